This design comes from an exercise in tuning for small area, a short achievable clock period and few clock cycles per item on the open sky130 flow, not from production work. Where RTL was checked, it was by simulation tests only, not by an equivalence proof against the original. Order is by start time. A run may have started before the one above it ended, and the first run may already hold edits. The series may have gaps, and a smaller design here may also do less where the tests do not look. Function not checked in runs 2 and 3: the RTL went through the layout flow alone.

`flow/config.mk`:
```
export PLATFORM = sky130hd
export DESIGN_NAME = alu_mc
export DESIGN_NICKNAME = alu_mc
export VERILOG_FILES = /design/flow/design.v
export SDC_FILE = /design/flow/constraint.sdc
export NUM_CORES = 4
export LEC_CHECK = 0
export CAP_MARGIN = 20
export CORE_MARGIN = 2
export CORE_UTILIZATION = 40
export SLEW_MARGIN = 20
```
`flow/design.v`:
```
package risc_constants;
    localparam int unsigned FN_W = 6;
    typedef logic [FN_W-1:0] alu_fn_t;
    localparam alu_fn_t alu_ADD    = 6'h00;
    localparam alu_fn_t alu_SUB    = 6'h01;
    localparam alu_fn_t alu_AND    = 6'h02;
    localparam alu_fn_t alu_OR     = 6'h03;
    localparam alu_fn_t alu_XOR    = 6'h04;
    localparam alu_fn_t alu_XNOR   = 6'h05;
    localparam alu_fn_t alu_A      = 6'h06;
    localparam alu_fn_t alu_SHL    = 6'h07;
    localparam alu_fn_t alu_SHR    = 6'h08;
    localparam alu_fn_t alu_SRA    = 6'h09;
    localparam alu_fn_t alu_CMPEQ  = 6'h0A;
    localparam alu_fn_t alu_CMPLT  = 6'h0B;
    localparam alu_fn_t alu_CMPLE  = 6'h0C;
    localparam alu_fn_t alu_MUL    = 6'h0D;
    localparam alu_fn_t alu_DIV    = 6'h0E;
    localparam alu_fn_t alu_CMPLTU = 6'h10;
    localparam alu_fn_t alu_REM    = 6'h11;
    typedef struct packed {
        logic div_zero;
        logic illegal_fn;
    } alu_flags_t;
endpackage
module alu_div_iter #(
    parameter int unsigned WIDTH = 32
) (
    input  logic             clk,
    input  logic             rst_n,
    input  logic             start,
    input  logic [WIDTH-1:0] dividend,
    input  logic [WIDTH-1:0] divisor,
    output logic             done,
    output logic [WIDTH-1:0] quotient,
    output logic [WIDTH-1:0] remainder
);
    localparam int unsigned CW = $clog2(WIDTH + 1);
    logic [WIDTH-1:0] rem_q, rem_d;
    logic [WIDTH-1:0] quo_q, quo_d;
    logic [WIDTH-1:0] dsr_q, dsr_d;
    logic [CW-1:0]    cnt_q, cnt_d;
    logic             busy_q, busy_d;
    logic             done_q, done_d;
    logic [WIDTH:0]   shifted;
    logic [WIDTH:0]   diff;
    always_ff @(posedge clk or negedge rst_n) begin
        if (!rst_n) begin
            rem_q  <= '0;
            quo_q  <= '0;
            dsr_q  <= '0;
            cnt_q  <= '0;
            busy_q <= 1'b0;
            done_q <= 1'b0;
        end else begin
            rem_q  <= rem_d;
            quo_q  <= quo_d;
            dsr_q  <= dsr_d;
            cnt_q  <= cnt_d;
            busy_q <= busy_d;
            done_q <= done_d;
        end
    end
    always_comb begin
        rem_d   = rem_q;
        quo_d   = quo_q;
        dsr_d   = dsr_q;
        cnt_d   = cnt_q;
        busy_d  = busy_q;
        done_d  = 1'b0;
        shifted = {rem_q, quo_q[WIDTH-1]};
        diff    = shifted - {1'b0, dsr_q};
        if (start) begin
            rem_d  = '0;
            quo_d  = dividend;
            dsr_d  = divisor;
            cnt_d  = CW'(WIDTH);
            busy_d = 1'b1;
        end else if (busy_q) begin
            if (cnt_q != '0) begin
                rem_d  = diff[WIDTH] ? shifted[WIDTH-1:0] : diff[WIDTH-1:0];
                quo_d  = {quo_q[WIDTH-2:0], ~diff[WIDTH]};
                cnt_d  = cnt_q - CW'(1);
                done_d = (cnt_q == CW'(1));
            end else begin
                busy_d = 1'b0;
            end
        end
    end
    assign done      = done_q;
    assign quotient  = quo_q;
    assign remainder = rem_q;
endmodule
module alu_mc
#(
    parameter int unsigned WIDTH  = 32,
    parameter int unsigned DIV_EN = 1
) (
    input  logic             clk,
    input  logic             rst_n,
    input  logic             in_valid,
    output logic             in_ready,
    input  logic [WIDTH-1:0] a,
    input  logic [WIDTH-1:0] b,
    input  logic [risc_constants::FN_W-1:0] fn,
    output logic             out_valid,
    input  logic             out_ready,
    output logic [WIDTH-1:0] result,
    output logic             div_zero,
    output logic             illegal_fn
);
    localparam int unsigned SHW    = $clog2(WIDTH);
    localparam bit          DIV_ON = (DIV_EN != 0);
    typedef enum logic [1:0] {IDLE, DIVIDE, HOLD} state_t;
    state_t           state_q, state_d;
    logic             out_valid_q, out_valid_d;
    logic [WIDTH-1:0] result_q, result_d;
    risc_constants::alu_flags_t       flags_q, flags_d;
    logic [WIDTH-1:0] a_q, a_d;
    logic             b_neg_q, b_neg_d;
    logic             b_zero_q, b_zero_d;
    logic             is_rem_q, is_rem_d;
    logic             accept;
    logic             is_div;
    logic             div_start;
    logic             div_done;
    logic [SHW-1:0]   shamt;
    logic [WIDTH-1:0] a_mag, b_mag;
    logic [WIDTH-1:0] quo_mag, rem_mag;
    logic [WIDTH-1:0] quo_s, rem_s;
    logic [WIDTH-1:0] div_res;
    logic [WIDTH-1:0] alu_res;
    logic             alu_legal;
    assign in_ready = (state_q == IDLE) && (!out_valid_q || out_ready);
    assign accept   = in_valid && in_ready;
    assign is_div   = DIV_ON && ((fn == risc_constants::alu_DIV) || (fn == risc_constants::alu_REM));
    assign shamt    = b[SHW-1:0];
    assign a_mag    = a[WIDTH-1] ? (WIDTH'(0) - a) : a;
    assign b_mag    = b[WIDTH-1] ? (WIDTH'(0) - b) : b;
    always_ff @(posedge clk or negedge rst_n) begin
        if (!rst_n) begin
            state_q     <= IDLE;
            out_valid_q <= 1'b0;
            result_q    <= '0;
            flags_q     <= '0;
            a_q         <= '0;
            b_neg_q     <= 1'b0;
            b_zero_q    <= 1'b0;
            is_rem_q    <= 1'b0;
        end else begin
            state_q     <= state_d;
            out_valid_q <= out_valid_d;
            result_q    <= result_d;
            flags_q     <= flags_d;
            a_q         <= a_d;
            b_neg_q     <= b_neg_d;
            b_zero_q    <= b_zero_d;
            is_rem_q    <= is_rem_d;
        end
    end
    always_comb begin
        alu_res   = '0;
        alu_legal = 1'b1;
        case (fn)
            risc_constants::alu_ADD:    alu_res = a + b;
            risc_constants::alu_SUB:    alu_res = a - b;
            risc_constants::alu_MUL:    alu_res = WIDTH'(a * b);
            risc_constants::alu_AND:    alu_res = a & b;
            risc_constants::alu_OR:     alu_res = a | b;
            risc_constants::alu_XOR:    alu_res = a ^ b;
            risc_constants::alu_XNOR:   alu_res = ~(a ^ b);
            risc_constants::alu_A:      alu_res = a;
            risc_constants::alu_SHL:    alu_res = a << shamt;
            risc_constants::alu_SHR:    alu_res = a >> shamt;
            risc_constants::alu_SRA:    alu_res = WIDTH'($signed(a) >>> shamt);
            risc_constants::alu_CMPEQ:  alu_res = WIDTH'(a == b);
            risc_constants::alu_CMPLT:  alu_res = WIDTH'($signed(a) < $signed(b));
            risc_constants::alu_CMPLTU: alu_res = WIDTH'(a < b);
            risc_constants::alu_CMPLE:  alu_res = WIDTH'($signed(a) <= $signed(b));
            default:    alu_legal = 1'b0;
        endcase
    end
    always_comb begin
        quo_s = (a_q[WIDTH-1] ^ b_neg_q) ? (WIDTH'(0) - quo_mag) : quo_mag;
        rem_s = a_q[WIDTH-1] ? (WIDTH'(0) - rem_mag) : rem_mag;
        if (b_zero_q) begin
            div_res = is_rem_q ? a_q : '1;
        end else begin
            div_res = is_rem_q ? rem_s : quo_s;
        end
    end
    always_comb begin
        state_d     = state_q;
        out_valid_d = out_valid_q;
        result_d    = result_q;
        flags_d     = flags_q;
        a_d         = a_q;
        b_neg_d     = b_neg_q;
        b_zero_d    = b_zero_q;
        is_rem_d    = is_rem_q;
        div_start   = 1'b0;
        case (state_q)
            IDLE: begin
                if (out_valid_q && out_ready) begin
                    out_valid_d = 1'b0;
                end
                if (accept) begin
                    if (is_div) begin
                        state_d   = DIVIDE;
                        div_start = 1'b1;
                        a_d       = a;
                        b_neg_d   = b[WIDTH-1];
                        b_zero_d  = (b == '0);
                        is_rem_d  = (fn == risc_constants::alu_REM);
                    end else begin
                        out_valid_d        = 1'b1;
                        result_d           = alu_res;
                        flags_d.div_zero   = 1'b0;
                        flags_d.illegal_fn = !alu_legal;
                    end
                end
            end
            DIVIDE: begin
                if (div_done) begin
                    state_d            = HOLD;
                    out_valid_d        = 1'b1;
                    result_d           = div_res;
                    flags_d.div_zero   = b_zero_q;
                    flags_d.illegal_fn = 1'b0;
                end
            end
            HOLD: begin
                if (out_ready) begin
                    state_d     = IDLE;
                    out_valid_d = 1'b0;
                end
            end
            default: state_d = IDLE;
        endcase
    end
    generate
        if (DIV_ON) begin : g_div
            alu_div_iter #(.WIDTH(WIDTH)) u_div (
                .clk       (clk),
                .rst_n     (rst_n),
                .start     (div_start),
                .dividend  (a_mag),
                .divisor   (b_mag),
                .done      (div_done),
                .quotient  (quo_mag),
                .remainder (rem_mag)
            );
        end else begin : g_no_div
            assign div_done = 1'b0;
            assign quo_mag  = '0;
            assign rem_mag  = '0;
        end
    endgenerate
    assign out_valid  = out_valid_q;
    assign result     = result_q;
    assign div_zero   = flags_q.div_zero;
    assign illegal_fn = flags_q.illegal_fn;
endmodule
```
`flow/run.sh`:
```
#!/bin/bash
# synth_recipe.tcl (not shown) runs the flow's synth.tcl, then flattens the netlist and writes it again
# the make line also repeats each setting of config.mk as NAME=value (left out here)
make -C /OpenROAD-flow-scripts/flow DESIGN_CONFIG=/design/flow/config.mk WORK_HOME=/design/flow/orfs CLKGATE_MAP_FILE= SYNTH_SCRIPT=/design/flow/synth_recipe.tcl finish
```
`flow/constraint.sdc`:
```
create_clock -name core_clock -period 9.0 [get_ports {clk}]
set_input_delay 1.8000 -clock core_clock [delete_from_list [all_inputs] [get_ports {clk}]]
set_output_delay 1.8000 -clock core_clock [all_outputs]
set_load 0.01 [all_outputs]
```
==> impl_metrics.py, run 1 <==
metrics = {
    "placed_design": {
        "hpwl_um": 144000,
        "gp_congestion": 1.05,
        "port_buffers": 109,
    },
    "synth": {
        "synth_area_leader_cell": "fa_1",
        "async_flop_share": 1.00,
        "synth_top_area_frac": 0.227,
        "synth_edf_count": 0,
        "synth.distinct_cells": 83,
        "postSynthCellCount": 4593,
        "synthTopCellsByCount": "636 x nor2_1, 534 x nand2_1, 510 x inv_1",
        "synthFlopType": "dfrtp_1",
        "syn_area_um2": 36300,
        "synthTopCellsByArea": "fa_1 23%, dfrtp_1 12%, ha_1 9.1%",
        "synth.most_common_cell": "nor2_1",
        "ys_seq_area_frac": 0.121,
        "synth_warnings": 2,
        "synth-seq-cells": 176,
        "syn_area_per_cell_um2": 7.90,
        "synth_nets": 5341,
    },
    "clocking": {
        "cts_tree": "built",
        "root_buffer": "clkbuf_16",
        "clock_latency_ns": 0.48,
        "cts_max_level": 4,
        "clk_pin_slew_ns": 0.07,
        "cts_made_buffers": 17,
        "cts_sinks": 176,
        "ctsLongestPathBuffers": 2,
    },
    "finish": {
        "multi_input_area_um2": 29000,
        "syn_to_final_growth_pct": 15.8,
        "diodes": 0,
        "final_nets": 5577,
        "fillerInstances": 8968,
        "drive_gt1_frac": 0.129,
        "ff_latch_area_um2": 4400,
    },
    "sta": {
        "layout_min_cycle_time_ns": 8.78,
        "hold_viol": 0,
        "fin_crit_sh": 0.976,
        "maxSlewViolCount": 0,
        "setup-tns-final_ns": 0,
        "worstMarginPinSlew_ns": 1.17,
        "final-setup-viol-count": 0,
        "slew_headroom": 0.219,
        "skew_ns": 0.0181,
        "max_freq_ghz": 0.114,
    },
    "worst_setup_path": {
        "startpoint_type": "primary input",
        "critPathLaunch": "a[12]",
        "crit_top_cell": "fa_1",
        "r2r_cells": 9,
        "worstPathMaxFanout": 7,
        "r2r_start": "g_div.u_div.rem_q[13]",
        "critical_path_required_ns": 9.33,
        "arrival_ns": 9.11,
        "crit_type": "in2reg",
        "worstSetupEndpointType": "flip-flop",
        "slowest_stage": "fa_1",
        "max_stage_delay_ns": 0.58,
    },
    "floorplan": {
        "start_util": 0.403,
        "rows": 110,
        "core_area_um2": 90000,
        "die_w_um": 305,
        "ios": 110,
        "die_h_um": 305,
        "die_area_um2": 93200,
    },
    "route": {
        "wire_per_inst_um": 29.9,
        "drcViolationCount": 0,
        "vias_per_cell": 6.17,
        "vias": 37146,
        "ant_nets": 0,
        "drt_iter0_drc": 4945,
        "finalWirelength_um": 180000,
        "firstDrtPassIters": 6,
    },
    "global_route": {
        "grt_remaining_overflow": 0,
        "antenna_found_initial": 9,
        "grt_util_all_layers": 0.382,
        "grt_max_degree": 136,
        "grt_pass1_wl_um": 259000,
        "grt_pass1_vias": 35977,
    },
    "run": {
        "cap_violations": 0,
    },
    "hold_path": {
        "hp-class": "reg2reg",
        "hold_start": "a_q[8]",
        "hold_path_depth": 2,
    },
    "run_status": {
        "status": "complete, no violations",
    },
}
==> cell type report <==
class,count,share of cell area
clock buffers,17,0.0101
clock inverters,13,0.00313
inverters,533,0.0479
multi-input cells,3566,0.690
flip-flops and latches,176,0.105
well taps,1176,0.0350
repair buffers,535,0.110
==> critical path, delay by kind of cell <==
family                   cells  cell delay, ns
AO/OA/AOI/OAI                4            0.45
adder cells (fa/ha/maj)      9            4.18
buffers and inverters        9            1.67
AND/OR/NAND/NOR              4            0.99
==> registers in the layout (all words and copies together) (netlist names) <==
name                cells
b_zero_q                1
b_neg_q                 1
state_q                 2
out_valid_q             1
g_div.u_div.busy_q      1
g_div.u_div.cnt_q       6
g_div.u_div.dsr_q      32
result_q               32
is_rem_q                1
flags_q                 2
g_div.u_div.quo_q      32
g_div.u_div.rem_q      32
a_q                    32
g_div.u_div.done_q      1
==> worst paths after layout <==
kind | slack, ns | endpoint
worst max-delay path | 0.22 | result_q[27]
worst min-delay path | 0.47 | a_q[8]
worst max register to register | 4.87 | result_q[31]
worst min register to register | 0.47 | a_q[8]
max in group asynchronous | 6.36 | g_div.u_div.cnt_q[5]
min in group asynchronous | 1.30 | result_q[1]
==> cells in the final DEF, fill, tap and decap left out, types with 25 or more instances in the layout <==
| master | synthesis | routed |
|---|---|---|
| o21ai_0 | 304 | 295 |
| buf_12 | 0 | 26 |
| nand3_1 | 44 | 44 |
| nor2b_1 | 30 | 29 |
| xnor2_1 | 193 | 193 |
| nor3_1 | 55 | 50 |
| a21o_1 | 35 | 35 |
| fa_1 | 411 | 411 |
| dfrtp_1 | 176 | 176 |
| a31oi_1 | 72 | 72 |
| nand2b_1 | 30 | 29 |
| nor2_1 | 636 | 626 |
| ha_1 | 263 | 259 |
| a221oi_1 | 31 | 31 |
| a211oi_1 | 34 | 33 |
| o22ai_1 | 25 | 25 |
| nand2_1 | 534 | 530 |
| buf_4 | 0 | 401 |
| o31ai_1 | 37 | 35 |
| xor2_1 | 54 | 54 |
| mux2i_1 | 64 | 63 |
| clkdlybuf4s50_1 | 0 | 99 |
| inv_1 | 510 | 503 |
| mux4_2 | 59 | 59 |
| o221ai_1 | 36 | 36 |
| a21oi_1 | 239 | 235 |
==> cell families after synthesis <==
kind of cell,after synthesis,synth area share
compound gates,1031,0.181
buf+inv,851,0.0883
fa+ha+maj,674,0.317
flops,176,0.121
xor+xnor,247,0.0596
simple gates,1482,0.175
mux,132,0.0571
==> per-stage QoR <==
stage	instances	hold WS [ns]	utilization	setup WS [ns]	instance area, µm²
global placement	5983	0.457	0.458	-0.755	41200
finish	6016	0.474	0.467	0.220	42000
global route	6016	0.506	0.467	-0.0266	42000
floorplan	4593	0.445	-	0.0394	36300
detailed placement	5983	0.466	0.458	-0.784	41200
CTS	6015	0.482	0.464	0.0138	41800
==> routing by layer <==
layer,share of wire,GRT usage,routed length (µm),vias to the layer above
met1,0.41,0.533,73600,18506
met4,0.059,0.185,10700,8
met2,0.42,0.561,75600,2326
li1,-,-,-,15883
met5,0.00032,0,57,-
met3,0.11,0.0834,20200,423
==> repair_timing <==
action / 4_1_cts / 5_1_grt
hold buffers: 0 / 0
pin swaps: 0 / 17
setup buffers: 2 / 1
resized for setup: 7 / 49
endpoints found under the setup margin: 6 / 10
Testbench counts, summed over its fixed seeds: cycles 492,664, ops 160,000.
Power of run 1 is left out: the tool's default activity adds up to more than one toggle a clock period on the data nets, which glitch-free logic cannot reach.
==> inputs of run 2 (changes only) <==
==> flow/design.v (replaced) <==
package risc_constants;
    localparam int unsigned FN_W = 6;
    typedef logic [FN_W-1:0] alu_fn_t;
    localparam alu_fn_t alu_ADD    = 6'h00;
    localparam alu_fn_t alu_SUB    = 6'h01;
    localparam alu_fn_t alu_AND    = 6'h02;
    localparam alu_fn_t alu_OR     = 6'h03;
    localparam alu_fn_t alu_XOR    = 6'h04;
    localparam alu_fn_t alu_XNOR   = 6'h05;
    localparam alu_fn_t alu_A      = 6'h06;
    localparam alu_fn_t alu_SHL    = 6'h07;
    localparam alu_fn_t alu_SHR    = 6'h08;
    localparam alu_fn_t alu_SRA    = 6'h09;
    localparam alu_fn_t alu_CMPEQ  = 6'h0A;
    localparam alu_fn_t alu_CMPLT  = 6'h0B;
    localparam alu_fn_t alu_CMPLE  = 6'h0C;
    localparam alu_fn_t alu_MUL    = 6'h0D;
    localparam alu_fn_t alu_DIV    = 6'h0E;
    localparam alu_fn_t alu_CMPLTU = 6'h10;
    localparam alu_fn_t alu_REM    = 6'h11;
    typedef struct packed {
        logic div_zero;
        logic illegal_fn;
    } alu_flags_t;
endpackage
module alu_div_iter (
    input  logic [31:0] x,
    input  logic [32:0] z_in,
    input  logic        one0, two0, neg0,
    input  logic        one1, two1, neg1,
    input  logic        cin,
    output logic [32:0] sum
);
    logic [32:0] row0, row1, s, c;
    always_comb begin
        row0 = ({33{one0}} & {1'b0, x}) | ({33{two0}} & {x, 1'b0});
        row0 = row0 ^ {33{neg0}};
        row1 = ({33{one1}} & {x[30:0], 2'b0}) | ({33{two1}} & {x[29:0], 3'b0});
        row1 = row1 ^ {33{neg1}};
        s    = z_in ^ row0 ^ row1;
        c    = (z_in & row0) | (z_in & row1) | (row0 & row1);
    end
    assign sum = s + {c[31:0], neg0} + {32'd0, neg1 | cin};
endmodule
module alu_mc
#(
    parameter int unsigned WIDTH  = 32,
    parameter int unsigned DIV_EN = 1
) (
    input  logic             clk,
    input  logic             rst_n,
    input  logic             in_valid,
    output logic             in_ready,
    input  logic [WIDTH-1:0] a,
    input  logic [WIDTH-1:0] b,
    input  logic [risc_constants::FN_W-1:0] fn,
    output logic             out_valid,
    input  logic             out_ready,
    output logic [WIDTH-1:0] result,
    output logic             div_zero,
    output logic             illegal_fn
);
    localparam int U_IDLE = 0, U_WAIT = 1, U_MUL = 2, U_ABS = 3, U_ALIGN = 4, U_DIV = 5, U_FIN = 6;
    logic        iv_q, in_ready_q;
    logic [31:0] ia_q;
    logic [32:0] ib_q;
    logic        sel_add, sel_and, sel_or, sel_xor, sel_xnor, sel_a, sel_shl, sel_shr;
    logic        sel_eq, sel_lt, sel_ltu, sel_le, sel_il;
    logic        sub_q, sra_q, long_q, mul_q, rem_q;
    logic        rv_q, zv_q;
    logic [31:0] r_q, z_q;
    logic        rdz_q, ril_q, zdz_q, zil_q;
    logic [6:0]  u_q;                
    logic        one0_q, two0_q, neg0_q, one1_q, two1_q, neg1_q;    
    logic        mlast_q;            
    logic [4:0]  cnt_q;
    logic        dlast_q;            
    logic [5:0]  n_q;
    logic        triv_q, bz_q, sa_q, negq_q;
    logic accept, pop;
    assign accept = in_valid && in_ready_q;
    assign pop    = rv_q && out_ready;
    function automatic logic [5:0] lzc32(input logic [31:0] v);
        lzc32 = 6'd32;
        for (int i = 0; i < 32; i++) if (v[i]) lzc32 = 6'(31 - i);
    endfunction
    function automatic logic negpow2(input logic [31:0] v);
        logic [31:0] pre;
        pre[0] = v[0];
        for (int i = 1; i < 32; i++) pre[i] = pre[i-1] | v[i];
        negpow2 = v[31] && (pre == v);
    endfunction
    function automatic logic sign_run(input logic [28:0] v);
        sign_run = (v == 29'd0) || (v == {29{1'b1}});
    endfunction
    logic        m_mul, m_abs, m_align, m_div, m_fin;
    logic [31:0] add_a, add_b;
    logic [32:0] add_s;
    logic        ltu, lts, eq;
    logic [31:0] x_ab;
    logic [31:0] sh_in, sh_out, sh_rev;
    logic [32:0] sh_wide;
    logic [4:0]  sh_amt;
    logic [31:0] e;
    assign m_mul   = u_q[U_MUL];
    assign m_abs   = u_q[U_ABS];
    assign m_align = u_q[U_ALIGN];
    assign m_div   = u_q[U_DIV];
    assign m_fin   = u_q[U_FIN];
    assign add_a = ia_q & {32{!m_abs}};
    assign add_b = ib_q[31:0] ^ {32{sub_q}};
    assign add_s = {1'b0, add_a} + {1'b0, add_b} + {32'd0, sub_q};
    assign ltu   = !add_s[32];
    assign lts   = (ia_q[31] ^ ib_q[31]) ? ia_q[31] : ltu;
    assign x_ab  = ia_q ^ ib_q[31:0];
    assign eq    = (x_ab == 32'd0);
    always_comb begin
        for (int i = 0; i < 32; i++) sh_in[i] = sel_shl ? ia_q[31-i] : ia_q[i];
    end
    assign sh_amt  = m_align ? n_q[4:0] : ib_q[4:0];
    assign sh_wide = $unsigned($signed({sra_q & ia_q[31], sh_in}) >>> sh_amt);
    assign sh_out  = sh_wide[31:0];
    always_comb begin
        for (int i = 0; i < 32; i++) sh_rev[i] = sh_out[31-i];
    end
    assign e = ({32{sel_add}}  & add_s[31:0])
             | ({32{sel_and}}  & (ia_q & ib_q[31:0]))
             | ({32{sel_or}}   & (ia_q | ib_q[31:0]))
             | ({32{sel_xor}}  & x_ab)
             | ({32{sel_xnor}} & ~x_ab)
             | ({32{sel_a}}    & ia_q)
             | ({32{sel_shl}}  & sh_rev)
             | ({32{sel_shr}}  & sh_out)
             | {31'd0, (sel_eq & eq) | (sel_lt & lts) | (sel_ltu & ltu) | (sel_le & (lts | eq))};
    logic [32:0] zsel, z_in, usum;
    logic        zinv, ucin;
    logic        u_one0, u_two0, u_neg0;
    logic        qbit;
    always_comb begin
        zsel   = {1'b0, z_q};
        zinv   = 1'b0;
        ucin   = 1'b0;
        u_one0 = one0_q;
        u_two0 = two0_q;
        u_neg0 = neg0_q;
        if (m_abs) begin
            zsel = {1'b0, ia_q};
            zinv = ia_q[31];
            ucin = ia_q[31];
        end else if (m_align) begin
            zsel = rem_q ? {1'b0, z_q} : 33'd0;
            zinv = bz_q & !rem_q;
        end else if (m_div) begin
            zsel = ib_q;
        end else if (m_fin) begin
            zsel = rem_q ? ib_q : {1'b0, z_q};
            zinv = negq_q;
            ucin = negq_q;
        end
    end
    assign z_in = zsel ^ {33{zinv}};
    alu_div_iter u_dp (
        .x    (ia_q),
        .z_in (z_in),
        .one0 (u_one0),
        .two0 (u_two0),
        .neg0 (u_neg0),
        .one1 (one1_q),
        .two1 (two1_q),
        .neg1 (neg1_q),
        .cin  (ucin),
        .sum  (usum)
    );
    assign qbit = !usum[32];
    logic        u_push, move, push, i_free;
    logic [31:0] push_d;
    logic        push_dz, push_il;
    assign u_push  = (m_mul && mlast_q) || (m_align && triv_q) || m_fin;
    assign move    = iv_q && !long_q && !(rv_q && !pop && zv_q);
    assign push    = move || u_push;
    assign push_d  = move ? e : usum[31:0];
    assign push_dz = !move && m_align && bz_q;
    assign push_il = move && sel_il;
    assign i_free  = !iv_q || move || u_push;
    logic iv_d, rv_d, zv_d;
    always_comb begin
        iv_d = accept || (iv_q && !i_free);
        if (!rv_q || pop) begin
            rv_d = zv_q || push;
            zv_d = zv_q && push;
        end else begin
            rv_d = 1'b1;
            zv_d = zv_q || push;
        end
    end
    logic        fn_mul, fn_div, fn_rem, fn_long;
    logic        ustart, ucont;
    logic [6:0]  u_d;
    logic [5:0]  n_d;
    logic        triv_d;
    assign fn_mul  = (fn == risc_constants::alu_MUL);
    assign fn_div  = (fn == risc_constants::alu_DIV);
    assign fn_rem  = (fn == risc_constants::alu_REM);
    assign fn_long = fn_mul || fn_div || fn_rem;
    assign ustart = (accept && fn_long) || u_q[U_WAIT];
    assign ucont  = m_abs || (m_align && !triv_q) || m_div || (m_mul && !mlast_q);
    always_comb begin
        u_d = '0;
        if (ustart) begin
            if (zv_d) u_d[U_WAIT] = 1'b1;
            else if (accept ? fn_mul : mul_q) u_d[U_MUL] = 1'b1;
            else u_d[U_ABS] = 1'b1;
        end else if (ucont) begin
            if (m_abs) u_d[U_ALIGN] = 1'b1;
            else if (m_align) u_d[U_DIV] = 1'b1;
            else if (m_div) begin
                if (dlast_q) u_d[U_FIN] = 1'b1;
                else u_d[U_DIV] = 1'b1;
            end else u_d[U_MUL] = 1'b1;
        end else begin
            u_d[U_IDLE] = 1'b1;
        end
    end
    logic [32:0] bsrc;
    logic        bovl;
    logic        one0_d, two0_d, neg0_d, one1_d, two1_d, neg1_d, mlast_d;
    always_comb begin
        if (accept)     begin bsrc = {b[31], b};                      bovl = 1'b0;    end
        else if (m_mul) begin bsrc = {{4{ib_q[32]}}, ib_q[32:4]};     bovl = ib_q[3]; end
        else            begin bsrc = ib_q;                            bovl = 1'b0;    end
        one0_d  = bsrc[0] ^ bovl;
        two0_d  = (bsrc[1] & !bsrc[0] & !bovl) | (!bsrc[1] & bsrc[0] & bovl);
        neg0_d  = bsrc[1] & !(bsrc[0] & bovl);
        one1_d  = bsrc[2] ^ bsrc[1];
        two1_d  = (bsrc[3] & !bsrc[2] & !bsrc[1]) | (!bsrc[3] & bsrc[2] & bsrc[1]);
        neg1_d  = bsrc[3] & !(bsrc[2] & bsrc[1]);
        mlast_d = sign_run(bsrc[31:3]);
    end
    assign n_d    = (lzc32(ib_q[31:0] ^ {32{ib_q[31]}}) - {5'd0, negpow2(ib_q[31:0])})
                  - (lzc32(ia_q ^ {32{ia_q[31]}}) - {5'd0, negpow2(ia_q)});
    assign triv_d = (ib_q[31:0] == 32'd0) || n_d[5];
    logic fin_next;
    assign fin_next = (u_d[U_MUL] && mlast_d) || u_d[U_FIN] || (u_d[U_ALIGN] && triv_d);
    always_ff @(posedge clk or negedge rst_n) begin
        if (!rst_n) begin
            iv_q       <= 1'b0;
            in_ready_q <= 1'b1;
            rv_q       <= 1'b0;
            zv_q       <= 1'b0;
            u_q        <= 7'd1;
        end else begin
            iv_q       <= iv_d;
            in_ready_q <= !iv_d || fin_next ||
                          (accept ? !fn_long : (iv_q && !long_q)) && !(rv_d && zv_d);
            rv_q       <= rv_d;
            zv_q       <= zv_d;
            u_q        <= u_d;
        end
    end
    always_ff @(posedge clk) begin
        if (accept) begin
            ia_q     <= a;
            ib_q     <= {b[31], b};
            sel_add  <= (fn == risc_constants::alu_ADD) || (fn == risc_constants::alu_SUB);
            sel_and  <= (fn == risc_constants::alu_AND);
            sel_or   <= (fn == risc_constants::alu_OR);
            sel_xor  <= (fn == risc_constants::alu_XOR);
            sel_xnor <= (fn == risc_constants::alu_XNOR);
            sel_a    <= (fn == risc_constants::alu_A);
            sel_shl  <= (fn == risc_constants::alu_SHL);
            sel_shr  <= (fn == risc_constants::alu_SHR) || (fn == risc_constants::alu_SRA);
            sel_eq   <= (fn == risc_constants::alu_CMPEQ);
            sel_lt   <= (fn == risc_constants::alu_CMPLT);
            sel_ltu  <= (fn == risc_constants::alu_CMPLTU);
            sel_le   <= (fn == risc_constants::alu_CMPLE);
            sel_il   <= !((fn <= 6'h0E) || (fn == 6'h10) || (fn == 6'h11));
            sub_q    <= (fn != risc_constants::alu_ADD);
            sra_q    <= (fn == risc_constants::alu_SRA);
            long_q   <= fn_long;
            mul_q    <= fn_mul;
            rem_q    <= fn_rem;
        end else if (m_mul) begin
            ia_q     <= {ia_q[27:0], 4'd0};
            ib_q     <= {{4{ib_q[32]}}, ib_q[32:4]};
        end else if (m_abs) begin
            ia_q     <= add_s[31:0] | {32{1'b0}};
            if (!ib_q[31]) ia_q <= ib_q[31:0];
            ib_q     <= {1'b0, usum[31:0]};
            sel_shl  <= 1'b1;    
            sra_q    <= 1'b0;
        end else if (m_align) begin
            ia_q     <= sh_rev;
        end else if (m_div) begin
            if (!dlast_q) ia_q <= {1'b0, ia_q[31:1]};
            ib_q     <= usum;
        end
    end
    always_ff @(posedge clk) begin
        mlast_q <= mlast_d;
        one0_q <= 1'b0; two0_q <= 1'b0; neg0_q <= 1'b0;
        one1_q <= 1'b0; two1_q <= 1'b0; neg1_q <= 1'b0;
        if (u_d[U_MUL]) begin
            one0_q <= one0_d; two0_q <= two0_d; neg0_q <= neg0_d;
            one1_q <= one1_d; two1_q <= two1_d; neg1_q <= neg1_d;
        end else if (u_d[U_DIV]) begin
            one0_q <= 1'b1;
            neg0_q <= m_align ? 1'b1 : qbit;
        end else if (u_d[U_FIN]) begin
            one0_q <= rem_q & !qbit;
            neg0_q <= rem_q & !qbit & sa_q;
        end
        if (m_abs) begin
            n_q    <= n_d;
            triv_q <= triv_d;
            bz_q   <= (ib_q[31:0] == 32'd0);
            sa_q   <= ia_q[31];
            negq_q <= ia_q[31] ^ (ib_q[31] & !rem_q);
        end
        if (m_align) begin
            cnt_q   <= n_q[4:0];
            dlast_q <= (n_q[4:0] == 5'd0);
        end else if (m_div) begin
            cnt_q   <= cnt_q - 5'd1;
            dlast_q <= (cnt_q == 5'd1);
        end
    end
    always_ff @(posedge clk) begin
        if (!rv_q || pop) begin
            if (zv_q) begin
                r_q   <= z_q;
                rdz_q <= zdz_q;
                ril_q <= zil_q;
            end else if (push) begin
                r_q   <= push_d;
                rdz_q <= push_dz;
                ril_q <= push_il;
            end
        end
        if (push && (zv_q || (rv_q && !pop))) begin
            z_q   <= push_d;
            zdz_q <= push_dz;
            zil_q <= push_il;
        end else if (ustart && !zv_d) begin
            z_q <= 32'd0;
        end else if (m_mul) begin
            z_q <= usum[31:0];
        end else if (m_abs) begin
            z_q <= ia_q;
        end else if (m_align) begin
            z_q <= 32'd0;
        end else if (m_div) begin
            z_q <= {z_q[30:0], qbit};
        end
    end
    assign in_ready   = in_ready_q;
    assign out_valid  = rv_q;
    assign result     = r_q;
    assign div_zero   = rdz_q;
    assign illegal_fn = ril_q;
endmodule
--- a/flow/config.mk
+++ b/flow/config.mk
@@ -8,4 +8,5 @@
 export CAP_MARGIN = 20
 export CORE_MARGIN = 2
 export CORE_UTILIZATION = 40
+export SETUP_SLACK_MARGIN = 5
 export SLEW_MARGIN = 20
==> impl_metrics.py, run 2 <==
metrics = {
    "run_status": {
        "status": "complete, no violations",
    },
    "synth": {
        "synth_area_leader_cell": "edfxtp_1",
        "postSynthCellCount": 3192,
        "synth-seq-cells": 183,
        "synth.most_common_cell": "nand2_1",
        "async_flop_share": 0.0546,
        "ys_seq_area_frac": 0.219,
        "synthTopCellsByCount": "307 x nand2_1, 281 x nor2_1, 279 x a21oi_1",
        "synthTopCellsByArea": "edfxtp_1 20%, ha_1 7.2%, a21oi_1 5.7%",
        "syn_area_per_cell_um2": 7.69,
        "synth_nets": 3445,
        "synth_top_area_frac": 0.202,
        "synthFlopType": "edfxtp_1",
        "synth.distinct_cells": 91,
        "synth_edf_count": 165,
        "syn_area_um2": 24600,
        "synth_warnings": 2,
    },
    "hold_path": {
        "hp-class": "reg2reg",
        "hold_start": "sa_q",
    },
    "route": {
        "drt_iter0_drc": 4515,
        "vias_per_cell": 6.95,
        "firstDrtPassIters": 12,
        "vias": 28406,
        "drcViolationCount": 0,
        "ant_nets": 0,
        "finalWirelength_um": 137000,
        "wire_per_inst_um": 33.5,
    },
    "worst_setup_path": {
        "startpoint_type": "flip-flop",
        "crit_type": "reg2reg",
        "r2r_start": "ia_q[30]",
        "critical_path_required_ns": 9.27,
        "worstPathMaxFanout": 12,
        "critPathLaunch": "ia_q[30]",
        "worstSetupEndpointType": "flip-flop",
        "arrival_ns": 5.64,
    },
    "global_route": {
        "grt_remaining_overflow": 0,
        "grt_max_degree": 74,
        "grt_pass1_vias": 25793,
        "antenna_found_initial": 8,
        "grt_pass1_wl_um": 191000,
        "grt_util_all_layers": 0.418,
    },
    "finish": {
        "multi_input_area_um2": 19300,
        "fillerInstances": 5822,
        "drive_gt1_frac": 0.211,
        "final_nets": 3536,
        "stdcell_area_um2": 30800,
        "final_common_cell": "nand2_1",
        "ff_latch_area_um2": 5380,
        "syn_to_final_growth_pct": 25.3,
        "largest_reg_flops": 33,
        "top_register": "ib_q",
        "mostFrequentLayoutCells": "289 x nand2_1, 257 x nor2_1, 219 x a21oi_1",
    },
    "floorplan": {
        "start_util": 0.406,
        "die_w_um": 252,
        "die_h_um": 252,
        "core_area_um2": 60500,
        "rows": 90,
        "die_area_um2": 63400,
        "ios": 110,
    },
    "placed_design": {
        "gp_congestion": 1.05,
        "hpwl_um": 95900,
        "port_buffers": 109,
        "place_area_um2": 26300,
    },
    "clocking": {
        "root_buffer": "clkbuf_16",
        "ctsLongestPathBuffers": 2,
        "clk_pin_slew_ns": 0.10,
        "cts_made_buffers": 17,
        "clock_latency_ns": 0.54,
        "cts_tree": "built",
        "cts_max_level": 4,
        "postCtsHoldBufs": 0,
        "cts_sinks": 183,
    },
    "sta": {
        "worstMarginPinSlew_ns": 1.27,
        "max_freq_ghz": 0.186,
        "holdWs_ns": 0.532,
        "slew_headroom": 0.156,
        "skew_ns": 0.0345,
        "fin_crit_sh": 0.597,
        "hold_viol": 0,
        "final-setup-viol-count": 0,
        "layout_min_cycle_time_ns": 5.37,
        "rsz0062_at_grt": "yes",
        "setup-tns-final_ns": 0,
        "maxSlewViolCount": 0,
    },
    "run": {
        "cap_violations": 0,
    },
}
## run 2: changes by cell type in the layout (fill, tap and decap cells not counted), moves of 165 or more
cell,previous run,this run
inv_1,503,175
dfrtp_1,176,4
buf_4,401,191
fa_1,411,32
nand2_1,530,289
edfxtp_1,0,165
nor2_1,626,257
## run 2: path summary, 6_finish.rpt
kind	end	slack, ns	cells past startpoint
worst max-delay path	triv_q	3.63	15
worst min-delay path	neg0_q	0.53	1
worst max register to register	triv_q	3.63	15
worst min register to register	neg0_q	0.53	1
max in group asynchronous	u_q[3]	6.96	1
min in group asynchronous	rv_q	1.62	1
## run 2: what timing repair did
action	4_1_cts	5_1_grt
setup buffers	116	49
setup endpoints to repair	234	205
hold endpoints to repair	0	0
pin swaps	112	108
gates resized for setup	295	201
gates cloned	8	3
## run 2: metal layers
| metal | GRT usage | wire [µm] | vias to the layer above |
|---|---|---|---|
| li1 | - | - | 11848 |
| met1 | 0.551 | 52600 | 13735 |
| met2 | 0.608 | 56900 | 2328 |
| met3 | 0.118 | 18100 | 491 |
| met4 | 0.246 | 9540 | 4 |
| met5 | 0 | 31 | - |
## run 2: worst max-delay path, stage by stage, from the launching register on
cell	delay [ns]
edfxtp_1	1.20
inv_1	0.73
nor2_1	0.44
o21ai_0	0.17
a32o_2	0.25
fa_2	0.33
inv_2	0.07
fa_2	0.44
ha_4	0.18
fa_2	0.35
a21o_1	0.17
a21oi_2	0.17
xnor2_2	0.14
xnor2_1	0.15
xnor2_1	0.15
nand2b_1	0.12
## run 2: layout make-up
class,instances,area share
inverter,202,0.0273
clock buffer,17,0.0138
tap,782,0.0318
multi-input combinational,2511,0.627
timing repair inverter,1,0.000163
antenna,11,0.000895
clock inverter,15,0.00618
sequential,183,0.175
timing repair buffer,367,0.118
## run 2: cell families after synthesis
family / count (synthesis) / synth area share
compound gates: 1046 / 0.278
simple gates: 906 / 0.165
buf+inv: 502 / 0.0806
xor+xnor: 201 / 0.0717
flops: 183 / 0.219
fa+ha+maj: 179 / 0.103
mux: 175 / 0.0828
## run 2: metrics by stage
| stage | instances | util | setup WS (ns) |
|---|---|---|---|
| 6_report | 4089 | 0.509 | 3.63 |
| 5_1_grt | 4078 | 0.508 | 3.49 |
| 4_1_cts | 4025 | 0.485 | 3.75 |
| 3_5_place_dp | 3869 | 0.436 | 2.75 |
| 3_3_place_gp | 3869 | 0.436 | 2.91 |
| 2_1_floorplan | 3192 | - | 4.28 |
Power of run 2 is left out for the same reason.
==> inputs of run 3 (changes only) <==
==> flow/design.v (replaced) <==
package risc_constants;
    localparam int unsigned FN_W = 6;
    typedef logic [FN_W-1:0] alu_fn_t;
    localparam alu_fn_t alu_ADD    = 6'h00;
    localparam alu_fn_t alu_SUB    = 6'h01;
    localparam alu_fn_t alu_AND    = 6'h02;
    localparam alu_fn_t alu_OR     = 6'h03;
    localparam alu_fn_t alu_XOR    = 6'h04;
    localparam alu_fn_t alu_XNOR   = 6'h05;
    localparam alu_fn_t alu_A      = 6'h06;
    localparam alu_fn_t alu_SHL    = 6'h07;
    localparam alu_fn_t alu_SHR    = 6'h08;
    localparam alu_fn_t alu_SRA    = 6'h09;
    localparam alu_fn_t alu_CMPEQ  = 6'h0A;
    localparam alu_fn_t alu_CMPLT  = 6'h0B;
    localparam alu_fn_t alu_CMPLE  = 6'h0C;
    localparam alu_fn_t alu_MUL    = 6'h0D;
    localparam alu_fn_t alu_DIV    = 6'h0E;
    localparam alu_fn_t alu_CMPLTU = 6'h10;
    localparam alu_fn_t alu_REM    = 6'h11;
    typedef struct packed {
        logic div_zero;
        logic illegal_fn;
    } alu_flags_t;
endpackage
module alu_div_iter (
    input  logic [31:0] x,
    input  logic [7:0]  y,
    input  logic        yl,
    input  logic [31:0] zs,
    input  logic [31:0] zc,
    output logic [31:0] s,
    output logic [31:0] c
);
    logic [8:0]  yy;
    logic [31:0] row [0:3];
    logic [3:0]  neg;
    assign yy = {y, yl};
    always_comb begin
        for (int j = 0; j < 4; j++) begin
            logic h, m, l, one, two;
            h      = yy[2*j+2];
            m      = yy[2*j+1];
            l      = yy[2*j];
            one    = m ^ l;
            two    = (h & !m & !l) | (!h & m & l);
            neg[j] = h & !(m & l);
            row[j] = ((({32{one}} & x) | ({32{two}} & {x[30:0], 1'b0})) << (2*j)) ^ {32{neg[j]}};
        end
    end
    function automatic logic [31:0] maj(input logic [31:0] p, input logic [31:0] q, input logic [31:0] r);
        maj = (p & q) | (p & r) | (q & r);
    endfunction
    logic [31:0] s1, c1, s2, c2, s3, c3, m1, m2, m3, m4;
    always_comb begin
        s1 = zs ^ zc ^ row[0];
        m1 = maj(zs, zc, row[0]);
        c1 = {m1[30:0], neg[0]};
        s2 = row[1] ^ row[2] ^ row[3];
        m2 = maj(row[1], row[2], row[3]);
        c2 = {m2[30:0], neg[1]};
        s3 = s1 ^ c1 ^ s2;
        m3 = maj(s1, c1, s2);
        c3 = {m3[30:0], neg[2]};
        s  = s3 ^ c3 ^ c2;
        m4 = maj(s3, c3, c2);
        c  = {m4[30:0], neg[3]};
    end
endmodule
module alu_mc
#(
    parameter int unsigned WIDTH  = 32,
    parameter int unsigned DIV_EN = 1
) (
    input  logic             clk,
    input  logic             rst_n,
    input  logic             in_valid,
    output logic             in_ready,
    input  logic [WIDTH-1:0] a,
    input  logic [WIDTH-1:0] b,
    input  logic [risc_constants::FN_W-1:0] fn,
    output logic             out_valid,
    input  logic             out_ready,
    output logic [WIDTH-1:0] result,
    output logic             div_zero,
    output logic             illegal_fn
);
    localparam int U_IDLE = 0, U_WAIT = 1, U_MUL = 2, U_MFIN = 3, U_ABS = 4, U_ALIGN = 5,
                   U_DIV = 6, U_CORR = 7, U_FIN = 8;
    logic        iv_q, in_ready_q;
    logic [31:0] ia_q;
    logic [32:0] ib_q;
    logic        sel_add, sel_log, sel_shl, sel_shr, sel_eq, sel_lt, sel_ltu, sel_le, sel_il;
    logic [3:0]  lut_q;
    logic        sub_q, sra_q, long_q, mul_q, rem_q;
    logic        rv_q, zv_q;
    logic [31:0] r_q, z_q;
    logic        rdz_q, ril_q, zdz_q, zil_q;
    logic [8:0]  u_q;
    logic [31:0] zc_q;
    logic        ovl_q;
    logic [4:0]  cnt_q;
    logic        dlast_q, dsub_q;
    logic [5:0]  n_q;
    logic        triv_q, bz_q, sa_q, negq_q;
    logic accept, pop;
    assign accept = in_valid && in_ready_q;
    assign pop    = rv_q && out_ready;
    function automatic logic [5:0] lzc32(input logic [31:0] v);
        lzc32 = 6'd32;
        for (int i = 0; i < 32; i++) if (v[i]) lzc32 = 6'(31 - i);
    endfunction
    function automatic logic negpow2(input logic [31:0] v);
        negpow2 = v[31] && ((~v[31:1] & v[30:0]) == 31'd0);
    endfunction
    logic m_mul, m_mfin, m_abs, m_align, m_div, m_corr, m_fin;
    assign m_mul   = u_q[U_MUL];
    assign m_mfin  = u_q[U_MFIN];
    assign m_abs   = u_q[U_ABS];
    assign m_align = u_q[U_ALIGN];
    assign m_div   = u_q[U_DIV];
    assign m_corr  = u_q[U_CORR];
    assign m_fin   = u_q[U_FIN];
    logic [31:0] add_a, add_b;
    logic [32:0] add_s;
    logic        ltu, lts, eq;
    logic [31:0] lg;
    logic [31:0] sh_in, sh_out, sh_rev;
    logic [32:0] sh_wide;
    logic [4:0]  sh_amt;
    logic [31:0] e;
    assign add_a = ia_q & {32{!m_abs}};
    assign add_b = ib_q[31:0] ^ {32{sub_q}};
    assign add_s = {1'b0, add_a} + {1'b0, add_b} + {32'd0, sub_q};
    assign ltu   = !add_s[32];
    assign lts   = (ia_q[31] ^ ib_q[31]) ? ia_q[31] : ltu;
    assign eq    = ((ia_q ^ ib_q[31:0]) == 32'd0);
    always_comb begin
        for (int i = 0; i < 32; i++) lg[i] = lut_q[{ia_q[i], ib_q[i]}];
    end
    always_comb begin
        for (int i = 0; i < 32; i++) sh_in[i] = sel_shl ? ia_q[31-i] : ia_q[i];
    end
    assign sh_amt  = m_align ? n_q[4:0] : ib_q[4:0];
    assign sh_wide = $unsigned($signed({sra_q & ia_q[31], sh_in}) >>> sh_amt);
    assign sh_out  = sh_wide[31:0];
    always_comb begin
        for (int i = 0; i < 32; i++) sh_rev[i] = sh_out[31-i];
    end
    assign e = ({32{sel_add}} & add_s[31:0])
             | ({32{sel_log}} & lg)
             | ({32{sel_shl}} & sh_rev)
             | ({32{sel_shr}} & sh_out)
             | {31'd0, (sel_eq & eq) | (sel_lt & lts) | (sel_ltu & ltu) | (sel_le & (lts | eq))};
    logic [31:0] ms, mc;
    alu_div_iter u_mul (
        .x  (ia_q),
        .y  (ib_q[7:0]),
        .yl (ovl_q),
        .zs (z_q),
        .zc (zc_q),
        .s  (ms),
        .c  (mc)
    );
    logic        selA_ib, selA_z, selA_ia, invA, selB_ia, selB_zc, ucin;
    logic [32:0] opA, opB, csum;
    logic        qbit;
    assign selA_ib = m_div || m_corr || (m_fin && rem_q);
    assign selA_z  = m_mfin || (m_align && rem_q) || (m_fin && !rem_q);
    assign selA_ia = m_abs;
    assign invA    = (m_abs && ia_q[31]) || (m_fin && negq_q) || (m_align && bz_q && !rem_q);
    assign selB_ia = m_div || m_corr;
    assign selB_zc = m_mfin;
    assign ucin    = (m_div && dsub_q) || (m_abs && ia_q[31]) || (m_fin && negq_q);
    assign opA  = (({33{selA_ib}} & ib_q) | ({33{selA_z}} & {1'b0, z_q}) | ({33{selA_ia}} & {1'b0, ia_q}))
                ^ {33{invA}};
    assign opB  = ({33{selB_ia}} & ({1'b0, ia_q} ^ {33{m_div && dsub_q}})) | ({33{selB_zc}} & {1'b0, zc_q});
    assign csum = opA + opB + {32'd0, ucin};
    assign qbit = !csum[32];
    logic        u_push, move, push, i_free;
    logic [31:0] push_d;
    logic        push_dz, push_il;
    assign u_push  = m_mfin || (m_align && triv_q) || m_fin;
    assign move    = iv_q && !long_q && !(rv_q && !pop && zv_q);
    assign push    = move || u_push;
    assign push_d  = move ? e : csum[31:0];
    assign push_dz = !move && m_align && bz_q;
    assign push_il = move && sel_il;
    assign i_free  = !iv_q || move || u_push;
    logic iv_d, rv_d, zv_d;
    always_comb begin
        iv_d = accept || (iv_q && !i_free);
        if (!rv_q || pop) begin
            rv_d = zv_q || push;
            zv_d = zv_q && push;
        end else begin
            rv_d = 1'b1;
            zv_d = zv_q || push;
        end
    end
    logic        fn_mul, fn_rem, fn_long;
    logic        ustart, ustart_go;
    logic [8:0]  u_d;
    logic [5:0]  n_d;
    logic        triv_d, mul_more;
    assign fn_mul  = (fn == risc_constants::alu_MUL);
    assign fn_rem  = (fn == risc_constants::alu_REM);
    assign fn_long = fn_mul || fn_rem || (fn == risc_constants::alu_DIV);
    assign ustart    = (accept && fn_long) || u_q[U_WAIT];
    assign ustart_go = ustart && !zv_d;
    assign mul_more  = !((ib_q[31:7] == 25'd0) || (ib_q[31:7] == {25{1'b1}}));
    always_comb begin
        u_d = '0;
        if (ustart) begin
            if (zv_d) u_d[U_WAIT] = 1'b1;
            else if (accept ? fn_mul : mul_q) u_d[U_MUL] = 1'b1;
            else u_d[U_ABS] = 1'b1;
        end else if (m_mul) begin
            if (mul_more) u_d[U_MUL] = 1'b1;
            else u_d[U_MFIN] = 1'b1;
        end else if (m_abs) begin
            u_d[U_ALIGN] = 1'b1;
        end else if (m_align && !triv_q) begin
            u_d[U_DIV] = 1'b1;
        end else if (m_div) begin
            if (!dlast_q) u_d[U_DIV] = 1'b1;
            else if (rem_q && !qbit) u_d[U_CORR] = 1'b1;
            else u_d[U_FIN] = 1'b1;
        end else if (m_corr) begin
            u_d[U_FIN] = 1'b1;
        end else begin
            u_d[U_IDLE] = 1'b1;
        end
    end
    assign n_d    = (lzc32(ib_q[31:0] ^ {32{ib_q[31]}}) - {5'd0, negpow2(ib_q[31:0])})
                  - (lzc32(ia_q ^ {32{ia_q[31]}}) - {5'd0, negpow2(ia_q)});
    assign triv_d = (ib_q[31:0] == 32'd0) || n_d[5];
    logic fin_next;
    assign fin_next = u_d[U_MFIN] || u_d[U_FIN] || (u_d[U_ALIGN] && triv_d);
    always_ff @(posedge clk or negedge rst_n) begin
        if (!rst_n) begin
            iv_q       <= 1'b0;
            in_ready_q <= 1'b1;
            rv_q       <= 1'b0;
            zv_q       <= 1'b0;
            u_q        <= 9'd1;
        end else begin
            iv_q       <= iv_d;
            in_ready_q <= !iv_d || fin_next ||
                          ((accept ? !fn_long : (iv_q && !long_q)) && !(rv_d && zv_d));
            rv_q       <= rv_d;
            zv_q       <= zv_d;
            u_q        <= u_d;
        end
    end
    always_ff @(posedge clk) begin
        if (accept) begin
            ia_q    <= a;
            ib_q    <= {b[31], b};
            sel_add <= (fn == risc_constants::alu_ADD) || (fn == risc_constants::alu_SUB);
            sel_log <= (fn >= risc_constants::alu_AND) && (fn <= risc_constants::alu_A);
            case (fn)
                risc_constants::alu_AND:  lut_q <= 4'b1000;
                risc_constants::alu_OR:   lut_q <= 4'b1110;
                risc_constants::alu_XOR:  lut_q <= 4'b0110;
                risc_constants::alu_XNOR: lut_q <= 4'b1001;
                default:                  lut_q <= 4'b1100;    
            endcase
            sel_shl <= (fn == risc_constants::alu_SHL);
            sel_shr <= (fn == risc_constants::alu_SHR) || (fn == risc_constants::alu_SRA);
            sel_eq  <= (fn == risc_constants::alu_CMPEQ);
            sel_lt  <= (fn == risc_constants::alu_CMPLT);
            sel_ltu <= (fn == risc_constants::alu_CMPLTU);
            sel_le  <= (fn == risc_constants::alu_CMPLE);
            sel_il  <= !((fn <= 6'h0E) || (fn == 6'h10) || (fn == 6'h11));
            sub_q   <= (fn != risc_constants::alu_ADD);
            sra_q   <= (fn == risc_constants::alu_SRA);
            long_q  <= fn_long;
            mul_q   <= fn_mul;
            rem_q   <= fn_rem;
        end else if (m_mul) begin
            ia_q    <= {ia_q[23:0], 8'd0};
            ib_q    <= {{8{ib_q[32]}}, ib_q[32:8]};
        end else if (m_abs) begin
            ia_q    <= ib_q[31] ? add_s[31:0] : ib_q[31:0];
            ib_q    <= {1'b0, csum[31:0]};
            sel_shl <= 1'b1;    
            sra_q   <= 1'b0;
        end else if (m_align) begin
            ia_q    <= sh_rev;
        end else if (m_div) begin
            if (!dlast_q) ia_q <= {1'b0, ia_q[31:1]};
            ib_q    <= csum;
        end else if (m_corr) begin
            ib_q    <= csum;
        end
    end
    always_ff @(posedge clk) begin
        if (ustart_go) begin
            zc_q  <= 32'd0;
            ovl_q <= 1'b0;
        end else if (m_mul) begin
            zc_q  <= mc;
            ovl_q <= ib_q[7];
        end
        if (m_abs) begin
            n_q    <= n_d;
            triv_q <= triv_d;
            bz_q   <= (ib_q[31:0] == 32'd0);
            sa_q   <= ia_q[31];
            negq_q <= ia_q[31] ^ (ib_q[31] & !rem_q);
        end
        if (m_align) begin
            cnt_q   <= n_q[4:0];
            dlast_q <= (n_q[4:0] == 5'd0);
            dsub_q  <= 1'b1;
        end else if (m_div) begin
            cnt_q   <= cnt_q - 5'd1;
            dlast_q <= (cnt_q == 5'd1);
            dsub_q  <= qbit;
        end
    end
    always_ff @(posedge clk) begin
        if (!rv_q || pop) begin
            if (zv_q) begin
                r_q   <= z_q;
                rdz_q <= zdz_q;
                ril_q <= zil_q;
            end else if (push) begin
                r_q   <= push_d;
                rdz_q <= push_dz;
                ril_q <= push_il;
            end
        end
        if (push && (zv_q || (rv_q && !pop))) begin
            z_q   <= push_d;
            zdz_q <= push_dz;
            zil_q <= push_il;
        end else if (ustart_go) begin
            z_q <= 32'd0;
        end else if (m_mul) begin
            z_q <= ms;
        end else if (m_abs) begin
            z_q <= ia_q;
        end else if (m_align) begin
            z_q <= 32'd0;
        end else if (m_div) begin
            z_q <= {z_q[30:0], qbit};
        end
    end
    assign in_ready   = in_ready_q;
    assign out_valid  = rv_q;
    assign result     = r_q;
    assign div_zero   = rdz_q;
    assign illegal_fn = ril_q;
endmodule
==> impl_metrics.py, run 3 <==
metrics = {
    "sta": {
        "skew_ns": 0.0289,
        "hold_viol": 0,
        "maxSlewViolCount": 0,
        "rsz0062_at_grt": "yes",
        "worstMarginPinSlew_ns": 1.44,
        "slew_headroom": 0.0415,
        "fin_ws_ns": 3.53,
        "setup-tns-final_ns": 0,
        "final-setup-viol-count": 0,
        "fin_crit_sh": 0.608,
        "layout_min_cycle_time_ns": 5.47,
        "max_freq_ghz": 0.183,
    },
    "synth": {
        "syn_area_per_cell_um2": 8.39,
        "synth-seq-cells": 211,
        "postSynthCellCount": 3248,
        "ys_seq_area_frac": 0.218,
        "synthTopCellsByArea": "edfxtp_1 18%, fa_1 9.5%, xnor2_1 6.3%",
        "synth.distinct_cells": 92,
        "synth_edf_count": 164,
        "synthFlopType": "edfxtp_1",
        "synth_top_area_frac": 0.181,
        "synthTopCellsByCount": "287 x nand2_1, 272 x clkbuf_1, 272 x nor2_1",
        "async_flop_share": 0.0569,
        "synth.most_common_cell": "nand2_1",
        "syn_area_um2": 27200,
        "synth_nets": 3532,
        "synth_area_leader_cell": "edfxtp_1",
        "synth_warnings": 3,
    },
    "worst_setup_path": {
        "worst-path-buf-inv": 3,
        "arrival_ns": 5.87,
        "startpoint_type": "flip-flop",
        "critical_path_required_ns": 9.40,
        "slowest_stage": "fa_1",
        "worstSetupEndpointType": "flip-flop",
        "max_stage_delay_ns": 0.52,
        "cp_top_family": "compound AO/OA/AOI/OAI gates",
        "worstPathMaxFanout": 2,
        "crit_type": "reg2reg",
    },
    "clocking": {
        "cts_made_buffers": 29,
        "clock_latency_ns": 0.65,
        "clk_pin_slew_ns": 0.07,
        "ctsLongestPathBuffers": 3,
        "cts_max_level": 1,
        "cts_tree": "built",
        "cts_sinks": 211,
        "root_buffer": "clkbuf_16",
    },
    "route": {
        "drt_iter0_drc": 5346,
        "vias_per_cell": 7.16,
        "wire_per_inst_um": 36.0,
        "drcViolationCount": 0,
        "ant_nets": 0,
        "finalWirelength_um": 155000,
        "vias": 30731,
        "firstDrtPassIters": 14,
    },
    "global_route": {
        "antenna_found_initial": 8,
        "grt_pass1_wl_um": 214000,
        "grt_util_all_layers": 0.422,
        "grt_pass1_vias": 28877,
        "grt_remaining_overflow": 0,
        "grt_max_degree": 169,
    },
    "placed_design": {
        "hpwl_um": 97700,
        "place_area_um2": 29200,
        "port_buffers": 109,
        "place_ws_ns": 3.06,
        "gp_congestion": 1.04,
    },
    "finish": {
        "top_register": "ib_q",
        "drive_gt1_frac": 0.244,
        "stdcell_area_um2": 35200,
        "fin_util": 0.523,
        "syn_to_final_growth_pct": 29.2,
        "largest_reg_flops": 33,
        "final_common_cell": "nand2_1",
        "mostFrequentLayoutCells": "277 x nand2_1, 234 x nor2_1, 222 x buf_4",
        "final_nets": 3676,
    },
    "floorplan": {
        "start_util": 0.405,
        "die_h_um": 265,
        "ios": 110,
        "core_area_um2": 67300,
        "die_w_um": 265,
        "rows": 95,
        "die_area_um2": 70200,
    },
    "run_status": {
        "status": "complete, no violations",
    },
    "run": {
        "cap_violations": 0,
    },
    "hold_path": {
        "hp-class": "reg2reg",
    },
}
==> run 3: cell types whose count changed in the layout (fill, tap and decap cells not counted), moves of 50 or more <==
cell,change
xnor2_1,+116
a21oi_1,-72
a22oi_1,+50
mux2i_1,-52
fa_1,+90
ha_1,-59
inv_1,-50
==> run 3: tightest hold or removal path: stages (launching register included) <==
cell	delay, ns
dfxtp_1	0.31
nand2_1	0.04
o41ai_1	0.12
==> run 3: area by class of cell <==
class | instances | area [µm²]
Fill cell | 6025 | 32100
Multi-Input combinational cell | 2552 | 21800
Inverter | 141 | 569
Timing Repair Buffer | 457 | 4810
Clock inverter | 19 | 258
Sequential cell | 211 | 5940
Antenna cell | 5 | 12.5
Clock buffer | 34 | 744
Tap cell | 873 | 1090
==> run 3: kinds of logic after synthesis <==
group,after synthesis,share of synthesized area
AO/OA/AOI/OAI,1014,0.257
AND/OR/NAND/NOR,861,0.143
buffers and inverters,489,0.0691
XOR/XNOR,305,0.0981
flip-flops,211,0.218
adder cells (fa/ha/maj),210,0.132
multiplexers,158,0.0831
==> run 3: final timing paths <==
kind	start	to	slack [ns]	cells after the start
max	ia_q[3]	triv_q	3.53	26
min	mul_q	mul_q	0.52	2
max reg2reg	ia_q[3]	triv_q	3.53	26
min reg2reg	mul_q	mul_q	0.52	2
max in group asynchronous	rst_n	u_q[4]	6.86	1
min in group asynchronous	rst_n	u_q[5]	1.59	1
==> run 3: timing repair <==
item / in CTS / in global routing
resized for setup: 370 / 205
endpoints found under the setup margin: 192 / 173
pin swaps: 119 / 110
setup buffers: 151 / 74
hold buffers: 0 / 0
gates cloned: 17 / 2
==> run 3: metal layers <==
metal	wire (µm)	track usage	vias up	share of wire
met2	60700	0.582	2762	0.39
met1	53600	0.510	14863	0.35
met4	15300	0.319	10	0.099
li1	-	-	12187	-
met3	24900	0.192	909	0.16
met5	167	0.0159	-	0.0011
==> run 3: metrics by stage <==
step | hold slack, ns | std cells
global placement | 0.499 | 3988
CTS | 0.510 | 4211
floorplan | 0.440 | 3248
detailed placement | 0.493 | 3990
global route | 0.530 | 4288
finish | 0.517 | 4292
Power of run 3 is not shown: the default activity estimate is doubtful for this run.
==> inputs of run 4 (changes only) <==
--- a/flow/design.v
+++ b/flow/design.v
@@ -98,17 +98,26 @@
     logic        rdz_q, ril_q, zdz_q, zil_q;
     logic [8:0]  u_q;
     logic [31:0] zc_q;
-    logic        ovl_q;
+    logic        ovl_q, mfirst_q;
     logic [4:0]  cnt_q;
-    logic        dlast_q, dsub_q;
-    logic [5:0]  n_q;
+    logic        dlast_q, dsub_q, sd_q;
+    logic [4:0]  ma_q, mb_q, n_q;
     logic        triv_q, bz_q, sa_q, negq_q;
     logic accept, pop;
     assign accept = in_valid && in_ready_q;
     assign pop    = rv_q && out_ready;
-    function automatic logic [5:0] lzc32(input logic [31:0] v);
-        lzc32 = 6'd32;
-        for (int i = 0; i < 32; i++) if (v[i]) lzc32 = 6'(31 - i);
+    function automatic logic [31:0] therm(input logic [31:0] v);
+        therm[31] = v[31];
+        for (int i = 30; i >= 0; i--) therm[i] = therm[i+1] | v[i];
+    endfunction
+    function automatic logic [4:0] tenc(input logic [31:0] t);
+        logic [32:0] tt;
+        tt = {1'b0, t};
+        for (int k = 0; k < 5; k++) begin
+            tenc[k] = 1'b0;
+            for (int j = 0; (1 << k) * (2 * j + 1) < 32; j++)
+                tenc[k] = tenc[k] | (tt[(1 << k) * (2 * j + 1)] & !tt[(1 << (k + 1)) * (j + 1)]);
+        end
     endfunction
     function automatic logic negpow2(input logic [31:0] v);
         negpow2 = v[31] && ((~v[31:1] & v[30:0]) == 31'd0);
@@ -121,33 +130,29 @@
     assign m_div   = u_q[U_DIV];
     assign m_corr  = u_q[U_CORR];
     assign m_fin   = u_q[U_FIN];
-    logic [31:0] add_a, add_b;
-    logic [32:0] add_s;
     logic        ltu, lts, eq;
     logic [31:0] lg;
     logic [31:0] sh_in, sh_out, sh_rev;
     logic [32:0] sh_wide;
     logic [4:0]  sh_amt;
     logic [31:0] e;
-    assign add_a = ia_q & {32{!m_abs}};
-    assign add_b = ib_q[31:0] ^ {32{sub_q}};
-    assign add_s = {1'b0, add_a} + {1'b0, add_b} + {32'd0, sub_q};
-    assign ltu   = !add_s[32];
+    logic [32:0] csum;
+    assign ltu   = !csum[32];
     assign lts   = (ia_q[31] ^ ib_q[31]) ? ia_q[31] : ltu;
     assign eq    = ((ia_q ^ ib_q[31:0]) == 32'd0);
     always_comb begin
         for (int i = 0; i < 32; i++) lg[i] = lut_q[{ia_q[i], ib_q[i]}];
     end
     always_comb begin
-        for (int i = 0; i < 32; i++) sh_in[i] = sel_shl ? ia_q[31-i] : ia_q[i];
+        for (int i = 0; i < 32; i++) sh_in[i] = (sel_shl || m_align) ? ia_q[31-i] : ia_q[i];
     end
-    assign sh_amt  = m_align ? n_q[4:0] : ib_q[4:0];
-    assign sh_wide = $unsigned($signed({sra_q & ia_q[31], sh_in}) >>> sh_amt);
+    assign sh_amt  = m_align ? n_q : ib_q[4:0];
+    assign sh_wide = $signed({sra_q & ia_q[31] & !m_align, sh_in}) >>> sh_amt;
     assign sh_out  = sh_wide[31:0];
     always_comb begin
         for (int i = 0; i < 32; i++) sh_rev[i] = sh_out[31-i];
     end
-    assign e = ({32{sel_add}} & add_s[31:0])
+    assign e = ({32{sel_add}} & csum[31:0])
              | ({32{sel_log}} & lg)
              | ({32{sel_shl}} & sh_rev)
              | ({32{sel_shr}} & sh_out)
@@ -157,24 +162,19 @@
         .x  (ia_q),
         .y  (ib_q[7:0]),
         .yl (ovl_q),
-        .zs (z_q),
-        .zc (zc_q),
+        .zs (z_q & {32{!mfirst_q}}),
+        .zc (zc_q & {32{!mfirst_q}}),
         .s  (ms),
         .c  (mc)
     );
-    logic        selA_ib, selA_z, selA_ia, invA, selB_ia, selB_zc, ucin;
-    logic [32:0] opA, opB, csum;
+    logic        selA_ia, selA_ib, selA_z, invA, alu_m, selB_D, selB_zc, eff_sub, ucin;
+    logic [32:0] opA, opB;
     logic        qbit;
-    assign selA_ib = m_div || m_corr || (m_fin && rem_q);
-    assign selA_z  = m_mfin || (m_align && rem_q) || (m_fin && !rem_q);
-    assign selA_ia = m_abs;
-    assign invA    = (m_abs && ia_q[31]) || (m_fin && negq_q) || (m_align && bz_q && !rem_q);
-    assign selB_ia = m_div || m_corr;
-    assign selB_zc = m_mfin;
-    assign ucin    = (m_div && dsub_q) || (m_abs && ia_q[31]) || (m_fin && negq_q);
-    assign opA  = (({33{selA_ib}} & ib_q) | ({33{selA_z}} & {1'b0, z_q}) | ({33{selA_ia}} & {1'b0, ia_q}))
+    assign opA  = (({33{selA_ia}} & {1'b0, ia_q}) | ({33{selA_ib}} & ib_q) | ({33{selA_z}} & {1'b0, z_q}))
                 ^ {33{invA}};
-    assign opB  = ({33{selB_ia}} & ({1'b0, ia_q} ^ {33{m_div && dsub_q}})) | ({33{selB_zc}} & {1'b0, zc_q});
+    assign opB  = ({33{alu_m}}  & {1'b0, ib_q[31:0] ^ {32{sub_q}}})
+                | ({33{selB_D}} & ({sd_q, ia_q} ^ {33{eff_sub}}))
+                | ({33{selB_zc}} & {1'b0, zc_q});
     assign csum = opA + opB + {32'd0, ucin};
     assign qbit = !csum[32];
     logic        u_push, move, push, i_free;
@@ -183,7 +183,7 @@
     assign u_push  = m_mfin || (m_align && triv_q) || m_fin;
     assign move    = iv_q && !long_q && !(rv_q && !pop && zv_q);
     assign push    = move || u_push;
-    assign push_d  = move ? e : csum[31:0];
+    assign push_d  = e;
     assign push_dz = !move && m_align && bz_q;
     assign push_il = move && sel_il;
     assign i_free  = !iv_q || move || u_push;
@@ -201,7 +201,8 @@
     logic        fn_mul, fn_rem, fn_long;
     logic        ustart, ustart_go;
     logic [8:0]  u_d;
-    logic [5:0]  n_d;
+    logic [4:0]  ma_d, mb_d;
+    logic [31:0] t_a, t_b;
     logic        triv_d, mul_more;
     assign fn_mul  = (fn == risc_constants::alu_MUL);
     assign fn_rem  = (fn == risc_constants::alu_REM);
@@ -224,7 +225,7 @@
             u_d[U_DIV] = 1'b1;
         end else if (m_div) begin
             if (!dlast_q) u_d[U_DIV] = 1'b1;
-            else if (rem_q && !qbit) u_d[U_CORR] = 1'b1;
+            else if (rem_q) u_d[U_CORR] = 1'b1;
             else u_d[U_FIN] = 1'b1;
         end else if (m_corr) begin
             u_d[U_FIN] = 1'b1;
@@ -232,9 +233,38 @@
             u_d[U_IDLE] = 1'b1;
         end
     end
-    assign n_d    = (lzc32(ib_q[31:0] ^ {32{ib_q[31]}}) - {5'd0, negpow2(ib_q[31:0])})
-                  - (lzc32(ia_q ^ {32{ia_q[31]}}) - {5'd0, negpow2(ia_q)});
-    assign triv_d = (ib_q[31:0] == 32'd0) || n_d[5];
+    always_comb begin
+        t_a = therm(ia_q ^ {32{ia_q[31]}});
+        t_b = therm(ib_q[31:0] ^ {32{ib_q[31]}});
+        if (negpow2(ia_q))       t_a = {t_a[30:0], 1'b1};
+        if (negpow2(ib_q[31:0])) t_b = {t_b[30:0], 1'b1};
+    end
+    assign ma_d   = tenc(t_a);
+    assign mb_d   = tenc(t_b);
+    assign n_q    = ma_q - mb_q;
+    assign triv_d = (ib_q[31:0] == 32'd0) || ((t_b & ~t_a) != 32'd0);
+    logic rem_d, sub_d, sd_d, bz_d, dsub_d, uadd_d, eff_d;
+    assign rem_d  = accept ? fn_rem : rem_q;
+    assign sub_d  = accept ? (fn != risc_constants::alu_ADD) : sub_q;
+    assign sd_d   = m_abs ? ib_q[31] : sd_q;
+    assign bz_d   = (ib_q[31:0] == 32'd0);
+    assign dsub_d = m_align ? 1'b1 : qbit;
+    assign uadd_d = u_d[U_DIV] || u_d[U_CORR] || u_d[U_MFIN] || u_d[U_FIN] || u_d[U_ALIGN];
+    assign eff_d  = (u_d[U_DIV] ? dsub_d : 1'b0) ^ sd_d;
+    always_ff @(posedge clk) begin
+        selA_ia <= !uadd_d;
+        selA_ib <= u_d[U_DIV] || u_d[U_CORR] || (u_d[U_FIN] && rem_d);
+        selA_z  <= u_d[U_MFIN] || (u_d[U_ALIGN] && rem_d) || (u_d[U_FIN] && !rem_d);
+        invA    <= (u_d[U_ABS] && (accept ? a[31] : ia_q[31])) || (u_d[U_FIN] && negq_q) ||
+                   (u_d[U_ALIGN] && bz_d && !rem_d);
+        alu_m   <= !uadd_d && !u_d[U_ABS];
+        selB_D  <= u_d[U_DIV] || (u_d[U_CORR] && csum[32]);
+        selB_zc <= u_d[U_MFIN];
+        eff_sub <= eff_d;
+        ucin    <= (!uadd_d && !u_d[U_ABS] && sub_d) ||
+                   (u_d[U_DIV] && eff_d) || (u_d[U_CORR] && csum[32] && sd_d) ||
+                   (u_d[U_ABS] && (accept ? a[31] : ia_q[31])) || (u_d[U_FIN] && negq_q);
+    end
     logic fin_next;
     assign fin_next = u_d[U_MFIN] || u_d[U_FIN] || (u_d[U_ALIGN] && triv_d);
     always_ff @(posedge clk or negedge rst_n) begin
@@ -257,7 +287,7 @@
         if (accept) begin
             ia_q    <= a;
             ib_q    <= {b[31], b};
-            sel_add <= (fn == risc_constants::alu_ADD) || (fn == risc_constants::alu_SUB);
+            sel_add <= (fn == risc_constants::alu_ADD) || (fn == risc_constants::alu_SUB) || fn_long;
             sel_log <= (fn >= risc_constants::alu_AND) && (fn <= risc_constants::alu_A);
             case (fn)
                 risc_constants::alu_AND:  lut_q <= 4'b1000;
@@ -282,37 +312,37 @@
             ia_q    <= {ia_q[23:0], 8'd0};
             ib_q    <= {{8{ib_q[32]}}, ib_q[32:8]};
         end else if (m_abs) begin
-            ia_q    <= ib_q[31] ? add_s[31:0] : ib_q[31:0];
+            ia_q    <= ib_q[31:0];
             ib_q    <= {1'b0, csum[31:0]};
-            sel_shl <= 1'b1;    
-            sra_q   <= 1'b0;
         end else if (m_align) begin
             ia_q    <= sh_rev;
         end else if (m_div) begin
-            if (!dlast_q) ia_q <= {1'b0, ia_q[31:1]};
+            if (!dlast_q) ia_q <= {sd_q, ia_q[31:1]};
             ib_q    <= csum;
         end else if (m_corr) begin
             ib_q    <= csum;
         end
     end
     always_ff @(posedge clk) begin
+        mfirst_q <= ustart_go;
         if (ustart_go) begin
-            zc_q  <= 32'd0;
             ovl_q <= 1'b0;
         end else if (m_mul) begin
-            zc_q  <= mc;
             ovl_q <= ib_q[7];
         end
+        if (m_mul) zc_q <= mc;
         if (m_abs) begin
-            n_q    <= n_d;
+            ma_q   <= ma_d;
+            mb_q   <= mb_d;
             triv_q <= triv_d;
             bz_q   <= (ib_q[31:0] == 32'd0);
             sa_q   <= ia_q[31];
+            sd_q   <= ib_q[31];
             negq_q <= ia_q[31] ^ (ib_q[31] & !rem_q);
         end
         if (m_align) begin
-            cnt_q   <= n_q[4:0];
-            dlast_q <= (n_q[4:0] == 5'd0);
+            cnt_q   <= n_q;
+            dlast_q <= (n_q == 5'd0);
             dsub_q  <= 1'b1;
         end else if (m_div) begin
             cnt_q   <= cnt_q - 5'd1;
@@ -336,8 +366,6 @@
             z_q   <= push_d;
             zdz_q <= push_dz;
             zil_q <= push_il;
-        end else if (ustart_go) begin
-            z_q <= 32'd0;
         end else if (m_mul) begin
             z_q <= ms;
         end else if (m_abs) begin
--- a/flow/config.mk
+++ b/flow/config.mk
@@ -10,3 +10,4 @@
 export CORE_UTILIZATION = 40
 export SETUP_SLACK_MARGIN = 5
 export SLEW_MARGIN = 20
+export TNS_END_PERCENT = 0
==> impl_metrics.py, run 4 <==
metrics = {
    "worst_setup_path": {
        "arrival_ns": 4.75,
        "critical_path_required_ns": 9.33,
        "startpoint_type": "flip-flop",
        "crit_chain": "buf_4 > xor2_1 > a222oi_1 > inv_1 > ha_1 > a21o_1 > a21o_1 > or3_1 > o21ai_4 > xor2_2 > o211ai_1 > mux2_2",
        "worst-path-buf-inv": 2,
        "slowest_stage": "edfxtp_1",
        "max_stage_delay_ns": 0.68,
        "worstPathMaxFanout": 10,
        "crit_top_cell": "a21o_1",
        "crit_type": "reg2reg",
        "cp_top_family": "compound AO/OA/AOI/OAI gates",
        "worstSetupEndpointType": "flip-flop",
    },
    "finish": {
        "drive_gt1_frac": 0.177,
        "final_nets": 3407,
        "mostFrequentLayoutCells": "254 x inv_1, 217 x nand2_1, 215 x nor2_1",
        "final_common_cell": "inv_1",
        "top_register": "ib_q",
        "largest_reg_flops": 33,
        "syn_to_final_growth_pct": 17.2,
    },
    "global_route": {
        "grt_pass1_wl_um": 197000,
        "grt_pass1_vias": 26343,
        "antenna_found_initial": 10,
        "grt_remaining_overflow": 0,
        "grt_max_degree": 76,
        "grt_util_all_layers": 0.386,
    },
    "route": {
        "wire_per_inst_um": 34.6,
        "finalWirelength_um": 141000,
        "vias": 28519,
        "ant_nets": 0,
        "drcViolationCount": 0,
        "vias_per_cell": 7.00,
        "firstDrtPassIters": 8,
        "drt_iter0_drc": 5276,
    },
    "floorplan": {
        "die_area_um2": 70800,
        "rows": 96,
        "start_util": 0.402,
        "die_w_um": 266,
        "core_area_um2": 68300,
        "ios": 110,
        "die_h_um": 266,
    },
    "run_status": {
        "status": "complete, no violations",
    },
    "sta": {
        "slew_headroom": 0.202,
        "skew_ns": 0.0232,
        "maxSlewViolCount": 0,
        "setup-tns-final_ns": 0,
        "max_freq_ghz": 0.226,
        "worstMarginPinSlew_ns": 1.20,
        "final-setup-viol-count": 0,
        "fin_ws_ns": 4.58,
        "fin_crit_sh": 0.491,
        "layout_min_cycle_time_ns": 4.42,
        "rsz0062_at_grt": "yes",
        "hold_viol": 0,
    },
    "synth": {
        "synth.distinct_cells": 111,
        "synth_warnings": 3,
        "synthTopCellsByArea": "edfxtp_1 22%, fa_1 9.2%, xnor2_1 6.1%",
        "postSynthCellCount": 3131,
        "syn_area_um2": 27500,
        "synth_area_leader_cell": "edfxtp_1",
        "synthTopCellsByCount": "257 x inv_1, 234 x clkbuf_1, 222 x nand2_1",
        "synth.most_common_cell": "inv_1",
        "synth-seq-cells": 226,
        "async_flop_share": 0.0531,
        "synth_edf_count": 199,
        "syn_area_per_cell_um2": 8.78,
        "synth_nets": 3375,
        "synthFlopType": "edfxtp_1",
        "ys_seq_area_frac": 0.239,
        "synth_top_area_frac": 0.217,
    },
    "placed_design": {
        "place_ws_ns": 2.42,
        "gp_congestion": 1.05,
        "hpwl_um": 97200,
        "port_buffers": 109,
    },
    "clocking": {
        "cts_tree": "built",
        "cts_max_level": 1,
        "cts_made_buffers": 29,
        "postCtsHoldBufs": 0,
        "clk_pin_slew_ns": 0.06,
        "cts_sinks": 226,
        "root_buffer": "clkbuf_16",
        "ctsLongestPathBuffers": 3,
        "clock_latency_ns": 0.60,
    },
    "run": {
        "cap_violations": 0,
    },
    "hold_path": {
        "hp-class": "reg2reg",
    },
}
run 4: changes by cell type in the layout (fill, tap and decap cells not counted), moves of 29 or more:
cell | before | now
a21o_1 | 54 | 22
a221oi_1 | 57 | 27
buf_6 | 72 | 12
nand3_1 | 72 | 40
a211oi_1 | 51 | 13
inv_1 | 125 | 254
a222oi_1 | 39 | 71
o21ai_1 | 61 | 13
edfxtp_1 | 164 | 199
o21ai_2 | 41 | 7
ha_1 | 74 | 41
a221o_1 | 39 | 10
nand2_1 | 277 | 217
buf_4 | 222 | 174
run 4: worst paths after layout:
path                          start  cells past startpoint  endpoint  slack, ns
setup / recovery           ib_q[24]                     12   r_q[28]       4.58
hold / removal                mul_q                      2     mul_q       0.51
setup reg to reg           ib_q[24]                     12   r_q[28]       4.58
hold reg to reg               mul_q                      2     mul_q       0.51
max in group asynchronous     rst_n                      1    u_q[5]       6.84
min in group asynchronous     rst_n                      1      zv_q       1.64
run 4: worst register-to-register path: stages, from the launching register on:
cell and delay (ns):
edfxtp_1 0.68, buf_4 0.36, xor2_1 0.11, a222oi_1 0.30
inv_1 0.09, ha_1 0.41, a21o_1 0.20, a21o_1 0.19
or3_1 0.39, o21ai_4 0.29, xor2_2 0.30, o211ai_1 0.39
mux2_2 0.45
run 4: timing repair:
| item | 4_1_cts | 5_1_grt |
|---|---|---|
| cloned | 6 | 1 |
| endpoints found under the setup margin | 213 | 157 |
| setup buffers | 75 | 25 |
| gates resized for setup | 198 | 50 |
| pin swaps | 39 | 29 |
run 4: logic make-up (layout without fill, tap and decap cells):
logic type               Yosys count  after routing  synth area share
AND/OR/NAND/NOR                  774            776             0.137
buffers and inverters            586            634            0.0851
adder cells (fa/ha/maj)          170            170             0.112
flip-flops                       226            226             0.239
XOR/XNOR                         299            299            0.0953
AO/OA/AOI/OAI                    879            880             0.227
other                              0             11                 0
multiplexers                     197            199             0.103
run 4: through the flow:
stage	util	std cells	hold WS [ns]	cell area, µm²
global route	0.471	4067	0.514	32200
CTS	0.463	4038	0.491	31700
floorplan	-	3131	0.430	27500
finish	0.471	4077	0.505	32200
detailed placement	0.427	3905	0.458	29200
global placement	0.427	3905	0.466	29200
run 4: layout make-up:
class	instances	area [µm²]
fill	6507	36100
multi-input combinational	2324	19600
sequential	226	6610
timing repair buffer	315	2930
tap	882	1100
inverter	267	1030
clock buffer	33	751
clock inverter	19	193
antenna	11	27.5
run 4: routing by layer:
layer  share of wire  routed length, µm  vias up  track usage
met4           0.074              10400       12        0.217
met3            0.16              22400      596        0.161
met5          0.0015                215        -            0
met2            0.40              56000     2573        0.538
met1            0.37              52000    13871        0.502
li1                -                  -    11467            -
Testbench counts for the RTL of run 4, summed over its fixed seeds: cycles 284,352, ops 160,000.
Power of run 4 is not shown: default switching activity piles up to over one toggle a cycle in this logic, so the estimate is an artifact.
==> inputs of run 5 (changes only) <==
--- a/flow/design.v
+++ b/flow/design.v
@@ -85,24 +85,24 @@
     output logic             div_zero,
     output logic             illegal_fn
 );
-    localparam int U_IDLE = 0, U_WAIT = 1, U_MUL = 2, U_MFIN = 3, U_ABS = 4, U_ALIGN = 5,
-                   U_DIV = 6, U_CORR = 7, U_FIN = 8;
+    localparam int U_IDLE = 0, U_WAIT = 1, U_MUL = 2, U_MFIN = 3, U_ALIGN = 4,
+                   U_DIV = 5, U_CORR = 6, U_FIN = 7;
     logic        iv_q, in_ready_q;
     logic [31:0] ia_q;
     logic [32:0] ib_q;
     logic        sel_add, sel_log, sel_shl, sel_shr, sel_eq, sel_lt, sel_ltu, sel_le, sel_il;
     logic [3:0]  lut_q;
     logic        sub_q, sra_q, long_q, mul_q, rem_q;
+    logic [4:0]  ma_q, mb_q;
+    logic        triv_q, bz_q, sa_q, sd_q, negq_q;
     logic        rv_q, zv_q;
     logic [31:0] r_q, z_q;
     logic        rdz_q, ril_q, zdz_q, zil_q;
-    logic [8:0]  u_q;
+    logic [7:0]  u_q;
     logic [31:0] zc_q;
     logic        ovl_q, mfirst_q;
     logic [4:0]  cnt_q;
-    logic        dlast_q, dsub_q, sd_q;
-    logic [4:0]  ma_q, mb_q, n_q;
-    logic        triv_q, bz_q, sa_q, negq_q;
+    logic        dlast_q, dsub_q;
     logic accept, pop;
     assign accept = in_valid && in_ready_q;
     assign pop    = rv_q && out_ready;
@@ -122,29 +122,31 @@
     function automatic logic negpow2(input logic [31:0] v);
         negpow2 = v[31] && ((~v[31:1] & v[30:0]) == 31'd0);
     endfunction
-    logic m_mul, m_mfin, m_abs, m_align, m_div, m_corr, m_fin;
+    logic m_mul, m_mfin, m_align, m_div, m_corr, m_fin;
     assign m_mul   = u_q[U_MUL];
     assign m_mfin  = u_q[U_MFIN];
-    assign m_abs   = u_q[U_ABS];
     assign m_align = u_q[U_ALIGN];
     assign m_div   = u_q[U_DIV];
     assign m_corr  = u_q[U_CORR];
     assign m_fin   = u_q[U_FIN];
+    logic [32:0] csum;
     logic        ltu, lts, eq;
     logic [31:0] lg;
     logic [31:0] sh_in, sh_out, sh_rev;
     logic [32:0] sh_wide;
-    logic [4:0]  sh_amt;
+    logic [4:0]  sh_amt, n_q;
     logic [31:0] e;
-    logic [32:0] csum;
     assign ltu   = !csum[32];
     assign lts   = (ia_q[31] ^ ib_q[31]) ? ia_q[31] : ltu;
-    assign eq    = ((ia_q ^ ib_q[31:0]) == 32'd0);
+    assign eq    = (lg == 32'hFFFF_FFFF);      
     always_comb begin
-        for (int i = 0; i < 32; i++) lg[i] = lut_q[{ia_q[i], ib_q[i]}];
+        for (int i = 0; i < 32; i++)
+            lg[i] = ia_q[i] ? (ib_q[i] ? lut_q[3] : lut_q[2]) : (ib_q[i] ? lut_q[1] : lut_q[0]);
     end
+    assign n_q = ma_q - mb_q;
     always_comb begin
-        for (int i = 0; i < 32; i++) sh_in[i] = (sel_shl || m_align) ? ia_q[31-i] : ia_q[i];
+        for (int i = 0; i < 32; i++)
+            sh_in[i] = m_align ? ib_q[31-i] : (sel_shl ? ia_q[31-i] : ia_q[i]);
     end
     assign sh_amt  = m_align ? n_q : ib_q[4:0];
     assign sh_wide = $signed({sra_q & ia_q[31] & !m_align, sh_in}) >>> sh_amt;
@@ -181,11 +183,11 @@
     logic [31:0] push_d;
     logic        push_dz, push_il;
     assign u_push  = m_mfin || (m_align && triv_q) || m_fin;
-    assign move    = iv_q && !long_q && !(rv_q && !pop && zv_q);
+    assign move    = iv_q && !long_q && (!zv_q || out_ready);
     assign push    = move || u_push;
     assign push_d  = e;
-    assign push_dz = !move && m_align && bz_q;
-    assign push_il = move && sel_il;
+    assign push_dz = m_align && bz_q;
+    assign push_il = sel_il;
     assign i_free  = !iv_q || move || u_push;
     logic iv_d, rv_d, zv_d;
     always_comb begin
@@ -198,15 +200,27 @@
             zv_d = zv_q || push;
         end
     end
-    logic        fn_mul, fn_rem, fn_long;
-    logic        ustart, ustart_go;
-    logic [8:0]  u_d;
-    logic [4:0]  ma_d, mb_d;
     logic [31:0] t_a, t_b;
-    logic        triv_d, mul_more;
+    logic [4:0]  ma_in, mb_in;
+    logic        triv_in, bz_in;
+    always_comb begin
+        t_a = therm(a ^ {32{a[31]}});
+        t_b = therm(b ^ {32{b[31]}});
+        if (negpow2(a)) t_a = {t_a[30:0], 1'b1};
+        if (negpow2(b)) t_b = {t_b[30:0], 1'b1};
+    end
+    assign ma_in   = tenc(t_a);
+    assign mb_in   = tenc(t_b);
+    assign bz_in   = (b == 32'd0);
+    assign triv_in = bz_in || ((t_b & ~t_a) != 32'd0);
+    logic        fn_mul, fn_rem, fn_div, fn_long;
+    logic        ustart, ustart_go;
+    logic [7:0]  u_d;
+    logic        mul_more;
     assign fn_mul  = (fn == risc_constants::alu_MUL);
     assign fn_rem  = (fn == risc_constants::alu_REM);
-    assign fn_long = fn_mul || fn_rem || (fn == risc_constants::alu_DIV);
+    assign fn_div  = (fn == risc_constants::alu_DIV) || fn_rem;
+    assign fn_long = fn_mul || fn_div;
     assign ustart    = (accept && fn_long) || u_q[U_WAIT];
     assign ustart_go = ustart && !zv_d;
     assign mul_more  = !((ib_q[31:7] == 25'd0) || (ib_q[31:7] == {25{1'b1}}));
@@ -215,12 +229,10 @@
         if (ustart) begin
             if (zv_d) u_d[U_WAIT] = 1'b1;
             else if (accept ? fn_mul : mul_q) u_d[U_MUL] = 1'b1;
-            else u_d[U_ABS] = 1'b1;
+            else u_d[U_ALIGN] = 1'b1;
         end else if (m_mul) begin
             if (mul_more) u_d[U_MUL] = 1'b1;
             else u_d[U_MFIN] = 1'b1;
-        end else if (m_abs) begin
-            u_d[U_ALIGN] = 1'b1;
         end else if (m_align && !triv_q) begin
             u_d[U_DIV] = 1'b1;
         end else if (m_div) begin
@@ -233,47 +245,38 @@
             u_d[U_IDLE] = 1'b1;
         end
     end
-    always_comb begin
-        t_a = therm(ia_q ^ {32{ia_q[31]}});
-        t_b = therm(ib_q[31:0] ^ {32{ib_q[31]}});
-        if (negpow2(ia_q))       t_a = {t_a[30:0], 1'b1};
-        if (negpow2(ib_q[31:0])) t_b = {t_b[30:0], 1'b1};
-    end
-    assign ma_d   = tenc(t_a);
-    assign mb_d   = tenc(t_b);
-    assign n_q    = ma_q - mb_q;
-    assign triv_d = (ib_q[31:0] == 32'd0) || ((t_b & ~t_a) != 32'd0);
-    logic rem_d, sub_d, sd_d, bz_d, dsub_d, uadd_d, eff_d;
-    assign rem_d  = accept ? fn_rem : rem_q;
-    assign sub_d  = accept ? (fn != risc_constants::alu_ADD) : sub_q;
-    assign sd_d   = m_abs ? ib_q[31] : sd_q;
-    assign bz_d   = (ib_q[31:0] == 32'd0);
+    logic rem_n, sub_n, triv_n, bz_n, sa_n, sd_n, dsub_d, uadd_d, eff_d;
+    assign rem_n  = in_ready_q ? fn_rem : rem_q;
+    assign sub_n  = in_ready_q ? (fn != risc_constants::alu_ADD) : sub_q;
+    assign triv_n = in_ready_q ? triv_in : triv_q;
+    assign bz_n   = in_ready_q ? bz_in : bz_q;
+    assign sa_n   = in_ready_q ? a[31] : sa_q;
+    assign sd_n   = in_ready_q ? b[31] : sd_q;
     assign dsub_d = m_align ? 1'b1 : qbit;
-    assign uadd_d = u_d[U_DIV] || u_d[U_CORR] || u_d[U_MFIN] || u_d[U_FIN] || u_d[U_ALIGN];
-    assign eff_d  = (u_d[U_DIV] ? dsub_d : 1'b0) ^ sd_d;
+    assign uadd_d = u_d[U_DIV] || u_d[U_CORR] || u_d[U_MFIN] || u_d[U_FIN];
+    assign eff_d  = (u_d[U_DIV] ? dsub_d : 1'b0) ^ sd_n;
     always_ff @(posedge clk) begin
         selA_ia <= !uadd_d;
-        selA_ib <= u_d[U_DIV] || u_d[U_CORR] || (u_d[U_FIN] && rem_d);
-        selA_z  <= u_d[U_MFIN] || (u_d[U_ALIGN] && rem_d) || (u_d[U_FIN] && !rem_d);
-        invA    <= (u_d[U_ABS] && (accept ? a[31] : ia_q[31])) || (u_d[U_FIN] && negq_q) ||
-                   (u_d[U_ALIGN] && bz_d && !rem_d);
-        alu_m   <= !uadd_d && !u_d[U_ABS];
+        selA_ib <= u_d[U_DIV] || u_d[U_CORR] || (u_d[U_FIN] && rem_n);
+        selA_z  <= u_d[U_MFIN] || (u_d[U_FIN] && !rem_n);
+        invA    <= (u_d[U_ALIGN] && sa_n) || (u_d[U_FIN] && negq_q);
+        alu_m   <= !uadd_d && !u_d[U_ALIGN];
         selB_D  <= u_d[U_DIV] || (u_d[U_CORR] && csum[32]);
         selB_zc <= u_d[U_MFIN];
         eff_sub <= eff_d;
-        ucin    <= (!uadd_d && !u_d[U_ABS] && sub_d) ||
-                   (u_d[U_DIV] && eff_d) || (u_d[U_CORR] && csum[32] && sd_d) ||
-                   (u_d[U_ABS] && (accept ? a[31] : ia_q[31])) || (u_d[U_FIN] && negq_q);
+        ucin    <= (!uadd_d && !u_d[U_ALIGN] && sub_n) ||
+                   (u_d[U_DIV] && eff_d) || (u_d[U_CORR] && csum[32] && sd_n) ||
+                   (u_d[U_ALIGN] && sa_n) || (u_d[U_FIN] && negq_q);
     end
     logic fin_next;
-    assign fin_next = u_d[U_MFIN] || u_d[U_FIN] || (u_d[U_ALIGN] && triv_d);
+    assign fin_next = u_d[U_MFIN] || u_d[U_FIN] || (u_d[U_ALIGN] && triv_n);
     always_ff @(posedge clk or negedge rst_n) begin
         if (!rst_n) begin
             iv_q       <= 1'b0;
             in_ready_q <= 1'b1;
             rv_q       <= 1'b0;
             zv_q       <= 1'b0;
-            u_q        <= 9'd1;
+            u_q        <= 8'd1;
         end else begin
             iv_q       <= iv_d;
             in_ready_q <= !iv_d || fin_next ||
@@ -284,16 +287,20 @@
         end
     end
     always_ff @(posedge clk) begin
-        if (accept) begin
+        if (in_ready_q) begin
             ia_q    <= a;
             ib_q    <= {b[31], b};
-            sel_add <= (fn == risc_constants::alu_ADD) || (fn == risc_constants::alu_SUB) || fn_long;
-            sel_log <= (fn >= risc_constants::alu_AND) && (fn <= risc_constants::alu_A);
+            sel_add <= (fn == risc_constants::alu_ADD) || (fn == risc_constants::alu_SUB) ||
+                       fn_mul || (fn_div && !triv_in);
+            sel_log <= ((fn >= risc_constants::alu_AND) && (fn <= risc_constants::alu_A)) ||
+                       (fn_div && triv_in);
             case (fn)
                 risc_constants::alu_AND:  lut_q <= 4'b1000;
                 risc_constants::alu_OR:   lut_q <= 4'b1110;
                 risc_constants::alu_XOR:  lut_q <= 4'b0110;
                 risc_constants::alu_XNOR: lut_q <= 4'b1001;
+                risc_constants::alu_CMPEQ, risc_constants::alu_CMPLE: lut_q <= 4'b1001;
+                risc_constants::alu_DIV:  lut_q <= {4{bz_in}};
                 default:                  lut_q <= 4'b1100;    
             endcase
             sel_shl <= (fn == risc_constants::alu_SHL);
@@ -308,14 +315,19 @@
             long_q  <= fn_long;
             mul_q   <= fn_mul;
             rem_q   <= fn_rem;
+            ma_q    <= ma_in;
+            mb_q    <= mb_in;
+            triv_q  <= triv_in;
+            bz_q    <= bz_in;
+            sa_q    <= a[31];
+            sd_q    <= b[31];
+            negq_q  <= a[31] ^ (b[31] & !fn_rem);
         end else if (m_mul) begin
             ia_q    <= {ia_q[23:0], 8'd0};
             ib_q    <= {{8{ib_q[32]}}, ib_q[32:8]};
-        end else if (m_abs) begin
-            ia_q    <= ib_q[31:0];
-            ib_q    <= {1'b0, csum[31:0]};
         end else if (m_align) begin
-            ia_q    <= sh_rev;
+            ia_q    <= sh_rev;                    
+            ib_q    <= {1'b0, csum[31:0]};        
         end else if (m_div) begin
             if (!dlast_q) ia_q <= {sd_q, ia_q[31:1]};
             ib_q    <= csum;
@@ -331,15 +343,6 @@
             ovl_q <= ib_q[7];
         end
         if (m_mul) zc_q <= mc;
-        if (m_abs) begin
-            ma_q   <= ma_d;
-            mb_q   <= mb_d;
-            triv_q <= triv_d;
-            bz_q   <= (ib_q[31:0] == 32'd0);
-            sa_q   <= ia_q[31];
-            sd_q   <= ib_q[31];
-            negq_q <= ia_q[31] ^ (ib_q[31] & !rem_q);
-        end
         if (m_align) begin
             cnt_q   <= n_q;
             dlast_q <= (n_q == 5'd0);
@@ -350,26 +353,27 @@
             dsub_q  <= qbit;
         end
     end
+    logic z_take, u_live;
+    assign z_take = zv_q ? out_ready : (rv_q && !out_ready);
+    assign u_live = m_mul || (m_align && !triv_q) || m_div || m_corr;
     always_ff @(posedge clk) begin
-        if (!rv_q || pop) begin
+        if (!rv_q || out_ready) begin
             if (zv_q) begin
                 r_q   <= z_q;
                 rdz_q <= zdz_q;
                 ril_q <= zil_q;
-            end else if (push) begin
+            end else begin
                 r_q   <= push_d;
                 rdz_q <= push_dz;
                 ril_q <= push_il;
             end
         end
-        if (push && (zv_q || (rv_q && !pop))) begin
+        if (z_take && !u_live) begin
             z_q   <= push_d;
             zdz_q <= push_dz;
             zil_q <= push_il;
         end else if (m_mul) begin
             z_q <= ms;
-        end else if (m_abs) begin
-            z_q <= ia_q;
         end else if (m_align) begin
             z_q <= 32'd0;
         end else if (m_div) begin
==> impl_metrics.py, run 5 <==
metrics = {
    "worst_setup_path": {
        "worst-path-buf-inv": 2,
        "arrival_ns": 4.81,
        "critical_path_required_ns": 9.42,
        "cp_top_family": "compound AO/OA/AOI/OAI gates",
        "startpoint_type": "flip-flop",
        "worstPathMaxFanout": 47,
        "crit_chain": "inv_2 > clkbuf_8 > a22oi_1 > o211a_2 > nand2_1 > nand2_1 > a21boi_0 > a22o_1 > a221oi_2 > mux2i_1",
        "slowest_stage": "dfrtp_4",
        "max_stage_delay_ns": 0.80,
        "crit_type": "reg2reg",
        "worstSetupEndpointType": "flip-flop",
        "crit_top_cell": "nand2_1",
    },
    "finish": {
        "final_common_cell": "inv_1",
        "top_register": "ib_q",
        "mostFrequentLayoutCells": "247 x inv_1, 220 x nand2_1, 199 x edfxtp_1",
        "syn_to_final_growth_pct": 18.0,
        "stdcell_area_um2": 32100,
        "largest_reg_flops": 33,
        "drive_gt1_frac": 0.196,
        "layout.cells.non_filler": 4083,
        "final_nets": 3424,
    },
    "synth": {
        "syn_area_um2": 27200,
        "synth_edf_count": 199,
        "synth_warnings": 3,
        "synth_area_leader_cell": "edfxtp_1",
        "synth.most_common_cell": "clkbuf_1",
        "synth.distinct_cells": 93,
        "synthTopCellsByCount": "256 x clkbuf_1, 251 x inv_1, 227 x nand2_1",
        "synthFlopType": "edfxtp_1",
        "synth_nets": 3371,
        "syn_area_per_cell_um2": 8.71,
        "synth_top_area_frac": 0.219,
        "synth-seq-cells": 226,
        "ys_seq_area_frac": 0.241,
        "async_flop_share": 0.0487,
        "synthTopCellsByArea": "edfxtp_1 22%, fa_1 9.3%, xnor2_1 5.8%",
        "postSynthCellCount": 3127,
    },
    "floorplan": {
        "die_w_um": 265,
        "die_area_um2": 70200,
        "rows": 95,
        "start_util": 0.405,
        "die_h_um": 265,
        "ios": 110,
        "core_area_um2": 67300,
    },
    "sta": {
        "final-setup-viol-count": 0,
        "skew_ns": 0.0304,
        "holdWs_ns": 0.465,
        "maxSlewViolCount": 0,
        "max_freq_ghz": 0.228,
        "hold_viol": 0,
        "slew_headroom": 0.186,
        "layout_min_cycle_time_ns": 4.39,
        "rsz0062_at_grt": "yes",
        "setup-tns-final_ns": 0,
        "worstMarginPinSlew_ns": 1.21,
        "fin_crit_sh": 0.488,
    },
    "run": {
        "cap_violations": 0,
    },
    "placed_design": {
        "gp_congestion": 1.05,
        "port_buffers": 109,
        "hpwl_um": 92200,
        "dp.cells": 3879,
        "place_area_um2": 28900,
    },
    "route": {
        "finalWirelength_um": 130000,
        "firstDrtPassIters": 8,
        "drcViolationCount": 0,
        "vias": 27595,
        "vias_per_cell": 6.76,
        "drt_iter0_drc": 3747,
        "ant_nets": 0,
        "wire_per_inst_um": 31.7,
    },
    "clocking": {
        "clk_pin_slew_ns": 0.06,
        "root_buffer": "clkbuf_16",
        "cts_sinks": 226,
        "cts_max_level": 1,
        "ctsLongestPathBuffers": 3,
        "cts_made_buffers": 29,
        "clock_latency_ns": 0.61,
        "cts_tree": "built",
    },
    "global_route": {
        "grt_pass1_wl_um": 185000,
        "grt_max_degree": 74,
        "grt_util_all_layers": 0.359,
        "antenna_found_initial": 5,
        "grt_pass1_vias": 25905,
        "grt_remaining_overflow": 0,
    },
    "run_status": {
        "status": "complete, no violations",
    },
    "hold_path": {
        "hp-class": "reg2reg",
    },
}
## run 5: worst paths after layout
| kind | cells after the start | slack [ns] | from | to |
|---|---|---|---|---|
| worst max-delay path | 10 | 4.61 | u_q[4] | r_q[25] |
| worst min-delay path | 0 | 0.46 | sel_il | zil_q |
| worst max register to register | 10 | 4.61 | u_q[4] | r_q[25] |
| worst min register to register | 0 | 0.46 | sel_il | zil_q |
| max in group asynchronous | 1 | 6.96 | rst_n | u_q[4] |
| min in group asynchronous | 1 | 1.59 | rst_n | u_q[5] |
## run 5: worst register-to-register path: stages (launching register included)
cell and delay, ns:
dfrtp_4 0.80, inv_2 0.08, clkbuf_8 0.29, a22oi_1 0.40, o211a_2 0.57, nand2_1 0.40
nand2_1 0.32, a21boi_0 0.66, a22o_1 0.33, a221oi_2 0.09, mux2i_1 0.28
## run 5: area by class of cell
cell class,count,area (µm²)
inverters,258,996
repair buffers,333,2900
multi-input cells,2332,19600
flip-flops and latches,226,6600
well taps,873,1090
diodes,8,20.0
clock inverters,19,178
clock buffers,34,744
fillers,6513,35200
## run 5: routing by layer
| layer | up-vias | wire length [µm] | global-route usage |
|---|---|---|---|
| li1 | 11538 | - | - |
| met1 | 13638 | 50500 | 0.480 |
| met2 | 1959 | 55000 | 0.529 |
| met3 | 458 | 15600 | 0.0982 |
| met4 | 2 | 8420 | 0.186 |
| met5 | - | 13 | 0 |
## run 5: what timing repair did
| action | CTS | global route |
|---|---|---|
| setup endpoints to repair | 186 | 140 |
| setup buffers | 85 | 53 |
| pin swaps | 45 | 49 |
| resized for setup | 355 | 162 |
| cloned | 2 | 2 |
| hold buffers | 0 | 0 |
## run 5: per-stage QoR
stage	util	setup WS, ns
2_1_floorplan	-	3.90
3_3_place_gp	0.430	2.44
3_5_place_dp	0.430	2.45
4_1_cts	0.464	4.57
5_1_grt	0.477	4.55
6_report	0.477	4.61
## run 5: kinds of logic (layout without fill, tap and decap cells)
logic type | Yosys count | count (layout) | share of synthesized area
buf+inv | 570 | 644 | 0.0797
simple gates | 810 | 810 | 0.147
fa+ha+maj | 170 | 170 | 0.113
mux | 236 | 237 | 0.107
compound gates | 846 | 846 | 0.225
flops | 226 | 226 | 0.241
other cells | 0 | 8 | 0
xor+xnor | 269 | 269 | 0.0865
Testbench counts for the RTL of run 5, summed over its fixed seeds: cycles 274,568, ops 160,000.
Power of run 5 is left out for the same reason.
==> inputs of run 6 (changes only) <==
--- a/flow/design.v
+++ b/flow/design.v
@@ -95,7 +95,7 @@
     logic        sub_q, sra_q, long_q, mul_q, rem_q;
     logic [4:0]  ma_q, mb_q;
     logic        triv_q, bz_q, sa_q, sd_q, negq_q;
-    logic        rv_q, zv_q;
+    logic        rv_q, zv_q, hd_q, ov_q;
     logic [31:0] r_q, z_q;
     logic        rdz_q, ril_q, zdz_q, zil_q;
     logic [7:0]  u_q;
@@ -105,7 +105,7 @@
     logic        dlast_q, dsub_q;
     logic accept, pop;
     assign accept = in_valid && in_ready_q;
-    assign pop    = rv_q && out_ready;
+    assign pop    = ov_q && out_ready;
     function automatic logic [31:0] therm(input logic [31:0] v);
         therm[31] = v[31];
         for (int i = 30; i >= 0; i--) therm[i] = therm[i+1] | v[i];
@@ -169,10 +169,11 @@
         .s  (ms),
         .c  (mc)
     );
-    logic        selA_ia, selA_ib, selA_z, invA, alu_m, selB_D, selB_zc, eff_sub, ucin;
+    logic        selA_ia, selA_ib, selA_z, selA_zc, invA, alu_m, selB_D, selB_zc, eff_sub, ucin;
     logic [32:0] opA, opB;
     logic        qbit;
-    assign opA  = (({33{selA_ia}} & {1'b0, ia_q}) | ({33{selA_ib}} & ib_q) | ({33{selA_z}} & {1'b0, z_q}))
+    assign opA  = (({33{selA_ia}} & {1'b0, ia_q}) | ({33{selA_ib}} & ib_q) | ({33{selA_z}} & {1'b0, z_q}) |
+                   ({33{selA_zc}} & {1'b0, zc_q}))
                 ^ {33{invA}};
     assign opB  = ({33{alu_m}}  & {1'b0, ib_q[31:0] ^ {32{sub_q}}})
                 | ({33{selB_D}} & ({sd_q, ia_q} ^ {33{eff_sub}}))
@@ -183,22 +184,22 @@
     logic [31:0] push_d;
     logic        push_dz, push_il;
     assign u_push  = m_mfin || (m_align && triv_q) || m_fin;
-    assign move    = iv_q && !long_q && (!zv_q || out_ready);
+    assign move    = iv_q && !long_q && (!(rv_q && zv_q) || out_ready);
     assign push    = move || u_push;
     assign push_d  = e;
     assign push_dz = m_align && bz_q;
     assign push_il = sel_il;
     assign i_free  = !iv_q || move || u_push;
-    logic iv_d, rv_d, zv_d;
+    logic iv_d, rv_d, zv_d, hd_d, rv_p, zv_p, push_r, push_z;
     always_comb begin
-        iv_d = accept || (iv_q && !i_free);
-        if (!rv_q || pop) begin
-            rv_d = zv_q || push;
-            zv_d = zv_q && push;
-        end else begin
-            rv_d = 1'b1;
-            zv_d = zv_q || push;
-        end
+        iv_d   = accept || (iv_q && !i_free);
+        rv_p   = rv_q && !(pop && !hd_q);
+        zv_p   = zv_q && !(pop && hd_q);
+        push_r = push && !rv_p;
+        push_z = push && rv_p;
+        rv_d   = rv_p || push_r;
+        zv_d   = zv_p || push_z;
+        hd_d   = (rv_d && zv_d) ? (push ? push_r : hd_q) : zv_d;
     end
     logic [31:0] t_a, t_b;
     logic [4:0]  ma_in, mb_in;
@@ -258,7 +259,8 @@
     always_ff @(posedge clk) begin
         selA_ia <= !uadd_d;
         selA_ib <= u_d[U_DIV] || u_d[U_CORR] || (u_d[U_FIN] && rem_n);
-        selA_z  <= u_d[U_MFIN] || (u_d[U_FIN] && !rem_n);
+        selA_z  <= u_d[U_MFIN];
+        selA_zc <= u_d[U_FIN] && !rem_n;
         invA    <= (u_d[U_ALIGN] && sa_n) || (u_d[U_FIN] && negq_q);
         alu_m   <= !uadd_d && !u_d[U_ALIGN];
         selB_D  <= u_d[U_DIV] || (u_d[U_CORR] && csum[32]);
@@ -276,6 +278,8 @@
             in_ready_q <= 1'b1;
             rv_q       <= 1'b0;
             zv_q       <= 1'b0;
+            hd_q       <= 1'b0;
+            ov_q       <= 1'b0;
             u_q        <= 8'd1;
         end else begin
             iv_q       <= iv_d;
@@ -283,6 +287,8 @@
                           ((accept ? !fn_long : (iv_q && !long_q)) && !(rv_d && zv_d));
             rv_q       <= rv_d;
             zv_q       <= zv_d;
+            hd_q       <= hd_d;
+            ov_q       <= rv_d || zv_d;
             u_q        <= u_d;
         end
     end
@@ -343,6 +349,8 @@
             ovl_q <= ib_q[7];
         end
         if (m_mul) zc_q <= mc;
+        else if (m_align) zc_q <= 32'd0;
+        else if (m_div) zc_q <= {zc_q[30:0], qbit};
         if (m_align) begin
             cnt_q   <= n_q;
             dlast_q <= (n_q == 5'd0);
@@ -353,36 +361,23 @@
             dsub_q  <= qbit;
         end
     end
-    logic z_take, u_live;
-    assign z_take = zv_q ? out_ready : (rv_q && !out_ready);
-    assign u_live = m_mul || (m_align && !triv_q) || m_div || m_corr;
     always_ff @(posedge clk) begin
-        if (!rv_q || out_ready) begin
-            if (zv_q) begin
-                r_q   <= z_q;
-                rdz_q <= zdz_q;
-                ril_q <= zil_q;
-            end else begin
-                r_q   <= push_d;
-                rdz_q <= push_dz;
-                ril_q <= push_il;
-            end
+        if (push_r) begin
+            r_q   <= push_d;
+            rdz_q <= push_dz;
+            ril_q <= push_il;
         end
-        if (z_take && !u_live) begin
+        if (push_z) begin
             z_q   <= push_d;
             zdz_q <= push_dz;
             zil_q <= push_il;
         end else if (m_mul) begin
             z_q <= ms;
-        end else if (m_align) begin
-            z_q <= 32'd0;
-        end else if (m_div) begin
-            z_q <= {z_q[30:0], qbit};
         end
     end
     assign in_ready   = in_ready_q;
-    assign out_valid  = rv_q;
-    assign result     = r_q;
-    assign div_zero   = rdz_q;
-    assign illegal_fn = ril_q;
+    assign out_valid  = ov_q;
+    assign result     = hd_q ? z_q : r_q;
+    assign div_zero   = hd_q ? zdz_q : rdz_q;
+    assign illegal_fn = hd_q ? zil_q : ril_q;
 endmodule
==> impl_metrics.py, run 6 <==
metrics = {
    "run_status": {
        "status": "complete, no violations",
    },
    "floorplan": {
        "ios": 110,
        "rows": 95,
        "die_area_um2": 70200,
        "die_h_um": 265,
        "die_w_um": 265,
        "start_util": 0.405,
        "core_area_um2": 67300,
    },
    "sta": {
        "final-setup-viol-count": 0,
        "rsz0062_at_grt": "yes",
        "hold_viol": 0,
        "setup-tns-final_ns": 0,
        "slew_headroom": 0.171,
        "max_freq_ghz": 0.222,
        "skew_ns": 0.0322,
        "fin_ws_ns": 4.49,
        "worstMarginPinSlew_ns": 1.24,
        "layout_min_cycle_time_ns": 4.51,
        "maxSlewViolCount": 0,
        "fin_crit_sh": 0.501,
    },
    "worst_setup_path": {
        "critPathLaunch": "ia_q[0]",
        "startpoint_type": "flip-flop",
        "arrival_ns": 4.87,
        "r2r_cells": 18,
        "r2r-end": "z_q[26]",
        "r2r_start": "ia_q[0]",
        "worstPathMaxFanout": 14,
        "r2r_setup_slack_ns": 4.49,
        "worstSetupEndpointType": "flip-flop",
        "crit_type": "reg2reg",
        "critical_path_required_ns": 9.36,
    },
    "synth": {
        "synth.distinct_cells": 103,
        "postSynthCellCount": 3033,
        "synthTopCellsByArea": "edfxtp_1 22%, fa_1 9.3%, xnor2_1 5.9%",
        "synth-seq-cells": 228,
        "async_flop_share": 0.0570,
        "synth_top_area_frac": 0.219,
        "synth_nets": 3277,
        "ys_seq_area_frac": 0.243,
        "synth.most_common_cell": "inv_1",
        "synthTopCellsByCount": "237 x inv_1, 215 x nand2_1, 212 x clkbuf_1",
        "synth_warnings": 3,
        "syn_area_per_cell_um2": 8.98,
        "synthFlopType": "edfxtp_1",
        "synth_edf_count": 199,
        "syn_area_um2": 27200,
        "synth_area_leader_cell": "edfxtp_1",
    },
    "clocking": {
        "cts_made_buffers": 29,
        "cts_max_level": 1,
        "clk_pin_slew_ns": 0.06,
        "postCtsHoldBufs": 0,
        "ctsLongestPathBuffers": 3,
        "cts_tree": "built",
        "root_buffer": "clkbuf_16",
        "cts_sinks": 228,
        "clock_latency_ns": 0.62,
    },
    "route": {
        "drt_iter0_drc": 3531,
        "finalWirelength_um": 123000,
        "ant_nets": 0,
        "firstDrtPassIters": 7,
        "vias": 26326,
        "vias_per_cell": 6.66,
        "wire_per_inst_um": 31.2,
        "drcViolationCount": 0,
    },
    "finish": {
        "final_common_cell": "inv_1",
        "drive_gt1_frac": 0.181,
        "diodes": 0,
        "largest_reg_flops": 33,
        "layout.cells.non_filler": 3953,
        "top_register": "ib_q",
        "mostFrequentLayoutCells": "232 x inv_1, 213 x nand2_1, 199 x edfxtp_1",
        "syn_to_final_growth_pct": 15.7,
        "fin_util": 0.468,
        "final_nets": 3302,
    },
    "global_route": {
        "grt_pass1_wl_um": 178000,
        "gr-usage-met2": 0.546,
        "top_usage_layer": "met2",
        "grt_pass1_vias": 25899,
        "grt_remaining_overflow": 0,
        "antenna_found_initial": 1,
        "grt_max_degree": 81,
        "grt_util_all_layers": 0.341,
        "grt_use_met1": 0.443,
        "use_met3": 0.0506,
    },
    "hold_path": {
        "hp-class": "reg2reg",
        "hold_end": "sa_q",
        "hold_start": "sa_q",
        "hold_path_depth": 1,
    },
    "run": {
        "cap_violations": 0,
    },
    "placed_design": {
        "gp_congestion": 1.02,
        "hpwl_um": 89100,
        "dp.cells": 3788,
        "place_ws_ns": 2.43,
        "port_buffers": 109,
    },
}
## run 6: timing repair
action,4_1_cts,5_1_grt
gates cloned,2,2
endpoints found under the setup margin,181,199
resized for setup,215,84
setup buffers,75,33
pin swaps,44,28
## run 6: cells by family (layout without fill, tap and decap cells)
kind of cell	count (synthesis)	after routing	synth area share
multiplexers	279	280	0.124
AO/OA/AOI/OAI	816	817	0.222
AND/OR/NAND/NOR	732	733	0.133
buffers and inverters	540	584	0.0789
flip-flops	228	228	0.243
adder cells (fa/ha/maj)	170	170	0.113
XOR/XNOR	268	268	0.0862
## run 6: worst max path at each step
stage / end
6_report: z_q[26]
5_1_grt: z_q[26]
4_1_cts: z_q[22]
3_5_place_dp: in_ready_q
3_3_place_gp: triv_q
2_1_floorplan: sel_log
## run 6: per-layer routing
| layer | vias up | share of wire |
|---|---|---|
| met2 | 1663 | 0.46 |
| met4 | 2 | 0.064 |
| met3 | 381 | 0.091 |
| li1 | 11164 | - |
| met5 | - | 0.000073 |
| met1 | 13116 | 0.39 |
## run 6: area by class of cell
type	instances	area (µm²)
clock buffers	35	748
fillers	6407	35800
clock inverters	18	183
inverters	245	932
repair buffers	286	2490
multi-input cells	2268	19400
well taps	873	1090
flip-flops and latches	228	6650
## run 6: through the flow
step                instance area, µm²  hold slack, ns
detailed placement               28800           0.477
global placement                 28800           0.468
CTS                              31000           0.492
floorplan                        27300           0.421
global route                     31500           0.506
finish                           31500           0.488
## run 6: critical path: stages (launching register included)
cell and delay (ns):
edfxtp_1 0.38, buf_6 0.20, xor2_1 0.18, a222oi_1 0.22
inv_1 0.11, fa_2 0.43, inv_2 0.08, fa_2 0.23
nor2b_4 0.06, o31ai_4 0.25, a21oi_2 0.15, buf_4 0.17
o2111ai_1 0.26, nand2_1 0.15, a221oi_2 0.30, a21oi_1 0.15
xor2_2 0.24, a221o_1 0.41, mux2_2 0.28
Testbench counts for the RTL of run 6, summed over its fixed seeds: cycles 274,568, ops 160,000.
Power of run 6 is left out for the same reason.
==> inputs of run 7 (changes only) <==
--- a/flow/design.v
+++ b/flow/design.v
@@ -294,8 +294,6 @@
     end
     always_ff @(posedge clk) begin
         if (in_ready_q) begin
-            ia_q    <= a;
-            ib_q    <= {b[31], b};
             sel_add <= (fn == risc_constants::alu_ADD) || (fn == risc_constants::alu_SUB) ||
                        fn_mul || (fn_div && !triv_in);
             sel_log <= ((fn >= risc_constants::alu_AND) && (fn <= risc_constants::alu_A)) ||
@@ -328,19 +326,30 @@
             sa_q    <= a[31];
             sd_q    <= b[31];
             negq_q  <= a[31] ^ (b[31] & !fn_rem);
-        end else if (m_mul) begin
-            ia_q    <= {ia_q[23:0], 8'd0};
-            ib_q    <= {{8{ib_q[32]}}, ib_q[32:8]};
-        end else if (m_align) begin
-            ia_q    <= sh_rev;                    
-            ib_q    <= {1'b0, csum[31:0]};        
-        end else if (m_div) begin
-            if (!dlast_q) ia_q <= {sd_q, ia_q[31:1]};
-            ib_q    <= csum;
-        end else if (m_corr) begin
-            ib_q    <= csum;
         end
     end
+    logic ia_ld, ia_mul, ia_al, ia_div, ia_hold;
+    logic ib_ld, ib_mul, ib_sum, ib_hold;
+    assign ia_ld   = in_ready_q;
+    assign ia_mul  = !in_ready_q && m_mul;
+    assign ia_al   = !in_ready_q && m_align;
+    assign ia_div  = !in_ready_q && m_div && !dlast_q;
+    assign ia_hold = !(ia_ld || ia_mul || ia_al || ia_div);
+    assign ib_ld   = in_ready_q;
+    assign ib_mul  = !in_ready_q && m_mul;
+    assign ib_sum  = !in_ready_q && (m_align || m_div || m_corr);
+    assign ib_hold = !(ib_ld || ib_mul || ib_sum);
+    always_ff @(posedge clk) begin
+        ia_q <= ({32{ia_ld}}   & a)
+              | ({32{ia_mul}}  & {ia_q[23:0], 8'd0})
+              | ({32{ia_al}}   & sh_rev)                      
+              | ({32{ia_div}}  & {sd_q, ia_q[31:1]})
+              | ({32{ia_hold}} & ia_q);
+        ib_q <= ({33{ib_ld}}   & {b[31], b})
+              | ({33{ib_mul}}  & {{8{ib_q[32]}}, ib_q[32:8]})
+              | ({33{ib_sum}}  & {csum[32] & !m_align, csum[31:0]})    
+              | ({33{ib_hold}} & ib_q);
+    end
     always_ff @(posedge clk) begin
         mfirst_q <= ustart_go;
         if (ustart_go) begin
@@ -348,9 +357,9 @@
         end else if (m_mul) begin
             ovl_q <= ib_q[7];
         end
-        if (m_mul) zc_q <= mc;
-        else if (m_align) zc_q <= 32'd0;
-        else if (m_div) zc_q <= {zc_q[30:0], qbit};
+        zc_q <= ({32{m_mul}} & mc)
+              | ({32{m_div}} & {zc_q[30:0], qbit})
+              | ({32{!(m_mul || m_div || m_align)}} & zc_q);
         if (m_align) begin
             cnt_q   <= n_q;
             dlast_q <= (n_q == 5'd0);
@@ -368,12 +377,12 @@
             ril_q <= push_il;
         end
         if (push_z) begin
-            z_q   <= push_d;
             zdz_q <= push_dz;
             zil_q <= push_il;
-        end else if (m_mul) begin
-            z_q <= ms;
         end
+        z_q <= ({32{push_z}} & push_d)
+             | ({32{m_mul && !push_z}} & ms)
+             | ({32{!(push_z || m_mul)}} & z_q);
     end
     assign in_ready   = in_ready_q;
     assign out_valid  = ov_q;
==> impl_metrics.py, run 7 <==
metrics = {
    "synth": {
        "synth_nets": 3550,
        "synth.most_common_cell": "nand2_1",
        "ys_seq_area_frac": 0.195,
        "async_flop_share": 0.0570,
        "synthTopCellsByCount": "289 x nand2_1, 260 x clkbuf_1, 182 x inv_1",
        "syn_area_um2": 27300,
        "synth_warnings": 3,
        "postSynthCellCount": 3306,
        "synth_top_area_frac": 0.106,
        "synthFlopType": "dfxtp_1",
        "synth_edf_count": 70,
        "synth.distinct_cells": 105,
        "synthTopCellsByArea": "dfxtp_1 11%, fa_1 9.2%, edfxtp_1 7.7%",
        "synth-seq-cells": 228,
        "synth_area_leader_cell": "dfxtp_1",
        "syn_area_per_cell_um2": 8.25,
    },
    "worst_setup_path": {
        "crit_type": "reg2reg",
        "worstSetupEndpointType": "flip-flop",
        "worstPathMaxFanout": 58,
        "critPathLaunch": "sel_shl",
        "crit_end": "ia_q[27]",
        "cp_top_family": "compound AO/OA/AOI/OAI gates",
        "slowest_stage": "a222oi_1",
        "path_depth": 10,
        "crit_chain": "clkbuf_8 > mux2_2 > mux2i_2 > o22ai_1 > mux4_2 > o21a_1 > a22oi_1 > inv_1 > a222oi_1 > o21ai_0",
        "r2r_cells": 10,
        "arrival_ns": 4.72,
        "worst-path-buf-inv": 2,
        "startpoint_type": "flip-flop",
        "critical_path_required_ns": 9.46,
        "r2r-end": "ia_q[27]",
        "r2r_setup_slack_ns": 4.74,
        "r2r_start": "sel_shl",
        "max_stage_delay_ns": 0.72,
    },
    "route": {
        "drcViolationCount": 0,
        "firstDrtPassIters": 12,
        "wire_per_inst_um": 31.5,
        "ant_nets": 0,
        "vias": 28724,
        "vias_per_cell": 6.87,
        "drt_iter0_drc": 4365,
        "finalWirelength_um": 132000,
    },
    "sta": {
        "final-setup-viol-count": 0,
        "fin_ws_ns": 4.74,
        "layout_min_cycle_time_ns": 4.26,
        "slew_headroom": 0.192,
        "max_freq_ghz": 0.235,
        "fin_crit_sh": 0.474,
        "maxSlewViolCount": 0,
        "hold_viol": 0,
        "setup-tns-final_ns": 0,
        "worstMarginPinSlew_ns": 1.21,
        "rsz0062_at_grt": "yes",
        "skew_ns": 0.0435,
    },
    "finish": {
        "drive_gt1_frac": 0.188,
        "mostFrequentLayoutCells": "285 x nand2_1, 178 x inv_1, 173 x xnor2_1",
        "final_common_cell": "nand2_1",
        "fin_util": 0.472,
        "fillerInstances": 6604,
        "syn_to_final_growth_pct": 16.6,
        "stdcell_area_um2": 31800,
        "top_register": "ib_q",
        "largest_reg_flops": 33,
        "final_nets": 3529,
        "diodes": 0,
    },
    "placed_design": {
        "gp_congestion": 1.03,
        "place_ws_ns": 3.22,
        "place_area_um2": 28900,
        "hpwl_um": 94100,
        "port_buffers": 109,
    },
    "floorplan": {
        "rows": 95,
        "core_area_um2": 67400,
        "die_area_um2": 70300,
        "ios": 110,
        "die_w_um": 265,
        "die_h_um": 265,
        "start_util": 0.405,
    },
    "clocking": {
        "root_buffer": "clkbuf_16",
        "ctsLongestPathBuffers": 3,
        "clock_latency_ns": 0.64,
        "cts_tree": "built",
        "cts_sinks": 228,
        "cts_made_buffers": 30,
        "clk_pin_slew_ns": 0.06,
        "cts_max_level": 1,
    },
    "global_route": {
        "grt_util_all_layers": 0.362,
        "grt_pass1_vias": 27222,
        "antenna_found_initial": 1,
        "grt_max_degree": 68,
        "grt_remaining_overflow": 0,
        "grt_pass1_wl_um": 190000,
    },
    "hold_path": {
        "hp-class": "reg2reg",
        "hold_start": "ia_q[23]",
    },
    "run_status": {
        "status": "complete, no violations",
    },
    "run": {
        "cap_violations": 0,
    },
}
[run 7: changes by cell type after synthesis, moves of 48 or more]
cell / change
inv_1: -55
o211ai_1: +54
nand2_1: +74
o21ai_0: +55
edfxtp_1: -129
dfxtp_1: +129
clkbuf_1: +48
mux2i_1: -76
[run 7: worst register-to-register path, stage by stage (launching register included)]
cell and delay (ns):
edfxtp_1 0.34, clkbuf_8 0.41, mux2_2 0.48, mux2i_2 0.47, o22ai_1 0.25, mux4_2 0.49
o21a_1 0.18, a22oi_1 0.37, inv_1 0.23, a222oi_1 0.72, o21ai_0 0.15
[run 7: per-layer routing]
layer  up-vias  track usage  wire, µm
met5         -            0        19
met3       484       0.0820     15300
li1      12214            -         -
met2      2124        0.559     56700
met1     13900        0.466     49900
met4         2        0.204      9670
[run 7: how the worst min path moves through the flow]
stage	endpoint	cells past startpoint
CTS	ia_q[23]	2
global route	ia_q[23]	2
global placement	ia_q[23]	2
floorplan	ril_q	0
finish	ia_q[23]	2
detailed placement	ia_q[23]	2
[run 7: logic make-up after synthesis]
| family | count (synthesis) | synth area share |
|---|---|---|
| AO/OA/AOI/OAI | 1047 | 0.283 |
| AND/OR/NAND/NOR | 888 | 0.162 |
| buffers and inverters | 535 | 0.0767 |
| XOR/XNOR | 266 | 0.0857 |
| flip-flops | 228 | 0.195 |
| multiplexers | 172 | 0.0848 |
| adder cells (fa/ha/maj) | 170 | 0.113 |
[run 7: timing repair]
item	CTS	global route
setup endpoints to repair	158	131
cloned	10	5
hold buffers	0	0
pin swaps	44	47
gates resized for setup	294	216
hold endpoints to repair	0	0
setup buffers	40	33
[run 7: cell type report]
cell class                      instances  area, µm²  area share
Sequential cell                       228       5370       0.169
Timing Repair Buffer                  285       2570      0.0809
Clock inverter                         16        131     0.00413
Inverter                              190        739      0.0233
Multi-Input combinational cell       2550      21100       0.663
Clock buffer                           40        818      0.0257
Tap cell                              873       1090      0.0344
[run 7: through the flow]
stage,cells,hold WS [ns]
2_1_floorplan,3306,0.421
5_1_grt,4182,0.516
4_1_cts,4144,0.493
3_5_place_dp,4038,0.477
3_3_place_gp,4038,0.466
6_report,4182,0.490
Testbench counts for the RTL of run 7, summed over its fixed seeds: cycles 274,568, ops 160,000.
Power of run 7 is left out for the same reason.
==> inputs of run 8 (changes only) <==
--- a/flow/design.v
+++ b/flow/design.v
@@ -154,8 +154,11 @@
     always_comb begin
         for (int i = 0; i < 32; i++) sh_rev[i] = sh_out[31-i];
     end
-    assign e = ({32{sel_add}} & csum[31:0])
-             | ({32{sel_log}} & lg)
+    logic e_add, e_log;
+    assign e_add = sel_add && !(m_align && triv_q);
+    assign e_log = sel_log || (m_align && triv_q);
+    assign e = ({32{e_add}} & csum[31:0])
+             | ({32{e_log}} & lg)
              | ({32{sel_shl}} & sh_rev)
              | ({32{sel_shr}} & sh_out)
              | {31'd0, (sel_eq & eq) | (sel_lt & lts) | (sel_ltu & ltu) | (sel_le & (lts | eq))};
@@ -294,10 +297,8 @@
     end
     always_ff @(posedge clk) begin
         if (in_ready_q) begin
-            sel_add <= (fn == risc_constants::alu_ADD) || (fn == risc_constants::alu_SUB) ||
-                       fn_mul || (fn_div && !triv_in);
-            sel_log <= ((fn >= risc_constants::alu_AND) && (fn <= risc_constants::alu_A)) ||
-                       (fn_div && triv_in);
+            sel_add <= (fn == risc_constants::alu_ADD) || (fn == risc_constants::alu_SUB) || fn_long;
+            sel_log <= (fn >= risc_constants::alu_AND) && (fn <= risc_constants::alu_A);
             case (fn)
                 risc_constants::alu_AND:  lut_q <= 4'b1000;
                 risc_constants::alu_OR:   lut_q <= 4'b1110;
@@ -371,11 +372,9 @@
         end
     end
     always_ff @(posedge clk) begin
-        if (push_r) begin
-            r_q   <= push_d;
-            rdz_q <= push_dz;
-            ril_q <= push_il;
-        end
+        r_q   <= ({32{push_r}} & push_d) | ({32{!push_r}} & r_q);
+        rdz_q <= (push_r & push_dz) | (!push_r & rdz_q);
+        ril_q <= (push_r & push_il) | (!push_r & ril_q);
         if (push_z) begin
             zdz_q <= push_dz;
             zil_q <= push_il;
==> impl_metrics.py, run 8 <==
metrics = {
    "synth": {
        "synth_edf_count": 70,
        "synth.distinct_cells": 105,
        "synthFlopType": "dfxtp_1",
        "synthTopCellsByArea": "dfxtp_1 11%, fa_1 9.5%, edfxtp_1 7.9%",
        "synth_top_area_frac": 0.109,
        "syn_area_um2": 26600,
        "postSynthCellCount": 3157,
        "async_flop_share": 0.0570,
        "synth_nets": 3401,
        "synth_area_leader_cell": "dfxtp_1",
        "synth_warnings": 3,
        "synth-seq-cells": 228,
        "synthTopCellsByCount": "268 x clkbuf_1, 244 x nand2_1, 193 x nor2_1",
        "synth.most_common_cell": "clkbuf_1",
        "ys_seq_area_frac": 0.201,
        "syn_area_per_cell_um2": 8.42,
    },
    "floorplan": {
        "ios": 110,
        "die_area_um2": 68500,
        "die_w_um": 262,
        "die_h_um": 262,
        "start_util": 0.404,
        "rows": 94,
        "core_area_um2": 65700,
    },
    "sta": {
        "max_freq_ghz": 0.236,
        "rsz0062_at_grt": "yes",
        "fin_crit_sh": 0.470,
        "layout_min_cycle_time_ns": 4.23,
        "skew_ns": 0.0241,
        "hold_viol": 0,
        "slew_headroom": 0.187,
        "maxSlewViolCount": 0,
        "final-setup-viol-count": 0,
        "worstMarginPinSlew_ns": 1.22,
        "setup-tns-final_ns": 0,
    },
    "worst_setup_path": {
        "worstPathMaxFanout": 8,
        "worstSetupEndpointType": "flip-flop",
        "max_stage_delay_ns": 0.48,
        "crit_type": "in2reg",
        "critical_path_required_ns": 9.37,
        "slowest_stage": "dlygate4sd2_1",
        "arrival_ns": 4.61,
        "crit_chain": "dlygate4sd2_1 > and3_1 > a21oi_1 > nor4b_4 > nand3b_1 > inv_1 > o311a_1 > o22a_1 > nand3_1 > or3_1",
        "startpoint_type": "primary input",
    },
    "finish": {
        "mostFrequentLayoutCells": "242 x nand2_1, 182 x nor2_1, 176 x xnor2_1",
        "fin_util": 0.469,
        "final_common_cell": "nand2_1",
        "drive_gt1_frac": 0.177,
        "final_nets": 3347,
        "syn_to_final_growth_pct": 16.1,
    },
    "run": {
        "cap_violations": 0,
    },
    "global_route": {
        "grt_pass1_wl_um": 184000,
        "grt_remaining_overflow": 0,
        "grt_pass1_vias": 26195,
        "grt_util_all_layers": 0.365,
        "grt_max_degree": 76,
        "antenna_found_initial": 3,
    },
    "clocking": {
        "cts_made_buffers": 30,
        "cts_max_level": 1,
        "cts_sinks": 228,
        "ctsLongestPathBuffers": 3,
        "clock_latency_ns": 0.63,
        "clk_pin_slew_ns": 0.06,
        "root_buffer": "clkbuf_16",
        "postCtsHoldBufs": 0,
        "cts_tree": "built",
    },
    "route": {
        "finalWirelength_um": 129000,
        "drt_iter0_drc": 4155,
        "firstDrtPassIters": 8,
        "drcViolationCount": 0,
        "ant_nets": 0,
        "vias_per_cell": 6.84,
        "wire_per_inst_um": 32.2,
        "vias": 27295,
    },
    "placed_design": {
        "gp_congestion": 1.06,
        "hpwl_um": 90100,
        "port_buffers": 109,
    },
    "run_status": {
        "status": "complete, no violations",
    },
    "hold_path": {
        "hp-class": "reg2reg",
    },
}
[run 8: cell count changes after synthesis, moves of 15 or more]
| cell | before | now |
|---|---|---|
| buf_1 | 41 | 25 |
| nand2b_1 | 52 | 33 |
| nor2b_1 | 85 | 107 |
| nand2_1 | 289 | 244 |
| a211oi_1 | 44 | 24 |
| a221o_1 | 37 | 76 |
| nand3_1 | 68 | 43 |
| o21ai_0 | 178 | 162 |
| o211ai_1 | 79 | 28 |
| inv_1 | 182 | 167 |
| o22ai_1 | 31 | 16 |
| mux2i_1 | 61 | 125 |
| nor2_1 | 168 | 193 |
[run 8: kinds of logic (layout without fill, tap and decap cells)]
logic type | after synthesis | after routing | synth area share
adder cells (fa/ha/maj) | 170 | 170 | 0.116
multiplexers | 239 | 240 | 0.109
other | 0 | 2 | 0
AO/OA/AOI/OAI | 920 | 920 | 0.258
AND/OR/NAND/NOR | 820 | 820 | 0.152
XOR/XNOR | 274 | 274 | 0.0903
buffers and inverters | 506 | 475 | 0.0741
flip-flops | 228 | 228 | 0.201
[run 8: repair_timing]
item / in CTS / in global routing
endpoints found under the setup margin: 185 / 140
cloned: 4 / 7
pin swaps: 25 / 32
gates resized for setup: 206 / 138
setup buffers: 21 / 22
[run 8: worst max-delay path, delay by kind of cell]
kind | cells | cell delay (ns)
AOI/OAI and AO/OA | 3 | 0.74
and+or+nand+nor | 5 | 1.40
buffers and inverters | 2 | 0.66
[run 8: layout make-up]
| cell class | instances | area, µm² |
|---|---|---|
| Clock buffer | 38 | 857 |
| Clock inverter | 18 | 204 |
| Timing Repair Buffer | 245 | 2370 |
| Antenna cell | 2 | 5.00 |
| Tap cell | 864 | 1080 |
| Fill cell | 6309 | 34900 |
| Sequential cell | 228 | 5390 |
| Multi-Input combinational cell | 2424 | 20300 |
| Inverter | 174 | 666 |
[run 8: path summary, 6_finish.rpt]
path | startpoint | slack, ns | cells after the start | endpoint
min reg2reg | sel_il | 0.46 | 0 | flip-flop
max reg2reg | ia_q[15] | 4.78 | 14 | z_q[0]
min in group asynchronous | rst_n | 1.62 | 1 | zv_q
max | a[23] | 4.77 | 10 | ma_q[1]
max in group asynchronous | rst_n | 6.83 | 1 | hd_q
min | sel_il | 0.46 | 0 | flip-flop
[run 8: layer usage]
| metal | share of wire | vias up | global-route usage | routed length [µm] |
|---|---|---|---|---|
| li1 | - | 11470 | - | - |
| met1 | 0.38 | 13461 | 0.468 | 49300 |
| met2 | 0.43 | 1856 | 0.547 | 54900 |
| met3 | 0.11 | 504 | 0.0927 | 14100 |
| met4 | 0.080 | 4 | 0.234 | 10300 |
| met5 | 0.00043 | - | 0.00417 | 55 |
[run 8: metrics by stage]
stage / worst slack [ns] / hold slack, ns / std cells / cell area (µm²)
5_1_grt: 4.69 / 0.487 / 3991 / 30800
6_report: 4.77 / 0.460 / 3993 / 30800
3_5_place_dp: 3.33 / 0.454 / 3879 / 28200
3_3_place_gp: 3.14 / 0.430 / 3879 / 28200
4_1_cts: 4.78 / 0.469 / 3960 / 30000
2_1_floorplan: 4.78 / 0.421 / 3157 / 26700
Testbench counts for the RTL of run 8, summed over its fixed seeds: cycles 274,568, ops 160,000.
Power of run 8 is left out for the same reason.
==> inputs of run 9 (changes only) <==
--- a/flow/design.v
+++ b/flow/design.v
@@ -119,9 +119,6 @@
                 tenc[k] = tenc[k] | (tt[(1 << k) * (2 * j + 1)] & !tt[(1 << (k + 1)) * (j + 1)]);
         end
     endfunction
-    function automatic logic negpow2(input logic [31:0] v);
-        negpow2 = v[31] && ((~v[31:1] & v[30:0]) == 31'd0);
-    endfunction
     logic m_mul, m_mfin, m_align, m_div, m_corr, m_fin;
     assign m_mul   = u_q[U_MUL];
     assign m_mfin  = u_q[U_MFIN];
@@ -210,8 +207,7 @@
     always_comb begin
         t_a = therm(a ^ {32{a[31]}});
         t_b = therm(b ^ {32{b[31]}});
-        if (negpow2(a)) t_a = {t_a[30:0], 1'b1};
-        if (negpow2(b)) t_b = {t_b[30:0], 1'b1};
+        if (a[31]) t_a = {t_a[30:0], 1'b1};
     end
     assign ma_in   = tenc(t_a);
     assign mb_in   = tenc(t_b);
==> impl_metrics.py, run 9 <==
metrics = {
    "run_status": {
        "status": "complete, no violations",
    },
    "hold_path": {
        "hold_start": "sel_il",
        "hold_path_depth": 0,
        "hp-class": "reg2reg",
    },
    "finish": {
        "fillerInstances": 6338,
        "fin_util": 0.461,
        "mostFrequentLayoutCells": "299 x nand2_1, 179 x xnor2_1, 175 x nor2_1",
        "syn_to_final_growth_pct": 14.0,
        "drive_gt1_frac": 0.144,
        "layout.cells.non_filler": 3958,
        "final_common_cell": "nand2_1",
        "multi_input_area_um2": 19400,
        "final_nets": 3317,
        "ff_latch_area_um2": 5370,
    },
    "synth": {
        "synth_warnings": 3,
        "synthTopCellsByCount": "300 x nand2_1, 256 x clkbuf_1, 182 x nor2_1",
        "synth.distinct_cells": 87,
        "syn_area_per_cell_um2": 8.36,
        "ys_seq_area_frac": 0.204,
        "syn_area_um2": 26100,
        "postSynthCellCount": 3125,
        "synthFlopType": "dfxtp_1",
        "synth_area_leader_cell": "dfxtp_1",
        "synth_nets": 3368,
        "synthTopCellsByArea": "dfxtp_1 11%, fa_1 9.7%, edfxtp_1 8.0%",
        "synth_edf_count": 70,
        "async_flop_share": 0.0570,
        "synth.most_common_cell": "nand2_1",
        "synth_top_area_frac": 0.111,
        "synth-seq-cells": 228,
    },
    "placed_design": {
        "hpwl_um": 91900,
        "dp.cells": 3861,
        "gp_congestion": 1.04,
        "port_buffers": 109,
        "place_ws_ns": 3.56,
    },
    "global_route": {
        "antenna_found_initial": 7,
        "grt_pass1_vias": 25556,
        "grt_max_degree": 102,
        "grt_pass1_wl_um": 181000,
        "grt_util_all_layers": 0.363,
        "grt_remaining_overflow": 0,
    },
    "clocking": {
        "ctsLongestPathBuffers": 3,
        "root_buffer": "clkbuf_16",
        "cts_made_buffers": 31,
        "postCtsHoldBufs": 0,
        "cts_sinks": 228,
        "cts_tree": "built",
        "clk_pin_slew_ns": 0.06,
        "cts_max_level": 1,
        "clock_latency_ns": 0.62,
    },
    "sta": {
        "layout_min_cycle_time_ns": 4.28,
        "fin_crit_sh": 0.475,
        "fin_ws_ns": 4.72,
        "final-setup-viol-count": 0,
        "worstMarginPinSlew_ns": 1.18,
        "skew_ns": 0.0243,
        "max_freq_ghz": 0.234,
        "rsz0062_at_grt": "yes",
        "hold_viol": 0,
        "setup-tns-final_ns": 0,
        "maxSlewViolCount": 0,
        "slew_headroom": 0.209,
    },
    "route": {
        "vias": 26952,
        "firstDrtPassIters": 9,
        "drt_iter0_drc": 4136,
        "wire_per_inst_um": 31.6,
        "vias_per_cell": 6.81,
        "drcViolationCount": 0,
        "ant_nets": 0,
        "finalWirelength_um": 125000,
    },
    "worst_setup_path": {
        "r2r_cells": 9,
        "critical_path_required_ns": 9.34,
        "crit_chain": "buf_4 > buf_8 > mux2_2 > mux4_2 > mux4_2 > mux2_2 > o21ai_0 > or2_2 > nand4_1",
        "worstSetupEndpointType": "flip-flop",
        "worstPathMaxFanout": 31,
        "slowest_stage": "edfxtp_1",
        "r2r_setup_slack_ns": 4.72,
        "max_stage_delay_ns": 0.58,
        "startpoint_type": "flip-flop",
        "crit_type": "reg2reg",
        "arrival_ns": 4.61,
        "r2r_start": "sel_shl",
    },
    "floorplan": {
        "die_h_um": 260,
        "die_area_um2": 67400,
        "start_util": 0.405,
        "core_area_um2": 64600,
        "die_w_um": 260,
        "ios": 110,
        "rows": 93,
    },
    "run": {
        "cap_violations": 0,
    },
}
[run 9: area by class of cell]
cell class,instances,area share
tap,855,0.0359
clock inverter,17,0.00609
sequential,228,0.180
timing repair buffer,241,0.0749
multi-input combinational,2395,0.652
clock buffer,40,0.0282
inverter,177,0.0226
antenna,5,0.000420
[run 9: worst max-delay path by stage]
stage / from / end / slack [ns] / cells after the start
after global placement: b[31] / in_ready_q / 3.60 / 10
after detailed placement: b[31] / in_ready_q / 3.56 / 10
final: sel_shl / flip-flop / 4.72 / 9
after floorplan: b[19] / in_ready_q / 4.88 / 9
after CTS: selB_zc / z_q[25] / 4.82 / 14
after global routing: fn[4] / ucin / 4.73 / 10
[run 9: worst max-delay path, delay by kind of cell (launching register included)]
kind                   cells  cell delay, ns
multiplexers               4            1.81
AND/OR/NAND/NOR            2            0.42
flip-flops                 1            0.58
buffers and inverters      2            0.66
AO/OA/AOI/OAI              1            0.52
[run 9: kinds of logic after synthesis]
kind of cell / after synthesis / synth area share
AOI/OAI and AO/OA: 932 / 0.262
xor gates and xnor gates: 271 / 0.0908
adders and majority gates: 169 / 0.117
buffers and inverters: 505 / 0.0743
DFF: 228 / 0.204
muxes: 181 / 0.100
and+or+nand+nor: 839 / 0.152
[run 9: through the flow]
| stage | hold WS (ns) | area, µm² |
|---|---|---|
| 2_1_floorplan | 0.421 | 26300 |
| 3_5_place_dp | 0.463 | 28000 |
| 5_1_grt | 0.494 | 29800 |
| 3_3_place_gp | 0.463 | 28000 |
| 4_1_cts | 0.477 | 29600 |
| 6_report | 0.471 | 29800 |
[run 9: what timing repair did]
action,in CTS,in global routing
gates cloned,4,1
pin swaps,18,13
setup endpoints to repair,174,120
setup buffers,24,5
gates resized for setup,93,40
[run 9: layer usage]
metal  track usage  part of all wire  up-vias
li1              -                 -    11395
met1         0.469              0.39    13262
met2         0.559              0.44     1863
met3        0.0940              0.11      422
met4         0.181             0.061       10
met5       0.00926           0.00052        -
Testbench counts for the RTL of run 9, summed over its fixed seeds: cycles 278,331, ops 160,000.
Power of run 9 is left out for the same reason.
==> inputs of run 10 (changes only) <==
--- a/flow/design.v
+++ b/flow/design.v
@@ -175,9 +175,10 @@
     assign opA  = (({33{selA_ia}} & {1'b0, ia_q}) | ({33{selA_ib}} & ib_q) | ({33{selA_z}} & {1'b0, z_q}) |
                    ({33{selA_zc}} & {1'b0, zc_q}))
                 ^ {33{invA}};
-    assign opB  = ({33{alu_m}}  & {1'b0, ib_q[31:0] ^ {32{sub_q}}})
-                | ({33{selB_D}} & ({sd_q, ia_q} ^ {33{eff_sub}}))
-                | ({33{selB_zc}} & {1'b0, zc_q});
+    assign opB  = (({33{alu_m}}  & {1'b0, ib_q[31:0]})
+                |  ({33{selB_D}} & {sd_q, ia_q})
+                |  ({33{selB_zc}} & {1'b0, zc_q}))
+                ^ {!alu_m && eff_sub, {32{eff_sub}}};
     assign csum = opA + opB + {32'd0, ucin};
     assign qbit = !csum[32];
     logic        u_push, move, push, i_free;
@@ -264,7 +265,8 @@
         alu_m   <= !uadd_d && !u_d[U_ALIGN];
         selB_D  <= u_d[U_DIV] || (u_d[U_CORR] && csum[32]);
         selB_zc <= u_d[U_MFIN];
-        eff_sub <= eff_d;
+        eff_sub <= (!uadd_d && !u_d[U_ALIGN]) ? sub_n :
+                   (u_d[U_DIV] || (u_d[U_CORR] && csum[32])) ? eff_d : 1'b0;
         ucin    <= (!uadd_d && !u_d[U_ALIGN] && sub_n) ||
                    (u_d[U_DIV] && eff_d) || (u_d[U_CORR] && csum[32] && sd_n) ||
                    (u_d[U_ALIGN] && sa_n) || (u_d[U_FIN] && negq_q);
==> impl_metrics.py, run 10 <==
metrics = {
    "synth": {
        "synthTopCellsByArea": "dfxtp_1 12%, fa_1 10%, edfxtp_1 8.4%",
        "synth_nets": 3180,
        "synth.most_common_cell": "clkbuf_1",
        "async_flop_share": 0.0570,
        "synth_area_leader_cell": "dfxtp_1",
        "postSynthCellCount": 2937,
        "synth_top_area_frac": 0.116,
        "synth-seq-cells": 228,
        "synth_edf_count": 70,
        "synth_warnings": 3,
        "synth.distinct_cells": 84,
        "syn_area_um2": 25000,
        "synthTopCellsByCount": "242 x clkbuf_1, 223 x nand2_1, 209 x xnor2_1",
        "ys_seq_area_frac": 0.213,
        "synthFlopType": "dfxtp_1",
        "syn_area_per_cell_um2": 8.51,
    },
    "global_route": {
        "grt_max_degree": 92,
        "grt_remaining_overflow": 0,
        "grt_pass1_vias": 24409,
        "antenna_found_initial": 2,
        "grt_util_all_layers": 0.357,
        "grt_pass1_wl_um": 170000,
    },
    "sta": {
        "fin_crit_sh": 0.464,
        "max_freq_ghz": 0.239,
        "rsz0062_at_grt": "yes",
        "worstMarginPinSlew_ns": 1.16,
        "fin_ws_ns": 4.82,
        "setup-tns-final_ns": 0,
        "hold_viol": 0,
        "layout_min_cycle_time_ns": 4.18,
        "slew_headroom": 0.227,
        "skew_ns": 0.0203,
        "maxSlewViolCount": 0,
        "final-setup-viol-count": 0,
    },
    "placed_design": {
        "place_ws_ns": 3.59,
        "hpwl_um": 84900,
        "port_buffers": 109,
        "gp_congestion": 1.07,
    },
    "run_status": {
        "status": "complete, no violations",
    },
    "finish": {
        "final_nets": 3141,
        "fillerInstances": 6041,
        "final_common_cell": "nand2_1",
        "mostFrequentLayoutCells": "221 x nand2_1, 203 x xnor2_1, 166 x nor2_1",
        "fin_util": 0.466,
        "syn_to_final_growth_pct": 15.0,
        "drive_gt1_frac": 0.139,
    },
    "clocking": {
        "cts_tree": "built",
        "clock_latency_ns": 0.63,
        "root_buffer": "clkbuf_16",
        "cts_sinks": 228,
        "clk_pin_slew_ns": 0.06,
        "cts_made_buffers": 31,
        "cts_max_level": 1,
        "ctsLongestPathBuffers": 3,
    },
    "route": {
        "wire_per_inst_um": 31.4,
        "vias": 25840,
        "vias_per_cell": 6.87,
        "drt_iter0_drc": 3751,
        "ant_nets": 0,
        "drcViolationCount": 0,
        "firstDrtPassIters": 9,
        "finalWirelength_um": 118000,
    },
    "worst_setup_path": {
        "worstPathMaxFanout": 32,
        "worstSetupEndpointType": "flip-flop",
        "startpoint_type": "flip-flop",
        "r2r_start": "mb_q[0]",
        "arrival_ns": 4.74,
        "crit_type": "reg2reg",
        "critPathLaunch": "mb_q[0]",
        "critical_path_required_ns": 9.56,
    },
    "hold_path": {
        "hold_start": "sel_il",
        "hp-class": "reg2reg",
    },
    "run": {
        "cap_violations": 0,
    },
    "floorplan": {
        "die_h_um": 254,
        "core_area_um2": 61700,
        "rows": 91,
        "die_w_um": 254,
        "ios": 110,
        "die_area_um2": 64500,
        "start_util": 0.405,
    },
}
-- run 10: logic make-up after synthesis --
family,Yosys count,share of synthesized area
simple gates,763,0.151
buf+inv,457,0.0706
mux,171,0.0927
xor+xnor,233,0.0816
flops,228,0.213
fa+ha+maj,170,0.123
compound gates,915,0.269
-- run 10: critical path: stages, from the launching register on --
cell,delay (ns)
edfxtp_1,0.43
ha_1,0.22
inv_1,0.07
fa_2,0.53
mux2i_2,0.24
buf_12,0.23
mux2i_1,0.31
o21ai_0,0.14
o21ai_0,0.42
mux2i_1,0.21
a21oi_1,0.61
a222oi_1,0.28
nand2_1,0.28
a21o_1,0.15
-- run 10: layout make-up --
type	instances	area, µm²	area share
Inverter	154	588	0.0205
Clock inverter	15	204	0.00709
Sequential cell	228	5370	0.187
Timing Repair Buffer	227	2170	0.0756
Tap cell	837	1050	0.0364
Antenna cell	2	5.00	0.000174
Clock buffer	43	882	0.0307
Multi-Input combinational cell	2256	18500	0.643
-- run 10: final timing paths --
path / slack [ns] / depth (start not counted) / to
max: 4.82 / 13 / z_q[19]
min: 0.50 / 0 / flip-flop
max reg2reg: 4.82 / 13 / z_q[19]
min reg2reg: 0.50 / 0 / flip-flop
max in group asynchronous: 6.89 / 1 / u_q[2]
min in group asynchronous: 1.59 / 1 / u_q[6]
-- run 10: timing repair --
action                                  CTS  global route
hold buffers                              0             0
pin swaps                                11            32
setup buffers                             9            17
gates cloned                              1             5
hold endpoints to repair                  0             0
resized for setup                        64            88
endpoints found under the setup margin  168           112
-- run 10: per-layer routing --
layer / up-vias / part of all wire / global-route usage
li1: 10839 / - / -
met1: 12868 / 0.39 / 0.469
met2: 1760 / 0.43 / 0.533
met3: 373 / 0.11 / 0.0799
met4: 0 / 0.073 / 0.218
met5: - / 0 / 0
-- run 10: per-stage QoR --
stage	area [µm²]	hold slack, ns	std cells
finish	28700	0.497	3762
global route	28700	0.528	3761
CTS	28200	0.492	3738
detailed placement	26700	0.478	3670
global placement	26700	0.479	3670
floorplan	25000	0.419	2937
Testbench counts for the RTL of run 10, summed over its fixed seeds: cycles 278,331, ops 160,000.
Power of run 10 is left out for the same reason.
==> inputs of run 11 (changes only) <==
--- a/flow/config.mk
+++ b/flow/config.mk
@@ -7,7 +7,7 @@
 export LEC_CHECK = 0
 export CAP_MARGIN = 20
 export CORE_MARGIN = 2
-export CORE_UTILIZATION = 40
+export CORE_UTILIZATION = 50
 export SETUP_SLACK_MARGIN = 5
 export SLEW_MARGIN = 20
 export TNS_END_PERCENT = 0
==> impl_metrics.py, run 11 <==
metrics = {
    "worst_setup_path": {
        "r2r_cells": 11,
        "worstSetupEndpointType": "flip-flop",
        "r2r_setup_slack_ns": 4.82,
        "startpoint_type": "primary input",
        "cp_top_family": "compound AO/OA/AOI/OAI gates",
        "r2r-end": "z_q[15]",
        "r2r_start": "u_q[4]",
        "critical_path_required_ns": 9.53,
        "worstPathMaxFanout": 7,
        "max_stage_delay_ns": 0.64,
        "arrival_ns": 4.72,
        "worst-path-buf-inv": 1,
        "crit_type": "in2reg",
        "crit_chain": "clkdlybuf4s50_1 > nor3_4 > nand2_1 > a221o_1 > nor3b_2 > o32ai_1 > a222oi_1 > a21oi_1 > a21o_1",
        "slowest_stage": "a222oi_1",
    },
    "route": {
        "vias_per_cell": 7.15,
        "ant_nets": 0,
        "drcViolationCount": 0,
        "firstDrtPassIters": 18,
        "finalWirelength_um": 111000,
        "wire_per_inst_um": 30.9,
        "vias": 25604,
        "drt_iter0_drc": 4409,
    },
    "sta": {
        "rsz0062_at_grt": "yes",
        "slew_headroom": 0.239,
        "setup-tns-final_ns": 0,
        "fin_crit_sh": 0.466,
        "worstMarginPinSlew_ns": 1.14,
        "holdWs_ns": 0.491,
        "maxSlewViolCount": 0,
        "final-setup-viol-count": 0,
        "skew_ns": 0.0236,
        "max_freq_ghz": 0.239,
        "layout_min_cycle_time_ns": 4.19,
        "hold_viol": 0,
    },
    "synth": {
        "postSynthCellCount": 2937,
        "synthTopCellsByCount": "242 x clkbuf_1, 223 x nand2_1, 209 x xnor2_1",
        "syn_area_per_cell_um2": 8.51,
        "synthTopCellsByArea": "dfxtp_1 12%, fa_1 10%, edfxtp_1 8.4%",
        "async_flop_share": 0.0570,
        "synth.most_common_cell": "clkbuf_1",
        "synth-seq-cells": 228,
        "synth_nets": 3180,
        "ys_seq_area_frac": 0.213,
        "synth_area_leader_cell": "dfxtp_1",
        "synth_edf_count": 70,
        "syn_area_um2": 25000,
        "synth.distinct_cells": 84,
        "synthFlopType": "dfxtp_1",
        "synth_top_area_frac": 0.116,
        "synth_warnings": 3,
    },
    "finish": {
        "drive_gt1_frac": 0.147,
        "fillerInstances": 4493,
        "stdcell_area_um2": 28400,
        "mostFrequentLayoutCells": "222 x nand2_1, 205 x xnor2_1, 161 x nor2_1",
        "layout.cells.non_filler": 3582,
        "ff_latch_area_um2": 5370,
        "multi_input_area_um2": 18500,
        "final_nets": 3137,
        "final_common_cell": "nand2_1",
        "syn_to_final_growth_pct": 13.6,
    },
    "global_route": {
        "grt_max_degree": 98,
        "top_usage_layer": "met2",
        "use_met3": 0.112,
        "gr-usage-met2": 0.613,
        "grt_pass1_wl_um": 159000,
        "grt_remaining_overflow": 0,
        "grt_util_all_layers": 0.414,
        "grt_use_met1": 0.561,
        "antenna_found_initial": 3,
        "grt_pass1_vias": 23865,
    },
    "run": {
        "cap_violations": 0,
    },
    "hold_path": {
        "hp-class": "reg2reg",
        "hold_end": "zil_q",
        "hold_start": "sel_il",
        "hold_path_depth": 0,
    },
    "floorplan": {
        "rows": 81,
        "start_util": 0.509,
        "die_w_um": 228,
        "die_h_um": 228,
        "ios": 110,
        "core_area_um2": 49200,
        "die_area_um2": 51800,
    },
    "clocking": {
        "cts_made_buffers": 27,
        "root_buffer": "clkbuf_16",
        "clock_latency_ns": 0.61,
        "cts_tree": "built",
        "ctsLongestPathBuffers": 3,
        "postCtsHoldBufs": 0,
        "cts_max_level": 1,
        "cts_sinks": 228,
        "clk_pin_slew_ns": 0.07,
    },
    "run_status": {
        "status": "complete, no violations",
    },
    "placed_design": {
        "dp.cells": 3487,
        "gp_congestion": 1.04,
        "hpwl_um": 79100,
        "place_area_um2": 26400,
        "port_buffers": 109,
    },
}
## run 11: cell counts after synthesis
No cell type changed its count.
## run 11: kinds of logic after synthesis
kind of cell / synth area share
xor gates and xnor gates: 0.0816
adders and majority gates: 0.123
and+or+nand+nor: 0.151
DFF: 0.213
buffers and inverters: 0.0706
muxes: 0.0927
AOI/OAI and AO/OA: 0.269
## run 11: cell type report
| class | instances | area share |
|---|---|---|
| inverters | 154 | 0.0208 |
| clock buffers | 31 | 0.0259 |
| repair buffers | 229 | 0.0775 |
| well taps | 664 | 0.0293 |
| clock inverters | 19 | 0.00427 |
| multi-input cells | 2254 | 0.653 |
| flip-flops and latches | 228 | 0.189 |
| diodes | 3 | 0.000264 |
## run 11: routing by layer
layer / part of all wire / vias to the layer above
li1: - / 10826
met1: 0.39 / 12521
met2: 0.42 / 1852
met3: 0.13 / 399
met4: 0.063 / 6
met5: 0.00055 / -
## run 11: worst max-delay path by stage
stage,slack [ns],endpoint,startpoint,cells after the start
after CTS,4.69,z_q[24],selB_zc,17
after detailed placement,3.31,in_ready_q,b[31],11
after floorplan,4.90,in_ready_q,b[19],10
final,4.81,in_ready_q,b[13],9
after global routing,4.67,ma_q[0],a[30],12
after global placement,3.41,in_ready_q,b[31],11
## run 11: repair_timing
action,in CTS,in global routing
pin swaps,5,49
setup buffers,4,30
setup endpoints to repair,166,162
gates resized for setup,46,147
cloned,0,6
## run 11: through the flow
stage,setup slack (ns),utilization
global route,4.67,0.578
global placement,3.41,0.538
detailed placement,3.31,0.538
CTS,4.69,0.559
finish,4.81,0.578
floorplan,4.90,-
Power of run 11 is left out for the same reason.

-- port drivers added, routing unchanged --
No port has a modelled driver above. Below, the same layouts with a new extraction and two added sets of constraints. Step 1 assumes that a clkbuf_16 drives the clock port and a buf_2 every other input. Step 2 times the ports against the registers' clock, not the clock port: input delays grow and output delays shrink by t, the midpoint of the rising clock arrivals with the driver on. Slacks: no drivers / after step 1 / after step 2; pairs: no drivers / after step 1.
| run | t, ns | setup WS [ns] | cell pins on the clock port's net |
|---|---|---|---|
| run 1 | 0.530 | 0.220 / 0.257 / -0.273 | 1 |
| run 2 | 0.583 | 3.631 / 3.631 / 3.631 | 1 |
| run 3 | 0.710 | 3.526 / 3.526 / 3.526 | 1 |
| run 4 | 0.645 | 4.580 / 4.580 / 4.143 | 1 |
| run 5 | 0.662 | 4.610 / 4.610 / 4.003 | 1 |
| run 6 | 0.661 | 4.488 / 4.488 / 3.918 | 1 |
| run 7 | 0.680 | 4.738 / 4.738 / 4.145 | 1 |
| run 8 | 0.688 | 4.767 / 4.776 / 4.126 | 1 |
| run 9 | 0.680 | 4.723 / 4.723 / 4.212 | 1 |
| run 10 | 0.682 | 4.825 / 4.825 / 4.314 | 1 |
| run 11 | 0.659 | 4.808 / 4.790 / 4.149 | 1 |
With both steps, setup timing fails in run 1, where it was met with ideal ports. For run 11, which loses most, drivers alone change the setup slack by -0.018 ns; drivers and shift together by -0.659 ns.
